What follows belongs to an exercise in optimizing a design on an open flow for small area, a short achievable clock period and few clock cycles; a production flow would make more cautious choices.
At most, simulation tests tie the RTL to the original design; equivalence was not proved.
Runs are listed by start time; runs that overlapped did not see each other's results, and the first one shown may already differ from the original design.
Some runs may be left out. An edit can pass the tests and still lose a function that they never use.
The RTL of runs 2 to 7, 13 and 16 was laid out without a check of its function.
Power is estimated from default activity; no workload was simulated.

==> flow/design.v <==
package hostPkg;
	typedef logic [10:0] memAddrT;
	typedef logic [31:0] hostWordT;
	typedef logic [7:0] regAddrT;
	localparam regAddrT lengthRegIndex = 8'd0;
	localparam regAddrT multiplierRegIndex = 8'd1;
	localparam memAddrT cycleCountAddress = 11'd2047;
	localparam memAddrT maxLength = 11'd2047;
	localparam int fifoLogDepth = 5;
	typedef logic [fifoLogDepth:0] fifoCountT;
	typedef enum logic [1:0] {decodeIdle, decodeFetching, decodeRunning} decodeStateT;
	typedef enum logic [1:0] {writerStreaming, writerReporting, writerFinishing} writerStateT;
endpackage
package gfMathPkg;
	typedef logic [7:0] gfElemT;
	localparam int laneCount = 4;
	typedef logic [laneCount*8-1:0] gfWordT;
	localparam logic [8:0] fieldPoly = 9'h11B;
endpackage
`timescale 1ns/1ps
module streamFifo #(
	parameter int dataWidth = 32,
	parameter int logDepth = 5
) (
	input logic clk,
	input logic reset,
	input logic [dataWidth-1:0] dataIn,
	input logic push,
	input logic pop,
	output logic [dataWidth-1:0] dataOut,
	output logic empty,
	output logic [logDepth:0] count
);
	logic [dataWidth-1:0] mem [0:(1 << logDepth) - 1];
	logic [logDepth-1:0] readPtr;
	logic [logDepth-1:0] writePtr;
	always_ff @(posedge clk) begin
		if (push) begin
			mem[writePtr] <= dataIn;
		end
	end
	always_ff @(posedge clk) begin
		if (reset) begin
			readPtr <= '0;
			writePtr <= '0;
			count <= '0;
		end else begin
			if (push) begin
				writePtr <= writePtr + 1'b1;
			end
			if (pop) begin
				readPtr <= readPtr + 1'b1;
			end
			if (push && !pop) begin
				count <= count + 1'b1;
			end else if (pop && !push) begin
				count <= count - 1'b1;
			end
		end
	end
	assign dataOut = mem[readPtr];
	assign empty = (count == '0);
endmodule
`timescale 1ns/1ps
module paramDecode (
	input logic clk,
	input logic reset,
	input logic runValue,
	input logic regAck,
	input logic regReadValid,
	input hostPkg::hostWordT regReadData,
	input logic runDone,
	output logic regReq,
	output hostPkg::regAddrT regAddr,
	output hostPkg::memAddrT runLength,
	output gfMathPkg::gfElemT runMultiplier,
	output logic paramsReady
);
	hostPkg::decodeStateT state;
	logic lengthSeen;
	always_ff @(posedge clk) begin
		if (reset) begin
			state <= hostPkg::decodeIdle;
			regReq <= 1'b0;
			regAddr <= hostPkg::lengthRegIndex;
			lengthSeen <= 1'b0;
			paramsReady <= 1'b0;
		end else begin
			paramsReady <= 1'b0;
			unique case (state)
				hostPkg::decodeIdle: begin
					if (runValue) begin
						state <= hostPkg::decodeFetching;
						regReq <= 1'b1;
						regAddr <= hostPkg::lengthRegIndex;
						lengthSeen <= 1'b0;
					end
				end
				hostPkg::decodeFetching: begin
					if (regReq && regAck) begin
						if (regAddr == hostPkg::lengthRegIndex) begin
							regAddr <= hostPkg::multiplierRegIndex;
						end else begin
							regReq <= 1'b0;
						end
					end
					if (regReadValid) begin
						if (!lengthSeen) begin
							lengthSeen <= 1'b1;
						end else begin
							paramsReady <= 1'b1;
							state <= hostPkg::decodeRunning;
						end
					end
				end
				hostPkg::decodeRunning: begin
					if (runDone) begin
						state <= hostPkg::decodeIdle;
					end
				end
				default: state <= hostPkg::decodeIdle;
			endcase
		end
	end
	always_ff @(posedge clk) begin
		if (state == hostPkg::decodeFetching && regReadValid) begin
			if (!lengthSeen) begin
				if (regReadData > 32'(hostPkg::maxLength)) begin
					runLength <= hostPkg::maxLength;
				end else begin
					runLength <= regReadData[11-1:0];
				end
			end else begin
				runMultiplier <= regReadData[8-1:0];
			end
		end
	end
endmodule
`timescale 1ns/1ps
module gfScaleExecute (
	input logic clk,
	input logic reset,
	input logic paramsReady,
	input hostPkg::memAddrT runLength,
	input gfMathPkg::gfElemT runMultiplier,
	input logic inReadAck,
	input logic inReadValid,
	input hostPkg::hostWordT inReadData,
	input logic outputRoom,
	output logic inReadReq,
	output hostPkg::memAddrT inReadAddr,
	output gfMathPkg::gfWordT scaledWord,
	output logic scaledValid
);
	function automatic logic [7:0] gfMul(input logic [7:0] a, input logic [7:0] b);
		gfMathPkg::gfElemT product;
		gfMathPkg::gfElemT shifted;
		logic [8:0] doubled;
		product = '0;
		shifted = a;
		for (int bitIdx = 0; bitIdx < 8; bitIdx++) begin
			if (b[bitIdx]) begin
				product = product ^ shifted;
			end
			doubled = {shifted, 1'b0};
			if (doubled[8]) begin
				doubled = doubled ^ gfMathPkg::fieldPoly;
			end
			shifted = doubled[7:0];
		end
		gfMul = product;
	endfunction
	logic fetchActive;
	hostPkg::fifoCountT pendingReads;
	logic readAccept;
	logic [hostPkg::fifoLogDepth+1:0] creditUsed;
	hostPkg::hostWordT bufferOut;
	logic bufferEmpty;
	hostPkg::fifoCountT bufferCount;
	logic bufferPop;
	gfMathPkg::gfWordT laneWord;
	assign readAccept = inReadReq && inReadAck;
	assign creditUsed = {1'b0, pendingReads} + {1'b0, bufferCount};
	assign inReadReq = fetchActive && (creditUsed < ((1 << hostPkg::fifoLogDepth) - 1));
	always_ff @(posedge clk) begin
		if (reset) begin
			fetchActive <= 1'b0;
			inReadAddr <= '0;
			pendingReads <= '0;
		end else begin
			if (paramsReady) begin
				fetchActive <= (runLength != '0);
				inReadAddr <= '0;
			end else if (readAccept) begin
				if (inReadAddr == 11'(runLength - 1'b1)) begin
					fetchActive <= 1'b0;
				end else begin
					inReadAddr <= inReadAddr + 1'b1;
				end
			end
			if (readAccept && !inReadValid) begin
				pendingReads <= pendingReads + 1'b1;
			end else if (inReadValid && !readAccept) begin
				pendingReads <= pendingReads - 1'b1;
			end
		end
	end
	streamFifo #(
		.dataWidth(32),
		.logDepth(hostPkg::fifoLogDepth)
	) inputBuffer (
		.clk(clk),
		.reset(reset),
		.dataIn(inReadData),
		.push(inReadValid),
		.pop(bufferPop),
		.dataOut(bufferOut),
		.empty(bufferEmpty),
		.count(bufferCount)
	);
	assign bufferPop = !bufferEmpty && outputRoom;
	assign laneWord = bufferOut;
	always_ff @(posedge clk) begin
		if (reset) begin
			scaledValid <= 1'b0;
		end else begin
			scaledValid <= bufferPop;
		end
	end
	always_ff @(posedge clk) begin
		if (bufferPop) begin
			for (int lane = 0; lane < gfMathPkg::laneCount; lane++) begin
				scaledWord[lane*8 +: 8] <= gfMul(laneWord[lane*8 +: 8], runMultiplier);
			end
		end
	end
endmodule
`timescale 1ns/1ps
module resultWriter (
	input logic clk,
	input logic reset,
	input logic paramsReady,
	input hostPkg::memAddrT runLength,
	input gfMathPkg::gfWordT scaledWord,
	input logic scaledValid,
	input logic outWriteAck,
	output logic outWriteReq,
	output hostPkg::memAddrT outWriteAddr,
	output hostPkg::hostWordT outWriteData,
	output logic outputRoom,
	output logic runClear,
	output logic runDone
);
	hostPkg::writerStateT state;
	hostPkg::hostWordT cycleCount;
	hostPkg::memAddrT popIndex;
	hostPkg::memAddrT lastAddr;
	logic writeDone;
	hostPkg::hostWordT bufferOut;
	logic bufferEmpty;
	hostPkg::fifoCountT bufferCount;
	logic bufferPop;
	streamFifo #(
		.dataWidth(32),
		.logDepth(hostPkg::fifoLogDepth)
	) outputBuffer (
		.clk(clk),
		.reset(reset),
		.dataIn(scaledWord),
		.push(scaledValid),
		.pop(bufferPop),
		.dataOut(bufferOut),
		.empty(bufferEmpty),
		.count(bufferCount)
	);
	assign outputRoom = bufferCount < 6'((1 << hostPkg::fifoLogDepth) - 1);
	assign writeDone = outWriteReq && outWriteAck;
	assign lastAddr = 11'(runLength - 1'b1);
	assign bufferPop = (state == hostPkg::writerStreaming) && !bufferEmpty && (!outWriteReq || writeDone);
	always_ff @(posedge clk) begin
		if (reset) begin
			state <= hostPkg::writerFinishing;
			outWriteReq <= 1'b0;
			runClear <= 1'b0;
			popIndex <= '0;
			cycleCount <= '0;
		end else begin
			runClear <= 1'b0;
			if (state != hostPkg::writerFinishing) begin
				cycleCount <= cycleCount + 1'b1;
			end
			unique case (state)
				hostPkg::writerStreaming: begin
					if (bufferPop) begin
						outWriteReq <= 1'b1;
						outWriteAddr <= popIndex;
						outWriteData <= bufferOut;
						popIndex <= popIndex + 1'b1;
					end else if (writeDone) begin
						outWriteReq <= 1'b0;
					end
					if (writeDone && outWriteAddr == lastAddr) begin
						state <= hostPkg::writerReporting;
					end
				end
				hostPkg::writerReporting: begin
					if (!outWriteReq) begin
						outWriteReq <= 1'b1;
						outWriteAddr <= hostPkg::cycleCountAddress;
						outWriteData <= cycleCount;
					end else if (writeDone) begin
						outWriteReq <= 1'b0;
						runClear <= 1'b1;
						state <= hostPkg::writerFinishing;
					end
				end
				hostPkg::writerFinishing: begin
					if (paramsReady) begin
						popIndex <= '0;
						cycleCount <= 32'd1;
						state <= (runLength == '0) ? hostPkg::writerReporting : hostPkg::writerStreaming;
					end
				end
				default: state <= hostPkg::writerFinishing;
			endcase
		end
	end
	assign runDone = runClear;
endmodule
`timescale 1ns/1ps
module gfStreamTop (
	input logic clk,
	input logic reset,
	input logic runValue,
	output logic runClear,
	output logic regReq,
	input logic regAck,
	output hostPkg::regAddrT regAddr,
	input logic regReadValid,
	input hostPkg::hostWordT regReadData,
	output logic inReadReq,
	input logic inReadAck,
	output hostPkg::memAddrT inReadAddr,
	input logic inReadValid,
	input hostPkg::hostWordT inReadData,
	output logic outWriteReq,
	input logic outWriteAck,
	output hostPkg::memAddrT outWriteAddr,
	output hostPkg::hostWordT outWriteData
);
	hostPkg::memAddrT runLength;
	gfMathPkg::gfElemT runMultiplier;
	logic paramsReady;
	gfMathPkg::gfWordT scaledWord;
	logic scaledValid;
	logic outputRoom;
	logic runDone;
	paramDecode paramDecode_inst (
		.clk(clk),
		.reset(reset),
		.runValue(runValue),
		.regAck(regAck),
		.regReadValid(regReadValid),
		.regReadData(regReadData),
		.runDone(runDone),
		.regReq(regReq),
		.regAddr(regAddr),
		.runLength(runLength),
		.runMultiplier(runMultiplier),
		.paramsReady(paramsReady)
	);
	gfScaleExecute gfScaleExecute_inst (
		.clk(clk),
		.reset(reset),
		.paramsReady(paramsReady),
		.runLength(runLength),
		.runMultiplier(runMultiplier),
		.inReadAck(inReadAck),
		.inReadValid(inReadValid),
		.inReadData(inReadData),
		.outputRoom(outputRoom),
		.inReadReq(inReadReq),
		.inReadAddr(inReadAddr),
		.scaledWord(scaledWord),
		.scaledValid(scaledValid)
	);
	resultWriter resultWriter_inst (
		.clk(clk),
		.reset(reset),
		.paramsReady(paramsReady),
		.runLength(runLength),
		.scaledWord(scaledWord),
		.scaledValid(scaledValid),
		.outWriteAck(outWriteAck),
		.outWriteReq(outWriteReq),
		.outWriteAddr(outWriteAddr),
		.outWriteData(outWriteData),
		.outputRoom(outputRoom),
		.runClear(runClear),
		.runDone(runDone)
	);
endmodule
==> flow/run.sh <==
#!/bin/bash
# synth_recipe.tcl (not shown) runs the flow's synth.tcl, then flattens the netlist and writes it again
# the make line also repeats each setting of config.mk as NAME=value (left out here)
make -C /OpenROAD-flow-scripts/flow DESIGN_CONFIG=/design/flow/config.mk WORK_HOME=/design/flow/orfs CLKGATE_MAP_FILE= SYNTH_SCRIPT=/design/flow/synth_recipe.tcl finish
==> flow/config.mk <==
export PLATFORM = sky130hd
export DESIGN_NAME = gfStreamTop
export DESIGN_NICKNAME = gfStreamTop
export VERILOG_FILES = /design/flow/design.v
export SDC_FILE = /design/flow/constraint.sdc
export NUM_CORES = 4
export LEC_CHECK = 0
export CAP_MARGIN = 20
export CORE_MARGIN = 2
export CORE_UTILIZATION = 40
export SLEW_MARGIN = 20
==> flow/constraint.sdc <==
create_clock -name core_clock -period 4.5 [get_ports {clk}]
set_input_delay 0.9000 -clock core_clock [delete_from_list [all_inputs] [get_ports {clk}]]
set_output_delay 0.9000 -clock core_clock [all_outputs]
set_load 0.01 [all_outputs]
==> results of run 1 <==
-- cells in the final DEF (no fill, tap or decap), types with 9 or more instances in the layout --
master	n
clkinv_2	37
xor2_2	12
mux4_2	535
nand2b_1	32
or3_1	16
a22o_1	10
clkinv_1	55
nor4_1	12
buf_8	12
or2_2	22
edfxtp_1	2142
buf_12	42
xnor2_1	250
nor2_1	130
buf_4	169
inv_1	31
nand4_1	28
ha_1	35
bufinv_16	15
xnor2_2	9
nor2b_1	30
mux2i_1	204
clkbuf_16	221
a22oi_1	72
mux2_2	18
dfxtp_1	105
nor3_1	13
a21oi_1	63
nand2_1	312
o21ai_0	60
xor2_1	102
nand3_1	57
nor2_4	66
clkdlybuf4s50_1	122
clkbuf_1	50
inv_6	9
a221oi_1	12
and3_1	20
-- power by group through the flow --
| stage | Combinational [W] | Clock [W] | Sequential, W |
|---|---|---|---|
| after global routing | 0.0184 | 0.0188 | 0.0270 |
| final | 0.0168 | 0.0177 | 0.0268 |
| after global placement | 0.0164 | 0 | 0.0275 |
| after CTS | 0.0166 | 0.0180 | 0.0271 |
| after floorplan | 0.0130 | 0 | 0.0269 |
| after detailed placement | 0.0166 | 0 | 0.0276 |
-- worst max path at each step --
stage / startpoint / slack, ps / endpoint
2_1_floorplan: gfScaleExecute_inst.inputBuffer.count[1]$_SDFFE_PP0P_ / 260 / gfScaleExecute_inst.inputBuffer.count[5]$_SDFFE_PP0P_
3_3_place_gp: gfScaleExecute_inst.inputBuffer.count[0]$_SDFFE_PP0P_ / 390 / gfScaleExecute_inst.pendingReads[5]$_SDFFE_PP0P_
3_5_place_dp: register / 400 / gfScaleExecute_inst.scaledWord[3]$_DFFE_PP_
4_1_cts: gfScaleExecute_inst.inputBuffer.count[0]$_SDFFE_PP0P_ / 120 / inReadReq
5_1_grt: gfScaleExecute_inst.inputBuffer.count[0]$_SDFFE_PP0P_ / 90 / gfScaleExecute_inst.pendingReads[5]$_SDFFE_PP0P_
6_report: register / 420 / gfScaleExecute_inst.scaledWord[27]$_DFFE_PP_
-- state kept, by name, indices dropped and copies added, names as in the netlist, 6 cells and up, named ones only --
register,count
gfScaleExecute_inst.inputBuffer.mem,1024
resultWriter_inst.outputBuffer.mem,1024
gfScaleExecute_inst.scaledWord,32
resultWriter_inst.cycleCount,32
resultWriter_inst.outWriteData,32
gfScaleExecute_inst.inReadAddr,11
paramDecode_inst.runLength,11
resultWriter_inst.outWriteAddr,11
resultWriter_inst.popIndex,11
paramDecode_inst.runMultiplier,8
gfScaleExecute_inst.inputBuffer.count,6
gfScaleExecute_inst.pendingReads,6
resultWriter_inst.outputBuffer.count,6
-- cell type report --
type                    count  area [um^2]
clock buffers             276         5790
flip-flops and latches   2256        66600
inverters                  36          135
multi-input cells        2230        24400
diodes                      3         7.51
repair buffers            355         3640
well taps                3026         3790
clock inverters           129         1050
fillers                 19100       124000
-- cells by family after synthesis --
group,after synthesis,share of synthesized area [%]
multiplexers,760,15.6
XOR/XNOR,384,4.01
flip-flops,2256,72.4
other,1,0.00408
AO/OA/AOI/OAI,272,1.99
buffers and inverters,288,1.59
AND/OR/NAND/NOR,768,3.80
adder cells (fa/ha/maj),39,0.563
-- routing by layer --
layer	global-route usage, %	part of all wire, %
met5	0	0.0092
met4	4.08	1.7
met3	2.47	5.3
met2	32.7	50
met1	26.6	43
-- through the flow --
step	area [um^2]	total power [W]	cells	setup WS [ps]
2_1_floorplan	92000	0.0399	4774	265
3_5_place_dp	98500	0.0442	7892	405
6_report	105000	0.0614	8311	418
3_3_place_gp	98400	0.0439	7888	390
4_1_cts	105000	0.0617	8297	123
5_1_grt	105000	0.0641	8309	86.3
-- worst register-to-register path: stages, from the launching register on --
cell	delay, ps
dfxtp_4	520
buf_12	200
buf_4	460
mux2i_1	290
a22oi_1	120
nand3_1	100
and3_1	560
xor2_1	280
xnor2_2	460
xnor2_1	210
nand2_1	100
xnor2_1	220
xnor3_1	330
==> results.sh, run 1 <==
export IMPL_ys_warn_count=4
export IMPL_synth_commonest_cells="edfxtp_1 (2,142), mux4_2 (535), nand2_1 (312), xnor2_1 (250), mux2i_1 (204)"
export IMPL_fin_util_pct=46.0
export IMPL_route_detailed_drc=0
export IMPL_finalNetCount=5207
export IMPL_htree_levels=4
export IMPL_vias=46000
export IMPL_path_depth=12
export IMPL_postSynthCellCount=4768
export IMPL_portBuffers=130
export IMPL_totalWireLength_um=228000
export IMPL_p_seq_share_pct=43.7
export IMPL_synth_most_common_cell="edfxtp_1"
export IMPL_cp_required_ps=5080
export IMPL_synth_cell_type_count=67
export IMPL_coreArea_um2=229000
export IMPL_die_y_um=483
export IMPL_grt_use_total_pct=19.3
export IMPL_synth_avg_cell_area_um2=19.3
export IMPL_crit_chain="buf_12, buf_4, mux2i_1, a22oi_1, nand3_1, and3_1, xor2_1, xnor2_2, xnor2_1, nand2_1, xnor2_1, xnor3_1"
export IMPL_r2r_cells=12
export IMPL_start_util_pct=40.1
export IMPL_async_reset_ff_share_pct=0
export IMPL_skew_ps=25.9
export IMPL_area_growth_pct=14.7
export IMPL_routedWlPerCell_um=27.4
export IMPL_cts_resized=0
export IMPL_cp_slowest_stage_delay_ps=560
export IMPL_finalSetupViolations=0
export IMPL_crit_path_start_kind="register"
export IMPL_gp_congestion=0.763
export IMPL_p_leak_nw=32.4
export IMPL_synth_ff_latch_count=2256
export IMPL_status="no timing/DRC/antenna violations"
export IMPL_crit_buf_inv=2
export IMPL_grt_start_max_net_pins=77
export IMPL_fmax_ghz=0.245
export IMPL_synth_area_top_cells="edfxtp_1 (70%), mux4_2 (13%), dfxtp_1 (2.5%)"
export IMPL_whs_path_depth=2
export IMPL_vdd_drop_max_mv=0.500
export IMPL_holdPathEnd="gfScaleExecute_inst.fetchActive$_SDFFE_PP0P_"
export IMPL_cp_max_fo=30
export IMPL_fin_crit_sh_pct=90.7
export IMPL_clockBufferDepth=3
export IMPL_synth_area_um2=91900
export IMPL_place_hpwl_um=132000
export IMPL_grt_ovfl_total=0
export IMPL_cap_violations=0
export IMPL_io_pins=138
export IMPL_cts_hold_buffers_added=0
export IMPL_post_cts_buffers=0
export IMPL_grt_pass1_wl_um=330000
export IMPL_p_sw_w=0.0177
export IMPL_cpMostUsedCell="xnor2_1"
export IMPL_ant_nets=0
export IMPL_slew_viol_final=0
export IMPL_setup_tns_final_ps=0
export IMPL_synth_ff_type="edfxtp_1"
export IMPL_synth_top_area_cell="edfxtp_1"
export IMPL_cpMaxStageDelayCell="and3_1"
export IMPL_rsz0062_at_grt="false"
export IMPL_clk_latency_ps=850
export IMPL_synth_edff_count=2142
export IMPL_power_share_clock_pct=28.8
export IMPL_std_cell_rows=176
export IMPL_cp_end_kind="register"
export IMPL_p_comb_share_pct=27.5
export IMPL_first_iter_violations=4371
export IMPL_grt_pass1_vias=46100
export IMPL_synth_top_cell_area_share_pct=70.0
export IMPL_crit_arrival_ps=4670
export IMPL_fp_dieArea_um2=234000
export IMPL_max_slew_margin_pct=25.6
export IMPL_cts_made_buffers=217
export IMPL_via_per_inst=5.53
export IMPL_cts_sinks=2256
export IMPL_die_w_um=483
export IMPL_power_density_nw_per_um2=582
export IMPL_first_pass_iters=7
export IMPL_ys_seq_area_share_pct=72.4
export IMPL_timing_hold_ws_ps=495
export IMPL_swShare_pct=28.9
export IMPL_drive_above_1_share_pct=23.4
export IMPL_hold_viol=0
export IMPL_cp_top_family="XOR/XNOR gates"
export IMPL_path_clk_slew_ps=60
export IMPL_reg2reg_slack_ps=420
export IMPL_critPathKind="reg2reg"
export IMPL_cts_root_buf="clkbuf_16"
export IMPL_grt_antenna_before_repair=10
export IMPL_period_needed_ps=4080
export IMPL_tightest_slew_ps=1110
export IMPL_r2r_end="gfScaleExecute_inst.scaledWord[27]$_DFFE_PP_"
export IMPL_hp_start="gfScaleExecute_inst.fetchActive$_SDFFE_PP0P_"
export IMPL_power_internal_w=0.0436
export IMPL_min_path_type="reg2reg"
export IMPL_cts_tree="done"
Testbench counts, summed over its fixed seeds: cycles 47,395.
==> inputs of run 2 (changes only) <==
--- a/flow/design.v
+++ b/flow/design.v
@@ -329,5 +329,8 @@
 endmodule
 `timescale 1ns/1ps
-module gfStreamTop (
+module gfStreamTop #(
+	parameter int slotCount = 6,
+	parameter bit bypass = 1'b1
+) (
 	input logic clk,
 	input logic reset,
@@ -349,54 +352,203 @@
 	output hostPkg::hostWordT outWriteData
 );
-	hostPkg::memAddrT runLength;
-	gfMathPkg::gfElemT runMultiplier;
-	logic paramsReady;
-	gfMathPkg::gfWordT scaledWord;
-	logic scaledValid;
-	logic outputRoom;
-	logic runDone;
-	paramDecode paramDecode_inst (
-		.clk(clk),
-		.reset(reset),
-		.runValue(runValue),
-		.regAck(regAck),
-		.regReadValid(regReadValid),
-		.regReadData(regReadData),
-		.runDone(runDone),
-		.regReq(regReq),
-		.regAddr(regAddr),
-		.runLength(runLength),
-		.runMultiplier(runMultiplier),
-		.paramsReady(paramsReady)
-	);
-	gfScaleExecute gfScaleExecute_inst (
-		.clk(clk),
-		.reset(reset),
-		.paramsReady(paramsReady),
-		.runLength(runLength),
-		.runMultiplier(runMultiplier),
-		.inReadAck(inReadAck),
-		.inReadValid(inReadValid),
-		.inReadData(inReadData),
-		.outputRoom(outputRoom),
-		.inReadReq(inReadReq),
-		.inReadAddr(inReadAddr),
-		.scaledWord(scaledWord),
-		.scaledValid(scaledValid)
-	);
-	resultWriter resultWriter_inst (
-		.clk(clk),
-		.reset(reset),
-		.paramsReady(paramsReady),
-		.runLength(runLength),
-		.scaledWord(scaledWord),
-		.scaledValid(scaledValid),
-		.outWriteAck(outWriteAck),
-		.outWriteReq(outWriteReq),
-		.outWriteAddr(outWriteAddr),
-		.outWriteData(outWriteData),
-		.outputRoom(outputRoom),
-		.runClear(runClear),
-		.runDone(runDone)
-	);
+	localparam int ptrBits = (slotCount > 1) ? $clog2(slotCount) : 1;
+	localparam int creditLimit = slotCount + 1;
+	localparam int usedBits = $clog2(creditLimit + 1);
+	function automatic logic [7:0] xtime(input logic [7:0] x);
+		xtime = {x[6:0], 1'b0} ^ (x[7] ? 8'h1b : 8'h00);
+	endfunction
+	logic busy;
+	logic lengthSeen;
+	logic multSeen;
+	logic lengthJust;
+	logic multJust;
+	logic regAddrBit;
+	logic [10:0] lastIndex;       
+	logic lengthZero;
+	logic satHigh;
+	logic satLow;
+	logic [7:0] mulPow [0:7];     
+	logic [31:0] cycleCount;
+	logic multArrive;
+	logic lengthNonZero;
+	assign multArrive = regReadValid && lengthSeen && !multSeen;
+	assign lengthNonZero = lengthJust ? (satHigh || satLow || (lastIndex != '0)) : !lengthZero;
+	assign regAddr = {7'b0, regAddrBit};
+	always_ff @(posedge clk) begin
+		satHigh <= |regReadData[31:22];
+		satLow <= |regReadData[21:11];
+		if (!multSeen) begin
+			mulPow[0] <= regReadData[7:0];
+		end
+		for (int i = 1; i < 8; i++) begin
+			logic [7:0] power;
+			power = mulPow[0];
+			for (int j = 0; j < i; j++) power = xtime(power);
+			mulPow[i] <= power;
+		end
+		if (!lengthSeen) begin
+			lastIndex <= regReadData[10:0];
+		end else if (lengthJust) begin
+			lastIndex <= (satHigh || satLow) ? 11'd2046 : lastIndex - 11'd1;
+		end
+		if (lengthJust) begin
+			lengthZero <= !(satHigh || satLow || (lastIndex != '0));
+		end
+		cycleCount <= multJust ? 32'd1 : cycleCount + 32'd1;
+	end
+	logic readPhase;
+	logic [usedBits-1:0] used;
+	logic readAccept;
+	logic writeAccept;
+	logic writeFree;
+	logic readLast;
+	logic outIsCount;
+	assign readAccept = inReadReq && inReadAck;
+	assign writeAccept = outWriteReq && outWriteAck;
+	assign writeFree = writeAccept && !outIsCount;
+	assign readLast = (inReadAddr == lastIndex);
+	logic [31:0] capData;
+	logic capValid;
+	always_ff @(posedge clk) begin
+		capData <= inReadData;
+	end
+	logic [31:0] product;
+	always_comb begin
+		for (int lane = 0; lane < 4; lane++) begin
+			logic [7:0] acc;
+			acc = '0;
+			for (int i = 0; i < 8; i++) begin
+				acc = acc ^ (capData[lane*8 + i] ? mulPow[i] : 8'h00);
+			end
+			product[lane*8 +: 8] = acc;
+		end
+	end
+	logic [31:0] slot [0:slotCount-1];
+	logic [ptrBits-1:0] writePtr;
+	logic [ptrBits-1:0] readPtr;
+	logic [ptrBits:0] fill;
+	logic bufEmpty;
+	assign bufEmpty = (fill == '0);
+	always_ff @(posedge clk) begin
+		for (int k = 0; k < slotCount; k++) begin
+			if (capValid && writePtr == ptrBits'(k)) begin
+				slot[k] <= product;
+			end
+		end
+	end
+	logic [31:0] nextWord;
+	logic wordReady;
+	logic outFree;
+	logic loadWord;
+	logic takeBypass;
+	logic takeSlot;
+	logic lastWrite;
+	logic loadCount;
+	assign nextWord = (bypass && bufEmpty) ? product : slot[readPtr];
+	assign wordReady = !bufEmpty || (bypass && capValid);
+	assign outFree = !outWriteReq || writeAccept;
+	assign loadWord = outFree && wordReady && !outIsCount;
+	assign takeSlot = loadWord && !bufEmpty;
+	assign takeBypass = loadWord && bufEmpty;
+	assign lastWrite = writeFree && (outWriteAddr == lastIndex);
+	function automatic logic [ptrBits-1:0] ptrNext(input logic [ptrBits-1:0] p);
+		ptrNext = (p == ptrBits'(slotCount - 1)) ? '0 : p + 1'b1;
+	endfunction
+	logic capStore;
+	assign capStore = capValid && !takeBypass;
+	logic countWait;      
+	always_ff @(posedge clk) begin
+		if (reset) begin
+			busy <= 1'b0;
+			regReq <= 1'b0;
+			regAddrBit <= 1'b0;
+			lengthSeen <= 1'b0;
+			multSeen <= 1'b0;
+			lengthJust <= 1'b0;
+			multJust <= 1'b0;
+			readPhase <= 1'b0;
+			inReadReq <= 1'b0;
+			inReadAddr <= '0;
+			used <= '0;
+			capValid <= 1'b0;
+			writePtr <= '0;
+			readPtr <= '0;
+			fill <= '0;
+			outWriteReq <= 1'b0;
+			outIsCount <= 1'b0;
+			outWriteAddr <= '1;
+			countWait <= 1'b0;
+			runClear <= 1'b0;
+		end else begin
+			runClear <= 1'b0;
+			lengthJust <= regReadValid && !lengthSeen && busy;
+			multJust <= multArrive && busy;
+			capValid <= inReadValid;
+			if (!busy) begin
+				if (runValue && !runClear) begin
+					busy <= 1'b1;
+					regReq <= 1'b1;
+					regAddrBit <= 1'b0;
+				end
+				lengthSeen <= 1'b0;
+				multSeen <= 1'b0;
+				inReadAddr <= '0;
+				outWriteAddr <= '1;
+			end else begin
+				if (regReq && regAck) begin
+					if (!regAddrBit) regAddrBit <= 1'b1;
+					else regReq <= 1'b0;
+				end
+				if (regReadValid) begin
+					lengthSeen <= 1'b1;
+					if (lengthSeen) multSeen <= 1'b1;
+				end
+			end
+			used <= used + usedBits'(readAccept) - usedBits'(writeFree);
+			if (busy && multArrive) begin
+				readPhase <= lengthNonZero;
+				inReadReq <= lengthNonZero;
+				countWait <= !lengthNonZero;
+			end else if (inReadReq && !inReadAck) begin
+				inReadReq <= 1'b1;
+			end else if (readAccept) begin
+				inReadAddr <= inReadAddr + 1'b1;
+				if (readLast) begin
+					readPhase <= 1'b0;
+					inReadReq <= 1'b0;
+				end else begin
+					inReadReq <= writeFree ? (used <= usedBits'(creditLimit - 1))
+					                       : (used <= usedBits'(creditLimit - 2));
+				end
+			end else begin
+				inReadReq <= readPhase && (writeFree || (used <= usedBits'(creditLimit - 1)));
+			end
+			if (capStore) writePtr <= ptrNext(writePtr);
+			if (takeSlot) readPtr <= ptrNext(readPtr);
+			fill <= fill + (ptrBits+1)'(capStore) - (ptrBits+1)'(takeSlot);
+			if (lastWrite || (countWait && multSeen && !multJust)) begin
+				countWait <= 1'b0;
+				outWriteReq <= 1'b1;
+				outIsCount <= 1'b1;
+				outWriteAddr <= '1;
+			end else if (loadWord) begin
+				outWriteReq <= 1'b1;
+				outWriteAddr <= outWriteAddr + 1'b1;
+			end else if (writeAccept) begin
+				outWriteReq <= 1'b0;
+				if (outIsCount) begin
+					outIsCount <= 1'b0;
+					runClear <= 1'b1;
+					busy <= 1'b0;
+				end
+			end
+		end
+	end
+	always_ff @(posedge clk) begin
+		if (lastWrite || (countWait && multSeen && !multJust)) begin
+			outWriteData <= cycleCount;
+		end else if (loadWord) begin
+			outWriteData <= nextWord;
+		end
+	end
 endmodule
==> results.sh, run 2 <==
export IMPL_portBuffers=130
export IMPL_synth_most_common_cell="nand2_1"
export IMPL_num_antenna_cells=0
export IMPL_clk_latency_ps=580
export IMPL_finalSetupViolations=0
export IMPL_synth_avg_cell_area_um2=10.4
export IMPL_skew_ps=21.3
export IMPL_start_util_pct=40.6
export IMPL_largest_reg_flops=192
export IMPL_reg2reg_slack_ps=1590
export IMPL_first_iter_violations=1070
export IMPL_path_depth=8
export IMPL_reg_largest_list="slot x192, mulPow x34"
export IMPL_synth_area_um2=18400
export IMPL_postSynthCellCount=1777
export IMPL_via_per_inst=5.28
export IMPL_cp_required_ps=4700
export IMPL_std_cell_rows=78
export IMPL_final_common_cell="nand2_1"
export IMPL_place_hpwl_um=33400
export IMPL_r2r_cells=8
export IMPL_synth_top_cell_area_share_pct=39.7
export IMPL_critPathKind="in2reg"
export IMPL_hold_viol=0
export IMPL_cp_slowest_stage_delay_ps=550
export IMPL_crit_chain="clkdlybuf4s50_1, nand3b_1, or4_1, nor3_2, nor2_1, buf_4, nand2_1, buf_4"
export IMPL_synth_edff_count=244
export IMPL_final_cell_mix="nand2_1 (349), edfxtp_1 (244), xnor2_1 (235)"
export IMPL_grt_pass1_vias=12700
export IMPL_period_needed_ps=3000
export IMPL_synth_top_area_cell="edfxtp_1"
export IMPL_ys_seq_area_share_pct=55.0
export IMPL_fin_crit_sh_pct=66.7
export IMPL_first_pass_iters=5
export IMPL_crit_buf_inv=3
export IMPL_min_path_type="reg2reg"
export IMPL_io_pins=138
export IMPL_cts_made_buffers=42
export IMPL_cpMaxStageDelayCell="or4_1"
export IMPL_routedWlPerCell_um=20.2
export IMPL_synth_commonest_cells="nand2_1 (349), edfxtp_1 (244), xnor2_1 (235), dfxtp_1 (141), nor2_1 (136)"
export IMPL_grt_antenna_before_repair=0
export IMPL_grt_pass1_wl_um=76600
export IMPL_route_detailed_drc=0
export IMPL_power_density_nw_per_um2=621
export IMPL_tightest_slew_ps=1110
export IMPL_crit_arrival_ps=3210
export IMPL_die_y_um=219
export IMPL_final_area_um2=21600
export IMPL_path_clk_slew_ps=60
export IMPL_cts_resized=0
export IMPL_max_slew_margin_pct=25.3
export IMPL_cts_hold_buffers_added=0
export IMPL_whs_path_depth=2
export IMPL_synth_ff_latch_count=385
export IMPL_dpl_cell_area_um2=20100
export IMPL_area_growth_pct=16.9
export IMPL_vdd_drop_max_mv=0.361
export IMPL_cap_violations=0
export IMPL_synth_area_top_cells="edfxtp_1 (40%), dfxtp_1 (15%), xnor2_1 (11%)"
export IMPL_regMostFlops="slot"
export IMPL_ant_nets=0
export IMPL_synth_ff_type="edfxtp_1"
export IMPL_gp_congestion=0.889
export IMPL_cts_sinks=385
export IMPL_crit_path_start_kind="input port"
export IMPL_p_total_w=0.0134
export IMPL_status="no timing/DRC/antenna violations"
export IMPL_cp_end_kind="register"
export IMPL_fp_dieArea_um2=47800
export IMPL_post_cts_buffers=0
export IMPL_clockBufferDepth=3
export IMPL_drive_above_1_share_pct=7.02
export IMPL_slew_viol_final=0
export IMPL_fmax_ghz=0.333
export IMPL_ys_warn_count=3
export IMPL_cpMostUsedCell="buf_4"
export IMPL_cp_top_family="buffers and inverters"
export IMPL_coreArea_um2=45500
export IMPL_htree_levels=2
export IMPL_grt_start_max_net_pins=49
export IMPL_synth_cell_type_count=65
export IMPL_p_leak_nw=7.52
export IMPL_cp_max_fo=32
export IMPL_grt_ovfl_total=0
export IMPL_rsz0062_at_grt="false"
export IMPL_finalNetCount=1936
export IMPL_setup_tns_final_ps=0
export IMPL_async_reset_ff_share_pct=0
export IMPL_cts_root_buf="clkbuf_16"
export IMPL_grt_use_total_pct=21.0
export IMPL_dp_slack_ps=905
export IMPL_die_w_um=219
export IMPL_totalWireLength_um=50200
export IMPL_setup_ws_ps=1500
export IMPL_vias=13100
export IMPL_cts_tree="done"
[run 2: changes by cell type after synthesis, sizes merged, moves of 25 or more]
cell	delta
buf	-105
a22oi	-52
dfxtp	+27
mux2i	-205
nand3	-33
edfxtp	-1898
nand2	+37
nor2	-60
a21oi	+44
xor2	-40
o21ai	-47
mux4	-535
nand2b	-25
xnor2	-26
[run 2: area by class of cell]
type                    count  area [um^2]
fillers                  4202        23900
inverters                  30          113
flip-flops and latches    385        10100
clock buffers              59         1200
repair buffers            152         1470
clock inverters            19          246
well taps                 600          751
multi-input cells        1236         7640
[run 2: cells by family (layout without fill, tap and decap cells)]
logic type                 after synthesis  in the layout  share of synthesized area, %
and+or+nand+nor                        614            614                          14.3
AOI/OAI and AO/OA                      266            266                          9.46
adders and majority gates               17             17                          1.23
DFF                                    385            385                          55.0
muxes                                   22             22                          1.34
xor gates and xnor gates               310            310                          14.8
buffers and inverters                  162            260                          3.87
other                                    1              7                        0.0203
[run 2: metal layers]
metal | wire length (um) | track usage (%)
met4 | 1180 | 6.46
met5 | 0 | 0
met3 | 3300 | 3.12
met2 | 23500 | 34.1
met1 | 22200 | 29.1
[run 2: stage by stage]
| stage | hold slack [ps] | std cells | utilization (%) |
|---|---|---|---|
| after floorplan | 343 | 1783 | - |
| final | 505 | 2481 | 47.4 |
| after global placement | 473 | 2403 | 44.2 |
| after CTS | 492 | 2481 | 47.4 |
| after global routing | 529 | 2481 | 47.4 |
| after detailed placement | 477 | 2403 | 44.2 |
[run 2: final timing paths]
| kind | end | startpoint |
|---|---|---|
| worst max register to register | outWriteData[30]$_DFFE_PP_ | readPtr[2]$_SDFFE_PP0P_ |
| worst min-delay path | outIsCount$_SDFFE_PP0P_ | outIsCount$_SDFFE_PP0P_ |
| worst min register to register | outIsCount$_SDFFE_PP0P_ | outIsCount$_SDFFE_PP0P_ |
| worst max-delay path | outWriteData[21]$_DFFE_PP_ | outWriteAck |
[run 2: worst reg2reg max path, cell delays in order, from the launching register on]
cell	delay, ps
dfxtp_1	310
inv_1	490
ha_1	410
buf_4	440
nor2_1	110
buf_4	230
a32o_1	230
o22ai_1	330
o21ai_2	80
[run 2: power breakdown]
group | switching, W | internal, W
clock | 0.00145 | 0.00211
sequential | 0.000541 | 0.00481
combinational | 0.00270 | 0.00177
total | 0.00469 | 0.00869
==> inputs of run 3 (changes only) <==
==> flow/design.v (replaced) <==
package hostPkg;
	typedef logic [10:0] memAddrT;
	typedef logic [31:0] hostWordT;
	typedef logic [7:0] regAddrT;
	localparam regAddrT lengthRegIndex = 8'd0;
	localparam regAddrT multiplierRegIndex = 8'd1;
	localparam memAddrT cycleCountAddress = 11'd2047;
	localparam memAddrT maxLength = 11'd2047;
	localparam int fifoLogDepth = 5;
	typedef logic [fifoLogDepth:0] fifoCountT;
	typedef enum logic [1:0] {decodeIdle, decodeFetching, decodeRunning} decodeStateT;
	typedef enum logic [1:0] {writerStreaming, writerReporting, writerFinishing} writerStateT;
endpackage
package gfMathPkg;
	typedef logic [7:0] gfElemT;
	localparam int laneCount = 4;
	typedef logic [laneCount*8-1:0] gfWordT;
	localparam logic [8:0] fieldPoly = 9'h11B;
endpackage
`timescale 1ns/1ps
module gfStreamTop #(
	parameter int slotCount = 4
) (
	input logic clk,
	input logic reset,
	input logic runValue,
	output logic runClear,
	output logic regReq,
	input logic regAck,
	output hostPkg::regAddrT regAddr,
	input logic regReadValid,
	input hostPkg::hostWordT regReadData,
	output logic inReadReq,
	input logic inReadAck,
	output hostPkg::memAddrT inReadAddr,
	input logic inReadValid,
	input hostPkg::hostWordT inReadData,
	output logic outWriteReq,
	input logic outWriteAck,
	output hostPkg::memAddrT outWriteAddr,
	output hostPkg::hostWordT outWriteData
);
	localparam int ptrBits = (slotCount > 1) ? $clog2(slotCount) : 1;
	localparam int creditLimit = slotCount + 1;
	localparam int usedBits = $clog2(creditLimit + 1);
	function automatic logic [7:0] xtime(input logic [7:0] x);
		xtime = {x[6:0], 1'b0} ^ (x[7] ? 8'h1b : 8'h00);
	endfunction
	function automatic logic [ptrBits-1:0] ptrNext(input logic [ptrBits-1:0] p);
		ptrNext = (p == ptrBits'(slotCount - 1)) ? '0 : p + 1'b1;
	endfunction
	logic busy;
	logic regAddrBit;
	logic lengthSeen;
	logic multSeen;
	logic lengthJust;
	logic multJust;
	logic satHigh;
	logic satLow;
	logic [10:0] lastIndex;       
	logic lengthZero;
	logic [7:0] mulPow [0:7];     
	logic [31:0] cycleCount;
	logic multArrive;
	logic lengthNonZero;
	logic multReady;
	assign multArrive = busy && regReadValid && lengthSeen && !multSeen;
	assign lengthNonZero = lengthJust ? (satHigh || satLow || (lastIndex != '0)) : !lengthZero;
	assign multReady = multSeen && !multJust;
	assign regAddr = {7'b0, regAddrBit};
	always_ff @(posedge clk) begin
		satHigh <= |regReadData[31:22];
		satLow <= |regReadData[21:11];
		if (!multSeen) begin
			mulPow[0] <= regReadData[7:0];
		end
		for (int i = 1; i < 8; i++) begin
			logic [7:0] power;
			power = mulPow[0];
			for (int j = 0; j < i; j++) power = xtime(power);
			mulPow[i] <= power;
		end
		if (!lengthSeen) begin
			lastIndex <= regReadData[10:0];
		end else if (lengthJust) begin
			lastIndex <= (satHigh || satLow) ? 11'd2046 : lastIndex - 11'd1;
		end
		if (lengthJust) begin
			lengthZero <= !(satHigh || satLow || (lastIndex != '0));
		end
		cycleCount <= multJust ? 32'd1 : cycleCount + 32'd1;
	end
	logic [31:0] product;
	always_comb begin
		for (int lane = 0; lane < 4; lane++) begin
			logic [7:0] acc;
			acc = '0;
			for (int i = 0; i < 8; i++) begin
				acc = acc ^ (inReadData[lane*8 + i] ? mulPow[i] : 8'h00);
			end
			product[lane*8 +: 8] = acc;
		end
	end
	logic [31:0] slot [0:slotCount-1];
	logic [ptrBits-1:0] writePtr;
	logic [ptrBits-1:0] readPtr;
	logic [ptrBits:0] fill;
	logic bufEmpty;
	logic bufFull;
	assign bufEmpty = (fill == '0);
	assign bufFull = (fill == (ptrBits+1)'(slotCount));
	always_ff @(posedge clk) begin
		for (int k = 0; k < slotCount; k++) begin
			if (!bufFull && writePtr == ptrBits'(k)) begin
				slot[k] <= product;
			end
		end
	end
	logic readAccept;
	logic writeAccept;
	logic writeFree;
	logic readLast;
	logic outIsCount;
	logic outFree;
	logic loadWord;
	logic takeSlot;
	logic pushSlot;
	logic lastWrite;
	logic countWait;      
	logic loadCount;
	logic [31:0] nextWord;
	assign readAccept = inReadReq && inReadAck;
	assign writeAccept = outWriteReq && outWriteAck;
	assign writeFree = writeAccept && !outIsCount;
	assign readLast = (inReadAddr == lastIndex);
	assign outFree = !outWriteReq || writeFree;
	assign loadWord = outFree && (!bufEmpty || inReadValid);
	assign takeSlot = loadWord && !bufEmpty;
	assign pushSlot = inReadValid && !bufEmpty || inReadValid && !outFree;
	assign nextWord = bufEmpty ? product : slot[readPtr];
	assign lastWrite = writeFree && (outWriteAddr == lastIndex);
	assign loadCount = lastWrite || (countWait && multReady && !outWriteReq);
	logic readPhase;
	logic [usedBits-1:0] used;
	always_ff @(posedge clk) begin
		if (reset) begin
			busy <= 1'b0;
			regReq <= 1'b0;
			regAddrBit <= 1'b0;
			lengthSeen <= 1'b0;
			multSeen <= 1'b0;
			lengthJust <= 1'b0;
			multJust <= 1'b0;
			readPhase <= 1'b0;
			inReadReq <= 1'b0;
			inReadAddr <= '0;
			used <= '0;
			writePtr <= '0;
			readPtr <= '0;
			fill <= '0;
			outWriteReq <= 1'b0;
			outIsCount <= 1'b0;
			outWriteAddr <= '1;
			countWait <= 1'b0;
			runClear <= 1'b0;
		end else begin
			runClear <= 1'b0;
			lengthJust <= busy && regReadValid && !lengthSeen;
			multJust <= multArrive;
			if (!busy) begin
				if (runValue && !runClear) begin
					busy <= 1'b1;
					regReq <= 1'b1;
					regAddrBit <= 1'b0;
				end
				lengthSeen <= 1'b0;
				multSeen <= 1'b0;
				inReadAddr <= '0;
				outWriteAddr <= '1;
			end else begin
				if (regReq && regAck) begin
					if (!regAddrBit) regAddrBit <= 1'b1;
					else regReq <= 1'b0;
				end
				if (regReadValid) begin
					lengthSeen <= 1'b1;
					if (lengthSeen) multSeen <= 1'b1;
				end
			end
			used <= used + usedBits'(readAccept) - usedBits'(writeFree);
			if (multArrive) begin
				readPhase <= lengthNonZero;
				inReadReq <= lengthNonZero;
				countWait <= !lengthNonZero;
			end else if (inReadReq && !inReadAck) begin
				inReadReq <= 1'b1;
			end else if (readAccept) begin
				inReadAddr <= inReadAddr + 1'b1;
				if (readLast) begin
					readPhase <= 1'b0;
					inReadReq <= 1'b0;
				end else begin
					inReadReq <= writeFree ? (used <= usedBits'(creditLimit - 1))
					                       : (used <= usedBits'(creditLimit - 2));
				end
			end else begin
				inReadReq <= readPhase && (writeFree || (used <= usedBits'(creditLimit - 1)));
			end
			if (pushSlot) writePtr <= ptrNext(writePtr);
			if (takeSlot) readPtr <= ptrNext(readPtr);
			fill <= fill + (ptrBits+1)'(pushSlot) - (ptrBits+1)'(takeSlot);
			if (loadCount) begin
				countWait <= 1'b0;
				outWriteReq <= 1'b1;
				outIsCount <= 1'b1;
				outWriteAddr <= '1;
			end else if (loadWord) begin
				outWriteReq <= 1'b1;
				outWriteAddr <= outWriteAddr + 1'b1;
			end else if (writeAccept) begin
				outWriteReq <= 1'b0;
				if (outIsCount) begin
					outIsCount <= 1'b0;
					runClear <= 1'b1;
					busy <= 1'b0;
				end
			end
		end
	end
	always_ff @(posedge clk) begin
		if (loadCount) begin
			outWriteData <= cycleCount;
		end else if (loadWord) begin
			outWriteData <= nextWord;
		end
	end
endmodule
--- a/flow/config.mk
+++ b/flow/config.mk
@@ -9,3 +9,4 @@
 export CORE_MARGIN = 2
 export CORE_UTILIZATION = 40
+export SETUP_SLACK_MARGIN = 2.8
 export SLEW_MARGIN = 20
==> results.sh, run 3 <==
export IMPL_io_pins=138
export IMPL_die_y_um=197
export IMPL_cp_top_family="adder cells"
export IMPL_vias=12100
export IMPL_ant_nets=0
export IMPL_cpMaxStageDelayCell="or3_4"
export IMPL_nFillCells=2881
export IMPL_hold_viol=0
export IMPL_cp_required_ps=4890
export IMPL_synth_commonest_cells="nand2_1 (306), xnor2_1 (231), edfxtp_1 (180), nor2_1 (111), dfxtp_1 (105)"
export IMPL_die_w_um=197
export IMPL_fin_crit_sh_pct=48.3
export IMPL_portBuffers=130
export IMPL_path_clk_slew_ps=60
export IMPL_crit_path_start_kind="register"
export IMPL_postSynthCellCount=1533
export IMPL_synth_area_um2=15000
export IMPL_final_cell_mix="nand2_1 (188), edfxtp_1 (180), buf_4 (143)"
export IMPL_setup_ws_ps=2330
export IMPL_async_reset_ff_share_pct=0
export IMPL_clk_latency_ps=520
export IMPL_grt_pass1_wl_um=68900
export IMPL_cp_max_fo=3
export IMPL_crit_chain="or3_4, buf_12, o21ai_4, ha_4, inv_2, ha_4, fa_2, xnor2_2, xnor2_1, nor2_1"
export IMPL_gp_congestion=0.902
export IMPL_slew_viol_final=0
export IMPL_synth_ff_type="edfxtp_1"
export IMPL_max_slew_margin_pct=35.1
export IMPL_fp_dieArea_um2=39000
export IMPL_critPathKind="reg2reg"
export IMPL_htree_levels=2
export IMPL_cp_end_kind="register"
export IMPL_status="no timing/DRC/antenna violations"
export IMPL_cts_tree="done"
export IMPL_grt_pass1_vias=11900
export IMPL_cts_made_buffers=34
export IMPL_synth_edff_count=180
export IMPL_grt_use_total_pct=23.0
export IMPL_coreArea_um2=36700
export IMPL_grt_start_max_net_pins=65
export IMPL_synth_ff_latch_count=285
export IMPL_synth_avg_cell_area_um2=9.77
export IMPL_cp_slowest_stage_delay_ps=400
export IMPL_start_util_pct=40.8
export IMPL_synth_area_top_cells="edfxtp_1 (36%), dfxtp_1 (14%), xnor2_1 (14%)"
export IMPL_drive_above_1_share_pct=44.6
export IMPL_clockBufferDepth=3
export IMPL_synth_cell_type_count=52
export IMPL_cpMostUsedCell="ha_4"
export IMPL_cap_violations=0
export IMPL_place_hpwl_um=26600
export IMPL_synth_most_common_cell="nand2_1"
export IMPL_period_needed_ps=2170
export IMPL_totalWireLength_um=45900
export IMPL_cts_hold_buffers_added=0
export IMPL_first_iter_violations=1029
export IMPL_via_per_inst=5.34
export IMPL_cts_root_buf="clkbuf_16"
export IMPL_std_cell_rows=70
export IMPL_grt_ovfl_total=0
export IMPL_dp_slack_ps=1050
export IMPL_setup_tns_final_ps=0
export IMPL_synth_top_cell_area_share_pct=36.1
export IMPL_power_density_nw_per_um2=578
export IMPL_ys_warn_count=3
export IMPL_final_common_cell="nand2_1"
export IMPL_ys_seq_area_share_pct=50.1
export IMPL_finalSetupViolations=0
export IMPL_area_growth_pct=46.4
export IMPL_regMostFlops="slot"
export IMPL_routedWlPerCell_um=20.2
export IMPL_cts_sinks=285
export IMPL_vdd_drop_max_mv=0.313
export IMPL_skew_ps=26.5
export IMPL_grt_antenna_before_repair=2
export IMPL_synth_top_area_cell="edfxtp_1"
export IMPL_p_leak_nw=8.62
export IMPL_min_path_type="reg2reg"
export IMPL_route_detailed_drc=0
export IMPL_largest_reg_flops=128
export IMPL_first_pass_iters=6
export IMPL_finalNetCount=1870
export IMPL_rsz0062_at_grt="true"
export IMPL_reg_largest_list="slot x128, mulPow x34"
export IMPL_crit_buf_inv=2
export IMPL_tightest_slew_ps=971
export IMPL_fmax_ghz=0.460
export IMPL_crit_arrival_ps=2560
## run 3: cell count changes in the layout (fill, tap and decap cells not counted), sizes merged, moves of 32 or more
cell	delta
a21oi	-44
buf	+246
edfxtp	-64
clkdlybuf4s50	-95
dfxtp	-36
a222oi	+32
nand2	-40
## run 3: what timing repair did
action	in CTS	in global routing
cloned	11	1
setup buffers	130	36
pin swaps	82	38
gates resized for setup	817	109
setup endpoints to repair	444	365
## run 3: worst paths after layout
kind	start	slack, ps	end	depth (start not counted)
min reg2reg	readPhase$_SDFFE_PP0P_	490	readPhase$_SDFFE_PP0P_	2
min	readPhase$_SDFFE_PP0P_	490	readPhase$_SDFFE_PP0P_	2
max reg2reg	fill[1]$_SDFF_PP0_	2330	fill[2]$_SDFF_PP0_	10
max	fill[1]$_SDFF_PP0_	2330	fill[2]$_SDFF_PP0_	10
## run 3: routing by layer
metal  up-vias  GRT usage, %  routed length [um]
met5         -             0                   0
met4         0          7.49                1350
met2       427          37.7               21900
li1       5694             -                   -
met3        86          3.43                3030
met1      5933          31.4               19600
## run 3: layout make-up
class                   count  area, um^2  area share [%]
diodes                      2        5.00          0.0228
clock buffers              45         930            4.24
clock inverters            17         106           0.485
inverters                  28         120           0.548
multi-input cells        1114        9450            43.1
flip-flops and latches    285        7710            35.2
well taps                 468         586            2.67
repair buffers            315        3010            13.7
## run 3: where the power goes
part | switching [W] | leakage [nW] | internal [W] | total, W
Clock | 0.00108 | 0.507 | 0.00147 | 0.00255
Combinational | 0.00306 | 5.49 | 0.00272 | 0.00579
Sequential | 0.000439 | 2.62 | 0.00390 | 0.00434
## run 3: worst min-delay path, cell delays in order, from the launching register on
cell and delay [ps]:
dfxtp_1 320, nand2b_1 70, o22ai_1 60
## run 3: per-stage QoR
stage / hold slack, ps / total power (W) / instance area (um^2) / instances / util (%)
6_report: 494 / 0.0127 / 21900 / 2274 / 59.7
5_1_grt: 506 / 0.0133 / 21900 / 2274 / 59.7
4_1_cts: 488 / 0.0124 / 21100 / 2233 / 57.5
3_5_place_dp: 472 / 0.00861 / 17400 / 2030 / 47.4
3_3_place_gp: 464 / 0.00851 / 17400 / 2030 / 47.4
2_1_floorplan: 343 / 0.00719 / 16600 / 1539 / -
## run 3: kinds of logic (layout without fill, tap and decap cells)
kind of cell	after synthesis	after routing	share of synthesized area [%]
DFF	285	285	50.1
adders and majority gates	20	20	1.77
buffers and inverters	145	405	3.94
other	1	9	0.0250
and+or+nand+nor	567	572	16.8
muxes	5	5	0.359
AOI/OAI and AO/OA	205	205	9.06
xor gates and xnor gates	305	305	17.8
==> inputs of run 4 (changes only) <==
--- a/flow/config.mk
+++ b/flow/config.mk
@@ -9,4 +9,4 @@
 export CORE_MARGIN = 2
 export CORE_UTILIZATION = 40
-export SETUP_SLACK_MARGIN = 2.8
+export SETUP_SLACK_MARGIN = 2.3
 export SLEW_MARGIN = 20
==> results.sh, run 4 <==
export IMPL_status="no timing/DRC/antenna violations"
export IMPL_p_leak_nw=6.83
export IMPL_cp_slowest_stage_delay_ps=400
export IMPL_io_pins=138
export IMPL_nFillCells=3383
export IMPL_grt_antenna_before_repair=3
export IMPL_die_w_um=197
export IMPL_synth_top_area_cell="edfxtp_1"
export IMPL_portBuffers=130
export IMPL_critPathKind="reg2out"
export IMPL_grt_start_max_net_pins=65
export IMPL_holdPathEnd="cycleCount[0]$_SDFF_PP1_"
export IMPL_cp_max_fo=8
export IMPL_finalNonFillerCells=2112
export IMPL_path_clk_slew_ps=60
export IMPL_synth_area_um2=15000
export IMPL_crit_path_start_kind="register"
export IMPL_gp_congestion=0.861
export IMPL_cts_made_buffers=31
export IMPL_period_needed_ps=2160
export IMPL_die_y_um=197
export IMPL_setup_ws_ps=2340
export IMPL_power_density_nw_per_um2=614
export IMPL_cp_top_family="flip-flops"
export IMPL_synth_ff_latch_count=285
export IMPL_synth_most_common_cell="nand2_1"
export IMPL_rsz0062_at_grt="true"
export IMPL_ant_nets=0
export IMPL_synth_avg_cell_area_um2=9.77
export IMPL_cts_sinks=285
export IMPL_grt_ovfl_total=0
export IMPL_setup_tns_final_ps=0
export IMPL_start_util_pct=40.8
export IMPL_synth_ff_type="edfxtp_1"
export IMPL_vias=11000
export IMPL_coreArea_um2=36700
export IMPL_finalNetCount=1711
export IMPL_regMostFlops="slot"
export IMPL_synth_edff_count=180
export IMPL_first_iter_violations=777
export IMPL_via_per_inst=5.21
export IMPL_grt_pass1_wl_um=59800
export IMPL_final_common_cell="nand2_1"
export IMPL_num_antenna_cells=0
export IMPL_async_reset_ff_share_pct=0
export IMPL_clockBufferDepth=3
export IMPL_routedWlPerCell_um=18.1
export IMPL_max_slew_margin_pct=41.1
export IMPL_first_pass_iters=5
export IMPL_area_growth_pct=21.3
export IMPL_skew_ps=14.9
export IMPL_largest_reg_flops=128
export IMPL_cap_violations=0
export IMPL_place_hpwl_um=25300
export IMPL_grt_use_total_pct=19.5
export IMPL_htree_levels=1
export IMPL_r2r_end="fill[2]$_SDFF_PP0_"
export IMPL_cp_end_kind="primary output"
export IMPL_crit_chain="dlygate4sd2_1"
export IMPL_synth_top_cell_area_share_pct=36.1
export IMPL_min_path_type="reg2reg"
export IMPL_hold_viol=0
export IMPL_drive_above_1_share_pct=11.7
export IMPL_cts_root_buf="clkbuf_16"
export IMPL_final_cell_mix="nand2_1 (305), xnor2_1 (198), edfxtp_1 (180)"
export IMPL_totalWireLength_um=38300
export IMPL_synth_cell_type_count=52
export IMPL_synth_area_top_cells="edfxtp_1 (36%), dfxtp_1 (14%), xnor2_1 (14%)"
export IMPL_cts_tree="done"
export IMPL_final_area_um2=18200
export IMPL_post_place_cells=2030
export IMPL_r2r_start="fill[1]$_SDFF_PP0_"
export IMPL_cpMaxStageDelayCell="dfxtp_4"
export IMPL_clk_latency_ps=580
export IMPL_reg2reg_slack_ps=2350
export IMPL_vdd_drop_max_mv=0.330
export IMPL_crit_buf_inv=1
export IMPL_slew_viol_final=0
export IMPL_postSynthCellCount=1533
export IMPL_path_depth=1
export IMPL_cp_required_ps=3600
export IMPL_crit_arrival_ps=1260
export IMPL_cts_hold_buffers_added=0
export IMPL_hp_start="cycleCount[0]$_SDFF_PP1_"
export IMPL_grt_pass1_vias=10800
export IMPL_ys_seq_area_share_pct=50.1
export IMPL_route_detailed_drc=0
export IMPL_dpl_cell_area_um2=16600
export IMPL_fmax_ghz=0.462
export IMPL_reg_largest_list="slot x128, mulPow x34"
export IMPL_tightest_slew_ps=884
export IMPL_dp_slack_ps=1250
export IMPL_fp_dieArea_um2=39000
export IMPL_ys_warn_count=3
export IMPL_std_cell_rows=70
export IMPL_r2r_cells=10
export IMPL_fin_crit_sh_pct=48.1
export IMPL_fin_util_pct=49.5
export IMPL_whs_path_depth=1
export IMPL_synth_commonest_cells="nand2_1 (306), xnor2_1 (231), edfxtp_1 (180), nor2_1 (111), dfxtp_1 (105)"
export IMPL_finalSetupViolations=0
## run 4: layout make-up
| class | count | area, um^2 | area share (%) |
|---|---|---|---|
| Sequential cell | 285 | 7580 | 41.7 |
| Multi-Input combinational cell | 1110 | 7360 | 40.5 |
| Timing Repair Buffer | 163 | 1550 | 8.51 |
| Clock buffer | 47 | 876 | 4.82 |
| Tap cell | 468 | 586 | 3.23 |
| Inverter | 28 | 110 | 0.607 |
| Clock inverter | 11 | 98.8 | 0.544 |
## run 4: timing repair
item                                   4_1_cts  5_1_grt
cloned                                       3        0
setup buffers                                5       16
endpoints found under the hold margin        0        0
resized for setup                          168       72
pin swaps                                    6        6
setup endpoints to repair                  178      101
## run 4: logic make-up after synthesis
kind of cell	count (synthesis)	share of synthesized area [%]
multiplexers	5	0.359
adder cells (fa/ha/maj)	20	1.77
buffers and inverters	145	3.94
AO/OA/AOI/OAI	205	9.06
other	1	0.0250
XOR/XNOR	305	17.8
flip-flops	285	50.1
AND/OR/NAND/NOR	567	16.8
## run 4: stage by stage
stage | hold slack, ps | total power (W)
2_1_floorplan | 343 | 0.00693
3_3_place_gp | 449 | 0.00830
3_5_place_dp | 449 | 0.00839
4_1_cts | 465 | 0.0110
5_1_grt | 497 | 0.0118
6_report | 466 | 0.0112
## run 4: worst max-delay path by stage
stage | start | endpoint
2_1_floorplan | outWriteAck | fill[2]$_SDFF_PP0_
3_3_place_gp | outWriteAck | outWriteData[21]$_DFFE_PP_
5_1_grt | outWriteAck | fill[2]$_SDFF_PP0_
3_5_place_dp | outWriteAck | outWriteData[13]$_DFFE_PP_
6_report | outWriteReq$_SDFFE_PP0P_ | outWriteReq
4_1_cts | readPtr[1]$_SDFFE_PP0P_ | outWriteData[3]$_DFFE_PP_
## run 4: per-layer routing
layer	routed length [um]	vias to the layer above	part of all wire (%)	global-route usage, %
li1	-	5360	-	-
met1	17900	5315	47	27.4
met2	17800	288	46	32.1
met3	2000	42	5.2	2.56
met4	582	2	1.5	4.51
met5	13	-	0.034	0
## run 4: report_power, final
group          switching [W]  leakage, nW  internal (W)
combinational        0.00241         3.76       0.00198
clock                0.00104        0.476       0.00140
sequential          0.000448         2.60       0.00388
==> inputs of run 5 (changes only) <==
==> flow/flow/run.sh (new file) <==
#!/bin/bash
# Standard layout with two resizer changes: port buffers are plain buffers
# instead of delay cells, and resizing may change a cell's footprint.
set -o pipefail
bash standard.sh MATCH_CELL_FOOTPRINT=0 \
	"BUFFER_PORTS_ARGS=-buffer_cell sky130_fd_sc_hd__buf_2" \
	finish > flow_make.log 2>&1
==> flow/standard.sh (new file) <==
#!/bin/bash
# synth_recipe.tcl (not shown) runs the flow's synth.tcl, then flattens the netlist and writes it again
# the make line also repeats each setting of config.mk as NAME=value (left out here)
make -C /OpenROAD-flow-scripts/flow DESIGN_CONFIG=/design/flow/config.mk WORK_HOME=/design/flow/orfs CLKGATE_MAP_FILE= SYNTH_SCRIPT=/design/flow/synth_recipe.tcl "${@:-finish}"
--- a/flow/config.mk
+++ b/flow/config.mk
@@ -9,4 +9,4 @@
 export CORE_MARGIN = 2
 export CORE_UTILIZATION = 40
-export SETUP_SLACK_MARGIN = 2.3
+export SETUP_SLACK_MARGIN = 2.6
 export SLEW_MARGIN = 20
removed: flow/run.sh
==> results.sh, run 5 <==
export IMPL_start_util_pct=40.8
export IMPL_min_path_type="reg2reg"
export IMPL_postSynthCellCount=1533
export IMPL_totalWireLength_um=42600
export IMPL_cp_required_ps=4920
export IMPL_tightest_slew_ps=655
export IMPL_vias=11700
export IMPL_period_needed_ps=2130
export IMPL_synth_area_um2=15000
export IMPL_cts_root_buf="clkbuf_16"
export IMPL_gp_congestion=0.837
export IMPL_ys_seq_area_share_pct=50.1
export IMPL_place_hpwl_um=26100
export IMPL_vdd_drop_max_mv=0.327
export IMPL_fin_crit_sh_pct=47.4
export IMPL_hold_viol=0
export IMPL_die_y_um=197
export IMPL_critPathKind="reg2reg"
export IMPL_grt_start_max_net_pins=65
export IMPL_final_common_cell="nand2_1"
export IMPL_route_detailed_drc=0
export IMPL_grt_busiest_layer="met2"
export IMPL_ys_warn_count=3
export IMPL_async_reset_ff_share_pct=0
export IMPL_largest_reg_flops=128
export IMPL_htree_levels=1
export IMPL_cts_made_buffers=30
export IMPL_synth_ff_type="edfxtp_1"
export IMPL_cap_violations=0
export IMPL_crit_arrival_ps=2550
export IMPL_status="no timing/DRC/antenna violations"
export IMPL_synth_commonest_cells="nand2_1 (306), xnor2_1 (231), edfxtp_1 (180), nor2_1 (111), dfxtp_1 (105)"
export IMPL_slew_viol_final=0
export IMPL_die_w_um=197
export IMPL_via_per_inst=5.32
export IMPL_grt_antenna_before_repair=8
export IMPL_regMostFlops="slot"
export IMPL_dp_slack_ps=1610
export IMPL_clk_latency_ps=560
export IMPL_synth_area_top_cells="edfxtp_1 (36%), dfxtp_1 (14%), xnor2_1 (14%)"
export IMPL_grt_use_met2_pct=35.4
export IMPL_area_growth_pct=29.9
export IMPL_synth_ff_latch_count=285
export IMPL_std_cell_rows=70
export IMPL_cp_end_kind="register"
export IMPL_rsz0062_at_grt="true"
export IMPL_max_slew_margin_pct=56.3
export IMPL_whs_path_depth=1
export IMPL_grt_met3_usage_pct=3.40
export IMPL_path_clk_slew_ps=60
export IMPL_cp_max_fo=2
export IMPL_clockBufferDepth=3
export IMPL_finalSetupViolations=0
export IMPL_final_cell_mix="nand2_1 (267), xnor2_1 (192), edfxtp_1 (180)"
export IMPL_synth_avg_cell_area_um2=9.77
export IMPL_grt_pass1_vias=11400
export IMPL_io_pins=138
export IMPL_grt_ovfl_total=0
export IMPL_power_density_nw_per_um2=604
export IMPL_synth_top_area_cell="edfxtp_1"
export IMPL_first_iter_violations=944
export IMPL_fmax_ghz=0.469
export IMPL_reg_largest_list="slot x128, mulPow x34"
export IMPL_grt_use_total_pct=21.4
export IMPL_use_met1_pct=29.1
export IMPL_setup_ws_ps=2370
export IMPL_synth_top_cell_area_share_pct=36.1
export IMPL_synth_edff_count=180
export IMPL_cts_tree="done"
export IMPL_first_pass_iters=8
export IMPL_r2r_cells=10
export IMPL_ant_nets=0
export IMPL_coreArea_um2=36700
export IMPL_timing_hold_ws_ps=475
export IMPL_routedWlPerCell_um=19.4
export IMPL_p_leak_nw=7.40
export IMPL_crit_path_start_kind="register"
export IMPL_nFillCells=3162
export IMPL_synth_most_common_cell="nand2_1"
export IMPL_fp_dieArea_um2=39000
export IMPL_setup_tns_final_ps=0
export IMPL_synth_cell_type_count=52
export IMPL_finalNetCount=1791
export IMPL_grt_pass1_wl_um=64800
export IMPL_skew_ps=12.9
export IMPL_portBuffers=130
export IMPL_cts_sinks=285
export IMPL_drive_above_1_share_pct=31.7
[run 5: cell counts after synthesis]
No cell type changed its count.
[run 5: power breakdown]
| part | switching [W] | total, W | internal (W) |
|---|---|---|---|
| combinational | 0.00273 | 0.00495 | 0.00222 |
| clock | 0.00102 | 0.00246 | 0.00144 |
| sequential | 0.000449 | 0.00434 | 0.00389 |
[run 5: logic make-up (layout without fill, tap and decap cells)]
family / Yosys count / after routing / synth area share (%)
muxes: 5 / 5 / 0.359
buffers and inverters: 145 / 324 / 3.94
adders and majority gates: 20 / 20 / 1.77
and+or+nand+nor: 567 / 572 / 16.8
xor gates and xnor gates: 305 / 305 / 17.8
DFF: 285 / 285 / 50.1
other: 1 / 10 / 0.0250
AOI/OAI and AO/OA: 205 / 205 / 9.06
[run 5: layer usage]
| layer | vias to the layer above | part of all wire [%] |
|---|---|---|
| met5 | - | 0.096 |
| met4 | 8 | 2.7 |
| met3 | 99 | 6.1 |
| met2 | 389 | 47 |
| met1 | 5641 | 44 |
| li1 | 5529 | - |
[run 5: worst paths after layout]
check / from / end / slack, ps
worst max register to register: fill[1]$_SDFF_PP0_ / fill[2]$_SDFF_PP0_ / 2370
worst min-delay path: cycleCount[0]$_SDFF_PP1_ / cycleCount[0]$_SDFF_PP1_ / 480
worst min register to register: cycleCount[0]$_SDFF_PP1_ / cycleCount[0]$_SDFF_PP1_ / 480
worst max-delay path: fill[1]$_SDFF_PP0_ / fill[2]$_SDFF_PP0_ / 2370
[run 5: timing repair]
action                     in CTS  in global routing
resized for setup             197                124
hold buffers                    0                  0
pin swaps                      13                 10
setup buffers                  83                  6
gates cloned                    9                  4
setup endpoints to repair     262                288
[run 5: cell type report]
class,count,area [um^2],share of cell area [%]
Antenna cell,3,7.51,0.0386
Clock buffer,45,868,4.46
Clock inverter,11,109,0.560
Inverter,28,110,0.566
Multi-Input combinational cell,1114,8110,41.7
Sequential cell,285,7650,39.4
Tap cell,468,586,3.01
Timing Repair Buffer,240,2000,10.3
[run 5: through the flow]
stage               total power, W  std cells  utilization (%)  cell area [um^2]
floorplan                  0.00702       1539                -             15600
global placement           0.00817       2033             44.0             16100
detailed placement         0.00827       2033             44.0             16100
CTS                         0.0115       2181             51.3             18800
global route                0.0124       2193             53.0             19400
finish                      0.0117       2194             53.0             19400
[run 5: worst max-delay path: stages (launching register included)]
cell and delay [ps]:
dfxtp_4 340, or3_4 400, buf_12 140, o21ai_4 140
ha_4 140, inv_2 30, ha_4 140, fa_2 340
xnor2_2 140, xnor2_1 130, nor2_1 50
==> inputs of run 6 (changes only) <==
--- a/flow/design.v
+++ b/flow/design.v
@@ -58,6 +58,8 @@
 	logic satHigh;
 	logic satLow;
-	logic [10:0] lastIndex;       
+	logic [10:0] lastPrior;       
 	logic lengthZero;
+	logic lengthOne;
+	logic [7:0] mulEven [0:3];    
 	logic [7:0] mulPow [0:7];     
 	logic [31:0] cycleCount;
@@ -66,5 +68,9 @@
 	logic multReady;
 	assign multArrive = busy && regReadValid && lengthSeen && !multSeen;
-	assign lengthNonZero = lengthJust ? (satHigh || satLow || (lastIndex != '0)) : !lengthZero;
+	logic rawSat;
+	assign rawSat = satHigh || satLow;
+	assign lengthNonZero = lengthJust ? (rawSat || (lastPrior != '0)) : !lengthZero;
+	logic lengthIsOne;
+	assign lengthIsOne = lengthJust ? (!rawSat && lastPrior == 11'd1) : lengthOne;
 	assign multReady = multSeen && !multJust;
 	assign regAddr = {7'b0, regAddrBit};
@@ -73,21 +79,28 @@
 		satLow <= |regReadData[21:11];
 		if (!multSeen) begin
-			mulPow[0] <= regReadData[7:0];
-		end
-		for (int i = 1; i < 8; i++) begin
+			mulEven[0] <= regReadData[7:0];
+		end
+		for (int i = 1; i < 4; i++) begin
 			logic [7:0] power;
-			power = mulPow[0];
-			for (int j = 0; j < i; j++) power = xtime(power);
-			mulPow[i] <= power;
+			power = mulEven[0];
+			for (int j = 0; j < 2*i; j++) power = xtime(power);
+			mulEven[i] <= power;
 		end
 		if (!lengthSeen) begin
-			lastIndex <= regReadData[10:0];
+			lastPrior <= regReadData[10:0];
 		end else if (lengthJust) begin
-			lastIndex <= (satHigh || satLow) ? 11'd2046 : lastIndex - 11'd1;
+			lastPrior <= rawSat ? 11'd2045 : lastPrior - 11'd2;
 		end
 		if (lengthJust) begin
-			lengthZero <= !(satHigh || satLow || (lastIndex != '0));
+			lengthZero <= !(rawSat || (lastPrior != '0));
+			lengthOne <= !rawSat && lastPrior == 11'd1;
 		end
 		cycleCount <= multJust ? 32'd1 : cycleCount + 32'd1;
+	end
+	always_comb begin
+		for (int i = 0; i < 4; i++) begin
+			mulPow[2*i] = mulEven[i];
+			mulPow[2*i+1] = xtime(mulEven[i]);
+		end
 	end
 	logic [31:0] product;
@@ -108,6 +121,4 @@
 	logic bufEmpty;
 	logic bufFull;
-	assign bufEmpty = (fill == '0);
-	assign bufFull = (fill == (ptrBits+1)'(slotCount));
 	always_ff @(posedge clk) begin
 		for (int k = 0; k < slotCount; k++) begin
@@ -120,5 +131,6 @@
 	logic writeAccept;
 	logic writeFree;
-	logic readLast;
+	logic readAtLast;     
+	logic outAtLast;      
 	logic outIsCount;
 	logic outFree;
@@ -133,5 +145,4 @@
 	assign writeAccept = outWriteReq && outWriteAck;
 	assign writeFree = writeAccept && !outIsCount;
-	assign readLast = (inReadAddr == lastIndex);
 	assign outFree = !outWriteReq || writeFree;
 	assign loadWord = outFree && (!bufEmpty || inReadValid);
@@ -139,5 +150,5 @@
 	assign pushSlot = inReadValid && !bufEmpty || inReadValid && !outFree;
 	assign nextWord = bufEmpty ? product : slot[readPtr];
-	assign lastWrite = writeFree && (outWriteAddr == lastIndex);
+	assign lastWrite = writeFree && outAtLast;
 	assign loadCount = lastWrite || (countWait && multReady && !outWriteReq);
 	logic readPhase;
@@ -159,4 +170,6 @@
 			readPtr <= '0;
 			fill <= '0;
+			bufEmpty <= 1'b1;
+			bufFull <= 1'b0;
 			outWriteReq <= 1'b0;
 			outIsCount <= 1'b0;
@@ -188,6 +201,9 @@
 				end
 			end
-			used <= used + usedBits'(readAccept) - usedBits'(writeFree);
+			if (readAccept && !writeFree) used <= used + 1'b1;
+			if (writeFree && !readAccept) used <= used - 1'b1;
+			if (readAccept) readAtLast <= (inReadAddr == lastPrior);
 			if (multArrive) begin
+				readAtLast <= lengthIsOne;
 				readPhase <= lengthNonZero;
 				inReadReq <= lengthNonZero;
@@ -197,5 +213,5 @@
 			end else if (readAccept) begin
 				inReadAddr <= inReadAddr + 1'b1;
-				if (readLast) begin
+				if (readAtLast) begin
 					readPhase <= 1'b0;
 					inReadReq <= 1'b0;
@@ -209,5 +225,14 @@
 			if (pushSlot) writePtr <= ptrNext(writePtr);
 			if (takeSlot) readPtr <= ptrNext(readPtr);
-			fill <= fill + (ptrBits+1)'(pushSlot) - (ptrBits+1)'(takeSlot);
+			if (pushSlot && !takeSlot) begin
+				fill <= fill + 1'b1;
+				bufEmpty <= 1'b0;
+				bufFull <= (fill == (ptrBits+1)'(slotCount - 1));
+			end
+			if (takeSlot && !pushSlot) begin
+				fill <= fill - 1'b1;
+				bufEmpty <= (fill == (ptrBits+1)'(1));
+				bufFull <= 1'b0;
+			end
 			if (loadCount) begin
 				countWait <= 1'b0;
@@ -218,4 +243,5 @@
 				outWriteReq <= 1'b1;
 				outWriteAddr <= outWriteAddr + 1'b1;
+				outAtLast <= (outWriteAddr == lastPrior);
 			end else if (writeAccept) begin
 				outWriteReq <= 1'b0;
--- a/flow/config.mk
+++ b/flow/config.mk
@@ -9,4 +9,4 @@
 export CORE_MARGIN = 2
 export CORE_UTILIZATION = 40
-export SETUP_SLACK_MARGIN = 2.6
+export SETUP_SLACK_MARGIN = 2.5
 export SLEW_MARGIN = 20
==> results.sh, run 6 <==
export IMPL_min_path_type="reg2reg"
export IMPL_swShare_pct=34.3
export IMPL_period_needed_ps=2140
export IMPL_htree_levels=1
export IMPL_place_hpwl_um=27300
export IMPL_routedWlPerCell_um=18.8
export IMPL_std_cell_rows=71
export IMPL_crit_arrival_ps=1240
export IMPL_p_leak_nw=7.32
export IMPL_cpMaxStageDelayCell="edfxtp_1"
export IMPL_drive_above_1_share_pct=26.2
export IMPL_p_comb_share_pct=36.4
export IMPL_synth_edff_count=182
export IMPL_via_per_inst=5.26
export IMPL_critPathKind="reg2out"
export IMPL_vias=12000
export IMPL_path_clk_slew_ps=70
export IMPL_reg2reg_slack_ps=2390
export IMPL_p_seq_share_pct=39.5
export IMPL_crit_chain="buf_2"
export IMPL_synth_area_top_cells="edfxtp_1 (36%), dfxtp_1 (13%), xnor2_1 (13%)"
export IMPL_start_util_pct=40.4
export IMPL_crit_buf_inv=1
export IMPL_cp_end_kind="primary output"
export IMPL_regMostFlops="slot"
export IMPL_cap_violations=0
export IMPL_rsz0062_at_grt="true"
export IMPL_route_detailed_drc=0
export IMPL_nFillCells=3371
export IMPL_synth_top_cell_area_share_pct=36.2
export IMPL_cts_root_buf="clkbuf_16"
export IMPL_synth_ff_latch_count=282
export IMPL_grt_start_max_net_pins=42
export IMPL_power_share_clock_pct=24.2
export IMPL_setup_ws_ps=2360
export IMPL_synth_cell_type_count=58
export IMPL_portBuffers=130
export IMPL_final_common_cell="nand2_1"
export IMPL_synth_area_um2=15100
export IMPL_async_reset_ff_share_pct=0
export IMPL_grt_use_total_pct=21.3
export IMPL_clockBufferDepth=3
export IMPL_totalWireLength_um=42800
export IMPL_dp_slack_ps=1520
export IMPL_ys_warn_count=4
export IMPL_reg_largest_list="slot x128, cycleCount x32, outWriteData x32"
export IMPL_vdd_drop_max_mv=0.317
export IMPL_fin_crit_sh_pct=47.5
export IMPL_coreArea_um2=37400
export IMPL_max_slew_margin_pct=51.8
export IMPL_synth_ff_type="edfxtp_1"
export IMPL_gp_congestion=0.880
export IMPL_grt_ovfl_total=0
export IMPL_hold_viol=0
export IMPL_regArea_um2=7610
export IMPL_final_cell_mix="nand2_1 (354), edfxtp_1 (182), xnor2_1 (180)"
export IMPL_ant_nets=0
export IMPL_clk_latency_ps=570
export IMPL_multi_input_area_um2=7850
export IMPL_die_y_um=198
export IMPL_finalNetCount=1832
export IMPL_cts_hold_buffers_added=0
export IMPL_synth_top_area_cell="edfxtp_1"
export IMPL_first_pass_iters=7
export IMPL_fp_dieArea_um2=39300
export IMPL_skew_ps=15.5
export IMPL_cp_top_family="flip-flops"
export IMPL_p_sw_w=0.00358
export IMPL_cp_slowest_stage_delay_ps=480
export IMPL_die_w_um=198
export IMPL_synth_avg_cell_area_um2=9.68
export IMPL_status="no timing/DRC/antenna violations"
export IMPL_synth_commonest_cells="nand2_1 (362), xnor2_1 (226), edfxtp_1 (182), nor2_1 (106), dfxtp_1 (100)"
export IMPL_grt_pass1_wl_um=64800
export IMPL_power_density_nw_per_um2=549
export IMPL_setup_tns_final_ps=0
export IMPL_power_internal_w=0.00684
export IMPL_grt_pass1_vias=11100
export IMPL_fmax_ghz=0.468
export IMPL_largest_reg_flops=128
export IMPL_synth_most_common_cell="nand2_1"
export IMPL_cts_made_buffers=31
export IMPL_cts_sinks=282
export IMPL_io_pins=138
export IMPL_area_growth_pct=25.8
export IMPL_grt_antenna_before_repair=0
export IMPL_slew_viol_final=0
export IMPL_ys_seq_area_share_pct=49.4
export IMPL_cp_required_ps=3600
export IMPL_cts_tree="done"
export IMPL_cp_max_fo=1
export IMPL_crit_path_start_kind="register"
export IMPL_tightest_slew_ps=722
export IMPL_postSynthCellCount=1561
export IMPL_first_iter_violations=1144
export IMPL_finalSetupViolations=0
run 6: layout make-up:
type                    count  area share [%]
multi-input cells        1145            41.3
flip-flops and latches    282            40.1
repair buffers            251            9.27
clock buffers              48            4.79
well taps                 511            3.37
inverters                  28           0.593
clock inverters            10           0.573
repair inverters            1          0.0395
diodes                      1          0.0132
run 6: cell families after synthesis:
family                     count (synthesis)  share of synthesized area [%]
adders and majority gates                 20                           1.71
xor gates and xnor gates                 308                           17.9
muxes                                     16                           1.07
DFF                                      282                           49.4
buffers and inverters                    141                           3.79
and+or+nand+nor                          607                           17.4
other                                      1                         0.0248
AOI/OAI and AO/OA                        186                           8.67
run 6: timing repair:
item	in CTS	in global routing
resized for setup	140	87
hold endpoints to repair	0	0
setup buffers	54	57
pin swaps	17	46
endpoints found under the setup margin	267	133
cloned	2	0
run 6: per-layer routing:
layer	vias up	part of all wire, %	GRT usage, %
met3	68	6.8	3.30
met1	5803	45	30.5
met2	451	46	33.9
met5	-	0	0
met4	0	2.0	4.87
li1	5665	-	-
run 6: path summary, 6_finish.rpt:
path / endpoint / from / cells past startpoint
max: outWriteData[3] / outWriteData[3]$_DFFE_PP_ / 1
max reg2reg: inReadReq$_SDFF_PP0_ / lastPrior[3]$_DFFE_PP_ / 6
min reg2reg: cycleCount[0]$_SDFF_PP1_ / cycleCount[0]$_SDFF_PP1_ / 1
min: cycleCount[0]$_SDFF_PP1_ / cycleCount[0]$_SDFF_PP1_ / 1
run 6: power groups by stage:
stage	registers (W)	logic [W]	clock network (W)
final	0.00412	0.00379	0.00252
after global placement	0.00418	0.00296	0
after floorplan	0.00404	0.00212	0
after global routing	0.00417	0.00411	0.00267
after CTS	0.00413	0.00339	0.00256
after detailed placement	0.00418	0.00303	0
run 6: stage by stage:
stage	cell area (um^2)	total power, W	hold slack (ps)	cells	utilization, %
floorplan	15400	0.00616	368	1567	-
global placement	16100	0.00714	429	2105	43.1
detailed placement	16100	0.00722	441	2105	43.1
CTS	18200	0.0101	456	2219	48.7
global route	19000	0.0109	466	2276	50.8
finish	19000	0.0104	434	2277	50.8
==> inputs of run 7 (changes only) <==
--- a/flow/design.v
+++ b/flow/design.v
@@ -58,4 +58,6 @@
 	logic satHigh;
 	logic satLow;
+	logic rawNonZero;
+	logic rawOne;
 	logic [10:0] lastPrior;       
 	logic lengthZero;
@@ -70,7 +72,7 @@
 	logic rawSat;
 	assign rawSat = satHigh || satLow;
-	assign lengthNonZero = lengthJust ? (rawSat || (lastPrior != '0)) : !lengthZero;
+	assign lengthNonZero = lengthJust ? (rawSat || rawNonZero) : !lengthZero;
 	logic lengthIsOne;
-	assign lengthIsOne = lengthJust ? (!rawSat && lastPrior == 11'd1) : lengthOne;
+	assign lengthIsOne = lengthJust ? (!rawSat && rawOne) : lengthOne;
 	assign multReady = multSeen && !multJust;
 	assign regAddr = {7'b0, regAddrBit};
@@ -78,4 +80,6 @@
 		satHigh <= |regReadData[31:22];
 		satLow <= |regReadData[21:11];
+		rawNonZero <= |regReadData[10:0];
+		rawOne <= (regReadData[10:0] == 11'd1);
 		if (!multSeen) begin
 			mulEven[0] <= regReadData[7:0];
@@ -93,6 +97,6 @@
 		end
 		if (lengthJust) begin
-			lengthZero <= !(rawSat || (lastPrior != '0));
-			lengthOne <= !rawSat && lastPrior == 11'd1;
+			lengthZero <= !(rawSat || rawNonZero);
+			lengthOne <= !rawSat && rawOne;
 		end
 		cycleCount <= multJust ? 32'd1 : cycleCount + 32'd1;
--- a/flow/config.mk
+++ b/flow/config.mk
@@ -6,7 +6,7 @@
 export NUM_CORES = 4
 export LEC_CHECK = 0
-export CAP_MARGIN = 20
+export CAP_MARGIN = 0
 export CORE_MARGIN = 2
-export CORE_UTILIZATION = 40
-export SETUP_SLACK_MARGIN = 2.5
-export SLEW_MARGIN = 20
+export CORE_UTILIZATION = 60
+export SETUP_SLACK_MARGIN = 2.2
+export SLEW_MARGIN = 0
==> results.sh, run 7 <==
export IMPL_synth_comb_area_leader="simple AND/OR/NAND/NOR gates"
export IMPL_path_depth=6
export IMPL_route_detailed_drc=0
export IMPL_start_util_pct=60.9
export IMPL_gp_congestion=0.935
export IMPL_synth_xor_area_share_pct=18.1
export IMPL_r2r_end="outWriteData[16]$_DFFE_PP_"
export IMPL_portBuffers=130
export IMPL_cp_end_kind="register"
export IMPL_synth_cell_type_count=54
export IMPL_finalSetupViolations=0
export IMPL_synth_top_area_cell="edfxtp_1"
export IMPL_postSynthCellCount=1575
export IMPL_die_y_um=163
export IMPL_async_reset_ff_share_pct=0
export IMPL_std_cell_rows=58
export IMPL_r2r_start="mulEven[0][0]$_DFFE_PN_"
export IMPL_grt_start_max_net_pins=41
export IMPL_grt_use_total_pct=29.1
export IMPL_cp_top_family="XOR/XNOR gates"
export IMPL_finalNetCount=1744
export IMPL_clockBufferDepth=3
export IMPL_grt_pass1_vias=10800
export IMPL_regMostFlops="slot"
export IMPL_slew_viol_final=0
export IMPL_muxShareOfSynthArea_pct=1.34
export IMPL_skew_ps=25.9
export IMPL_synth_edff_count=182
export IMPL_clk_latency_ps=570
export IMPL_critPathLaunch="mulEven[0][0]$_DFFE_PN_"
export IMPL_synth_most_common_cell="nand2_1"
export IMPL_crit_arrival_ps=2670
export IMPL_synth_avg_cell_area_um2=9.69
export IMPL_first_iter_violations=1122
export IMPL_reg_largest_list="slot x128, cycleCount x32, outWriteData x32"
export IMPL_setup_tns_final_ps=0
export IMPL_cp_required_ps=4910
export IMPL_grt_antenna_before_repair=0
export IMPL_final_common_cell="nand2_1"
export IMPL_cp_max_fo=5
export IMPL_synth_commonest_cells="nand2_1 (362), xnor2_1 (225), edfxtp_1 (182), nor2_1 (124), dfxtp_1 (102)"
export IMPL_final_cell_mix="nand2_1 (359), xnor2_1 (217), edfxtp_1 (182)"
export IMPL_vias=11600
export IMPL_cap_violations=0
export IMPL_routedWlPerCell_um=19.6
export IMPL_cts_root_buf="clkbuf_16"
export IMPL_ys_seq_area_share_pct=49.2
export IMPL_crit_path_end="outWriteData[16]$_DFFE_PP_"
export IMPL_ys_warn_count=4
export IMPL_synth_adder_area_share_pct=1.69
export IMPL_synth_area_um2=15300
export IMPL_coreArea_um2=25000
export IMPL_fp_dieArea_um2=26700
export IMPL_final_area_um2=17400
export IMPL_cts_made_buffers=31
export IMPL_synthSimpleGateAreaFrac_pct=18.1
export IMPL_power_density_nw_per_um2=572
export IMPL_cpMaxStageDelayCell="xnor2_1"
export IMPL_synth_top_cell_area_share_pct=35.8
export IMPL_place_hpwl_um=26400
export IMPL_htree_levels=1
export IMPL_first_pass_iters=7
export IMPL_fin_crit_sh_pct=50.2
export IMPL_cts_tree="done"
export IMPL_grt_ovfl_total=0
export IMPL_synth_compound_area_share_pct=7.64
export IMPL_via_per_inst=5.79
export IMPL_cp_slowest_stage_delay_ps=740
export IMPL_reg2reg_slack_ps=2240
export IMPL_crit_buf_inv=0
export IMPL_critPathKind="reg2reg"
export IMPL_largest_reg_flops=128
export IMPL_synth_ff_latch_count=284
export IMPL_p_leak_nw=6.62
export IMPL_dpl_cell_area_um2=16000
export IMPL_rsz0062_at_grt="true"
export IMPL_grt_pass1_wl_um=60300
export IMPL_die_w_um=163
export IMPL_period_needed_ps=2260
export IMPL_cpMostUsedCell="xnor2_1"
export IMPL_vdd_drop_max_mv=0.386
export IMPL_fmax_ghz=0.443
export IMPL_cts_sinks=284
export IMPL_io_pins=138
export IMPL_tightest_slew_ps=919
export IMPL_totalWireLength_um=39300
export IMPL_status="no timing/DRC/antenna violations"
export IMPL_drive_above_1_share_pct=15.2
export IMPL_max_slew_margin_pct=38.3
export IMPL_r2r_cells=6
export IMPL_crit_chain="nand2_1, xnor2_1, xnor2_1, xnor2_1, nand2_1, a31oi_1"
export IMPL_hold_viol=0
export IMPL_crit_path_start_kind="register"
export IMPL_area_growth_pct=13.9
export IMPL_min_path_type="reg2reg"
export IMPL_ant_nets=0
export IMPL_synth_area_top_cells="edfxtp_1 (36%), dfxtp_1 (13%), xnor2_1 (13%)"
export IMPL_synth_ff_type="edfxtp_1"
export IMPL_path_clk_slew_ps=60
export IMPL_cts_hold_buffers_added=0
export IMPL_num_antenna_cells=0
[run 7: changes by cell type after synthesis, moves of 4 or more]
cell	previous run	this run
nor3_1	15	10
a21oi_1	47	36
clkbuf_1	94	80
buf_4	8	12
o21ai_0	30	20
buf_2	7	20
nand3_1	22	29
nor2_1	106	124
[run 7: power breakdown]
group	internal [W]	leakage, nW	total, W	switching [W]
combinational	0.00122	3.49	0.00312	0.00190
sequential	0.00370	2.59	0.00412	0.000415
clock	0.00164	0.541	0.00270	0.00106
[run 7: cells by family (layout without fill, tap and decap cells)]
kind of cell	count (synthesis)	count (layout)
compound gates	163	163
xor+xnor	312	312
fa+ha+maj	20	20
buf+inv	141	237
flops	284	284
mux	20	20
other cells	1	7
simple gates	634	634
[run 7: worst min path at each step]
stage	from	endpoint	slack, ps	depth (start not counted)
5_1_grt	regAddrBit$_SDFFE_PP0P_	regAddrBit$_SDFFE_PP0P_	510	2
6_report	countWait$_SDFFE_PP0P_	countWait$_SDFFE_PP0P_	490	2
3_3_place_gp	cycleCount[0]$_SDFF_PP1_	cycleCount[0]$_SDFF_PP1_	470	1
2_1_floorplan	mulEven[0][6]$_DFFE_PN_	mulEven[1][0]$_DFF_P_	360	0
4_1_cts	regAddrBit$_SDFFE_PP0P_	regAddrBit$_SDFFE_PP0P_	490	2
3_5_place_dp	cycleCount[0]$_SDFF_PP1_	cycleCount[0]$_SDFF_PP1_	480	1
[run 7: worst min-delay path: stages, from the launching register on]
cell and delay [ps]:
dfxtp_1 300, nor2_1 90, nor3_1 50
[run 7: what timing repair did]
item / 4_1_cts / 5_1_grt
endpoints found under the hold margin: 0 / 0
endpoints found under the setup margin: 93 / 84
gates resized for setup: 15 / 19
pin swaps: 0 / 1
setup buffers: 5 / 7
[run 7: final cells by class]
class                      count  area, um^2
fill                        1959        7660
timing repair buffer         153         848
clock buffer                  40         860
inverter                      26         101
multi-input combinational   1156        7380
tap                          330         413
clock inverter                18         241
sequential                   284        7530
[run 7: through the flow]
stage / cells / hold WS [ps] / total power [W] / setup slack (ps) / util [%]
floorplan: 1581 / 364 / 0.00613 / 2200 / -
global placement: 1937 / 469 / 0.00706 / 1790 / 63.9
detailed placement: 1937 / 478 / 0.00716 / 1660 / 63.9
CTS: 2000 / 491 / 0.00988 / 2180 / 68.6
global route: 2007 / 512 / 0.0104 / 2190 / 69.4
finish: 2007 / 488 / 0.00993 / 2240 / 69.4
[run 7: layer usage]
metal  up-vias  global-route usage (%)  routed length [um]
met3        70                    4.11                3050
met4         0                    7.66                 909
met1      5587                    42.3               17400
li1       5492                       -                   -
met2       478                    46.1               18000
met5         -                       0                   0
==> inputs of run 8 (changes only) <==
--- a/flow/design.v
+++ b/flow/design.v
@@ -41,7 +41,7 @@
 	output hostPkg::hostWordT outWriteData
 );
-	localparam int ptrBits = (slotCount > 1) ? $clog2(slotCount) : 1;
+	localparam int ptrBits = (slotCount > 8) ? 4 : (slotCount > 4) ? 3 : (slotCount > 2) ? 2 : 1;
 	localparam int creditLimit = slotCount + 1;
-	localparam int usedBits = $clog2(creditLimit + 1);
+	localparam int usedBits = (creditLimit > 15) ? 5 : (creditLimit > 7) ? 4 : (creditLimit > 3) ? 3 : 2;
 	function automatic logic [7:0] xtime(input logic [7:0] x);
 		xtime = {x[6:0], 1'b0} ^ (x[7] ? 8'h1b : 8'h00);
--- a/flow/config.mk
+++ b/flow/config.mk
@@ -9,4 +9,4 @@
 export CORE_MARGIN = 2
 export CORE_UTILIZATION = 60
-export SETUP_SLACK_MARGIN = 2.2
+export SETUP_SLACK_MARGIN = 2.5
 export SLEW_MARGIN = 0
==> results.sh, run 8 <==
export IMPL_cp_end_kind="primary output"
export IMPL_cts_hold_buffers_added=0
export IMPL_htree_levels=1
export IMPL_hp_start="inReadAddr[4]$_SDFF_PP0_"
export IMPL_crit_buf_inv=1
export IMPL_fmax_ghz=0.471
export IMPL_fin_crit_sh_pct=47.1
export IMPL_final_common_cell="nand2_1"
export IMPL_cp_required_ps=3600
export IMPL_gp_congestion=0.906
export IMPL_grt_ovfl_total=0
export IMPL_rsz0062_at_grt="true"
export IMPL_grt_pass1_vias=11100
export IMPL_async_reset_ff_share_pct=0
export IMPL_synth_top_area_cell="edfxtp_1"
export IMPL_synth_commonest_cells="nand2_1 (362), xnor2_1 (225), edfxtp_1 (182), nor2_1 (124), dfxtp_1 (102)"
export IMPL_synth_avg_cell_area_um2=9.69
export IMPL_critPathLaunch="outWriteData[27]$_DFFE_PP_"
export IMPL_cp_top_family="flip-flops"
export IMPL_fp_dieArea_um2=26700
export IMPL_first_pass_iters=7
export IMPL_num_antenna_cells=0
export IMPL_dpl_cell_area_um2=16000
export IMPL_regMostFlops="slot"
export IMPL_p_leak_nw=7.35
export IMPL_std_cell_rows=58
export IMPL_reg_largest_list="slot x128, cycleCount x32, outWriteData x32"
export IMPL_critPathKind="reg2out"
export IMPL_reg2reg_slack_ps=2460
export IMPL_synth_top_cell_area_share_pct=35.8
export IMPL_die_y_um=163
export IMPL_final_cell_mix="nand2_1 (348), xnor2_1 (183), edfxtp_1 (182)"
export IMPL_synth_edff_count=182
export IMPL_vias=12300
export IMPL_cts_root_buf="clkbuf_16"
export IMPL_coreArea_um2=25000
export IMPL_cts_sinks=284
export IMPL_status="no timing/DRC/antenna violations"
export IMPL_crit_arrival_ps=1220
export IMPL_ant_nets=0
export IMPL_die_w_um=163
export IMPL_p_total_w=0.0102
export IMPL_route_detailed_drc=0
export IMPL_cp_slowest_stage_delay_ps=470
export IMPL_period_needed_ps=2120
export IMPL_r2r_start="mulEven[0][7]$_DFFE_PN_"
export IMPL_finalNetCount=1827
export IMPL_place_hpwl_um=26300
export IMPL_synth_ff_type="edfxtp_1"
export IMPL_clk_latency_ps=570
export IMPL_max_slew_margin_pct=52.2
export IMPL_synth_most_common_cell="nand2_1"
export IMPL_largest_reg_flops=128
export IMPL_synth_area_um2=15300
export IMPL_grt_pass1_wl_um=61800
export IMPL_crit_path_start_kind="register"
export IMPL_tightest_slew_ps=717
export IMPL_grt_start_max_net_pins=46
export IMPL_clockBufferDepth=3
export IMPL_drive_above_1_share_pct=24.2
export IMPL_path_clk_slew_ps=60
export IMPL_via_per_inst=5.86
export IMPL_routedWlPerCell_um=20.2
export IMPL_ys_seq_area_share_pct=49.2
export IMPL_slew_viol_final=0
export IMPL_min_path_type="reg2reg"
export IMPL_crit_chain="buf_2"
export IMPL_hold_viol=0
export IMPL_final_area_um2=18700
export IMPL_cts_made_buffers=30
export IMPL_start_util_pct=60.9
export IMPL_skew_ps=21.2
export IMPL_finalSetupViolations=0
export IMPL_io_pins=138
export IMPL_cpMaxStageDelayCell="edfxtp_1"
export IMPL_area_growth_pct=22.8
export IMPL_ys_warn_count=4
export IMPL_cap_violations=0
export IMPL_cts_tree="done"
export IMPL_timing_hold_ws_ps=482
export IMPL_postSynthCellCount=1575
export IMPL_totalWireLength_um=42300
export IMPL_setup_tns_final_ps=0
export IMPL_vdd_drop_max_mv=0.375
export IMPL_synth_area_top_cells="edfxtp_1 (36%), dfxtp_1 (13%), xnor2_1 (13%)"
export IMPL_synth_cell_type_count=54
export IMPL_grt_use_total_pct=30.0
export IMPL_synth_ff_latch_count=284
export IMPL_cp_max_fo=1
export IMPL_grt_antenna_before_repair=1
export IMPL_first_iter_violations=1400
export IMPL_nFillCells=1751
export IMPL_power_density_nw_per_um2=546
export IMPL_portBuffers=130
[run 8: cell counts after synthesis]
No cell type changed its count.
[run 8: repair_timing]
action | 4_1_cts | 5_1_grt
pin swaps | 8 | 36
setup buffers | 31 | 64
cloned | 1 | 2
setup endpoints to repair | 245 | 133
hold endpoints to repair | 0 | 0
resized for setup | 124 | 52
[run 8: power by group]
group	leakage (nW)	switching, W	internal [W]	total (W)
Sequential	2.60	0.000388	0.00371	0.00410
Clock	0.498	0.00102	0.00145	0.00247
Combinational	4.26	0.00210	0.00157	0.00367
Total	7.35	0.00351	0.00673	0.0102
[run 8: final cells by class]
cell class,instances,area [um^2],area share (%)
well taps,330,413,2.20
clock buffers,39,847,4.52
flip-flops and latches,284,7630,40.7
clock inverters,17,161,0.861
repair buffers,236,1730,9.23
inverters,26,101,0.541
multi-input cells,1157,7860,41.9
[run 8: cell families (layout without fill, tap and decap cells)]
family	after synthesis	count (layout)	synth area share, %
fa+ha+maj	20	20	1.69
other cells	1	7	0.0246
xor+xnor	312	312	18.1
flops	284	284	49.2
mux	20	20	1.34
compound gates	163	163	7.64
simple gates	634	635	18.1
buf+inv	141	318	3.95
[run 8: worst paths after layout]
kind,to,cells past startpoint
setup reg to reg,outWriteData[3]$_DFFE_PP_,8
setup / recovery,outWriteData[27],1
hold reg to reg,inReadAddr[4]$_SDFF_PP0_,1
hold / removal,inReadAddr[4]$_SDFF_PP0_,1
[run 8: per-layer routing]
metal / track usage (%) / wire, um / up-vias
met5: 0 / 0 / -
met4: 6.90 / 1060 / 0
met3: 4.42 / 4000 / 84
met2: 48.9 / 19800 / 595
met1: 42.7 / 17400 / 5918
li1: - / - / 5653
[run 8: per-stage QoR]
step / util [%] / cells / worst slack (ps)
6_report: 74.8 / 2089 / 2380
5_1_grt: 74.8 / 2089 / 2360
4_1_cts: 71.4 / 2023 / 2380
3_5_place_dp: 63.9 / 1935 / 1590
3_3_place_gp: 63.9 / 1935 / 1650
2_1_floorplan: - / 1581 / 2200
Testbench counts for the RTL of run 8, summed over its fixed seeds: cycles 52,628.
==> inputs of run 9 (changes only) <==
--- a/flow/config.mk
+++ b/flow/config.mk
@@ -9,4 +9,5 @@
 export CORE_MARGIN = 2
 export CORE_UTILIZATION = 60
+export CTS_BUF_LIST = sky130_fd_sc_hd__clkbuf_4 sky130_fd_sc_hd__clkbuf_8
 export SETUP_SLACK_MARGIN = 2.5
 export SLEW_MARGIN = 0
==> results.sh, run 9 <==
export IMPL_p_leak_nw=7.25
export IMPL_synth_adder_area_share_pct=1.69
export IMPL_cts_root_buf="clkbuf_8"
export IMPL_first_pass_iters=7
export IMPL_finalNonFillerCells=2090
export IMPL_post_place_cells=1935
export IMPL_skew_ps=27.4
export IMPL_area_growth_pct=21.5
export IMPL_synth_ff_latch_count=284
export IMPL_clockBufferDepth=3
export IMPL_synth_area_um2=15300
export IMPL_crit_buf_inv=1
export IMPL_final_area_um2=18500
export IMPL_gp_congestion=0.906
export IMPL_cp_max_fo=1
export IMPL_fp_dieArea_um2=26700
export IMPL_io_pins=138
export IMPL_muxShareOfSynthArea_pct=1.34
export IMPL_cts_hold_buffers_added=0
export IMPL_via_per_inst=5.82
export IMPL_synth_commonest_cells="nand2_1 (362), xnor2_1 (225), edfxtp_1 (182), nor2_1 (124), dfxtp_1 (102)"
export IMPL_finalSetupViolations=0
export IMPL_cap_violations=0
export IMPL_synth_avg_cell_area_um2=9.69
export IMPL_crit_arrival_ps=1200
export IMPL_synth_most_common_cell="nand2_1"
export IMPL_min_path_type="reg2reg"
export IMPL_std_cell_rows=58
export IMPL_cp_end_kind="primary output"
export IMPL_largest_reg_flops=128
export IMPL_max_slew_margin_pct=53.9
export IMPL_slew_viol_final=0
export IMPL_fin_crit_sh_pct=46.7
export IMPL_synth_edff_count=182
export IMPL_critPathKind="reg2out"
export IMPL_r2r_cells=8
export IMPL_cts_tree="done"
export IMPL_synthSimpleGateAreaFrac_pct=18.1
export IMPL_postSynthCellCount=1575
export IMPL_vdd_drop_max_mv=0.338
export IMPL_cp_top_family="flip-flops"
export IMPL_die_y_um=163
export IMPL_grt_pass1_vias=11200
export IMPL_ant_nets=0
export IMPL_synth_compound_area_share_pct=7.64
export IMPL_synth_xor_area_share_pct=18.1
export IMPL_htree_levels=2
export IMPL_drive_above_1_share_pct=25.2
export IMPL_grt_pass1_wl_um=61800
export IMPL_routedWlPerCell_um=19.8
export IMPL_rsz0062_at_grt="true"
export IMPL_clk_latency_ps=570
export IMPL_ys_seq_area_share_pct=49.2
export IMPL_status="no timing/DRC/antenna violations"
export IMPL_tightest_slew_ps=692
export IMPL_async_reset_ff_share_pct=0
export IMPL_timing_hold_ws_ps=483
export IMPL_fin_util_pct=74.0
export IMPL_route_detailed_drc=0
export IMPL_crit_path_start_kind="register"
export IMPL_synth_top_cell_area_share_pct=35.8
export IMPL_cts_sinks=284
export IMPL_totalWireLength_um=41400
export IMPL_r2r_start="mulEven[0][7]$_DFFE_PN_"
export IMPL_path_clk_slew_ps=60
export IMPL_ys_warn_count=4
export IMPL_synth_comb_area_leader="simple AND/OR/NAND/NOR gates"
export IMPL_grt_antenna_before_repair=2
export IMPL_grt_start_max_net_pins=45
export IMPL_reg_largest_list="slot x128, cycleCount x32, outWriteData x32"
export IMPL_cp_required_ps=3600
export IMPL_final_cell_mix="nand2_1 (348), edfxtp_1 (182), xnor2_1 (176)"
export IMPL_whs_path_depth=1
export IMPL_grt_ovfl_total=0
export IMPL_reg2reg_slack_ps=2500
export IMPL_cp_slowest_stage_delay_ps=460
export IMPL_cts_made_buffers=46
export IMPL_setup_tns_final_ps=0
export IMPL_hp_start="inReadAddr[4]$_SDFF_PP0_"
export IMPL_vias=12200
export IMPL_synth_ff_type="edfxtp_1"
export IMPL_fmax_ghz=0.476
export IMPL_place_hpwl_um=26300
export IMPL_synth_area_top_cells="edfxtp_1 (36%), dfxtp_1 (13%), xnor2_1 (13%)"
export IMPL_period_needed_ps=2100
export IMPL_grt_use_total_pct=30.0
export IMPL_die_w_um=163
export IMPL_holdPathEnd="inReadAddr[4]$_SDFF_PP0_"
export IMPL_power_density_nw_per_um2=545
export IMPL_synth_top_area_cell="edfxtp_1"
export IMPL_start_util_pct=60.9
export IMPL_finalNetCount=1814
export IMPL_regMostFlops="slot"
export IMPL_r2r_end="outWriteData[3]$_DFFE_PP_"
export IMPL_cpMaxStageDelayCell="edfxtp_1"
export IMPL_first_iter_violations=1320
export IMPL_dpl_cell_area_um2=16000
export IMPL_crit_chain="buf_2"
export IMPL_portBuffers=130
export IMPL_hold_viol=0
export IMPL_coreArea_um2=25000
export IMPL_synth_cell_type_count=54
export IMPL_final_common_cell="nand2_1"
export IMPL_num_antenna_cells=0
-- run 9: cell counts after synthesis --
Identical to the previous run, type by type.
-- run 9: layout make-up --
cell class / count / area (um^2)
Timing Repair Buffer: 208 / 1470
Tap cell: 330 / 413
Clock inverter: 15 / 104
Fill cell: 1803 / 6500
Clock buffer: 71 / 915
Multi-Input combinational cell: 1156 / 7900
Sequential cell: 284 / 7620
Inverter: 26 / 105
-- run 9: logic make-up after synthesis --
family / count (synthesis)
other: 1
muxes: 20
and+or+nand+nor: 634
xor gates and xnor gates: 312
buffers and inverters: 141
DFF: 284
AOI/OAI and AO/OA: 163
adders and majority gates: 20
-- run 9: worst max-delay path by stage --
stage                                          start                         to  depth (start not counted)  slack [ps]
final                     outWriteData[27]$_DFFE_PP_           outWriteData[27]                          1        2400
after global routing      outWriteData[27]$_DFFE_PP_           outWriteData[27]                          1        2370
after CTS                 outWriteData[27]$_DFFE_PP_           outWriteData[27]                          1        2380
after detailed placement                 outWriteAck  outWriteData[4]$_DFFE_PP_                          7        1590
after global placement                   outWriteAck  outWriteData[1]$_DFFE_PP_                          7        1650
after floorplan                          outWriteAck       used[2]$_SDFFE_PP0P_                          8        2200
-- run 9: worst reg2reg max path: cells and delay by family, from the launching register on --
family                 cells  cell delay (ps)
flip-flops                 1              410
multiplexers               1              250
buffers and inverters      2              290
AND/OR/NAND/NOR            2              170
XOR/XNOR                   3              620
-- run 9: report_power, final --
| group | total (W) | leakage (nW) | internal (W) | switching [W] |
|---|---|---|---|---|
| Clock | 0.00241 | 0.541 | 0.00136 | 0.00105 |
| Combinational | 0.00359 | 4.11 | 0.00153 | 0.00207 |
| Sequential | 0.00410 | 2.60 | 0.00371 | 0.000393 |
| Total | 0.0101 | 7.25 | 0.00659 | 0.00351 |
-- run 9: repair_timing --
action                     in CTS  in global routing
setup buffers                  26                 43
resized for setup             113                 71
hold endpoints to repair        0                  0
pin swaps                       7                 30
setup endpoints to repair     245                172
-- run 9: layer usage --
layer	vias up	track usage (%)	wire, um
met4	0	8.09	934
met1	5864	42.9	17400
met3	82	4.24	3670
li1	5635	-	-
met5	-	0	0
met2	593	48.1	19300
-- run 9: stage by stage --
stage | worst slack [ps] | total power, W
after floorplan | 2200 | 0.00616
after global placement | 1650 | 0.00706
after detailed placement | 1590 | 0.00714
after CTS | 2380 | 0.00980
after global routing | 2370 | 0.0106
final | 2400 | 0.0101
==> inputs of run 10 (changes only) <==
--- a/flow/config.mk
+++ b/flow/config.mk
@@ -6,8 +6,8 @@
 export NUM_CORES = 4
 export LEC_CHECK = 0
+export ABC_CLOCK_PERIOD_IN_PS = 1800
 export CAP_MARGIN = 0
 export CORE_MARGIN = 2
 export CORE_UTILIZATION = 60
-export CTS_BUF_LIST = sky130_fd_sc_hd__clkbuf_4 sky130_fd_sc_hd__clkbuf_8
 export SETUP_SLACK_MARGIN = 2.5
 export SLEW_MARGIN = 0
==> results.sh, run 10 <==
export IMPL_cp_top_family="flip-flops"
export IMPL_max_slew_margin_pct=52.2
export IMPL_final_cell_mix="nand2_1 (348), xnor2_1 (183), edfxtp_1 (182)"
export IMPL_fin_crit_sh_pct=47.1
export IMPL_place_hpwl_um=26300
export IMPL_crit_buf_inv=1
export IMPL_totalWireLength_um=42300
export IMPL_cp_max_fo=1
export IMPL_reg_largest_list="slot x128, cycleCount x32, outWriteData x32"
export IMPL_synth_most_common_cell="nand2_1"
export IMPL_cp_slowest_stage_delay_ps=470
export IMPL_ys_seq_area_share_pct=49.2
export IMPL_num_antenna_cells=0
export IMPL_gp_congestion=0.906
export IMPL_synth_area_um2=15300
export IMPL_grt_busiest_layer="met2"
export IMPL_cts_made_buffers=30
export IMPL_portBuffers=130
export IMPL_crit_path_start_kind="register"
export IMPL_reg2reg_slack_ps=2460
export IMPL_period_needed_ps=2120
export IMPL_cp_end_kind="primary output"
export IMPL_r2r_cells=8
export IMPL_coreArea_um2=25000
export IMPL_synth_commonest_cells="nand2_1 (362), xnor2_1 (225), edfxtp_1 (182), nor2_1 (124), dfxtp_1 (102)"
export IMPL_cap_violations=0
export IMPL_route_detailed_drc=0
export IMPL_hold_viol=0
export IMPL_setup_ws_ps=2380
export IMPL_nFillCells=1751
export IMPL_first_pass_iters=7
export IMPL_ys_warn_count=4
export IMPL_postSynthCellCount=1575
export IMPL_crit_arrival_ps=1220
export IMPL_grt_met3_usage_pct=4.42
export IMPL_hp_start="inReadAddr[4]$_SDFF_PP0_"
export IMPL_final_common_cell="nand2_1"
export IMPL_vias=12300
export IMPL_regMostFlops="slot"
export IMPL_grt_pass1_wl_um=61800
export IMPL_synth_cell_type_count=54
export IMPL_setup_tns_final_ps=0
export IMPL_tightest_slew_ps=717
export IMPL_cts_sinks=284
export IMPL_synth_area_top_cells="edfxtp_1 (36%), dfxtp_1 (13%), xnor2_1 (13%)"
export IMPL_synth_avg_cell_area_um2=9.69
export IMPL_synth_ff_latch_count=284
export IMPL_htree_levels=1
export IMPL_clockBufferDepth=3
export IMPL_start_util_pct=60.9
export IMPL_r2r_end="outWriteData[3]$_DFFE_PP_"
export IMPL_crit_chain="buf_2"
export IMPL_grt_ovfl_total=0
export IMPL_drive_above_1_share_pct=24.2
export IMPL_io_pins=138
export IMPL_vdd_drop_max_mv=0.375
export IMPL_synth_top_area_cell="edfxtp_1"
export IMPL_die_y_um=163
export IMPL_fmax_ghz=0.471
export IMPL_critPathKind="reg2out"
export IMPL_ant_nets=0
export IMPL_whs_path_depth=1
export IMPL_async_reset_ff_share_pct=0
export IMPL_cp_required_ps=3600
export IMPL_dp_slack_ps=1590
export IMPL_via_per_inst=5.86
export IMPL_p_leak_nw=7.35
export IMPL_power_density_nw_per_um2=546
export IMPL_fin_util_pct=74.8
export IMPL_holdPathEnd="inReadAddr[4]$_SDFF_PP0_"
export IMPL_min_path_type="reg2reg"
export IMPL_die_w_um=163
export IMPL_cpMaxStageDelayCell="edfxtp_1"
export IMPL_routedWlPerCell_um=20.2
export IMPL_grt_use_total_pct=30.0
export IMPL_std_cell_rows=58
export IMPL_grt_pass1_vias=11100
export IMPL_grt_start_max_net_pins=46
export IMPL_finalNetCount=1827
export IMPL_cts_tree="done"
export IMPL_synth_edff_count=182
export IMPL_slew_viol_final=0
export IMPL_cts_root_buf="clkbuf_16"
export IMPL_first_iter_violations=1400
export IMPL_p_total_w=0.0102
export IMPL_area_growth_pct=22.8
export IMPL_r2r_start="mulEven[0][7]$_DFFE_PN_"
export IMPL_use_met1_pct=42.7
export IMPL_skew_ps=21.2
export IMPL_clk_latency_ps=570
export IMPL_synth_top_cell_area_share_pct=35.8
export IMPL_finalSetupViolations=0
export IMPL_path_clk_slew_ps=60
export IMPL_rsz0062_at_grt="true"
export IMPL_fp_dieArea_um2=26700
export IMPL_largest_reg_flops=128
export IMPL_synth_ff_type="edfxtp_1"
export IMPL_status="no timing/DRC/antenna violations"
export IMPL_grt_use_met2_pct=48.9
export IMPL_grt_antenna_before_repair=1
==> run 10: cell counts after synthesis <==
No cell type changed its count.
==> run 10: worst reg2reg max path, delay by kind of cell (launching register included) <==
kind / cells / cell delay (ps)
flip-flops: 1 / 410
XOR/XNOR: 3 / 690
multiplexers: 1 / 250
buffers and inverters: 2 / 300
AND/OR/NAND/NOR: 2 / 160
==> run 10: layout make-up <==
| cell class | count | area (um^2) | share of cell area, % |
|---|---|---|---|
| repair buffers | 236 | 1730 | 9.23 |
| clock inverters | 17 | 161 | 0.861 |
| inverters | 26 | 101 | 0.541 |
| multi-input cells | 1157 | 7860 | 41.9 |
| flip-flops and latches | 284 | 7630 | 40.7 |
| clock buffers | 39 | 847 | 4.52 |
| well taps | 330 | 413 | 2.20 |
==> run 10: stage by stage <==
step | hold slack [ps] | std cells | instance area, um^2
final | 482 | 2089 | 18700
after global routing | 508 | 2089 | 18700
after CTS | 488 | 2023 | 17900
after detailed placement | 474 | 1935 | 16000
after global placement | 470 | 1935 | 16000
after floorplan | 364 | 1581 | 15500
==> run 10: worst max path at each step <==
stage / depth (start not counted) / slack [ps] / end / startpoint
2_1_floorplan: 8 / 2200 / used[2]$_SDFFE_PP0P_ / outWriteAck
3_3_place_gp: 7 / 1650 / outWriteData[1]$_DFFE_PP_ / outWriteAck
3_5_place_dp: 7 / 1590 / outWriteData[4]$_DFFE_PP_ / outWriteAck
4_1_cts: 1 / 2380 / outWriteData[27] / outWriteData[27]$_DFFE_PP_
5_1_grt: 8 / 2360 / outWriteData[3]$_DFFE_PP_ / mulEven[0][7]$_DFFE_PN_
6_report: 1 / 2380 / outWriteData[27] / outWriteData[27]$_DFFE_PP_
==> run 10: what timing repair did <==
item,in CTS,in global routing
endpoints found under the setup margin,245,133
hold buffers,0,0
setup buffers,31,64
pin swaps,8,36
cloned,1,2
gates resized for setup,124,52
==> run 10: kinds of logic (layout without fill, tap and decap cells) <==
logic type / after synthesis / after routing / synth area share (%)
XOR/XNOR: 312 / 312 / 18.1
adder cells (fa/ha/maj): 20 / 20 / 1.69
other: 1 / 7 / 0.0246
buffers and inverters: 141 / 318 / 3.95
AND/OR/NAND/NOR: 634 / 635 / 18.1
multiplexers: 20 / 20 / 1.34
AO/OA/AOI/OAI: 163 / 163 / 7.64
flip-flops: 284 / 284 / 49.2
==> run 10: routing by layer <==
| metal | vias to the layer above | part of all wire, % | routed length (um) |
|---|---|---|---|
| met4 | 0 | 2.5 | 1060 |
| li1 | 5653 | - | - |
| met3 | 84 | 9.5 | 4000 |
| met1 | 5918 | 41 | 17400 |
| met5 | - | 0 | 0 |
| met2 | 595 | 47 | 19800 |
==> run 10: power breakdown <==
part / internal (W) / switching [W]
sequential: 0.00371 / 0.000388
combinational: 0.00157 / 0.00210
clock: 0.00145 / 0.00102
==> inputs of run 11 (changes only) <==
--- a/flow/config.mk
+++ b/flow/config.mk
@@ -6,8 +6,8 @@
 export NUM_CORES = 4
 export LEC_CHECK = 0
-export ABC_CLOCK_PERIOD_IN_PS = 1800
 export CAP_MARGIN = 0
 export CORE_MARGIN = 2
 export CORE_UTILIZATION = 60
-export SETUP_SLACK_MARGIN = 2.5
+export CTS_BUF_LIST = sky130_fd_sc_hd__clkbuf_4 sky130_fd_sc_hd__clkbuf_8
+export SETUP_SLACK_MARGIN = 2.7
 export SLEW_MARGIN = 0
==> results.sh, run 11 <==
export IMPL_grt_start_max_net_pins=38
export IMPL_crit_chain="buf_12, buf_4, buf_6, buf_6, nand2_2, xor2_1, xnor2_1, xnor2_2, nand2_1, a31oi_1"
export IMPL_synth_ff_type="edfxtp_1"
export IMPL_gp_congestion=0.857
export IMPL_vdd_drop_max_mv=0.369
export IMPL_cts_sinks=284
export IMPL_crit_buf_inv=4
export IMPL_cpMaxStageDelayCell="edfxtp_1"
export IMPL_place_hpwl_um=26200
export IMPL_postSynthCellCount=1575
export IMPL_regMostFlops="slot"
export IMPL_area_growth_pct=39.7
export IMPL_hp_start="cycleCount[0]$_SDFF_PP1_"
export IMPL_min_path_type="reg2reg"
export IMPL_max_slew_margin_pct=49.4
export IMPL_cp_required_ps=4890
export IMPL_synth_top_cell_area_share_pct=35.8
export IMPL_cap_violations=0
export IMPL_reg_largest_list="slot x128, cycleCount x32, outWriteData x32"
export IMPL_ys_warn_count=4
export IMPL_clockBufferDepth=3
export IMPL_grt_ovfl_total=0
export IMPL_finalNetCount=1933
export IMPL_grt_use_met2_pct=54.8
export IMPL_r2r_end="outWriteData[24]$_DFFE_PP_"
export IMPL_final_common_cell="nand2_1"
export IMPL_cts_hold_buffers_added=0
export IMPL_synth_most_common_cell="nand2_1"
export IMPL_grt_antenna_before_repair=1
export IMPL_grt_busiest_layer="met2"
export IMPL_nFillCells=1296
export IMPL_finalSetupViolations=0
export IMPL_routedWlPerCell_um=22.7
export IMPL_route_detailed_drc=0
export IMPL_setup_tns_final_ps=0
export IMPL_period_needed_ps=2180
export IMPL_holdPathEnd="cycleCount[0]$_SDFF_PP1_"
export IMPL_use_met1_pct=44.9
export IMPL_ant_nets=0
export IMPL_synth_edff_count=182
export IMPL_die_w_um=163
export IMPL_ys_seq_area_share_pct=49.2
export IMPL_whs_path_depth=1
export IMPL_synth_ff_latch_count=284
export IMPL_cp_slowest_stage_delay_ps=430
export IMPL_cts_made_buffers=47
export IMPL_post_place_cells=1934
export IMPL_r2r_cells=10
export IMPL_drive_above_1_share_pct=41.9
export IMPL_fmax_ghz=0.459
export IMPL_crit_arrival_ps=2560
export IMPL_grt_pass1_vias=12400
export IMPL_status="no timing/DRC/antenna violations"
export IMPL_critPathKind="reg2reg"
export IMPL_portBuffers=130
export IMPL_hold_viol=0
export IMPL_grt_pass1_wl_um=68800
export IMPL_start_util_pct=60.9
export IMPL_totalWireLength_um=50100
export IMPL_synth_avg_cell_area_um2=9.69
export IMPL_grt_use_total_pct=33.8
export IMPL_timing_hold_ws_ps=460
export IMPL_slew_viol_final=0
export IMPL_synth_commonest_cells="nand2_1 (362), xnor2_1 (225), edfxtp_1 (182), nor2_1 (124), dfxtp_1 (102)"
export IMPL_fp_dieArea_um2=26700
export IMPL_path_clk_slew_ps=60
export IMPL_cts_tree="done"
export IMPL_clk_latency_ps=570
export IMPL_std_cell_rows=58
export IMPL_synth_cell_type_count=54
export IMPL_final_cell_mix="nand2_1 (246), edfxtp_1 (182), xnor2_1 (118)"
export IMPL_via_per_inst=6.06
export IMPL_largest_reg_flops=128
export IMPL_fin_crit_sh_pct=48.4
export IMPL_async_reset_ff_share_pct=0
export IMPL_cts_root_buf="clkbuf_8"
export IMPL_first_pass_iters=6
export IMPL_tightest_slew_ps=759
export IMPL_rsz0062_at_grt="true"
export IMPL_cp_top_family="XOR/XNOR gates"
export IMPL_grt_met3_usage_pct=6.48
export IMPL_reg2reg_slack_ps=2320
export IMPL_cpMostUsedCell="buf_6"
export IMPL_vias=13400
export IMPL_synth_area_top_cells="edfxtp_1 (36%), dfxtp_1 (13%), xnor2_1 (13%)"
export IMPL_synth_top_area_cell="edfxtp_1"
export IMPL_crit_path_start_kind="register"
export IMPL_synth_area_um2=15300
export IMPL_coreArea_um2=25000
export IMPL_htree_levels=2
export IMPL_cp_end_kind="register"
export IMPL_die_y_um=163
export IMPL_p_leak_nw=8.55
export IMPL_cp_max_fo=5
export IMPL_skew_ps=22.0
export IMPL_r2r_start="mulEven[0][7]$_DFFE_PN_"
export IMPL_power_density_nw_per_um2=527
export IMPL_io_pins=138
export IMPL_finalNonFillerCells=2210
export IMPL_first_iter_violations=1816
==> run 11: per-stage QoR <==
stage | area (um^2) | setup slack (ps) | util [%] | power (W)
2_1_floorplan | 16200 | 2200 | - | 0.00629
3_3_place_gp | 16500 | 1790 | 65.8 | 0.00716
3_5_place_dp | 16500 | 1740 | 65.8 | 0.00724
4_1_cts | 19700 | 2390 | 78.7 | 0.0104
5_1_grt | 21300 | 2280 | 85.1 | 0.0117
6_report | 21300 | 2320 | 85.1 | 0.0112
==> run 11: cell families after synthesis <==
logic type      synth area share (%)
fa+ha+maj                       1.69
xor+xnor                        18.1
other cells                   0.0246
flops                           49.2
compound gates                  7.64
buf+inv                         3.95
simple gates                    18.1
mux                             1.34
==> run 11: how the worst max path moves through the flow <==
stage                                   start                    endpoint  slack, ps  cells past startpoint
finish                mulEven[0][7]$_DFFE_PN_  outWriteData[24]$_DFFE_PP_       2320                     10
global route          mulEven[0][7]$_DFFE_PN_  outWriteData[24]$_DFFE_PP_       2280                     10
CTS                 outWriteData[1]$_DFFE_PP_             outWriteData[1]       2390                      1
detailed placement                outWriteAck   outWriteData[1]$_DFFE_PP_       1740                      7
global placement                  outWriteAck  outWriteData[28]$_DFFE_PP_       1790                      7
floorplan                         outWriteAck        used[2]$_SDFFE_PP0P_       2200                      8
==> run 11: area by class of cell <==
cell class | instances | area (um^2) | area share (%)
Antenna cell | 1 | 2.50 | 0.0117
Clock buffer | 70 | 857 | 4.02
Sequential cell | 284 | 7690 | 36.1
Multi-Input combinational cell | 1161 | 9200 | 43.2
Inverter | 26 | 114 | 0.534
Timing Repair Buffer | 321 | 2930 | 13.7
Tap cell | 330 | 413 | 1.94
Clock inverter | 17 | 109 | 0.511
==> run 11: layer usage <==
layer  routed length [um]  vias up
li1                     -     5898
met1                18400     6423
met2                24200      851
met3                 4880      212
met4                 2690        0
met5                    0        -
==> run 11: what timing repair did <==
action,4_1_cts,5_1_grt
cloned,3,9
setup buffers,121,55
pin swaps,76,102
endpoints found under the setup margin,356,256
endpoints found under the hold margin,0,0
resized for setup,230,205
==> run 11: report_power, final <==
group	internal, W	switching [W]	total, W	leakage [nW]
clock network	0.00128	0.00105	0.00233	0.514
logic	0.00225	0.00253	0.00478	5.43
registers	0.00372	0.000405	0.00412	2.61
total	0.00725	0.00399	0.0112	8.55
==> inputs of run 12 (changes only) <==
==> flow/flow/run.sh (replaced) <==
#!/bin/bash
# Standard layout with resizer and clock tree changes: port buffers are
# plain buffers instead of delay cells, resizing may change a cell's
# footprint, and the clock tree gets no dummy loads.
set -o pipefail
bash standard.sh MATCH_CELL_FOOTPRINT=0 \
	"BUFFER_PORTS_ARGS=-buffer_cell sky130_fd_sc_hd__buf_2" \
	"CTS_ARGS=-sink_clustering_enable -repair_clock_nets -dont_use_dummy_load -buf_list {sky130_fd_sc_hd__clkbuf_4 sky130_fd_sc_hd__clkbuf_8}" \
	finish > flow_make.log 2>&1
--- a/flow/config.mk
+++ b/flow/config.mk
@@ -10,4 +10,4 @@
 export CORE_UTILIZATION = 60
 export CTS_BUF_LIST = sky130_fd_sc_hd__clkbuf_4 sky130_fd_sc_hd__clkbuf_8
-export SETUP_SLACK_MARGIN = 2.7
+export SETUP_SLACK_MARGIN = 2.5
 export SLEW_MARGIN = 0
==> results.sh, run 12 <==
export IMPL_cts_tree="done"
export IMPL_grt_pass1_vias=11200
export IMPL_cp_max_fo=1
export IMPL_ys_seq_area_share_pct=49.2
export IMPL_synth_ff_type="edfxtp_1"
export IMPL_crit_buf_inv=1
export IMPL_hold_viol=0
export IMPL_status="no timing/DRC/antenna violations"
export IMPL_std_cell_rows=58
export IMPL_min_path_type="reg2reg"
export IMPL_ys_warn_count=4
export IMPL_num_antenna_cells=0
export IMPL_vias=12100
export IMPL_cap_violations=0
export IMPL_route_detailed_drc=0
export IMPL_postSynthCellCount=1575
export IMPL_grt_pass1_wl_um=62000
export IMPL_synth_top_cell_area_share_pct=35.8
export IMPL_skew_ps=36.7
export IMPL_cp_end_kind="primary output"
export IMPL_post_place_cells=1935
export IMPL_synth_area_top_cells="edfxtp_1 (36%), dfxtp_1 (13%), xnor2_1 (13%)"
export IMPL_regMostFlops="slot"
export IMPL_synth_commonest_cells="nand2_1 (362), xnor2_1 (225), edfxtp_1 (182), nor2_1 (124), dfxtp_1 (102)"
export IMPL_coreArea_um2=25000
export IMPL_fin_crit_sh_pct=47.3
export IMPL_clk_latency_ps=560
export IMPL_fmax_ghz=0.470
export IMPL_final_area_um2=18200
export IMPL_place_hpwl_um=26300
export IMPL_gp_congestion=0.906
export IMPL_async_reset_ff_share_pct=0
export IMPL_dpl_cell_area_um2=16000
export IMPL_cpMaxStageDelayCell="edfxtp_1"
export IMPL_cp_required_ps=3600
export IMPL_portBuffers=130
export IMPL_first_iter_violations=1312
export IMPL_synth_area_um2=15300
export IMPL_period_needed_ps=2130
export IMPL_rsz0062_at_grt="true"
export IMPL_synth_edff_count=182
export IMPL_htree_levels=2
export IMPL_max_slew_margin_pct=54.5
export IMPL_crit_arrival_ps=1230
export IMPL_first_pass_iters=7
export IMPL_synth_top_area_cell="edfxtp_1"
export IMPL_grt_antenna_before_repair=2
export IMPL_p_total_w=0.00959
export IMPL_finalNonFillerCells=2057
export IMPL_p_leak_nw=7.10
export IMPL_fp_dieArea_um2=26700
export IMPL_routedWlPerCell_um=20.1
export IMPL_die_w_um=163
export IMPL_grt_use_total_pct=30.2
export IMPL_tightest_slew_ps=683
export IMPL_totalWireLength_um=41300
export IMPL_final_common_cell="nand2_1"
export IMPL_setup_tns_final_ps=0
export IMPL_synth_ff_latch_count=284
export IMPL_cts_root_buf="clkbuf_8"
export IMPL_start_util_pct=60.9
export IMPL_fin_util_pct=72.8
export IMPL_cts_sinks=284
export IMPL_finalSetupViolations=0
export IMPL_cts_made_buffers=46
export IMPL_vdd_drop_max_mv=0.310
export IMPL_critPathKind="reg2out"
export IMPL_finalNetCount=1821
export IMPL_area_growth_pct=19.5
export IMPL_grt_start_max_net_pins=45
export IMPL_largest_reg_flops=128
export IMPL_grt_ovfl_total=0
export IMPL_cp_slowest_stage_delay_ps=480
export IMPL_synth_avg_cell_area_um2=9.69
export IMPL_synth_most_common_cell="nand2_1"
export IMPL_slew_viol_final=0
export IMPL_final_cell_mix="nand2_1 (349), edfxtp_1 (182), xnor2_1 (173)"
export IMPL_drive_above_1_share_pct=24.0
export IMPL_ant_nets=0
export IMPL_synth_cell_type_count=54
export IMPL_crit_chain="buf_2"
export IMPL_clockBufferDepth=3
export IMPL_cp_top_family="flip-flops"
export IMPL_reg_largest_list="slot x128, cycleCount x32, outWriteData x32"
export IMPL_power_density_nw_per_um2=526
export IMPL_via_per_inst=5.89
export IMPL_path_clk_slew_ps=60
export IMPL_reg2reg_slack_ps=2440
export IMPL_die_y_um=163
export IMPL_io_pins=138
export IMPL_crit_path_start_kind="register"
run 12: metal layers:
layer,part of all wire (%),global-route usage (%)
met1,42,42.3
met2,46,48.1
met3,9.3,5.43
met4,2.5,9.17
met5,0,0
run 12: logic make-up (layout without fill, tap and decap cells):
| family | count (synthesis) | after routing | share of synthesized area [%] |
|---|---|---|---|
| AOI/OAI and AO/OA | 163 | 163 | 7.64 |
| DFF | 284 | 284 | 49.2 |
| buffers and inverters | 141 | 286 | 3.95 |
| xor gates and xnor gates | 312 | 312 | 18.1 |
| and+or+nand+nor | 634 | 635 | 18.1 |
| muxes | 20 | 20 | 1.34 |
| other | 1 | 7 | 0.0246 |
| adders and majority gates | 20 | 20 | 1.69 |
run 12: final timing paths:
path,startpoint,cells after the start,endpoint
setup / recovery,outWriteData[27]$_DFFE_PP_,1,outWriteData[27]
hold / removal,cycleCount[0]$_SDFF_PP1_,1,cycleCount[0]$_SDFF_PP1_
setup reg to reg,mulEven[1][5]$_DFF_P_,7,outWriteData[19]$_DFFE_PP_
hold reg to reg,cycleCount[0]$_SDFF_PP1_,1,cycleCount[0]$_SDFF_PP1_
run 12: metrics by stage:
stage / hold WS (ps) / setup slack [ps]
finish: 494 / 2370
detailed placement: 474 / 1590
floorplan: 364 / 2200
global route: 526 / 2370
global placement: 470 / 1650
CTS: 487 / 2370
run 12: cell type report:
cell class / count / area, um^2
Inverter: 26 / 105
Fill cell: 1788 / 6800
Sequential cell: 284 / 7620
Tap cell: 330 / 413
Clock buffer: 46 / 633
Timing Repair Buffer: 214 / 1490
Multi-Input combinational cell: 1157 / 7980
run 12: what timing repair did:
item / CTS / global route
setup buffers: 31 / 44
endpoints found under the setup margin: 241 / 132
resized for setup: 118 / 70
hold buffers: 0 / 0
pin swaps: 8 / 41
gates cloned: 0 / 1
run 12: power by group:
part	total (W)	internal [W]	switching, W
Combinational	0.00367	0.00158	0.00209
Sequential	0.00411	0.00371	0.000400
Clock	0.00181	0.000900	0.000911
==> inputs of run 13 (changes only) <==
--- a/flow/design.v
+++ b/flow/design.v
@@ -20,5 +20,5 @@
 `timescale 1ns/1ps
 module gfStreamTop #(
-	parameter int slotCount = 4
+	parameter int slotCount = 5
 ) (
 	input logic clk,
==> results.sh, run 13 <==
export IMPL_fin_util_pct=73.8
export IMPL_drive_above_1_share_pct=26.9
export IMPL_cts_tree="done"
export IMPL_reg2reg_slack_ps=2310
export IMPL_std_cell_rows=61
export IMPL_synth_cell_type_count=65
export IMPL_path_clk_slew_ps=60
export IMPL_portBuffers=130
export IMPL_area_growth_pct=22.0
export IMPL_status="no timing/DRC/antenna violations"
export IMPL_via_per_inst=5.95
export IMPL_ant_nets=0
export IMPL_num_antenna_cells=0
export IMPL_synth_top_cell_area_share_pct=38.5
export IMPL_grt_use_total_pct=32.3
export IMPL_crit_arrival_ps=2540
export IMPL_largest_reg_flops=160
export IMPL_r2r_end="outWriteData[21]$_DFFE_PP_"
export IMPL_fmax_ghz=0.457
export IMPL_whs_path_depth=1
export IMPL_ys_seq_area_share_pct=51.2
export IMPL_r2r_cells=10
export IMPL_io_pins=138
export IMPL_vias=13100
export IMPL_coreArea_um2=27600
export IMPL_slew_viol_final=0
export IMPL_die_w_um=171
export IMPL_fp_dieArea_um2=29100
export IMPL_cp_max_fo=5
export IMPL_synth_ff_type="edfxtp_1"
export IMPL_synth_commonest_cells="nand2_1 (320), edfxtp_1 (214), xnor2_1 (206), nor2_1 (118), dfxtp_1 (105)"
export IMPL_route_detailed_drc=0
export IMPL_cts_root_buf="clkbuf_8"
export IMPL_critPathKind="reg2reg"
export IMPL_fin_crit_sh_pct=48.6
export IMPL_synth_top_area_cell="edfxtp_1"
export IMPL_final_cell_mix="nand2_1 (296), edfxtp_1 (214), xnor2_1 (173)"
export IMPL_grt_antenna_before_repair=0
export IMPL_p_leak_nw=7.59
export IMPL_grt_pass1_wl_um=70900
export IMPL_setup_ws_ps=2310
export IMPL_routedWlPerCell_um=21.9
export IMPL_die_y_um=171
export IMPL_synth_most_common_cell="nand2_1"
export IMPL_grt_ovfl_total=0
export IMPL_async_reset_ff_share_pct=0
export IMPL_grt_pass1_vias=12200
export IMPL_gp_congestion=0.911
export IMPL_r2r_start="readPtr[1]$_SDFFE_PP0N_"
export IMPL_synth_area_top_cells="edfxtp_1 (39%), dfxtp_1 (13%), xnor2_1 (11%)"
export IMPL_cp_end_kind="register"
export IMPL_min_path_type="reg2reg"
export IMPL_cts_made_buffers=52
export IMPL_period_needed_ps=2190
export IMPL_tightest_slew_ps=789
export IMPL_start_util_pct=60.5
export IMPL_grt_start_max_net_pins=58
export IMPL_synth_area_um2=16700
export IMPL_htree_levels=2
export IMPL_synth_ff_latch_count=319
export IMPL_cp_required_ps=4860
export IMPL_vdd_drop_max_mv=0.296
export IMPL_setup_tns_final_ps=0
export IMPL_regMostFlops="slot"
export IMPL_postSynthCellCount=1654
export IMPL_place_hpwl_um=29400
export IMPL_clockBufferDepth=3
export IMPL_max_slew_margin_pct=47.4
export IMPL_synth_edff_count=214
export IMPL_clk_latency_ps=600
export IMPL_cap_violations=0
export IMPL_synth_avg_cell_area_um2=10.1
export IMPL_holdPathEnd="cycleCount[0]$_SDFF_PP1_"
export IMPL_dp_slack_ps=1440
export IMPL_ys_warn_count=4
export IMPL_finalNetCount=1922
export IMPL_hp_start="cycleCount[0]$_SDFF_PP1_"
export IMPL_reg_largest_list="slot x160, cycleCount x32, outWriteData x32"
export IMPL_cts_sinks=319
export IMPL_totalWireLength_um=48400
export IMPL_crit_path_start_kind="register"
export IMPL_final_common_cell="nand2_1"
export IMPL_timing_hold_ws_ps=483
export IMPL_power_density_nw_per_um2=535
export IMPL_hold_viol=0
export IMPL_skew_ps=91.1
export IMPL_finalSetupViolations=0
export IMPL_rsz0062_at_grt="true"
export IMPL_first_pass_iters=6
export IMPL_first_iter_violations=1345
==> run 13: stage by stage <==
step	total power (W)	cells	area, um^2
5_1_grt	0.0114	2205	20300
6_report	0.0109	2205	20300
2_1_floorplan	0.00676	1660	17100
3_3_place_gp	0.00772	2061	17600
3_5_place_dp	0.00782	2061	17600
4_1_cts	0.0104	2164	19400
==> run 13: final cells by class <==
class                   count  area (um^2)
clock buffers              52          716
flip-flops and latches    319         8650
repair buffers            234         2010
multi-input cells        1189         8350
fillers                  1931         7220
well taps                 378          473
inverters                  33          135
==> run 13: worst max path at each step <==
stage,slack (ps),end,depth (start not counted),start
2_1_floorplan,2110,fill[3]$_SDFFE_PP0P_,9,outWriteAck
3_3_place_gp,1540,outWriteData[19]$_DFFE_PP_,9,readPtr[0]$_SDFFE_PP0N_
3_5_place_dp,1440,outWriteData[19]$_DFFE_PP_,9,readPtr[0]$_SDFFE_PP0N_
4_1_cts,2340,outWriteData[12],1,outWriteData[12]$_DFFE_PP_
5_1_grt,2250,outWriteData[21]$_DFFE_PP_,10,readPtr[1]$_SDFFE_PP0N_
6_report,2310,outWriteData[21]$_DFFE_PP_,10,readPtr[1]$_SDFFE_PP0N_
==> run 13: where the power goes <==
part | leakage, nW | internal (W) | switching, W | total (W)
Clock | 0.374 | 0.00101 | 0.00101 | 0.00202
Combinational | 4.30 | 0.00188 | 0.00234 | 0.00422
Sequential | 2.92 | 0.00416 | 0.000470 | 0.00463
==> run 13: logic make-up (layout without fill, tap and decap cells) <==
kind of cell / count (synthesis) / after routing / synth area share, %
multiplexers: 8 / 8 / 0.518
XOR/XNOR: 306 / 306 / 16.6
buffers and inverters: 155 / 319 / 3.90
other: 1 / 7 / 0.0225
adder cells (fa/ha/maj): 21 / 21 / 1.62
AND/OR/NAND/NOR: 593 / 595 / 16.1
flip-flops: 319 / 319 / 51.2
AO/OA/AOI/OAI: 251 / 252 / 10.1
==> run 13: repair_timing <==
item / CTS / global route
setup buffers: 43 / 34
cloned: 8 / 7
hold buffers: 0 / 0
endpoints found under the setup margin: 254 / 155
pin swaps: 30 / 67
gates resized for setup: 160 / 108
==> run 13: metal layers <==
layer	GRT usage (%)	routed length, um	up-vias
li1	-	-	6037
met1	43.7	19300	6334
met2	53.3	23300	638
met3	4.97	4090	112
met4	10.9	1690	0
met5	0	0	-
==> run 13: worst max-delay path: stages (launching register included) <==
cell	delay [ps]
dfxtp_4	390
inv_4	50
ha_4	170
buf_6	130
clkbuf_16	150
buf_6	110
a22o_1	170
a222oi_1	420
a211oi_2	160
a21oi_1	150
o21ai_1	80
==> inputs of run 14 (changes only) <==
--- a/flow/design.v
+++ b/flow/design.v
@@ -20,5 +20,5 @@
 `timescale 1ns/1ps
 module gfStreamTop #(
-	parameter int slotCount = 5
+	parameter int slotCount = 4
 ) (
 	input logic clk,
--- a/flow/config.mk
+++ b/flow/config.mk
@@ -8,6 +8,6 @@
 export CAP_MARGIN = 0
 export CORE_MARGIN = 2
-export CORE_UTILIZATION = 60
+export CORE_UTILIZATION = 70
 export CTS_BUF_LIST = sky130_fd_sc_hd__clkbuf_4 sky130_fd_sc_hd__clkbuf_8
-export SETUP_SLACK_MARGIN = 2.5
+export SETUP_SLACK_MARGIN = 2.4
 export SLEW_MARGIN = 0
==> results.sh, run 14 <==
export IMPL_finalNonFillerCells=1970
export IMPL_synth_top_cell_area_share_pct=35.8
export IMPL_drive_above_1_share_pct=19.1
export IMPL_cap_violations=0
export IMPL_vias=12200
export IMPL_ys_warn_count=4
export IMPL_hold_viol=0
export IMPL_status="no timing/DRC/antenna violations"
export IMPL_totalWireLength_um=41900
export IMPL_grt_ovfl_total=0
export IMPL_synth_commonest_cells="nand2_1 (362), xnor2_1 (225), edfxtp_1 (182), nor2_1 (124), dfxtp_1 (102)"
export IMPL_first_iter_violations=1263
export IMPL_power_density_nw_per_um2=538
export IMPL_io_pins=138
export IMPL_min_path_type="reg2reg"
export IMPL_p_leak_nw=6.73
export IMPL_cts_made_buffers=46
export IMPL_fin_crit_sh_pct=46.6
export IMPL_synth_ff_latch_count=284
export IMPL_tightest_slew_ps=711
export IMPL_finalSetupViolations=0
export IMPL_cts_root_buf="clkbuf_8"
export IMPL_path_clk_slew_ps=50
export IMPL_largest_reg_flops=128
export IMPL_clk_latency_ps=570
export IMPL_coreArea_um2=21600
export IMPL_first_pass_iters=9
export IMPL_cp_slowest_stage_delay_ps=420
export IMPL_cp_max_fo=8
export IMPL_synth_most_common_cell="nand2_1"
export IMPL_nFillCells=1397
export IMPL_grt_start_max_net_pins=46
export IMPL_cpMaxStageDelayCell="edfxtp_1"
export IMPL_cts_hold_buffers_added=0
export IMPL_ys_seq_area_share_pct=49.2
export IMPL_grt_pass1_wl_um=60300
export IMPL_synth_top_area_cell="edfxtp_1"
export IMPL_die_y_um=152
export IMPL_critPathKind="reg2reg"
export IMPL_portBuffers=130
export IMPL_reg_largest_list="slot x128, cycleCount x32, outWriteData x32"
export IMPL_postSynthCellCount=1575
export IMPL_synth_cell_type_count=54
export IMPL_num_antenna_cells=0
export IMPL_final_common_cell="nand2_1"
export IMPL_routedWlPerCell_um=21.3
export IMPL_clockBufferDepth=3
export IMPL_ant_nets=0
export IMPL_die_w_um=152
export IMPL_crit_arrival_ps=2390
export IMPL_gp_congestion=0.906
export IMPL_cpMostUsedCell="xnor2_2"
export IMPL_area_growth_pct=14.4
export IMPL_cts_sinks=284
export IMPL_place_hpwl_um=26300
export IMPL_finalNetCount=1784
export IMPL_final_cell_mix="nand2_1 (356), xnor2_1 (190), edfxtp_1 (182)"
export IMPL_synth_edff_count=182
export IMPL_async_reset_ff_share_pct=0
export IMPL_start_util_pct=70.6
export IMPL_synth_area_um2=15300
export IMPL_regMostFlops="slot"
export IMPL_slew_viol_final=0
export IMPL_crit_path_start_kind="register"
export IMPL_crit_chain="buf_12, buf_4, xor2_4, nand2_2, xnor2_2, xnor2_2, mux2i_1, nand2_1"
export IMPL_vdd_drop_max_mv=0.356
export IMPL_synth_avg_cell_area_um2=9.69
export IMPL_cp_required_ps=4790
export IMPL_via_per_inst=6.21
export IMPL_std_cell_rows=54
export IMPL_setup_tns_final_ps=0
export IMPL_grt_use_total_pct=34.3
export IMPL_synth_area_top_cells="edfxtp_1 (36%), dfxtp_1 (13%), xnor2_1 (13%)"
export IMPL_fmax_ghz=0.477
export IMPL_period_needed_ps=2100
export IMPL_grt_pass1_vias=11300
export IMPL_rsz0062_at_grt="true"
export IMPL_fp_dieArea_um2=23000
export IMPL_grt_antenna_before_repair=0
export IMPL_cp_end_kind="register"
export IMPL_post_place_cells=1884
export IMPL_max_slew_margin_pct=52.3
export IMPL_synth_ff_type="edfxtp_1"
export IMPL_skew_ps=71.5
export IMPL_cts_tree="done"
export IMPL_route_detailed_drc=0
export IMPL_htree_levels=2
run 14: where the power goes:
group | switching [W] | internal [W] | total [W]
clock network | 0.000892 | 0.000899 | 0.00179
registers | 0.000426 | 0.00371 | 0.00413
logic | 0.00208 | 0.00140 | 0.00347
run 14: kinds of logic (layout without fill, tap and decap cells):
logic type	after synthesis	count (layout)	synth area share (%)
AOI/OAI and AO/OA	163	163	7.64
DFF	284	284	49.2
buffers and inverters	141	249	3.95
adders and majority gates	20	20	1.69
xor gates and xnor gates	312	312	18.1
muxes	20	20	1.34
other	1	7	0.0246
and+or+nand+nor	634	635	18.1
run 14: final timing paths:
| kind | to | from | cells past startpoint | slack [ps] |
|---|---|---|---|---|
| worst max-delay path | outWriteData[28]$_DFFE_PP_ | mulEven[0][7]$_DFFE_PN_ | 8 | 2400 |
| worst min-delay path | regAddrBit$_SDFFE_PP0P_ | regAddrBit$_SDFFE_PP0P_ | 2 | 490 |
| worst max register to register | outWriteData[28]$_DFFE_PP_ | mulEven[0][7]$_DFFE_PN_ | 8 | 2400 |
| worst min register to register | regAddrBit$_SDFFE_PP0P_ | regAddrBit$_SDFFE_PP0P_ | 2 | 490 |
run 14: cell type report:
type	instances	area [um^2]	area share (%)
well taps	280	350	2.01
clock buffers	46	633	3.63
inverters	26	105	0.602
flip-flops and latches	284	7540	43.2
repair buffers	176	1110	6.34
multi-input cells	1157	7710	44.2
repair inverters	1	5.00	0.0287
run 14: layer usage:
metal  GRT usage [%]  wire length, um  share of wire (%)  vias up
met4            11.3             1150                2.8        0
met1            47.5            16300                 39     5872
li1                -                -                  -     5540
met3            5.21             4150                9.9      107
met2            55.8            20300                 48      714
met5               0                0                  0        -
run 14: worst max-delay path, delay by kind of cell (launching register included):
kind	cells	cell delay, ps
XOR/XNOR	3	690
buffers and inverters	2	320
flip-flops	1	420
multiplexers	1	240
AND/OR/NAND/NOR	2	170
run 14: per-stage QoR:
step	utilization [%]	setup slack (ps)	total power (W)	cell area, um^2	hold slack [ps]
2_1_floorplan	-	2200	0.00614	15400	364
3_3_place_gp	73.6	1660	0.00701	15900	467
3_5_place_dp	73.6	1570	0.00715	15900	484
4_1_cts	78.0	2330	0.00903	16900	492
5_1_grt	80.7	2260	0.00980	17500	521
6_report	80.7	2400	0.00940	17500	494
run 14: repair_timing:
| item | CTS | global route |
|---|---|---|
| setup buffers | 13 | 24 |
| endpoints found under the setup margin | 198 | 133 |
| resized for setup | 45 | 57 |
| cloned | 0 | 3 |
| pin swaps | 0 | 15 |
Testbench counts for the RTL of run 14, summed over its fixed seeds: cycles 52,628.
==> inputs of run 15 (changes only) <==
--- a/flow/config.mk
+++ b/flow/config.mk
@@ -8,6 +8,6 @@
 export CAP_MARGIN = 0
 export CORE_MARGIN = 2
-export CORE_UTILIZATION = 70
+export CORE_UTILIZATION = 60
 export CTS_BUF_LIST = sky130_fd_sc_hd__clkbuf_4 sky130_fd_sc_hd__clkbuf_8
-export SETUP_SLACK_MARGIN = 2.4
+export SETUP_SLACK_MARGIN = 2.3
 export SLEW_MARGIN = 0
==> results.sh, run 15 <==
export IMPL_cp_end_kind="register"
export IMPL_reg_largest_list="slot x128, cycleCount x32, outWriteData x32"
export IMPL_route_detailed_drc=0
export IMPL_synth_edff_count=182
export IMPL_fin_util_pct=68.4
export IMPL_grt_start_max_net_pins=44
export IMPL_p_leak_nw=6.52
export IMPL_cp_slowest_stage_delay_ps=570
export IMPL_die_w_um=163
export IMPL_gp_congestion=0.879
export IMPL_synth_top_area_cell="edfxtp_1"
export IMPL_status="no timing/DRC/antenna violations"
export IMPL_finalSetupViolations=0
export IMPL_min_path_type="reg2reg"
export IMPL_r2r_cells=6
export IMPL_io_pins=138
export IMPL_postSynthCellCount=1575
export IMPL_grt_pass1_wl_um=60800
export IMPL_clk_latency_ps=550
export IMPL_synth_area_top_cells="edfxtp_1 (36%), dfxtp_1 (13%), xnor2_1 (13%)"
export IMPL_grt_antenna_before_repair=0
export IMPL_cp_required_ps=4760
export IMPL_htree_levels=2
export IMPL_cap_violations=0
export IMPL_via_per_inst=5.84
export IMPL_totalWireLength_um=39500
export IMPL_routedWlPerCell_um=19.8
export IMPL_finalNetCount=1763
export IMPL_whs_path_depth=1
export IMPL_cpMaxStageDelayCell="edfxtp_1"
export IMPL_cts_root_buf="clkbuf_8"
export IMPL_async_reset_ff_share_pct=0
export IMPL_grt_ovfl_total=0
export IMPL_portBuffers=130
export IMPL_synth_ff_type="edfxtp_1"
export IMPL_ys_warn_count=4
export IMPL_reg2reg_slack_ps=2310
export IMPL_synth_commonest_cells="nand2_1 (362), xnor2_1 (225), edfxtp_1 (182), nor2_1 (124), dfxtp_1 (102)"
export IMPL_holdPathEnd="cycleCount[0]$_SDFF_PP1_"
export IMPL_synth_cell_type_count=54
export IMPL_fin_crit_sh_pct=48.8
export IMPL_synth_avg_cell_area_um2=9.69
export IMPL_path_clk_slew_ps=50
export IMPL_synth_ff_latch_count=284
export IMPL_r2r_end="outWriteData[4]$_DFFE_PP_"
export IMPL_skew_ps=35.1
export IMPL_cts_hold_buffers_added=0
export IMPL_crit_path_start_kind="register"
export IMPL_crit_chain="xor2_4, nand2_1, xnor2_1, xnor2_1, mux2i_1, nand2_1"
export IMPL_ys_seq_area_share_pct=49.2
export IMPL_fp_dieArea_um2=26700
export IMPL_fmax_ghz=0.456
export IMPL_critPathKind="reg2reg"
export IMPL_largest_reg_flops=128
export IMPL_synth_most_common_cell="nand2_1"
export IMPL_synth_area_um2=15300
export IMPL_r2r_start="mulEven[0][3]$_DFFE_PN_"
export IMPL_start_util_pct=60.9
export IMPL_grt_pass1_vias=11000
export IMPL_area_growth_pct=12.2
export IMPL_std_cell_rows=58
export IMPL_cts_tree="done"
export IMPL_setup_tns_final_ps=0
export IMPL_drive_above_1_share_pct=16.2
export IMPL_first_pass_iters=9
export IMPL_num_antenna_cells=0
export IMPL_cp_max_fo=7
export IMPL_cts_sinks=284
export IMPL_grt_use_total_pct=29.6
export IMPL_p_total_w=0.00911
export IMPL_final_common_cell="nand2_1"
export IMPL_final_cell_mix="nand2_1 (359), xnor2_1 (202), edfxtp_1 (182)"
export IMPL_ant_nets=0
export IMPL_power_density_nw_per_um2=532
export IMPL_vias=11700
export IMPL_coreArea_um2=25000
export IMPL_clockBufferDepth=3
export IMPL_regMostFlops="slot"
export IMPL_period_needed_ps=2190
export IMPL_hold_viol=0
export IMPL_crit_arrival_ps=2450
export IMPL_vdd_drop_max_mv=0.284
export IMPL_hp_start="cycleCount[0]$_SDFF_PP1_"
export IMPL_cts_made_buffers=47
export IMPL_first_iter_violations=1152
export IMPL_rsz0062_at_grt="true"
export IMPL_tightest_slew_ps=702
export IMPL_synth_top_cell_area_share_pct=35.8
export IMPL_die_y_um=163
export IMPL_place_hpwl_um=26400
export IMPL_slew_viol_final=0
export IMPL_max_slew_margin_pct=53.2
run 15: cell counts after synthesis:
Identical to the previous run, type by type.
run 15: stage by stage:
step,hold slack (ps),area [um^2],worst slack [ps],cells
6_report,483,17100,2310,1999
5_1_grt,512,17100,2220,1999
4_1_cts,485,16900,2300,1997
3_5_place_dp,474,16000,1600,1935
3_3_place_gp,474,16000,1670,1935
2_1_floorplan,364,15300,2200,1581
run 15: cell type report:
| cell class | count | area (um^2) |
|---|---|---|
| clock buffer | 47 | 647 |
| fill | 2005 | 7920 |
| inverter | 26 | 101 |
| multi-input combinational | 1156 | 7520 |
| sequential | 284 | 7530 |
| tap | 330 | 413 |
| timing repair buffer | 156 | 903 |
run 15: critical path, delay by kind of cell, from the launching register on:
kind | cells | cell delay, ps
xor+xnor | 3 | 820
mux | 1 | 330
flops | 1 | 570
simple gates | 2 | 200
run 15: worst max path at each step:
stage / slack (ps) / endpoint / startpoint
2_1_floorplan: 2200 / used[2]$_SDFFE_PP0P_ / outWriteAck
3_3_place_gp: 1670 / outWriteData[28]$_DFFE_PP_ / outWriteAck
3_5_place_dp: 1600 / outWriteData[19]$_DFFE_PP_ / outWriteAck
4_1_cts: 2300 / outWriteData[22]$_DFFE_PP_ / mulEven[3][0]$_DFF_P_
5_1_grt: 2220 / outWriteData[4]$_DFFE_PP_ / mulEven[0][3]$_DFFE_PN_
6_report: 2310 / outWriteData[4]$_DFFE_PP_ / mulEven[0][3]$_DFFE_PN_
run 15: kinds of logic after synthesis:
kind of cell	synth area share [%]
compound gates	7.64
xor+xnor	18.1
fa+ha+maj	1.69
buf+inv	3.95
flops	49.2
mux	1.34
other cells	0.0246
simple gates	18.1
run 15: routing by layer:
metal | up-vias | global-route usage [%] | share of wire [%]
li1 | 5497 | - | -
met1 | 5640 | 41.7 | 43
met2 | 455 | 47.2 | 46
met3 | 78 | 5.23 | 7.9
met4 | 0 | 8.49 | 2.5
met5 | - | 0 | 0
run 15: where the power goes:
part	switching [W]	internal [W]	total [W]
combinational	0.00190	0.00126	0.00316
sequential	0.000424	0.00371	0.00413
clock	0.000893	0.000918	0.00181
run 15: repair_timing:
action | CTS | global route
setup buffers | 15 | 2
setup endpoints to repair | 170 | 57
resized for setup | 23 | 34
pin swaps | 0 | 2
endpoints found under the hold margin | 0 | 0
gates cloned | 0 | 0
==> inputs of run 16 (changes only) <==
--- a/flow/design.v
+++ b/flow/design.v
@@ -63,5 +63,5 @@
 	logic lengthZero;
 	logic lengthOne;
-	logic [7:0] mulEven [0:3];    
+	logic [7:0] mulBase [0:1];    
 	logic [7:0] mulPow [0:7];     
 	logic [31:0] cycleCount;
@@ -83,12 +83,7 @@
 		rawOne <= (regReadData[10:0] == 11'd1);
 		if (!multSeen) begin
-			mulEven[0] <= regReadData[7:0];
-		end
-		for (int i = 1; i < 4; i++) begin
-			logic [7:0] power;
-			power = mulEven[0];
-			for (int j = 0; j < 2*i; j++) power = xtime(power);
-			mulEven[i] <= power;
-		end
+			mulBase[0] <= regReadData[7:0];
+		end
+		mulBase[1] <= xtime(xtime(xtime(xtime(mulBase[0]))));
 		if (!lengthSeen) begin
 			lastPrior <= regReadData[10:0];
@@ -103,7 +98,7 @@
 	end
 	always_comb begin
-		for (int i = 0; i < 4; i++) begin
-			mulPow[2*i] = mulEven[i];
-			mulPow[2*i+1] = xtime(mulEven[i]);
+		for (int h = 0; h < 2; h++) begin
+			mulPow[4*h] = mulBase[h];
+			for (int i = 1; i < 4; i++) mulPow[4*h+i] = xtime(mulPow[4*h+i-1]);
 		end
 	end
--- a/flow/config.mk
+++ b/flow/config.mk
@@ -10,4 +10,4 @@
 export CORE_UTILIZATION = 60
 export CTS_BUF_LIST = sky130_fd_sc_hd__clkbuf_4 sky130_fd_sc_hd__clkbuf_8
-export SETUP_SLACK_MARGIN = 2.3
+export SETUP_SLACK_MARGIN = 2.4
 export SLEW_MARGIN = 0
==> results.sh, run 16 <==
export IMPL_grt_antenna_before_repair=0
export IMPL_finalNonFillerCells=2080
export IMPL_p_leak_nw=7.55
export IMPL_p_total_w=0.00984
export IMPL_fp_dieArea_um2=26900
export IMPL_nFillCells=1718
export IMPL_synth_commonest_cells="nand2_1 (309), edfxtp_1 (182), xnor2_1 (181), nor2_1 (115), dfxtp_1 (92)"
export IMPL_fin_crit_sh_pct=52.8
export IMPL_synth_avg_cell_area_um2=9.88
export IMPL_dp_slack_ps=1550
export IMPL_power_density_nw_per_um2=519
export IMPL_final_common_cell="nand2_1"
export IMPL_synth_xor_area_share_pct=17.9
export IMPL_path_clk_slew_ps=60
export IMPL_portBuffers=130
export IMPL_coreArea_um2=25200
export IMPL_synth_area_top_cells="edfxtp_1 (36%), dfxtp_1 (12%), xnor2_1 (10%)"
export IMPL_grt_ovfl_total=0
export IMPL_fin_util_pct=75.3
export IMPL_via_per_inst=6.13
export IMPL_vias=12800
export IMPL_post_place_cells=1924
export IMPL_crit_chain="buf_12, xor3_2, buf_6, nand2_4, xnor2_2, xnor3_2, o211ai_1, o21a_1"
export IMPL_synth_top_area_cell="edfxtp_1"
export IMPL_synth_adder_area_share_pct=1.68
export IMPL_vdd_drop_max_mv=0.374
export IMPL_cts_sinks=274
export IMPL_period_needed_ps=2380
export IMPL_synth_compound_area_share_pct=11.0
export IMPL_cp_required_ps=4920
export IMPL_cp_end_kind="register"
export IMPL_regMostFlops="slot"
export IMPL_crit_path_start_kind="register"
export IMPL_cp_max_fo=5
export IMPL_fmax_ghz=0.421
export IMPL_first_iter_violations=1284
export IMPL_synth_ff_type="edfxtp_1"
export IMPL_routedWlPerCell_um=22.0
export IMPL_whs_path_depth=1
export IMPL_die_w_um=164
export IMPL_synthSimpleGateAreaFrac_pct=16.9
export IMPL_io_pins=138
export IMPL_finalSetupViolations=0
export IMPL_synth_edff_count=182
export IMPL_gp_congestion=0.897
export IMPL_async_reset_ff_share_pct=0
export IMPL_grt_pass1_vias=11500
export IMPL_slew_viol_final=0
export IMPL_final_cell_mix="nand2_1 (275), edfxtp_1 (182), buf_2 (129)"
export IMPL_ant_nets=0
export IMPL_synth_most_common_cell="nand2_1"
export IMPL_ys_seq_area_share_pct=47.6
export IMPL_crit_arrival_ps=2800
export IMPL_muxShareOfSynthArea_pct=0.660
export IMPL_grt_pass1_wl_um=64000
export IMPL_synth_cell_type_count=68
export IMPL_hold_viol=0
export IMPL_largest_reg_flops=128
export IMPL_clockBufferDepth=3
export IMPL_synth_comb_area_leader="XOR/XNOR gates"
export IMPL_area_growth_pct=23.6
export IMPL_rsz0062_at_grt="true"
export IMPL_cts_made_buffers=46
export IMPL_cts_root_buf="clkbuf_8"
export IMPL_grt_use_total_pct=31.4
export IMPL_setup_ws_ps=2120
export IMPL_r2r_cells=8
export IMPL_reg_largest_list="slot x128, cycleCount x32, outWriteData x32"
export IMPL_route_detailed_drc=0
export IMPL_drive_above_1_share_pct=29.9
export IMPL_synth_top_cell_area_share_pct=35.6
export IMPL_htree_levels=2
export IMPL_max_slew_margin_pct=52.0
export IMPL_finalNetCount=1843
export IMPL_totalWireLength_um=45700
export IMPL_place_hpwl_um=27500
export IMPL_cp_slowest_stage_delay_ps=470
export IMPL_clk_latency_ps=550
export IMPL_tightest_slew_ps=720
export IMPL_status="no timing/DRC/antenna violations"
export IMPL_critPathKind="reg2reg"
export IMPL_die_y_um=164
export IMPL_postSynthCellCount=1554
export IMPL_cap_violations=0
export IMPL_skew_ps=48.0
export IMPL_std_cell_rows=58
export IMPL_cpMaxStageDelayCell="xnor3_2"
export IMPL_synth_ff_latch_count=274
export IMPL_first_pass_iters=6
export IMPL_cts_tree="done"
export IMPL_synth_area_um2=15300
export IMPL_grt_start_max_net_pins=45
export IMPL_ys_warn_count=4
export IMPL_setup_tns_final_ps=0
export IMPL_start_util_pct=60.9
export IMPL_min_path_type="reg2reg"
[run 16: metal layers]
layer	vias up	part of all wire, %	global-route usage (%)	wire length (um)
met3	144	9.6	5.66	4380
met2	716	46	50.0	21100
li1	5780	-	-	-
met1	6112	41	43.1	18500
met4	0	3.7	12.1	1710
met5	-	0	0	0
[run 16: layout make-up]
type | count | area, um^2 | share of cell area (%)
multi-input cells | 1136 | 8490 | 44.8
clock buffers | 46 | 633 | 3.34
well taps | 330 | 413 | 2.18
flip-flops and latches | 274 | 7360 | 38.8
repair buffers | 259 | 1930 | 10.2
inverters | 34 | 139 | 0.732
diodes | 1 | 2.50 | 0.0132
[run 16: worst paths after layout]
| check | slack [ps] | end | from |
|---|---|---|---|
| setup / recovery | 2120 | outWriteData[28]$_DFFE_PP_ | mulBase[0][7]$_DFFE_PN_ |
| hold / removal | 460 | cycleCount[0]$_SDFF_PP1_ | cycleCount[0]$_SDFF_PP1_ |
| setup reg to reg | 2120 | outWriteData[28]$_DFFE_PP_ | mulBase[0][7]$_DFFE_PN_ |
| hold reg to reg | 460 | cycleCount[0]$_SDFF_PP1_ | cycleCount[0]$_SDFF_PP1_ |
[run 16: logic make-up (layout without fill, tap and decap cells)]
logic type	Yosys count	after routing
multiplexers	10	10
adder cells (fa/ha/maj)	20	20
AO/OA/AOI/OAI	234	234
AND/OR/NAND/NOR	589	589
other	1	8
flip-flops	274	274
buffers and inverters	150	339
XOR/XNOR	276	276
[run 16: metrics by stage]
stage | hold WS, ps | cell area, um^2
floorplan | 343 | 15800
global placement | 441 | 16300
detailed placement | 447 | 16300
CTS | 459 | 17800
global route | 474 | 19000
finish | 458 | 19000
[run 16: worst max-delay path: cells and delay by family (launching register included)]
| family | cells | cell delay (ps) |
|---|---|---|
| AOI/OAI and AO/OA | 2 | 390 |
| xor gates and xnor gates | 3 | 1060 |
| buffers and inverters | 2 | 320 |
| DFF | 1 | 450 |
| and+or+nand+nor | 1 | 60 |
[run 16: what timing repair did]
item                       4_1_cts  5_1_grt
setup buffers                   49       56
pin swaps                       36       95
setup endpoints to repair      192      140
cloned                           0        4
hold buffers                     0        0
resized for setup               91      131
[run 16: report_power, final]
part | switching [W] | internal (W)
clock network | 0.000879 | 0.000899
logic | 0.00224 | 0.00184
registers | 0.000385 | 0.00361
==> inputs of run 17 (changes only) <==
--- a/flow/design.v
+++ b/flow/design.v
@@ -63,5 +63,5 @@
 	logic lengthZero;
 	logic lengthOne;
-	logic [7:0] mulBase [0:1];    
+	logic [7:0] mulEven [0:3];    
 	logic [7:0] mulPow [0:7];     
 	logic [31:0] cycleCount;
@@ -83,7 +83,12 @@
 		rawOne <= (regReadData[10:0] == 11'd1);
 		if (!multSeen) begin
-			mulBase[0] <= regReadData[7:0];
-		end
-		mulBase[1] <= xtime(xtime(xtime(xtime(mulBase[0]))));
+			mulEven[0] <= regReadData[7:0];
+		end
+		for (int i = 1; i < 4; i++) begin
+			logic [7:0] power;
+			power = mulEven[0];
+			for (int j = 0; j < 2*i; j++) power = xtime(power);
+			mulEven[i] <= power;
+		end
 		if (!lengthSeen) begin
 			lastPrior <= regReadData[10:0];
@@ -98,7 +103,7 @@
 	end
 	always_comb begin
-		for (int h = 0; h < 2; h++) begin
-			mulPow[4*h] = mulBase[h];
-			for (int i = 1; i < 4; i++) mulPow[4*h+i] = xtime(mulPow[4*h+i-1]);
+		for (int i = 0; i < 4; i++) begin
+			mulPow[2*i] = mulEven[i];
+			mulPow[2*i+1] = xtime(mulEven[i]);
 		end
 	end
==> results.sh, run 17 <==
export IMPL_status="no timing/DRC/antenna violations"
export IMPL_synth_most_common_cell="nand2_1"
export IMPL_cp_top_family="flip-flops"
export IMPL_cp_required_ps=4810
export IMPL_vias=11700
export IMPL_grt_ovfl_total=0
export IMPL_start_util_pct=60.9
export IMPL_io_pins=138
export IMPL_gp_congestion=0.926
export IMPL_cts_root_buf="clkbuf_8"
export IMPL_ys_seq_area_share_pct=49.2
export IMPL_max_slew_margin_pct=55.9
export IMPL_num_antenna_cells=0
export IMPL_fmax_ghz=0.475
export IMPL_rsz0062_at_grt="true"
export IMPL_final_common_cell="nand2_1"
export IMPL_crit_path_end="outWriteData[3]$_DFFE_PP_"
export IMPL_final_cell_mix="nand2_1 (356), xnor2_1 (192), edfxtp_1 (182)"
export IMPL_synth_top_cell_area_share_pct=35.8
export IMPL_synth_ff_latch_count=284
export IMPL_drive_above_1_share_pct=18.3
export IMPL_final_area_um2=17400
export IMPL_slew_viol_final=0
export IMPL_cp_slowest_stage_delay_ps=670
export IMPL_totalWireLength_um=40200
export IMPL_die_y_um=163
export IMPL_crit_path_start_kind="register"
export IMPL_largest_reg_flops=128
export IMPL_via_per_inst=5.80
export IMPL_r2r_end="outWriteData[3]$_DFFE_PP_"
export IMPL_finalNetCount=1774
export IMPL_area_growth_pct=14.1
export IMPL_vdd_drop_max_mv=0.372
export IMPL_reg2reg_slack_ps=2390
export IMPL_route_detailed_drc=0
export IMPL_synth_avg_cell_area_um2=9.69
export IMPL_ant_nets=0
export IMPL_fp_dieArea_um2=26700
export IMPL_reg_largest_list="slot x128, cycleCount x32, outWriteData x32"
export IMPL_setup_ws_ps=2390
export IMPL_min_path_type="reg2reg"
export IMPL_ys_warn_count=4
export IMPL_cts_tree="done"
export IMPL_synth_edff_count=182
export IMPL_cap_violations=0
export IMPL_synth_commonest_cells="nand2_1 (362), xnor2_1 (225), edfxtp_1 (182), nor2_1 (124), dfxtp_1 (102)"
export IMPL_dpl_cell_area_um2=16000
export IMPL_dp_slack_ps=1650
export IMPL_hold_viol=0
export IMPL_clk_latency_ps=570
export IMPL_first_pass_iters=9
export IMPL_fin_crit_sh_pct=46.8
export IMPL_routedWlPerCell_um=20.0
export IMPL_cp_max_fo=7
export IMPL_crit_buf_inv=1
export IMPL_setup_tns_final_ps=0
export IMPL_r2r_cells=7
export IMPL_grt_antenna_before_repair=0
export IMPL_path_clk_slew_ps=50
export IMPL_regMostFlops="slot"
export IMPL_path_depth=7
export IMPL_finalSetupViolations=0
export IMPL_portBuffers=130
export IMPL_grt_use_total_pct=29.8
export IMPL_clockBufferDepth=3
export IMPL_synth_top_area_cell="edfxtp_1"
export IMPL_cts_made_buffers=47
export IMPL_p_leak_nw=6.67
export IMPL_htree_levels=2
export IMPL_finalNonFillerCells=2010
export IMPL_std_cell_rows=58
export IMPL_grt_start_max_net_pins=44
export IMPL_coreArea_um2=25000
export IMPL_synth_area_um2=15300
export IMPL_regArea_um2=7540
export IMPL_die_w_um=163
export IMPL_post_place_cells=1936
export IMPL_cpMaxStageDelayCell="edfxtp_1"
export IMPL_tightest_slew_ps=661
export IMPL_synth_cell_type_count=54
export IMPL_cp_end_kind="register"
export IMPL_nFillCells=1958
export IMPL_async_reset_ff_share_pct=0
export IMPL_cpMostUsedCell="xnor2_2"
export IMPL_postSynthCellCount=1575
export IMPL_power_density_nw_per_um2=530
export IMPL_crit_arrival_ps=2410
export IMPL_cts_sinks=284
export IMPL_critPathLaunch="mulEven[0][2]$_DFFE_PN_"
export IMPL_first_iter_violations=1351
export IMPL_crit_chain="xor2_4, buf_6, nand2_2, xnor2_2, xnor2_2, mux2i_1, nand2_1"
export IMPL_skew_ps=67.1
export IMPL_synth_area_top_cells="edfxtp_1 (36%), dfxtp_1 (13%), xnor2_1 (13%)"
export IMPL_critPathKind="reg2reg"
export IMPL_period_needed_ps=2110
export IMPL_multi_input_area_um2=7670
export IMPL_synth_ff_type="edfxtp_1"
export IMPL_grt_pass1_wl_um=61500
export IMPL_r2r_start="mulEven[0][2]$_DFFE_PN_"
export IMPL_place_hpwl_um=26100
export IMPL_grt_pass1_vias=11000
## run 17: cell count changes in the layout (fill, tap and decap cells not counted), moves of 20 or more
cell	change
a21oi_1	-24
buf_4	-67
nand2_1	+81
nand2_2	-20
xnor2_1	+67
xnor2_2	-21
## run 17: cell type report
| class | count | share of cell area [%] |
|---|---|---|
| clock buffer | 47 | 3.72 |
| inverter | 26 | 0.582 |
| multi-input combinational | 1156 | 44.1 |
| sequential | 284 | 43.3 |
| tap | 330 | 2.37 |
| timing repair buffer | 166 | 5.85 |
| timing repair inverter | 1 | 0.0431 |
## run 17: logic make-up (layout without fill, tap and decap cells)
family | Yosys count | count (layout) | synth area share [%]
adder cells (fa/ha/maj) | 20 | 20 | 1.69
AO/OA/AOI/OAI | 163 | 163 | 7.64
AND/OR/NAND/NOR | 634 | 634 | 18.1
XOR/XNOR | 312 | 312 | 18.1
other | 1 | 7 | 0.0246
buffers and inverters | 141 | 240 | 3.95
flip-flops | 284 | 284 | 49.2
multiplexers | 20 | 20 | 1.34
## run 17: power by group
part | total, W | switching (W) | leakage, nW | internal [W]
Combinational | 0.00328 | 0.00195 | 3.74 | 0.00133
Clock | 0.00182 | 0.000904 | 0.338 | 0.000918
Sequential | 0.00413 | 0.000419 | 2.59 | 0.00371
## run 17: tightest hold or removal path: cells and delay by family (launching register included)
| family | cells | cell delay (ps) |
|---|---|---|
| simple gates | 2 | 150 |
| flops | 1 | 300 |
## run 17: worst min path at each step
stage                                        start                  endpoint  slack [ps]  cells past startpoint
after global routing        countWait$_SDFFE_PP0P_    countWait$_SDFFE_PP0P_         530                      2
final                       countWait$_SDFFE_PP0P_    countWait$_SDFFE_PP0P_         500                      2
after global placement      readPhase$_SDFFE_PP0P_    readPhase$_SDFFE_PP0P_         470                      2
after floorplan            mulEven[0][6]$_DFFE_PN_     mulEven[1][0]$_DFF_P_         360                      0
after CTS                  regAddrBit$_SDFFE_PP0P_   regAddrBit$_SDFFE_PP0P_         500                      2
after detailed placement  cycleCount[0]$_SDFF_PP1_  cycleCount[0]$_SDFF_PP1_         490                      1
## run 17: stage by stage
step                      hold slack, ps  total power, W  utilization [%]
after global routing                 533         0.00970             69.5
after floorplan                      364         0.00614                -
after global placement               469         0.00706             63.9
after detailed placement             488         0.00714             63.9
after CTS                            498         0.00907             67.9
final                                499         0.00922             69.5
## run 17: per-layer routing
layer	track usage, %	up-vias	routed length [um]
met4	8.69	0	845
met5	0	-	0
met2	47.6	492	18800
met3	4.67	77	3400
met1	42.2	5571	17200
li1	-	5513	-
## run 17: what timing repair did
| action | CTS | global route |
|---|---|---|
| gates resized for setup | 47 | 49 |
| cloned | 1 | 0 |
| hold buffers | 0 | 0 |
| pin swaps | 1 | 10 |
| setup buffers | 16 | 10 |
| endpoints found under the setup margin | 188 | 81 |
Testbench counts for the RTL of run 17, summed over its fixed seeds: cycles 52,628.
==> inputs of run 18 (changes only) <==
--- a/flow/flow/run.sh
+++ b/flow/flow/run.sh
@@ -5,5 +5,5 @@
 set -o pipefail
 bash standard.sh MATCH_CELL_FOOTPRINT=0 \
-	"BUFFER_PORTS_ARGS=-buffer_cell sky130_fd_sc_hd__buf_2" \
+	"BUFFER_PORTS_ARGS=-buffer_cell sky130_fd_sc_hd__buf_1" \
 	"CTS_ARGS=-sink_clustering_enable -repair_clock_nets -dont_use_dummy_load -buf_list {sky130_fd_sc_hd__clkbuf_4 sky130_fd_sc_hd__clkbuf_8}" \
 	finish > flow_make.log 2>&1
==> results.sh, run 18 <==
export IMPL_hold_viol=0
export IMPL_status="no timing/DRC/antenna violations"
export IMPL_grt_use_total_pct=29.2
export IMPL_reg_largest_list="slot x128, cycleCount x32, outWriteData x32"
export IMPL_start_util_pct=60.9
export IMPL_drive_above_1_share_pct=12.4
export IMPL_synth_ff_latch_count=284
export IMPL_cts_root_buf="clkbuf_8"
export IMPL_crit_path_start_kind="input port"
export IMPL_rsz0062_at_grt="true"
export IMPL_max_slew_margin_pct=62.1
export IMPL_synth_top_cell_area_share_pct=35.8
export IMPL_htree_levels=2
export IMPL_cp_end_kind="register"
export IMPL_holdPathEnd="lengthOne$_DFF_P_"
export IMPL_timing_hold_ws_ps=483
export IMPL_portBuffers=130
export IMPL_whs_path_depth=2
export IMPL_async_reset_ff_share_pct=0
export IMPL_ys_warn_count=4
export IMPL_finalSetupViolations=0
export IMPL_largest_reg_flops=128
export IMPL_final_cell_mix="nand2_1 (358), xnor2_1 (192), edfxtp_1 (182)"
export IMPL_die_y_um=163
export IMPL_grt_antenna_before_repair=0
export IMPL_via_per_inst=5.77
export IMPL_io_pins=138
export IMPL_grt_start_max_net_pins=45
export IMPL_synth_ff_type="edfxtp_1"
export IMPL_r2r_cells=7
export IMPL_tightest_slew_ps=566
export IMPL_std_cell_rows=58
export IMPL_vdd_drop_max_mv=0.347
export IMPL_dp_slack_ps=1620
export IMPL_reg2reg_slack_ps=2460
export IMPL_clk_latency_ps=570
export IMPL_setup_ws_ps=2420
export IMPL_postSynthCellCount=1575
export IMPL_vias=11700
export IMPL_synth_cell_type_count=54
export IMPL_final_common_cell="nand2_1"
export IMPL_regMostFlops="slot"
export IMPL_synth_edff_count=182
export IMPL_r2r_start="bufEmpty$_SDFFE_PP1P_"
export IMPL_cp_required_ps=4910
export IMPL_area_growth_pct=13.8
export IMPL_power_density_nw_per_um2=533
export IMPL_p_total_w=0.00925
export IMPL_cap_violations=0
export IMPL_cts_made_buffers=46
export IMPL_first_pass_iters=6
export IMPL_crit_arrival_ps=2490
export IMPL_multi_input_area_um2=7700
export IMPL_gp_congestion=0.901
export IMPL_hp_start="lengthOne$_DFF_P_"
export IMPL_route_detailed_drc=0
export IMPL_fin_crit_sh_pct=46.1
export IMPL_slew_viol_final=0
export IMPL_fp_dieArea_um2=26700
export IMPL_grt_pass1_wl_um=60300
export IMPL_p_leak_nw=6.40
export IMPL_setup_tns_final_ps=0
export IMPL_cts_tree="done"
export IMPL_synth_area_um2=15300
export IMPL_synth_avg_cell_area_um2=9.69
export IMPL_path_clk_slew_ps=60
export IMPL_cts_hold_buffers_added=0
export IMPL_r2r_end="outWriteAddr[7]$_SDFFE_PP1P_"
export IMPL_synth_most_common_cell="nand2_1"
export IMPL_totalWireLength_um=39500
export IMPL_fmax_ghz=0.482
export IMPL_ant_nets=0
export IMPL_grt_ovfl_total=0
export IMPL_min_path_type="reg2reg"
export IMPL_cts_sinks=284
export IMPL_first_iter_violations=1176
export IMPL_cp_max_fo=8
export IMPL_finalNetCount=1791
export IMPL_post_place_cells=1939
export IMPL_period_needed_ps=2080
export IMPL_routedWlPerCell_um=19.5
export IMPL_synth_top_area_cell="edfxtp_1"
export IMPL_skew_ps=68.0
export IMPL_num_antenna_cells=0
export IMPL_finalNonFillerCells=2027
export IMPL_clockBufferDepth=3
export IMPL_nFillCells=2013
export IMPL_place_hpwl_um=26100
export IMPL_critPathKind="in2reg"
export IMPL_grt_pass1_vias=11000
export IMPL_ys_seq_area_share_pct=49.2
export IMPL_synth_commonest_cells="nand2_1 (362), xnor2_1 (225), edfxtp_1 (182), nor2_1 (124), dfxtp_1 (102)"
export IMPL_coreArea_um2=25000
export IMPL_regArea_um2=7550
export IMPL_synth_area_top_cells="edfxtp_1 (36%), dfxtp_1 (13%), xnor2_1 (13%)"
export IMPL_die_w_um=163
-- run 18: worst max-delay path by stage --
stage | slack, ps | depth (start not counted) | start | end
after global routing | 2340 | 8 | outWriteAck | fill[2]$_SDFFE_PP0P_
after global placement | 1670 | 7 | outWriteAck | outWriteData[4]$_DFFE_PP_
final | 2420 | 7 | inReadData[23] | outWriteData[22]$_DFFE_PP_
after detailed placement | 1620 | 7 | inReadData[30] | outWriteData[24]$_DFFE_PP_
after floorplan | 2200 | 8 | outWriteAck | used[2]$_SDFFE_PP0P_
after CTS | 2350 | 7 | inReadData[15] | outWriteData[10]$_DFFE_PP_
-- run 18: cell type report --
| class | instances | area share, % |
|---|---|---|
| inverter | 26 | 0.584 |
| timing repair inverter | 1 | 0.0432 |
| clock buffer | 46 | 3.65 |
| tap | 330 | 2.38 |
| multi-input combinational | 1157 | 44.4 |
| sequential | 284 | 43.5 |
| timing repair buffer | 183 | 5.50 |
-- run 18: power by group --
part	switching (W)	leakage [nW]	internal, W
combinational	0.00200	3.48	0.00137
sequential	0.000392	2.59	0.00370
clock	0.000891	0.331	0.000899
total	0.00328	6.40	0.00597
-- run 18: per-layer routing --
layer	track usage, %	part of all wire [%]	wire length, um
met2	47.7	48	18800
met5	0	0	0
met1	40.6	43	17000
met4	8.69	2.0	803
met3	4.37	7.2	2850
-- run 18: cell families after synthesis --
family	share of synthesized area (%)
mux	1.34
buf+inv	3.95
simple gates	18.1
other cells	0.0246
compound gates	7.64
flops	49.2
xor+xnor	18.1
fa+ha+maj	1.69
-- run 18: critical path, stage by stage --
cell and delay (ps):
buf_1 330, nand2_1 120, xnor2_1 220, xnor2_1 130, xnor2_2 500, nand2_1 110
a31oi_1 170
-- run 18: per-stage QoR --
stage	util [%]	area, um^2
after floorplan	-	15400
after global placement	63.3	15800
after detailed placement	63.3	15800
after CTS	67.6	16900
after global routing	69.4	17400
final	69.4	17400
-- run 18: repair_timing --
action,CTS,global route
endpoints found under the setup margin,202,80
gates cloned,2,0
resized for setup,52,55
pin swaps,3,13
setup buffers,18,22
==> inputs of run 19 (changes only) <==
==> flow/flow/run.sh (replaced) <==
#!/bin/bash
# Standard layout with resizer and clock tree changes: port buffers are
# plain buffers instead of delay cells, resizing may change a cell's
# footprint, and the clock tree gets no dummy loads.
set -o pipefail
bash standard.sh MATCH_CELL_FOOTPRINT=0 \
	"BUFFER_PORTS_ARGS=-buffer_cell sky130_fd_sc_hd__buf_2" \
	"CTS_ARGS=-sink_clustering_enable -repair_clock_nets -dont_use_dummy_load -buf_list {sky130_fd_sc_hd__clkbuf_2 sky130_fd_sc_hd__clkbuf_4}" \
	finish > flow_make.log 2>&1
==> results.sh, run 19 <==
export IMPL_cp_required_ps=3600
export IMPL_cts_root_buf="clkbuf_4"
export IMPL_regArea_um2=7620
export IMPL_cts_made_buffers=74
export IMPL_synth_top_cell_area_share_pct=35.8
export IMPL_grt_pass1_vias=11500
export IMPL_cts_tree="done"
export IMPL_clockBufferDepth=3
export IMPL_p_sw_w=0.00327
export IMPL_synth_commonest_cells="nand2_1 (362), xnor2_1 (225), edfxtp_1 (182), nor2_1 (124), dfxtp_1 (102)"
export IMPL_postSynthCellCount=1575
export IMPL_io_pins=138
export IMPL_finalSetupViolations=0
export IMPL_final_common_cell="nand2_1"
export IMPL_power_internal_w=0.00582
export IMPL_cp_top_family="flip-flops"
export IMPL_grt_use_total_pct=30.3
export IMPL_place_hpwl_um=26100
export IMPL_critPathKind="reg2out"
export IMPL_largest_reg_flops=128
export IMPL_cpMaxStageDelayCell="edfxtp_1"
export IMPL_slew_viol_final=0
export IMPL_finalNetCount=1827
export IMPL_power_density_nw_per_um2=518
export IMPL_skew_ps=122
export IMPL_status="no timing/DRC/antenna violations"
export IMPL_fmax_ghz=0.459
export IMPL_r2r_end="outWriteData[28]$_DFFE_PP_"
export IMPL_portBuffers=130
export IMPL_vias=12000
export IMPL_setup_tns_final_ps=0
export IMPL_holdPathEnd="lengthZero$_DFFE_PP_"
export IMPL_synth_edff_count=182
export IMPL_grt_ovfl_total=0
export IMPL_grt_antenna_before_repair=1
export IMPL_first_iter_violations=1242
export IMPL_gp_congestion=0.926
export IMPL_min_path_type="reg2reg"
export IMPL_p_leak_nw=6.76
export IMPL_grt_pass1_wl_um=62300
export IMPL_ys_seq_area_share_pct=49.2
export IMPL_reg2reg_slack_ps=2470
export IMPL_r2r_cells=6
export IMPL_final_cell_mix="nand2_1 (359), xnor2_1 (202), edfxtp_1 (182)"
export IMPL_cp_max_fo=1
export IMPL_tightest_slew_ps=664
export IMPL_crit_chain="buf_2"
export IMPL_fp_dieArea_um2=26700
export IMPL_hold_viol=0
export IMPL_power_share_clock_pct=18.2
export IMPL_crit_arrival_ps=1280
export IMPL_cts_sinks=284
export IMPL_rsz0062_at_grt="true"
export IMPL_critPathLaunch="outWriteData[27]$_DFFE_PP_"
export IMPL_nFillCells=1935
export IMPL_fin_crit_sh_pct=48.5
export IMPL_synth_area_top_cells="edfxtp_1 (36%), dfxtp_1 (13%), xnor2_1 (13%)"
export IMPL_crit_buf_inv=1
export IMPL_die_w_um=163
export IMPL_hp_start="rawNonZero$_DFF_P_"
export IMPL_synth_area_um2=15300
export IMPL_path_clk_slew_ps=60
export IMPL_synth_ff_latch_count=284
export IMPL_p_comb_share_pct=36.9
export IMPL_first_pass_iters=6
export IMPL_start_util_pct=60.9
export IMPL_cp_end_kind="primary output"
export IMPL_clk_latency_ps=690
export IMPL_coreArea_um2=25000
export IMPL_totalWireLength_um=40600
export IMPL_grt_start_max_net_pins=44
export IMPL_synth_top_area_cell="edfxtp_1"
export IMPL_std_cell_rows=58
export IMPL_cp_slowest_stage_delay_ps=420
export IMPL_period_needed_ps=2180
export IMPL_synth_cell_type_count=54
export IMPL_synth_most_common_cell="nand2_1"
export IMPL_ys_warn_count=4
export IMPL_via_per_inst=5.79
export IMPL_synth_ff_type="edfxtp_1"
export IMPL_reg_largest_list="slot x128, cycleCount x32, outWriteData x32"
export IMPL_cap_violations=0
export IMPL_synth_avg_cell_area_um2=9.69
export IMPL_r2r_start="mulEven[1][5]$_DFF_P_"
export IMPL_vdd_drop_max_mv=0.289
export IMPL_whs_path_depth=1
export IMPL_drive_above_1_share_pct=21.2
export IMPL_ant_nets=0
export IMPL_routedWlPerCell_um=19.7
export IMPL_swShare_pct=36.0
export IMPL_fin_util_pct=70.2
export IMPL_p_seq_share_pct=45.0
export IMPL_dp_slack_ps=1650
export IMPL_htree_levels=3
export IMPL_p_total_w=0.00909
export IMPL_route_detailed_drc=0
export IMPL_area_growth_pct=15.1
export IMPL_cts_hold_buffers_added=0
export IMPL_multi_input_area_um2=7600
export IMPL_die_y_um=163
export IMPL_setup_ws_ps=2320
export IMPL_async_reset_ff_share_pct=0
export IMPL_crit_path_start_kind="register"
export IMPL_max_slew_margin_pct=55.7
export IMPL_regMostFlops="slot"
[run 19: how the worst max path moves through the flow]
| stage | endpoint | depth (start not counted) |
|---|---|---|
| after global placement | outWriteData[28]$_DFFE_PP_ | 8 |
| after floorplan | used[2]$_SDFFE_PP0P_ | 8 |
| after detailed placement | outWriteData[9]$_DFFE_PP_ | 8 |
| after CTS | outWriteData[27] | 1 |
| after global routing | outWriteData[27] | 1 |
| final | outWriteData[27] | 1 |
[run 19: cell families after synthesis]
family	synth area share [%]
simple gates	18.1
xor+xnor	18.1
flops	49.2
compound gates	7.64
buf+inv	3.95
fa+ha+maj	1.69
mux	1.34
other cells	0.0246
[run 19: area by class of cell]
class	count	area share, %
flip-flops and latches	284	43.4
multi-input cells	1156	43.3
repair buffers	192	7.20
clock buffers	74	3.16
well taps	330	2.35
inverters	26	0.577
repair inverters	1	0.0427
diodes	1	0.0142
[run 19: what timing repair did]
| action | in CTS | in global routing |
|---|---|---|
| endpoints found under the setup margin | 228 | 79 |
| pin swaps | 2 | 4 |
| setup buffers | 40 | 12 |
| resized for setup | 101 | 28 |
| gates cloned | 1 | 0 |
[run 19: routing by layer]
layer,vias to the layer above,part of all wire (%),GRT usage [%]
met3,73,9.0,6.53
met1,5691,42,41.3
met2,552,47,48.1
met5,-,0,0
met4,0,2.1,10.5
li1,5641,-,-
[run 19: through the flow]
step                hold slack, ps  instances  instance area (um^2)
detailed placement             488       1936                 16000
global route                   477       2064                 17600
CTS                            452       2051                 17300
finish                         455       2064                 17600
floorplan                      364       1581                 15400
global placement               469       1936                 16000
[run 19: power groups by stage]
stage	Combinational, W	Clock (W)	Sequential (W)
2_1_floorplan	0.00211	0	0.00403
3_3_place_gp	0.00289	0	0.00416
3_5_place_dp	0.00298	0	0.00416
4_1_cts	0.00320	0.00170	0.00409
5_1_grt	0.00366	0.00182	0.00414
6_report	0.00335	0.00165	0.00409
==> inputs of run 20 (changes only) <==
--- a/flow/flow/run.sh
+++ b/flow/flow/run.sh
@@ -6,4 +6,4 @@
 bash standard.sh MATCH_CELL_FOOTPRINT=0 \
 	"BUFFER_PORTS_ARGS=-buffer_cell sky130_fd_sc_hd__buf_2" \
-	"CTS_ARGS=-sink_clustering_enable -repair_clock_nets -dont_use_dummy_load -buf_list {sky130_fd_sc_hd__clkbuf_2 sky130_fd_sc_hd__clkbuf_4}" \
+	"CTS_ARGS=-sink_clustering_enable -repair_clock_nets -dont_use_dummy_load -buf_list {sky130_fd_sc_hd__clkbuf_4 sky130_fd_sc_hd__clkbuf_8}" \
 	finish > flow_make.log 2>&1
--- a/flow/config.mk
+++ b/flow/config.mk
@@ -10,4 +10,4 @@
 export CORE_UTILIZATION = 60
 export CTS_BUF_LIST = sky130_fd_sc_hd__clkbuf_4 sky130_fd_sc_hd__clkbuf_8
-export SETUP_SLACK_MARGIN = 2.4
+export SETUP_SLACK_MARGIN = 2.35
 export SLEW_MARGIN = 0
==> results.sh, run 20 <==
export IMPL_status="no timing/DRC/antenna violations"
export IMPL_critPathKind="reg2reg"
export IMPL_ys_warn_count=4
export IMPL_coreArea_um2=25000
export IMPL_gp_congestion=0.879
export IMPL_cts_hold_buffers_added=0
export IMPL_rsz0062_at_grt="true"
export IMPL_cts_tree="done"
export IMPL_clockBufferDepth=3
export IMPL_async_reset_ff_share_pct=0
export IMPL_totalWireLength_um=39700
export IMPL_largest_reg_flops=128
export IMPL_synth_top_cell_area_share_pct=35.8
export IMPL_swShare_pct=35.4
export IMPL_synth_top_area_cell="edfxtp_1"
export IMPL_synth_ff_latch_count=284
export IMPL_area_growth_pct=13.0
export IMPL_num_antenna_cells=0
export IMPL_setup_tns_final_ps=0
export IMPL_power_density_nw_per_um2=531
export IMPL_slew_viol_final=0
export IMPL_cts_root_buf="clkbuf_8"
export IMPL_ys_seq_area_share_pct=49.2
export IMPL_crit_arrival_ps=2360
export IMPL_fp_dieArea_um2=26700
export IMPL_synth_avg_cell_area_um2=9.69
export IMPL_path_clk_slew_ps=50
export IMPL_p_comb_share_pct=35.0
export IMPL_first_iter_violations=1094
export IMPL_via_per_inst=5.83
export IMPL_hold_viol=0
export IMPL_die_w_um=163
export IMPL_synth_edff_count=182
export IMPL_htree_levels=2
export IMPL_grt_use_total_pct=29.6
export IMPL_dpl_cell_area_um2=16000
export IMPL_cts_sinks=284
export IMPL_cp_slowest_stage_delay_ps=410
export IMPL_crit_chain="buf_12, buf_12, xor2_4, nand2_1, xnor2_1, xnor2_1, mux2i_1, nand2_1"
export IMPL_synth_commonest_cells="nand2_1 (362), xnor2_1 (225), edfxtp_1 (182), nor2_1 (124), dfxtp_1 (102)"
export IMPL_max_slew_margin_pct=53.7
export IMPL_cpMaxStageDelayCell="edfxtp_1"
export IMPL_portBuffers=130
export IMPL_grt_pass1_wl_um=60800
export IMPL_finalNetCount=1769
export IMPL_tightest_slew_ps=695
export IMPL_p_total_w=0.00915
export IMPL_fmax_ghz=0.478
export IMPL_final_common_cell="nand2_1"
export IMPL_synth_cell_type_count=54
export IMPL_cp_required_ps=4770
export IMPL_power_internal_w=0.00591
export IMPL_min_path_type="reg2reg"
export IMPL_finalSetupViolations=0
export IMPL_std_cell_rows=58
export IMPL_synth_most_common_cell="nand2_1"
export IMPL_cp_end_kind="register"
export IMPL_fin_util_pct=68.9
export IMPL_io_pins=138
export IMPL_period_needed_ps=2090
export IMPL_start_util_pct=60.9
export IMPL_nFillCells=1989
export IMPL_cp_max_fo=6
export IMPL_routedWlPerCell_um=19.8
export IMPL_postSynthCellCount=1575
export IMPL_cts_made_buffers=47
export IMPL_p_seq_share_pct=45.2
export IMPL_finalNonFillerCells=2005
export IMPL_p_leak_nw=6.57
export IMPL_post_place_cells=1935
export IMPL_final_area_um2=17200
export IMPL_grt_start_max_net_pins=44
export IMPL_route_detailed_drc=0
export IMPL_place_hpwl_um=26400
export IMPL_die_y_um=163
export IMPL_synth_ff_type="edfxtp_1"
export IMPL_grt_pass1_vias=11000
export IMPL_vias=11700
export IMPL_ant_nets=0
export IMPL_synth_area_top_cells="edfxtp_1 (36%), dfxtp_1 (13%), xnor2_1 (13%)"
export IMPL_grt_ovfl_total=0
export IMPL_crit_path_start_kind="register"
export IMPL_skew_ps=37.4
export IMPL_cap_violations=0
export IMPL_drive_above_1_share_pct=16.9
export IMPL_clk_latency_ps=550
export IMPL_synth_area_um2=15300
export IMPL_final_cell_mix="nand2_1 (357), xnor2_1 (202), edfxtp_1 (182)"
export IMPL_reg_largest_list="slot x128, cycleCount x32, outWriteData x32"
export IMPL_regMostFlops="slot"
export IMPL_fin_crit_sh_pct=46.5
export IMPL_grt_antenna_before_repair=0
export IMPL_first_pass_iters=8
export IMPL_p_sw_w=0.00324
export IMPL_power_share_clock_pct=19.8
export IMPL_vdd_drop_max_mv=0.294
[run 20: changes by cell type in the layout (fill, tap and decap cells not counted), moves of 10 or more]
cell      previous run  this run
clkbuf_8             0        47
buf_6               11         1
dfxtp_4             26         4
buf_4               54        25
dfxtp_1             64        91
clkbuf_4            74         0
[run 20: per-stage QoR]
stage / hold slack [ps] / worst slack (ps)
global placement: 474 / 1670
finish: 483 / 2410
floorplan: 364 / 2200
global route: 512 / 2310
CTS: 485 / 2350
detailed placement: 474 / 1600
[run 20: final timing paths]
check | cells past startpoint | slack (ps) | end | startpoint
min reg2reg | 1 | 480 | cycleCount[0]$_SDFF_PP1_ | cycleCount[0]$_SDFF_PP1_
max reg2reg | 8 | 2410 | outWriteData[1]$_DFFE_PP_ | mulEven[0][7]$_DFFE_PN_
min | 1 | 480 | cycleCount[0]$_SDFF_PP1_ | cycleCount[0]$_SDFF_PP1_
max | 8 | 2410 | outWriteData[1]$_DFFE_PP_ | mulEven[0][7]$_DFFE_PN_
[run 20: metal layers]
metal	routed length, um	GRT usage [%]
met1	17000	41.4
met2	18500	47.2
met3	3280	5.66
met4	926	8.57
met5	0	0
[run 20: kinds of logic (layout without fill, tap and decap cells)]
| kind of cell | Yosys count | after routing | synth area share [%] |
|---|---|---|---|
| and+or+nand+nor | 634 | 634 | 18.1 |
| xor gates and xnor gates | 312 | 312 | 18.1 |
| DFF | 284 | 284 | 49.2 |
| AOI/OAI and AO/OA | 163 | 163 | 7.64 |
| buffers and inverters | 141 | 235 | 3.95 |
| adders and majority gates | 20 | 20 | 1.69 |
| muxes | 20 | 20 | 1.34 |
| other | 1 | 7 | 0.0246 |
[run 20: cell type report]
| class | instances | area, um^2 | share of cell area [%] |
|---|---|---|---|
| multi-input combinational | 1156 | 7580 | 44.0 |
| timing repair buffer | 162 | 965 | 5.60 |
| clock buffer | 47 | 647 | 3.75 |
| inverter | 26 | 101 | 0.588 |
| sequential | 284 | 7530 | 43.7 |
| tap | 330 | 413 | 2.40 |
[run 20: worst max-delay path, delay by kind of cell, from the launching register on]
kind | cells | cell delay [ps]
mux | 1 | 320
xor+xnor | 3 | 630
flops | 1 | 410
simple gates | 2 | 170
buf+inv | 2 | 300
[run 20: power groups by stage]
stage / Clock [W] / Combinational (W) / Sequential [W]
2_1_floorplan: 0 / 0.00210 / 0.00403
5_1_grt: 0.00195 / 0.00350 / 0.00419
6_report: 0.00181 / 0.00320 / 0.00413
4_1_cts: 0.00184 / 0.00305 / 0.00413
3_5_place_dp: 0 / 0.00298 / 0.00417
3_3_place_gp: 0 / 0.00290 / 0.00417
[run 20: what timing repair did]
item,4_1_cts,5_1_grt
resized for setup,31,39
setup buffers,16,7
hold endpoints to repair,0,0
pin swaps,1,4
endpoints found under the setup margin,191,82
==> inputs of run 21 (changes only) <==
--- a/flow/config.mk
+++ b/flow/config.mk
@@ -10,4 +10,4 @@
 export CORE_UTILIZATION = 60
 export CTS_BUF_LIST = sky130_fd_sc_hd__clkbuf_4 sky130_fd_sc_hd__clkbuf_8
-export SETUP_SLACK_MARGIN = 2.35
+export SETUP_SLACK_MARGIN = 2.45
 export SLEW_MARGIN = 0
==> results.sh, run 21 <==
export IMPL_first_pass_iters=6
export IMPL_synth_cell_type_count=54
export IMPL_crit_chain="buf_2"
export IMPL_cts_sinks=284
export IMPL_synth_edff_count=182
export IMPL_rsz0062_at_grt="true"
export IMPL_num_antenna_cells=0
export IMPL_p_leak_nw=6.76
export IMPL_final_area_um2=17500
export IMPL_io_pins=138
export IMPL_ys_warn_count=4
export IMPL_async_reset_ff_share_pct=0
export IMPL_portBuffers=130
export IMPL_synth_area_top_cells="edfxtp_1 (36%), dfxtp_1 (13%), xnor2_1 (13%)"
export IMPL_cts_root_buf="clkbuf_8"
export IMPL_timing_hold_ws_ps=489
export IMPL_crit_buf_inv=1
export IMPL_cap_violations=0
export IMPL_die_w_um=163
export IMPL_start_util_pct=60.9
export IMPL_cts_hold_buffers_added=0
export IMPL_synth_commonest_cells="nand2_1 (362), xnor2_1 (225), edfxtp_1 (182), nor2_1 (124), dfxtp_1 (102)"
export IMPL_drive_above_1_share_pct=20.0
export IMPL_fin_crit_sh_pct=46.8
export IMPL_postSynthCellCount=1575
export IMPL_status="no timing/DRC/antenna violations"
export IMPL_area_growth_pct=15.0
export IMPL_regMostFlops="slot"
export IMPL_die_y_um=163
export IMPL_nFillCells=1936
export IMPL_synth_most_common_cell="nand2_1"
export IMPL_grt_use_total_pct=29.8
export IMPL_totalWireLength_um=40200
export IMPL_crit_arrival_ps=1200
export IMPL_cp_top_family="flip-flops"
export IMPL_grt_antenna_before_repair=0
export IMPL_largest_reg_flops=128
export IMPL_hold_viol=0
export IMPL_slew_viol_final=0
export IMPL_ant_nets=0
export IMPL_clockBufferDepth=3
export IMPL_met1_length_um=17500
export IMPL_synth_ff_latch_count=284
export IMPL_dpl_cell_area_um2=16000
export IMPL_synth_avg_cell_area_um2=9.69
export IMPL_path_clk_slew_ps=60
export IMPL_finalNetCount=1783
export IMPL_power_density_nw_per_um2=527
export IMPL_setup_tns_final_ps=0
export IMPL_grt_start_max_net_pins=44
export IMPL_routedWlPerCell_um=19.9
export IMPL_cp_required_ps=3600
export IMPL_place_hpwl_um=26000
export IMPL_vdd_drop_max_mv=0.370
export IMPL_max_slew_margin_pct=54.4
export IMPL_htree_levels=2
export IMPL_period_needed_ps=2100
export IMPL_via_per_inst=5.80
export IMPL_cpMaxStageDelayCell="edfxtp_1"
export IMPL_routed_top_layer="met4"
export IMPL_tightest_slew_ps=684
export IMPL_skew_ps=84.0
export IMPL_coreArea_um2=25000
export IMPL_gp_congestion=0.962
export IMPL_fmax_ghz=0.475
export IMPL_synth_area_um2=15300
export IMPL_setup_ws_ps=2400
export IMPL_synth_ff_type="edfxtp_1"
export IMPL_cp_max_fo=1
export IMPL_synth_top_area_cell="edfxtp_1"
export IMPL_cts_made_buffers=46
export IMPL_crit_path_start_kind="register"
export IMPL_fp_dieArea_um2=26700
export IMPL_min_path_type="reg2reg"
export IMPL_clk_latency_ps=560
export IMPL_grt_ovfl_total=0
export IMPL_final_common_cell="nand2_1"
export IMPL_std_cell_rows=58
export IMPL_vias=11700
export IMPL_first_iter_violations=1426
export IMPL_critPathKind="reg2out"
export IMPL_cp_end_kind="primary output"
export IMPL_route_detailed_drc=0
export IMPL_grt_pass1_vias=11000
export IMPL_dp_slack_ps=1770
export IMPL_cts_tree="done"
export IMPL_finalSetupViolations=0
export IMPL_grt_pass1_wl_um=61300
export IMPL_ys_seq_area_share_pct=49.2
export IMPL_dr_wl_met3_um=3190
export IMPL_synth_top_cell_area_share_pct=35.8
export IMPL_reg_largest_list="slot x128, cycleCount x32, outWriteData x32"
export IMPL_final_cell_mix="nand2_1 (354), xnor2_1 (189), edfxtp_1 (182)"
export IMPL_wl_met2_um=18200
export IMPL_cp_slowest_stage_delay_ps=460
==> run 21: cell counts after synthesis <==
Identical to the previous run, type by type.
==> run 21: kinds of logic after synthesis <==
family,Yosys count,share of synthesized area [%]
mux,20,1.34
other cells,1,0.0246
flops,284,49.2
fa+ha+maj,20,1.69
buf+inv,141,3.95
compound gates,163,7.64
simple gates,634,18.1
xor+xnor,312,18.1
==> run 21: path summary, 6_finish.rpt <==
check,from,endpoint,slack (ps),depth (start not counted)
hold / removal,used[2]$_SDFFE_PP0P_,used[2]$_SDFFE_PP0P_,490,2
hold reg to reg,used[2]$_SDFFE_PP0P_,used[2]$_SDFFE_PP0P_,490,2
setup / recovery,outWriteData[1]$_DFFE_PP_,outWriteData[1],2400,1
setup reg to reg,mulEven[0][7]$_DFFE_PN_,outWriteData[11]$_DFFE_PP_,2470,8
==> run 21: what timing repair did <==
action,4_1_cts,5_1_grt
pin swaps,2,20
endpoints found under the setup margin,223,113
setup buffers,23,14
resized for setup,68,52
==> run 21: layout make-up <==
class | count | area (um^2) | area share (%)
clock buffer | 46 | 633 | 3.61
inverter | 26 | 101 | 0.578
multi-input combinational | 1156 | 7720 | 44.0
sequential | 284 | 7560 | 43.1
tap | 330 | 413 | 2.35
timing repair buffer | 177 | 1120 | 6.37
==> run 21: metrics by stage <==
| stage | total power [W] | std cells | util (%) |
|---|---|---|---|
| 6_report | 0.00926 | 2019 | 70.1 |
| 5_1_grt | 0.00974 | 2019 | 70.1 |
| 3_3_place_gp | 0.00708 | 1936 | 63.9 |
| 2_1_floorplan | 0.00614 | 1581 | - |
| 4_1_cts | 0.00909 | 2005 | 68.4 |
| 3_5_place_dp | 0.00715 | 1936 | 63.9 |
==> run 21: layer usage <==
metal	up-vias	track usage, %
li1	5528	-
met1	5603	42.7
met2	501	46.1
met3	77	4.75
met4	0	10.8
met5	-	0
==> run 21: report_power, final <==
part	leakage [nW]	switching (W)	internal (W)
Combinational	3.83	0.00198	0.00138
Clock	0.331	0.000889	0.000899
Sequential	2.59	0.000400	0.00371
Total	6.76	0.00327	0.00599
==> inputs of run 22 (changes only) <==
--- a/flow/config.mk
+++ b/flow/config.mk
@@ -10,4 +10,5 @@
 export CORE_UTILIZATION = 60
 export CTS_BUF_LIST = sky130_fd_sc_hd__clkbuf_4 sky130_fd_sc_hd__clkbuf_8
+export PLACE_DENSITY = 0.75
 export SETUP_SLACK_MARGIN = 2.45
 export SLEW_MARGIN = 0
==> results.sh, run 22 <==
export IMPL_status="no timing/DRC/antenna violations"
export IMPL_slew_viol_final=0
export IMPL_first_iter_violations=1467
export IMPL_via_per_inst=5.99
export IMPL_ant_nets=0
export IMPL_crit_path_start_kind="register"
export IMPL_fin_crit_sh_pct=48.5
export IMPL_vdd_drop_max_mv=0.302
export IMPL_drive_above_1_share_pct=20.3
export IMPL_finalNetCount=1782
export IMPL_tightest_slew_ps=667
export IMPL_portBuffers=130
export IMPL_hold_viol=0
export IMPL_synth_most_common_cell="nand2_1"
export IMPL_synth_avg_cell_area_um2=9.69
export IMPL_period_needed_ps=2180
export IMPL_synth_cell_type_count=54
export IMPL_synth_ff_type="edfxtp_1"
export IMPL_synthSimpleGateAreaFrac_pct=18.1
export IMPL_cts_tree="done"
export IMPL_synth_area_um2=15300
export IMPL_coreArea_um2=25000
export IMPL_postSynthCellCount=1575
export IMPL_ys_warn_count=4
export IMPL_routedWlPerCell_um=20.1
export IMPL_muxShareOfSynthArea_pct=1.34
export IMPL_num_antenna_cells=0
export IMPL_first_pass_iters=9
export IMPL_path_clk_slew_ps=60
export IMPL_async_reset_ff_share_pct=0
export IMPL_p_leak_nw=6.78
export IMPL_timing_hold_ws_ps=489
export IMPL_grt_start_max_net_pins=44
export IMPL_place_hpwl_um=25700
export IMPL_start_util_pct=60.9
export IMPL_synth_top_area_cell="edfxtp_1"
export IMPL_synth_commonest_cells="nand2_1 (362), xnor2_1 (225), edfxtp_1 (182), nor2_1 (124), dfxtp_1 (102)"
export IMPL_cp_required_ps=4790
export IMPL_setup_tns_final_ps=0
export IMPL_grt_pass1_wl_um=61100
export IMPL_skew_ps=76.4
export IMPL_final_cell_mix="nand2_1 (354), xnor2_1 (183), edfxtp_1 (182)"
export IMPL_crit_arrival_ps=2480
export IMPL_finalSetupViolations=0
export IMPL_grt_pass1_vias=11400
export IMPL_cts_hold_buffers_added=0
export IMPL_power_density_nw_per_um2=530
export IMPL_area_growth_pct=15.3
export IMPL_clockBufferDepth=3
export IMPL_max_slew_margin_pct=55.5
export IMPL_fmax_ghz=0.458
export IMPL_regMostFlops="slot"
export IMPL_synth_top_cell_area_share_pct=35.8
export IMPL_route_detailed_drc=0
export IMPL_htree_levels=2
export IMPL_grt_ovfl_total=0
export IMPL_cap_violations=0
export IMPL_fp_dieArea_um2=26700
export IMPL_ys_seq_area_share_pct=49.2
export IMPL_largest_reg_flops=128
export IMPL_critPathKind="reg2reg"
export IMPL_cts_made_buffers=47
export IMPL_synth_area_top_cells="edfxtp_1 (36%), dfxtp_1 (13%), xnor2_1 (13%)"
export IMPL_grt_use_total_pct=29.4
export IMPL_synth_compound_area_share_pct=7.64
export IMPL_rsz0062_at_grt="true"
export IMPL_fin_util_pct=70.3
export IMPL_synth_ff_latch_count=284
export IMPL_die_y_um=163
export IMPL_synth_xor_area_share_pct=18.1
export IMPL_std_cell_rows=58
export IMPL_vias=12100
export IMPL_cp_end_kind="register"
export IMPL_die_w_um=163
export IMPL_min_path_type="reg2reg"
export IMPL_totalWireLength_um=40500
export IMPL_clk_latency_ps=590
export IMPL_cts_root_buf="clkbuf_8"
export IMPL_cp_max_fo=5
export IMPL_final_common_cell="nand2_1"
export IMPL_grt_antenna_before_repair=0
export IMPL_synth_edff_count=182
export IMPL_cts_sinks=284
export IMPL_io_pins=138
export IMPL_gp_congestion=0.921
export IMPL_reg_largest_list="slot x128, cycleCount x32, outWriteData x32"
export IMPL_synth_adder_area_share_pct=1.69
export IMPL_synth_comb_area_leader="simple AND/OR/NAND/NOR gates"
## run 22: cell counts after synthesis
Identical to the previous run, type by type.
## run 22: logic make-up (layout without fill, tap and decap cells)
family          count (synthesis)  in the layout
simple gates                  634            634
other cells                     1              7
fa+ha+maj                      20             20
mux                            20             20
compound gates                163            163
xor+xnor                      312            312
buf+inv                       141            248
flops                         284            284
## run 22: worst max-delay path, cell delays in order, from the launching register on
cell      delay (ps)
edfxtp_1         500
buf_6            180
xor2_4           290
nand2_2          110
xnor2_2          170
xnor2_2          290
mux2i_1          310
nand2_1           80
## run 22: final cells by class
cell class | instances | area [um^2]
clock buffers | 47 | 647
fillers | 1819 | 7450
inverters | 26 | 101
multi-input cells | 1156 | 7780
flip-flops and latches | 284 | 7560
well taps | 330 | 413
repair buffers | 174 | 1080
repair inverters | 1 | 7.51
## run 22: path summary, 6_finish.rpt
check                                start                         end  slack, ps  cells after the start
setup / recovery   mulEven[0][7]$_DFFE_PN_  outWriteData[20]$_DFFE_PP_       2320                      7
hold / removal    cycleCount[0]$_SDFF_PP1_    cycleCount[0]$_SDFF_PP1_        490                      1
setup reg to reg   mulEven[0][7]$_DFFE_PN_  outWriteData[20]$_DFFE_PP_       2320                      7
hold reg to reg   cycleCount[0]$_SDFF_PP1_    cycleCount[0]$_SDFF_PP1_        490                      1
## run 22: what timing repair did
item                       4_1_cts  5_1_grt
setup buffers                   23       11
gates resized for setup         66       59
pin swaps                        3       17
setup endpoints to repair      223      144
cloned                           1        0
## run 22: report_power, final
part | internal (W) | switching [W]
logic | 0.00137 | 0.00199
clock network | 0.000917 | 0.000914
registers | 0.00371 | 0.000418
total | 0.00600 | 0.00333
## run 22: stage by stage
step | total power (W) | instances | cell area, um^2 | setup slack (ps)
floorplan | 0.00614 | 1581 | 15400 | 2200
global placement | 0.00699 | 1936 | 16000 | 1660
detailed placement | 0.00710 | 1936 | 16000 | 1570
CTS | 0.00908 | 2007 | 17100 | 2390
global route | 0.00977 | 2018 | 17600 | 2310
finish | 0.00933 | 2018 | 17600 | 2320
## run 22: layer usage
metal / up-vias / GRT usage (%) / wire length (um) / share of wire [%]
met5: - / 0 / 0 / 0
met4: 0 / 9.85 / 1010 / 2.5
met3: 91 / 4.42 / 4070 / 10
met2: 690 / 47.7 / 19400 / 48
met1: 5766 / 40.7 / 16100 / 40
li1: 5533 / - / - / -
==> inputs of run 23 (changes only) <==
--- a/flow/config.mk
+++ b/flow/config.mk
@@ -8,7 +8,6 @@
 export CAP_MARGIN = 0
 export CORE_MARGIN = 2
-export CORE_UTILIZATION = 60
+export CORE_UTILIZATION = 65
 export CTS_BUF_LIST = sky130_fd_sc_hd__clkbuf_4 sky130_fd_sc_hd__clkbuf_8
-export PLACE_DENSITY = 0.75
 export SETUP_SLACK_MARGIN = 2.45
 export SLEW_MARGIN = 0
==> results.sh, run 23 <==
export IMPL_cts_tree="done"
export IMPL_drive_above_1_share_pct=20.5
export IMPL_use_met1_pct=44.7
export IMPL_synth_commonest_cells="nand2_1 (362), xnor2_1 (225), edfxtp_1 (182), nor2_1 (124), dfxtp_1 (102)"
export IMPL_crit_buf_inv=1
export IMPL_clk_latency_ps=560
export IMPL_ant_nets=0
export IMPL_crit_path_start_kind="register"
export IMPL_cp_top_family="flip-flops"
export IMPL_synth_ff_latch_count=284
export IMPL_cts_hold_buffers_added=0
export IMPL_synth_ff_type="edfxtp_1"
export IMPL_critPathLaunch="outWriteData[20]$_DFFE_PP_"
export IMPL_r2r_start="outWriteReq$_SDFFE_PP0P_"
export IMPL_portBuffers=130
export IMPL_hold_viol=0
export IMPL_synth_top_area_cell="edfxtp_1"
export IMPL_die_w_um=157
export IMPL_r2r_end="used[2]$_SDFFE_PP0P_"
export IMPL_status="no timing/DRC/antenna violations"
export IMPL_synth_most_common_cell="nand2_1"
export IMPL_r2r_cells=9
export IMPL_post_place_cells=1924
export IMPL_route_detailed_drc=0
export IMPL_grt_ovfl_total=0
export IMPL_setup_tns_final_ps=0
export IMPL_cp_slowest_stage_delay_ps=420
export IMPL_num_antenna_cells=0
export IMPL_crit_path_end="outWriteData[20]"
export IMPL_min_path_type="reg2reg"
export IMPL_crit_chain="buf_2"
export IMPL_cts_made_buffers=47
export IMPL_via_per_inst=5.92
export IMPL_synth_cell_type_count=54
export IMPL_std_cell_rows=56
export IMPL_nFillCells=1664
export IMPL_cp_required_ps=3600
export IMPL_synth_area_top_cells="edfxtp_1 (36%), dfxtp_1 (13%), xnor2_1 (13%)"
export IMPL_synthSimpleGateAreaFrac_pct=18.1
export IMPL_grt_use_met2_pct=52.5
export IMPL_p_seq_share_pct=44.3
export IMPL_io_pins=138
export IMPL_synth_comb_area_leader="simple AND/OR/NAND/NOR gates"
export IMPL_synth_top_cell_area_share_pct=35.8
export IMPL_cp_max_fo=1
export IMPL_regMostFlops="slot"
export IMPL_place_hpwl_um=26000
export IMPL_p_comb_share_pct=36.2
export IMPL_cts_root_buf="clkbuf_8"
export IMPL_p_leak_nw=6.78
export IMPL_reg_largest_list="slot x128, cycleCount x32, outWriteData x32"
export IMPL_final_common_cell="nand2_1"
export IMPL_crit_arrival_ps=1140
export IMPL_finalNonFillerCells=2013
export IMPL_ys_seq_area_share_pct=49.2
export IMPL_gp_congestion=0.871
export IMPL_max_slew_margin_pct=53.7
export IMPL_grt_pass1_vias=11000
export IMPL_final_cell_mix="nand2_1 (354), xnor2_1 (188), edfxtp_1 (182)"
export IMPL_grt_met3_usage_pct=5.40
export IMPL_grt_start_max_net_pins=45
export IMPL_p_total_w=0.00934
export IMPL_postSynthCellCount=1575
export IMPL_rsz0062_at_grt="true"
export IMPL_path_clk_slew_ps=60
export IMPL_grt_busiest_layer="met2"
export IMPL_grt_use_total_pct=32.3
export IMPL_totalWireLength_um=40600
export IMPL_path_depth=1
export IMPL_async_reset_ff_share_pct=0
export IMPL_period_needed_ps=2040
export IMPL_power_share_clock_pct=19.4
export IMPL_swShare_pct=35.3
export IMPL_first_iter_violations=1242
export IMPL_skew_ps=47.8
export IMPL_synth_area_um2=15300
export IMPL_synth_avg_cell_area_um2=9.69
export IMPL_finalNetCount=1788
export IMPL_critPathKind="reg2out"
export IMPL_fp_dieArea_um2=24700
export IMPL_routedWlPerCell_um=20.1
export IMPL_timing_hold_ws_ps=489
export IMPL_power_density_nw_per_um2=529
export IMPL_finalSetupViolations=0
export IMPL_muxShareOfSynthArea_pct=1.34
export IMPL_cap_violations=0
export IMPL_slew_viol_final=0
export IMPL_grt_antenna_before_repair=0
export IMPL_tightest_slew_ps=694
export IMPL_die_y_um=157
export IMPL_fin_crit_sh_pct=45.4
export IMPL_cts_sinks=284
export IMPL_synth_adder_area_share_pct=1.69
export IMPL_synth_edff_count=182
export IMPL_coreArea_um2=23300
export IMPL_htree_levels=2
export IMPL_grt_pass1_wl_um=61000
export IMPL_p_sw_w=0.00330
export IMPL_largest_reg_flops=128
export IMPL_first_pass_iters=8
export IMPL_power_internal_w=0.00604
export IMPL_fin_util_pct=75.9
export IMPL_cp_end_kind="primary output"
export IMPL_ys_warn_count=4
export IMPL_synth_compound_area_share_pct=7.64
export IMPL_area_growth_pct=15.7
export IMPL_clockBufferDepth=3
export IMPL_vdd_drop_max_mv=0.391
export IMPL_fmax_ghz=0.490
export IMPL_start_util_pct=65.6
export IMPL_synth_xor_area_share_pct=18.1
export IMPL_vias=11900
export IMPL_reg2reg_slack_ps=2500
export IMPL_cpMaxStageDelayCell="edfxtp_1"
## run 23: cell types whose count changed in the layout (fill, tap and decap cells not counted), moves of 4 or more
| cell | before | now |
|---|---|---|
| xnor2_2 | 42 | 37 |
| dfxtp_4 | 7 | 11 |
| buf_4 | 32 | 37 |
| xnor2_1 | 183 | 188 |
| dfxtp_1 | 72 | 68 |
## run 23: cells by family (layout without fill, tap and decap cells)
group           count (synthesis)  after routing
fa+ha+maj                      20             20
simple gates                  634            635
buf+inv                       141            253
xor+xnor                      312            312
compound gates                163            163
other cells                     1              7
flops                         284            284
mux                            20             20
## run 23: power by group through the flow
stage                     sequential (W)  clock (W)  combinational, W
after global placement           0.00416          0           0.00287
after global routing             0.00420    0.00194           0.00367
after CTS                        0.00413    0.00184           0.00314
after detailed placement         0.00417          0           0.00295
final                            0.00414    0.00181           0.00339
after floorplan                  0.00403          0           0.00211
## run 23: worst min-delay path by stage
stage	startpoint	end	slack, ps	cells past startpoint
floorplan	mulEven[0][6]$_DFFE_PN_	mulEven[1][0]$_DFF_P_	360	0
global placement	readPhase$_SDFFE_PP0P_	readPhase$_SDFFE_PP0P_	470	2
detailed placement	readPhase$_SDFFE_PP0P_	readPhase$_SDFFE_PP0P_	480	2
CTS	inReadAddr[4]$_SDFF_PP0_	inReadAddr[4]$_SDFF_PP0_	490	1
global route	inReadAddr[3]$_SDFF_PP0_	inReadAddr[3]$_SDFF_PP0_	520	2
finish	readPhase$_SDFFE_PP0P_	readPhase$_SDFFE_PP0P_	490	2
## run 23: stage by stage
step / setup slack (ps) / cell area, um^2
after CTS: 2430 / 17200
after detailed placement: 1600 / 16000
final: 2460 / 17700
after global routing: 2390 / 17700
after global placement: 1640 / 16000
after floorplan: 2200 / 15400
## run 23: what timing repair did
item | 4_1_cts | 5_1_grt
endpoints found under the hold margin | 0 | 0
setup buffers | 24 | 16
cloned | 1 | 1
setup endpoints to repair | 222 | 103
resized for setup | 70 | 59
pin swaps | 4 | 15
## run 23: layout make-up
class / count / area, um^2 / share of cell area [%]
repair inverters: 1 / 7.51 / 0.0425
clock buffers: 47 / 647 / 3.66
flip-flops and latches: 284 / 7580 / 42.9
multi-input cells: 1157 / 7750 / 43.9
well taps: 319 / 399 / 2.26
inverters: 26 / 105 / 0.595
repair buffers: 179 / 1170 / 6.62
## run 23: layer usage
layer  vias up  routed length [um]
li1       5548                   -
met1      5687               16600
met2       589               18900
met3        85                3990
met4         0                1080
met5         -                   0
==> inputs of run 24 (changes only) <==
--- a/flow/config.mk
+++ b/flow/config.mk
@@ -8,5 +8,5 @@
 export CAP_MARGIN = 0
 export CORE_MARGIN = 2
-export CORE_UTILIZATION = 65
+export CORE_UTILIZATION = 50
 export CTS_BUF_LIST = sky130_fd_sc_hd__clkbuf_4 sky130_fd_sc_hd__clkbuf_8
 export SETUP_SLACK_MARGIN = 2.45
==> results.sh, run 24 <==
export IMPL_status="no timing/DRC/antenna violations"
export IMPL_regMostFlops="slot"
export IMPL_gp_congestion=0.889
export IMPL_synth_commonest_cells="nand2_1 (362), xnor2_1 (225), edfxtp_1 (182), nor2_1 (124), dfxtp_1 (102)"
export IMPL_grt_use_total_pct=25.1
export IMPL_fin_util_pct=59.8
export IMPL_first_iter_violations=1057
export IMPL_synth_cell_type_count=54
export IMPL_cpMaxStageDelayCell="edfxtp_1"
export IMPL_htree_levels=2
export IMPL_fmax_ghz=0.469
export IMPL_cp_end_kind="register"
export IMPL_period_needed_ps=2130
export IMPL_die_y_um=179
export IMPL_drive_above_1_share_pct=22.2
export IMPL_synth_edff_count=182
export IMPL_grt_antenna_before_repair=2
export IMPL_finalSetupViolations=0
export IMPL_ant_nets=0
export IMPL_largest_reg_flops=128
export IMPL_clk_latency_ps=570
export IMPL_grt_pass1_wl_um=61400
export IMPL_start_util_pct=51.1
export IMPL_place_hpwl_um=27400
export IMPL_p_total_w=0.00949
export IMPL_synth_most_common_cell="nand2_1"
export IMPL_crit_chain="buf_12, buf_12, xor2_4, nand2_1, xnor2_2, xnor2_2, mux2i_2, nand2_1"
export IMPL_grt_pass1_vias=10800
export IMPL_crit_arrival_ps=2450
export IMPL_setup_tns_final_ps=0
export IMPL_area_growth_pct=17.2
export IMPL_totalWireLength_um=40400
export IMPL_clockBufferDepth=3
export IMPL_synth_area_um2=15300
export IMPL_die_w_um=179
export IMPL_coreArea_um2=29900
export IMPL_cts_sinks=284
export IMPL_cts_root_buf="clkbuf_8"
export IMPL_ys_seq_area_share_pct=49.2
export IMPL_cp_required_ps=4820
export IMPL_final_area_um2=17900
export IMPL_synth_top_area_cell="edfxtp_1"
export IMPL_skew_ps=65.0
export IMPL_synth_ff_type="edfxtp_1"
export IMPL_fin_crit_sh_pct=47.4
export IMPL_power_density_nw_per_um2=531
export IMPL_portBuffers=130
export IMPL_first_pass_iters=5
export IMPL_grt_ovfl_total=0
export IMPL_hold_viol=0
export IMPL_min_path_type="reg2reg"
export IMPL_cp_max_fo=5
export IMPL_final_common_cell="nand2_1"
export IMPL_dpl_cell_area_um2=16100
export IMPL_cts_made_buffers=48
export IMPL_io_pins=138
export IMPL_synth_ff_latch_count=284
export IMPL_route_detailed_drc=0
export IMPL_max_slew_margin_pct=53.8
export IMPL_slew_viol_final=0
export IMPL_std_cell_rows=63
export IMPL_cts_hold_buffers_added=0
export IMPL_crit_path_start_kind="register"
export IMPL_vdd_drop_max_mv=0.310
export IMPL_async_reset_ff_share_pct=0
export IMPL_tightest_slew_ps=694
export IMPL_via_per_inst=5.58
export IMPL_fp_dieArea_um2=31900
export IMPL_synth_avg_cell_area_um2=9.69
export IMPL_finalNetCount=1795
export IMPL_final_cell_mix="nand2_1 (352), edfxtp_1 (182), xnor2_1 (178)"
export IMPL_rsz0062_at_grt="true"
export IMPL_routedWlPerCell_um=19.3
export IMPL_num_antenna_cells=0
export IMPL_p_leak_nw=6.86
export IMPL_cts_tree="done"
export IMPL_postSynthCellCount=1575
export IMPL_synth_area_top_cells="edfxtp_1 (36%), dfxtp_1 (13%), xnor2_1 (13%)"
export IMPL_ys_warn_count=4
export IMPL_vias=11700
export IMPL_path_clk_slew_ps=60
export IMPL_cap_violations=0
export IMPL_cp_slowest_stage_delay_ps=410
export IMPL_grt_start_max_net_pins=44
export IMPL_reg_largest_list="slot x128, cycleCount x32, outWriteData x32"
export IMPL_synth_top_cell_area_share_pct=35.8
export IMPL_critPathKind="reg2reg"
[run 24: cell count changes in the layout (fill, tap and decap cells not counted), sizes merged]
cell      previous run  this run
nand2              363       362
buf                176       185
clkinvlp             3         2
[run 24: final timing paths]
kind,from,endpoint,slack [ps],cells after the start
worst max-delay path,mulEven[0][7]$_DFFE_PN_,outWriteData[11]$_DFFE_PP_,2370,8
worst max register to register,mulEven[0][7]$_DFFE_PN_,outWriteData[11]$_DFFE_PP_,2370,8
worst min-delay path,cycleCount[0]$_SDFF_PP1_,cycleCount[0]$_SDFF_PP1_,490,1
worst min register to register,cycleCount[0]$_SDFF_PP1_,cycleCount[0]$_SDFF_PP1_,490,1
[run 24: what timing repair did]
item                                    in CTS  in global routing
endpoints found under the setup margin     232                140
pin swaps                                   10                 33
gates resized for setup                     74                 73
setup buffers                               23                 24
[run 24: routing by layer]
layer | share of wire [%] | vias to the layer above | GRT usage, %
met4 | 2.1 | 2 | 6.74
met5 | 0.032 | - | 0
li1 | - | 5554 | -
met1 | 46 | 5576 | 37.1
met3 | 7.4 | 76 | 4.41
met2 | 44 | 462 | 38.1
[run 24: critical path: cells and delay by family, from the launching register on]
kind / cells / cell delay, ps
xor+xnor: 3 / 660
flops: 1 / 410
mux: 1 / 330
buf+inv: 2 / 300
simple gates: 2 / 200
[run 24: stage by stage]
step	std cells	hold slack, ps	worst slack, ps
2_1_floorplan	1581	364	2200
3_3_place_gp	1996	472	1810
6_report	2091	491	2370
3_5_place_dp	1996	466	1730
5_1_grt	2091	516	2290
4_1_cts	2067	489	2310
[run 24: cell type report]
class                      count  area (um^2)
fill                        2500        12000
multi-input combinational   1156         7850
sequential                   284         7570
timing repair buffer         187         1200
clock buffer                  48          661
tap                          390          488
inverter                      26          105
[run 24: logic make-up (layout without fill, tap and decap cells)]
family | after synthesis | count (layout) | share of synthesized area (%)
AO/OA/AOI/OAI | 163 | 163 | 7.64
XOR/XNOR | 312 | 312 | 18.1
adder cells (fa/ha/maj) | 20 | 20 | 1.69
buffers and inverters | 141 | 261 | 3.95
flip-flops | 284 | 284 | 49.2
multiplexers | 20 | 20 | 1.34
other | 1 | 7 | 0.0246
AND/OR/NAND/NOR | 634 | 634 | 18.1
[run 24: where the power goes]
group	switching (W)	internal, W	total (W)
Sequential	0.000403	0.00371	0.00411
Clock	0.000931	0.000937	0.00187
Combinational	0.00202	0.00148	0.00351
Total	0.00336	0.00613	0.00949
==> inputs of run 25 (changes only) <==
--- a/flow/config.mk
+++ b/flow/config.mk
@@ -8,6 +8,7 @@
 export CAP_MARGIN = 0
 export CORE_MARGIN = 2
-export CORE_UTILIZATION = 50
+export CORE_UTILIZATION = 60
 export CTS_BUF_LIST = sky130_fd_sc_hd__clkbuf_4 sky130_fd_sc_hd__clkbuf_8
+export GPL_TIMING_DRIVEN = 0
 export SETUP_SLACK_MARGIN = 2.45
 export SLEW_MARGIN = 0
==> results.sh, run 25 <==
export IMPL_vias=12100
export IMPL_clk_latency_ps=570
export IMPL_ant_nets=0
export IMPL_grt_use_met2_pct=49.0
export IMPL_portBuffers=97
export IMPL_synth_top_cell_area_share_pct=35.8
export IMPL_ys_warn_count=4
export IMPL_use_met1_pct=42.7
export IMPL_grt_antenna_before_repair=0
export IMPL_min_path_type="reg2reg"
export IMPL_crit_buf_inv=1
export IMPL_cp_slowest_stage_delay_ps=440
export IMPL_finalNetCount=1864
export IMPL_largest_reg_flops=128
export IMPL_setup_tns_final_ps=0
export IMPL_fp_dieArea_um2=26700
export IMPL_routedWlPerCell_um=19.4
export IMPL_synth_edff_count=182
export IMPL_crit_chain="buf_6, xor2_4, nand2_1, xnor2_2, xnor2_2, mux2i_1, nand2_1"
export IMPL_cp_max_fo=5
export IMPL_period_needed_ps=2070
export IMPL_reg_largest_list="slot x128, cycleCount x32, outWriteData x32"
export IMPL_crit_arrival_ps=2340
export IMPL_place_hpwl_um=28700
export IMPL_totalWireLength_um=40700
export IMPL_start_util_pct=60.9
export IMPL_hold_viol=0
export IMPL_fin_util_pct=72.6
export IMPL_skew_ps=58.8
export IMPL_cts_sinks=284
export IMPL_synth_most_common_cell="nand2_1"
export IMPL_p_total_w=0.00959
export IMPL_coreArea_um2=25000
export IMPL_ys_seq_area_share_pct=49.2
export IMPL_final_common_cell="nand2_1"
export IMPL_synth_commonest_cells="nand2_1 (362), xnor2_1 (225), edfxtp_1 (182), nor2_1 (124), dfxtp_1 (102)"
export IMPL_synth_area_top_cells="edfxtp_1 (36%), dfxtp_1 (13%), xnor2_1 (13%)"
export IMPL_area_growth_pct=19.1
export IMPL_synth_cell_type_count=54
export IMPL_rsz0062_at_grt="true"
export IMPL_clockBufferDepth=3
export IMPL_cap_violations=0
export IMPL_async_reset_ff_share_pct=0
export IMPL_path_clk_slew_ps=60
export IMPL_power_density_nw_per_um2=527
export IMPL_dp_slack_ps=1740
export IMPL_cts_made_buffers=47
export IMPL_htree_levels=2
export IMPL_crit_path_start_kind="register"
export IMPL_std_cell_rows=58
export IMPL_synth_top_area_cell="edfxtp_1"
export IMPL_cp_top_family="XOR/XNOR gates"
export IMPL_p_leak_nw=7.16
export IMPL_cp_required_ps=4770
export IMPL_finalSetupViolations=0
export IMPL_via_per_inst=5.75
export IMPL_regMostFlops="slot"
export IMPL_grt_ovfl_total=0
export IMPL_grt_busiest_layer="met2"
export IMPL_setup_ws_ps=2430
export IMPL_die_w_um=163
export IMPL_fmax_ghz=0.483
export IMPL_timing_hold_ws_ps=403
export IMPL_synth_ff_latch_count=284
export IMPL_grt_start_max_net_pins=33
export IMPL_synth_ff_type="edfxtp_1"
export IMPL_status="no timing/DRC/antenna violations"
export IMPL_gp_congestion=0.926
export IMPL_num_antenna_cells=0
export IMPL_cts_tree="done"
export IMPL_synth_avg_cell_area_um2=9.69
export IMPL_vdd_drop_max_mv=0.290
export IMPL_synth_area_um2=15300
export IMPL_grt_use_total_pct=30.3
export IMPL_first_pass_iters=9
export IMPL_cts_root_buf="clkbuf_8"
export IMPL_die_y_um=163
export IMPL_slew_viol_final=0
export IMPL_grt_pass1_wl_um=62300
export IMPL_critPathKind="reg2reg"
export IMPL_first_iter_violations=1306
export IMPL_max_slew_margin_pct=59.4
export IMPL_cp_end_kind="register"
export IMPL_final_cell_mix="nand2_1 (357), edfxtp_1 (182), xnor2_1 (180)"
export IMPL_postSynthCellCount=1575
export IMPL_fin_crit_sh_pct=46.0
export IMPL_cpMaxStageDelayCell="edfxtp_1"
export IMPL_route_detailed_drc=0
export IMPL_drive_above_1_share_pct=22.5
export IMPL_grt_pass1_vias=11300
export IMPL_io_pins=138
export IMPL_tightest_slew_ps=609
export IMPL_grt_met3_usage_pct=4.32
## run 25: cell types whose count changed in the layout (fill, tap and decap cells not counted), moves of 6 or more
cell / previous run / this run
mux2i_2: 9 / 1
buf_6: 7 / 13
clkbuf_1: 0 / 20
clkbuf_2: 0 / 47
dfxtp_1: 68 / 80
dfxtp_2: 26 / 17
buf_2: 126 / 110
mux2i_1: 8 / 16
## run 25: timing repair
action | in CTS | in global routing
hold buffers | 0 | 0
setup buffers | 13 | 26
pin swaps | 9 | 37
resized for setup | 116 | 123
endpoints found under the setup margin | 135 | 70
gates cloned | 1 | 1
## run 25: final timing paths
path,slack [ps],cells after the start,endpoint,start
worst max-delay path,2430,7,outWriteData[17]$_DFFE_PP_,mulEven[0][7]$_DFFE_PN_
worst min-delay path,400,0,mulEven[2][0]$_DFF_P_,mulEven[0][4]$_DFFE_PN_
worst max register to register,2430,7,outWriteData[17]$_DFFE_PP_,mulEven[0][7]$_DFFE_PN_
worst min register to register,400,0,mulEven[2][0]$_DFF_P_,mulEven[0][4]$_DFFE_PN_
## run 25: through the flow
stage	instances	instance area, um^2
after floorplan	1581	15400
after CTS	2073	17500
after detailed placement	2012	16400
final	2100	18200
after global routing	2100	18200
after global placement	2008	16300
## run 25: layout make-up
| type | instances | area [um^2] |
|---|---|---|
| multi-input cells | 1156 | 7830 |
| plain buffers | 115 | 704 |
| well taps | 330 | 413 |
| flip-flops and latches | 284 | 7550 |
| repair buffers | 142 | 932 |
| clock buffers | 47 | 647 |
| inverters | 26 | 101 |
| fillers | 1878 | 6860 |
## run 25: metal layers
layer  vias to the layer above  share of wire (%)
li1                       5698                  -
met1                      5756                 43
met2                       532                 46
met3                        92                8.1
met4                         0                2.9
met5                         -                  0
## run 25: report_power, final
part           leakage [nW]  total (W)  switching (W)  internal [W]
logic                  4.23    0.00379        0.00220       0.00159
clock network         0.338    0.00182       0.000906      0.000918
registers              2.59    0.00397       0.000276       0.00369
## run 25: kinds of logic after synthesis
family | count (synthesis) | synth area share [%]
buf+inv | 141 | 3.95
other cells | 1 | 0.0246
flops | 284 | 49.2
compound gates | 163 | 7.64
mux | 20 | 1.34
xor+xnor | 312 | 18.1
simple gates | 634 | 18.1
fa+ha+maj | 20 | 1.69
==> inputs of run 26 (changes only) <==
--- a/flow/config.mk
+++ b/flow/config.mk
@@ -10,5 +10,5 @@
 export CORE_UTILIZATION = 60
 export CTS_BUF_LIST = sky130_fd_sc_hd__clkbuf_4 sky130_fd_sc_hd__clkbuf_8
-export GPL_TIMING_DRIVEN = 0
+export GPL_ROUTABILITY_DRIVEN = 0
 export SETUP_SLACK_MARGIN = 2.45
 export SLEW_MARGIN = 0
==> results.sh, run 26 <==
export IMPL_grt_pass1_wl_um=61300
export IMPL_ant_nets=0
export IMPL_min_path_type="reg2reg"
export IMPL_regMostFlops="slot"
export IMPL_grt_busiest_layer="met2"
export IMPL_die_y_um=163
export IMPL_die_w_um=163
export IMPL_dpl_cell_area_um2=16000
export IMPL_synth_area_um2=15300
export IMPL_crit_chain="buf_2"
export IMPL_num_antenna_cells=0
export IMPL_path_clk_slew_ps=60
export IMPL_largest_reg_flops=128
export IMPL_p_leak_nw=6.82
export IMPL_std_cell_rows=58
export IMPL_vias=11800
export IMPL_max_slew_margin_pct=53.7
export IMPL_clk_latency_ps=570
export IMPL_synth_avg_cell_area_um2=9.69
export IMPL_grt_pass1_vias=11200
export IMPL_grt_met3_usage_pct=5.26
export IMPL_regArea_um2=7570
export IMPL_setup_ws_ps=2420
export IMPL_grt_use_total_pct=29.8
export IMPL_final_common_cell="nand2_1"
export IMPL_synth_ff_type="edfxtp_1"
export IMPL_cp_max_fo=1
export IMPL_p_total_w=0.00937
export IMPL_setup_tns_final_ps=0
export IMPL_io_pins=138
export IMPL_vdd_drop_max_mv=0.375
export IMPL_slew_viol_final=0
export IMPL_cp_end_kind="primary output"
export IMPL_synth_ff_latch_count=284
export IMPL_cts_root_buf="clkbuf_8"
export IMPL_dp_slack_ps=1540
export IMPL_postSynthCellCount=1575
export IMPL_crit_path_start_kind="register"
export IMPL_portBuffers=130
export IMPL_hold_viol=0
export IMPL_totalWireLength_um=40600
export IMPL_cts_made_buffers=48
export IMPL_finalSetupViolations=0
export IMPL_final_area_um2=17700
export IMPL_first_pass_iters=6
export IMPL_status="no timing/DRC/antenna violations"
export IMPL_grt_use_met2_pct=48.2
export IMPL_cts_tree="done"
export IMPL_crit_arrival_ps=1180
export IMPL_routedWlPerCell_um=20.0
export IMPL_async_reset_ff_share_pct=0
export IMPL_use_met1_pct=41.2
export IMPL_fmax_ghz=0.482
export IMPL_synth_most_common_cell="nand2_1"
export IMPL_route_detailed_drc=0
export IMPL_nFillCells=1924
export IMPL_fp_dieArea_um2=26700
export IMPL_clockBufferDepth=3
export IMPL_cts_sinks=284
export IMPL_htree_levels=2
export IMPL_coreArea_um2=25000
export IMPL_area_growth_pct=15.9
export IMPL_start_util_pct=60.9
export IMPL_synth_top_area_cell="edfxtp_1"
export IMPL_grt_antenna_before_repair=0
export IMPL_crit_buf_inv=1
export IMPL_cp_required_ps=3600
export IMPL_cpMaxStageDelayCell="edfxtp_1"
export IMPL_grt_start_max_net_pins=45
export IMPL_cp_slowest_stage_delay_ps=430
export IMPL_synth_area_top_cells="edfxtp_1 (36%), dfxtp_1 (13%), xnor2_1 (13%)"
export IMPL_first_iter_violations=1191
export IMPL_critPathKind="reg2out"
export IMPL_ys_warn_count=4
export IMPL_rsz0062_at_grt="true"
export IMPL_reg_largest_list="slot x128, cycleCount x32, outWriteData x32"
export IMPL_ys_seq_area_share_pct=49.2
export IMPL_final_cell_mix="nand2_1 (354), xnor2_1 (191), edfxtp_1 (182)"
export IMPL_synth_edff_count=182
export IMPL_synth_cell_type_count=54
export IMPL_place_hpwl_um=26100
export IMPL_period_needed_ps=2080
export IMPL_drive_above_1_share_pct=20.8
export IMPL_tightest_slew_ps=695
export IMPL_cp_top_family="flip-flops"
export IMPL_grt_ovfl_total=0
export IMPL_finalNetCount=1797
export IMPL_cap_violations=0
export IMPL_via_per_inst=5.80
export IMPL_fin_crit_sh_pct=46.1
export IMPL_synth_top_cell_area_share_pct=35.8
export IMPL_multi_input_area_um2=7750
export IMPL_timing_hold_ws_ps=480
export IMPL_skew_ps=76.8
export IMPL_power_density_nw_per_um2=530
export IMPL_cts_hold_buffers_added=0
export IMPL_synth_commonest_cells="nand2_1 (362), xnor2_1 (225), edfxtp_1 (182), nor2_1 (124), dfxtp_1 (102)"
run 26: cell counts after synthesis:
No cell type changed its count.
run 26: cell families after synthesis:
group           synth area share, %
compound gates                 7.64
xor+xnor                       18.1
fa+ha+maj                      1.69
buf+inv                        3.95
flops                          49.2
mux                            1.34
other cells                  0.0246
simple gates                   18.1
run 26: layer usage:
layer  vias up  part of all wire, %  wire (um)
met5         -                    0          0
met4         0                  2.5       1010
met1      5657                   42      17100
li1       5565                    -          -
met3        75                  8.3       3370
met2       490                   47      19100
run 26: worst reg2reg max path: cells and delay by family (launching register included):
kind / cells / cell delay, ps
muxes: 1 / 240
buffers and inverters: 1 / 200
xor gates and xnor gates: 3 / 670
and+or+nand+nor: 2 / 170
DFF: 1 / 470
run 26: area by class of cell:
type | instances | area share, %
Inverter | 26 | 0.573
Tap cell | 330 | 2.34
Clock buffer | 48 | 3.74
Sequential cell | 284 | 42.8
Multi-Input combinational cell | 1157 | 43.9
Timing Repair Buffer | 187 | 6.66
Timing Repair inverter | 1 | 0.0425
run 26: power breakdown:
part	internal, W	leakage (nW)	switching [W]
clock	0.000936	0.345	0.000908
sequential	0.00371	2.59	0.000387
combinational	0.00141	3.88	0.00203
run 26: path summary, 6_finish.rpt:
path,from,end,slack [ps],cells past startpoint
worst min-delay path,regReq$_SDFFE_PP0P_,regAddrBit$_SDFFE_PP0P_,480,2
worst max register to register,mulEven[0][2]$_DFFE_PN_,outWriteData[19]$_DFFE_PP_,2500,7
worst min register to register,regReq$_SDFFE_PP0P_,regAddrBit$_SDFFE_PP0P_,480,2
worst max-delay path,outWriteData[28]$_DFFE_PP_,outWriteData[28],2420,1
run 26: through the flow:
stage,cells,util (%)
final,2033,70.6
after global routing,2033,70.6
after CTS,2006,68.6
after detailed placement,1936,63.9
after global placement,1936,63.9
after floorplan,1581,-
run 26: timing repair:
item,4_1_cts,5_1_grt
cloned,1,1
resized for setup,67,54
endpoints found under the setup margin,210,126
endpoints found under the hold margin,0,0
setup buffers,21,26
pin swaps,3,17

[re-timing with driven ports]
No port has a modelled driver above. Below, the same layouts with a new extraction and two added sets of constraints. Step 1, drivers: a clkbuf_16 drives clk and a buf_2 each remaining input, both assumed. Step 2 also shifts input and output timing later by t, the mid clock arrival at the registers, as if the neighbouring blocks saw the same clock. Slacks: ideal ports / drivers / drivers and shift; pairs: ideal ports / drivers.
run	shift t [ns]	slack for setup (ns)	worst setup path after step 2	clock arrival spread, ns
run 1	0.923	0.418 / 0.418 / 0.418	register to register	0.028 / 0.029
run 2	0.625	1.496 / 1.508 / 0.882	input to register	0.022 / 0.021
run 3	0.557	2.326 / 2.326 / 1.842	input to register	0.026 / 0.027
run 4	0.626	2.335 / 2.281 / 1.738	input to register	0.017 / 0.016
run 5	0.607	2.369 / 2.369 / 1.842	input to register	0.013 / 0.013
run 6	0.611	2.362 / 2.308 / 1.946	input to register	0.018 / 0.019
run 7	0.608	2.243 / 2.243 / 1.764	input to register	0.028 / 0.028
run 8	0.616	2.379 / 2.324 / 1.963	input to register	0.022 / 0.022
run 9	0.603	2.398 / 2.350 / 1.965	input to register	0.032 / 0.033
run 10	0.616	2.379 / 2.324 / 1.963	input to register	0.022 / 0.022
run 11	0.601	2.323 / 2.323 / 1.866	input to register	0.030 / 0.031
run 12	0.591	2.370 / 2.322 / 1.969	input to register	0.040 / 0.039
run 13	0.599	2.311 / 2.311 / 1.877	input to register	0.091 / 0.091
run 14	0.577	2.403 / 2.381 / 1.839	input to register	0.071 / 0.071
run 15	0.580	2.306 / 2.306 / 1.871	input to register	0.035 / 0.035
run 16	0.577	2.122 / 2.122 / 1.711	input to register	0.048 / 0.048
run 17	0.581	2.394 / 2.392 / 1.899	input to register	0.071 / 0.071
run 18	0.579	2.425 / 2.402 / 1.871	input to register	0.070 / 0.070
run 19	0.672	2.319 / 2.274 / 1.901	input to register	0.125 / 0.125
run 20	0.581	2.408 / 2.361 / 1.881	input to register	0.038 / 0.037
run 21	0.565	2.396 / 2.354 / 1.990	input to register	0.084 / 0.084
run 22	0.592	2.318 / 2.318 / 1.842	input to register	0.076 / 0.076
run 23	0.584	2.458 / 2.412 / 1.895	input to register	0.049 / 0.049
run 24	0.587	2.368 / 2.368 / 1.949	input to register	0.069 / 0.069
run 25	0.583	2.429 / 2.429 / 1.918	input to register	0.059 / 0.058
run 26	0.576	2.424 / 2.380 / 1.963	input to register	0.077 / 0.077
After both steps every run listed still meets setup and hold. For run 2, which loses most, drivers alone change the setup slack by +0.012 ns; drivers and shift together by -0.614 ns.
